Context: an optimization exercise on an open-source flow, tuned for small area, a short achievable clock period and few clock cycles. The choices shown serve that exercise and are no tape-out recipe.
In this exercise RTL edits were held to simulation tests only and were not proved equivalent to the original.
The runs stand in the order in which they began. Some may have run side by side, so a run need not build on the results above it, and the first need not be the original design.
Not every run is shown, and edits may drop behaviour that the tests do not exercise.
Power figures rest on the tool's default switching activity, not on a simulated workload.

**flow/design.v**
```verilog
package fc_pkg;
  typedef enum logic [1:0] {
    LOAD_X  = 2'd0,
    COMPUTE = 2'd1,
    DRAIN   = 2'd2
  } fc_state_e;
  localparam int SAT_W = 64;
  function automatic int acc_width(input int t, input int n);
    acc_width = 2 * t + $clog2(n);
  endfunction
  function automatic logic signed [SAT_W-1:0] sat_to(input logic signed [SAT_W-1:0] v,
                                                     input int t);
    logic signed [SAT_W-1:0] hi;
    logic signed [SAT_W-1:0] lo;
    hi = (64'sd1 <<< (t - 1)) - 64'sd1;
    lo = -(64'sd1 <<< (t - 1));
    if (v > hi)      sat_to = hi;
    else if (v < lo) sat_to = lo;
    else             sat_to = v;
  endfunction
  function automatic logic signed [SAT_W-1:0] relu(input logic signed [SAT_W-1:0] v);
    relu = (v < 0) ? '0 : v;
  endfunction
endpackage
module fc_mac_lane #(
  parameter int T = 16,
  parameter int N = 8,
  parameter int R = 1
) (
  input  logic                clk,
  input  logic                reset,
  input  logic                clr,
  input  logic                en,
  input  logic signed [T-1:0] w,
  input  logic signed [T-1:0] x,
  output logic signed [T-1:0] result
);
  localparam int AW = fc_pkg::acc_width(T, N);
  logic signed [2*T-1:0]   prod;
  logic signed [AW-1:0]    acc;
  logic signed [fc_pkg::SAT_W-1:0] acc_wide;
  logic signed [fc_pkg::SAT_W-1:0] clamped;
  assign prod = (2 * T)'(w) * (2 * T)'(x);
  always_ff @(posedge clk or posedge reset) begin
    if (reset)    acc <= '0;
    else if (clr) acc <= '0;
    else if (en)  acc <= acc + AW'(prod);
  end
  always_comb begin
    acc_wide = fc_pkg::SAT_W'(acc);
    clamped  = fc_pkg::sat_to(acc_wide, T);
    if (R != 0) clamped = fc_pkg::relu(clamped);
    result = clamped[T-1:0];
  end
endmodule
module fc_mvm_par #(
  parameter int M = 8,
  parameter int N = 8,
  parameter int T = 16,
  parameter int P = 2,
  parameter int R = 1
) (
  input  logic                     clk,
  input  logic                     reset,
  input  logic                     input_valid,
  output logic                     input_ready,
  input  logic [T-1:0]             input_data,
  output logic                     output_valid,
  input  logic                     output_ready,
  output logic [T-1:0]             output_data,
  input  logic                     w_wr_en,
  input  logic [$clog2(M*N)-1:0]   w_addr,
  input  logic [T-1:0]             w_data,
  output logic                     w_ready
);
  localparam int G     = M / P;
  localparam int DEPTH = G * N;
  localparam int BAW   = (DEPTH > 1) ? $clog2(DEPTH) : 1;
  localparam int GW    = (G > 1) ? $clog2(G) : 1;
  localparam int CW    = $clog2(N + 1);
  localparam int XW    = (N > 1) ? $clog2(N) : 1;
  localparam int PW    = (P > 1) ? $clog2(P) : 1;
  fc_pkg::fc_state_e         state;
  logic [XW-1:0]     x_cnt;
  logic [CW-1:0]     col_cnt;
  logic [GW-1:0]     grp;
  logic [PW-1:0]     drain_idx;
  logic signed [T-1:0] x_buf [N];
  logic signed [T-1:0] x_q;
  logic signed [T-1:0] w_mem [P][DEPTH];
  logic signed [T-1:0] w_q [P];
  logic signed [T-1:0] lane_res [P];
  logic signed [T-1:0] out_rf [P];
  logic              accept;
  logic              out_fire;
  logic              lane_clr;
  logic              lane_en;
  logic [XW-1:0]     rd_col;
  logic [BAW-1:0]    rd_addr;
  logic              wr_hit;
  logic [PW-1:0]     wr_bank;
  logic [BAW-1:0]    wr_idx;
  assign accept   = input_valid & input_ready;
  assign out_fire = output_valid & output_ready;
  assign lane_clr = (state != fc_pkg::COMPUTE);
  assign lane_en  = (state == fc_pkg::COMPUTE) && (col_cnt < CW'(N));
  always_comb begin
    int col_i;
    int grp_i;
    col_i = 0;
    grp_i = int'(grp);
    if (state == fc_pkg::COMPUTE && int'(col_cnt) + 1 < N) col_i = int'(col_cnt) + 1;
    if (state == fc_pkg::DRAIN) grp_i = (int'(grp) + 1) % G;
    rd_col  = XW'(col_i);
    rd_addr = BAW'(grp_i * N + col_i);
  end
  always_comb begin
    int a;
    int row;
    int col;
    a       = int'(w_addr);
    row     = a / N;
    col     = a % N;
    wr_hit  = w_wr_en && w_ready && (a < M * N);
    wr_bank = PW'(row % P);
    wr_idx  = BAW'((row / P) * N + col);
  end
  always_ff @(posedge clk) begin
    for (int p = 0; p < P; p++) begin
      if (wr_hit && int'(wr_bank) == p) w_mem[p][wr_idx] <= w_data;
      w_q[p] <= w_mem[p][rd_addr];
    end
  end
  always_ff @(posedge clk) begin
    if (accept) x_buf[x_cnt] <= input_data;
    x_q <= (accept && x_cnt == rd_col) ? input_data : x_buf[rd_col];
  end
  for (genvar p = 0; p < P; p++) begin : g_lane
    fc_mac_lane #(.T(T), .N(N), .R(R)) u_lane (
      .clk    (clk),
      .reset  (reset),
      .clr    (lane_clr),
      .en     (lane_en),
      .w      (w_q[p]),
      .x      (x_q),
      .result (lane_res[p])
    );
  end
  always_ff @(posedge clk or posedge reset) begin
    if (reset) begin
      state        <= fc_pkg::LOAD_X;
      x_cnt        <= '0;
      col_cnt      <= '0;
      grp          <= '0;
      drain_idx    <= '0;
      input_ready  <= 1'b0;
      w_ready      <= 1'b0;
      output_valid <= 1'b0;
      output_data  <= '0;
      for (int p = 0; p < P; p++) out_rf[p] <= '0;
    end else begin
      unique case (state)
        fc_pkg::LOAD_X: begin
          if (accept) begin
            w_ready <= 1'b0;
            if (x_cnt == XW'(N - 1)) begin
              state       <= fc_pkg::COMPUTE;
              x_cnt       <= '0;
              col_cnt     <= '0;
              input_ready <= 1'b0;
            end else begin
              x_cnt <= x_cnt + 1'b1;
            end
          end else begin
            input_ready <= 1'b1;
            w_ready     <= (x_cnt == '0);
          end
        end
        fc_pkg::COMPUTE: begin
          if (col_cnt == CW'(N)) begin
            state        <= fc_pkg::DRAIN;
            drain_idx    <= '0;
            output_valid <= 1'b1;
            output_data  <= lane_res[0];
            for (int p = 0; p < P; p++) out_rf[p] <= lane_res[p];
          end else begin
            col_cnt <= col_cnt + 1'b1;
          end
        end
        fc_pkg::DRAIN: begin
          if (out_fire) begin
            if (drain_idx == PW'(P - 1)) begin
              output_valid <= 1'b0;
              drain_idx    <= '0;
              col_cnt      <= '0;
              if (grp == GW'(G - 1)) begin
                state       <= fc_pkg::LOAD_X;
                grp         <= '0;
                input_ready <= 1'b1;
                w_ready     <= 1'b1;
              end else begin
                state <= fc_pkg::COMPUTE;
                grp   <= grp + 1'b1;
              end
            end else begin
              drain_idx   <= drain_idx + 1'b1;
              output_data <= out_rf[drain_idx + 1'b1];
            end
          end
        end
        default: state <= fc_pkg::LOAD_X;
      endcase
    end
  end
endmodule
```
**flow/run.sh**
```bash
#!/bin/bash
# synth_recipe.tcl (not shown) runs the flow's synth.tcl, then flattens the netlist and writes it again
# the make line also repeats each setting of config.mk as NAME=value (left out here)
make -C /OpenROAD-flow-scripts/flow DESIGN_CONFIG=/design/flow/config.mk WORK_HOME=/design/flow/orfs CLKGATE_MAP_FILE= SYNTH_SCRIPT=/design/flow/synth_recipe.tcl finish
```
**flow/config.mk**
```make
export PLATFORM = sky130hd
export DESIGN_NAME = fc_mvm_par
export DESIGN_NICKNAME = fc_mvm_par
export VERILOG_FILES = /design/flow/design.v
export SDC_FILE = /design/flow/constraint.sdc
export NUM_CORES = 4
export LEC_CHECK = 0
export CAP_MARGIN = 20
export CORE_MARGIN = 2
export CORE_UTILIZATION = 40
export SLEW_MARGIN = 20
```
**flow/constraint.sdc**
```tcl
create_clock -name core_clock -period 9.0 [get_ports {clk}]
set_input_delay 1.8000 -clock core_clock [delete_from_list [all_inputs] [get_ports {clk}]]
set_output_delay 1.8000 -clock core_clock [all_outputs]
set_load 0.01 [all_outputs]
```
==> results list, run 1 <==
* Maximum fanout along the worst path: 17
- Of the synthesized area, sequential elements account for 0.521.
- The worst setup path is launched from a register.
- The count of endpoints failing hold in the final timing report is 0.
- Longest Clk Path Bufs: 3
- Data on the critical path arrives at its endpoint at 9.07 ns.
* Initial antenna violation count: 5
- Synth warn: 7
- For this run the aggregate overflow at the end of global routing stands at 0.
- Dividing the final minimum period by the clock period gives 0.934.
- The most used flip-flop cell after synthesis is sky130_fd_sc_hd__edfxtp_1.
- Cell-by-cell trace of the critical path: buf_4 -> buf_4 -> mux4_2 -> mux2i_4 -> buf_4 -> nor2b_1 -> fa_1 -> fa_1 -> fa_1 -> fa_1 -> fa_1 -> inv_1 -> fa_1 -> inv_1 -> ha_1 -> nand4_1 -> nor3_1 -> nand3_1 -> o32ai_1 -> o21a_1 -> o21a_1 -> a311oi_1 -> xor2_1 -> o21ai_0
- Number of remaining DRC errors: 0
- Chip Height: roughly 430 µm
- TritonCTS built the clock tree.
- After clock tree synthesis, the clock-pin slew on the worst setup and hold paths is around 0.06 ns.
- The flow ran to the end and the layout has no timing, DRC or antenna violations.
* Number of hold-repair buffers added at the cts stage: 0
- Worst reg2reg endpoint: g_lane[1].u_lane.acc[33]$_DFFE_PP0P_
* Class of the most critical setup path: reg2reg
- Number of synthesized flops with an enable pin: about 1200
- Growth of design area from synthesis to finish: 10.5%
- Detailed placement HPWL: approximately 120 mm
* Setup slack on the worst flop-to-flop path: between 0.5 and 0.6 ns
* Starting density of the core: 0.402
* Fillers: 16614
- Reg2Reg Depth: 24
- Number of port buffers: 61
* Number of cells produced by synthesis: approximately 6000
- Total setup violations reported at the end of the flow: 0
* TNS Setup: 0 ns
- Counting flops and latches in the post-synthesis netlist gives approximately 1300.
* Last element of the critical path: g_lane[1].u_lane.acc[33]$_DFFE_PP0P_
* Transition time of the tightest slew-check pin: between 1 and 1.5 ns
- Cell variety after synth: 78
- The most numerous cell type found on the critical path is sky130_fd_sc_hd__fa_1.
* Clock tree skew after final layout: roughly 0.056 ns
* Total Wirelength: about 190 mm
- Worst stage delay on the critical path: about 0.67 ns
* TritonCTS Buffers: between 100 and 150
- Headroom to the max-slew limit came out at 0.309.
- Data on the critical path is required at its endpoint by approximately 9.7 ns.
- Measured along the x axis, the die boundary spans approximately 430 µm.
- Global-route wire length before repair: 288 mm
* Max-cap violations: 0
* Post-CTS Repair Setup Buffers: 0
* Via count of the routed design: 45733
- STA classifies the critical path endpoint as a register.
- Of the cells placed in the final design, the portion with a size suffix greater than 1 is 0.0787.
- Root Buffer Master: sky130_fd_sc_hd__clkbuf_16
- The total count of max-transition violations in the final report was 0.
* RSZ-0062 raised after global routing: no
* Syn Std Cell Area: 73400 µm²
- Nets: between 6000 and 7000
* Ports placed on the boundary: 62
- For this run, the top clock speed supported by timing is around 0.12 GHz.
- Worst skew pair latency: just under 0.8 ns
- Once detail routing completed, the nets flagged for antenna violations numbered 0.
- Global-route total usage across every layer: 0.201
- Die ar.: 187000 µm²
- Using the TritonRoute via totals, the vias-per-cell ratio works out to between 5 and 6.
* Final critical delay including setup and external delays: 8.41 ns
- Hold Path Class: reg2reg
- The slowest stage of the critical path belongs to the cell sky130_fd_sc_hd__dfxtp_1.
- The floorplan has 157 rows.
- Each instance of the synthesized netlist takes up on average between 10 and 15 µm².
* Routability Congestion: around 0.84
- Entering global routing, the biggest net connects roughly 180 pins.
- In this run the number of H-tree levels came out at 4.
* Routed length per placed instance: between 20 and 25 µm
- Async set-or-reset flop fraction in the synthesized netlist: 0.0897
- Area of the placeable core: about 180000 µm²
* Starting DRC count in detailed routing: about 4300
- Number of resized instances in the post-cts repair step: 0
- The number of nets in the synthesized netlist is approximately 6700.
- Clock tree sinks: roughly 1300
- Before antenna repair, the detailed router went through 6 iterations.
- Vias in the first global route: a little under 50000
[stage by stage]
| stage | cells | utilization | cell area [µm²] | setup slack [ns] | hold WS, ns |
|---|---|---|---|---|---|
| finish | 8348 | 0.444 | 81100 | 0.593 | 0.479 |
| global route | 8348 | 0.444 | 81100 | 0.0650 | 0.518 |
| CTS | 8346 | 0.444 | 81100 | 0.595 | 0.484 |
| detailed placement | 8110 | 0.421 | 76900 | 0.636 | 0.471 |
| global placement | 8108 | 0.421 | 76900 | 0.773 | 0.465 |
| floorplan | 5841 | - | 73400 | 1.35 | 0.450 |
[sequential cells by signal, summed over array words and instances, names as in the netlist, 2 cells and up, named ones only]
register,flops
w_mem,1024
x_buf,128
g_lane.u_lane.acc,70
w_q,32
out_rf,16
output_data,16
col_cnt,4
x_cnt,3
grp,2
state,2
[cell usage after synthesis, types with 32 or more instances]
master,number,area share
sky130_fd_sc_hd__edfxtp_1,1152,0.47
sky130_fd_sc_hd__buf_2,51,0.0035
sky130_fd_sc_hd__a311oi_1,129,0.015
sky130_fd_sc_hd__dfxtp_1,35,0.0095
sky130_fd_sc_hd__o311ai_1,32,0.0038
sky130_fd_sc_hd__inv_1,719,0.037
sky130_fd_sc_hd__xnor2_1,43,0.0051
sky130_fd_sc_hd__and3_1,105,0.0089
sky130_fd_sc_hd__a21o_1,46,0.0047
sky130_fd_sc_hd__nand3_1,150,0.010
sky130_fd_sc_hd__a21oi_1,131,0.0089
sky130_fd_sc_hd__clkbuf_1,235,0.012
sky130_fd_sc_hd__o21ai_0,66,0.0045
sky130_fd_sc_hd__nor2b_1,187,0.016
sky130_fd_sc_hd__ha_1,216,0.037
sky130_fd_sc_hd__and2_1,73,0.0062
sky130_fd_sc_hd__o31ai_1,37,0.0038
sky130_fd_sc_hd__fa_1,620,0.17
sky130_fd_sc_hd__o22ai_1,146,0.012
sky130_fd_sc_hd__dfrtp_1,117,0.040
sky130_fd_sc_hd__o221ai_1,124,0.015
sky130_fd_sc_hd__mux4_2,64,0.020
sky130_fd_sc_hd__nor2_1,218,0.011
sky130_fd_sc_hd__nand2_1,851,0.044
[per-layer routing]
metal,track usage,share of wire
met1,0.270,0.42
met4,0.0546,0.022
met2,0.342,0.50
met3,0.0280,0.058
met5,0,0.000049
[cells by family after synthesis]
logic type / count (synthesis) / synth area share
AO/OA/AOI/OAI: 794 / 0.0785
XOR/XNOR: 72 / 0.00859
adder cells (fa/ha/maj): 836 / 0.206
buffers and inverters: 1054 / 0.0570
flip-flops: 1304 / 0.521
multiplexers: 105 / 0.0254
AND/OR/NAND/NOR: 1676 / 0.104
[how the worst min path moves through the flow]
| stage | end | start | slack [ns] | cells past startpoint |
|---|---|---|---|---|
| floorplan | out_rf[1][10]$_DFFE_PP0P_ | out_rf[1][10]$_DFFE_PP0P_ | 0.45 | 2 |
| global placement | out_rf[1][1]$_DFFE_PP0P_ | out_rf[1][1]$_DFFE_PP0P_ | 0.46 | 2 |
| detailed placement | out_rf[1][4]$_DFFE_PP0P_ | out_rf[1][4]$_DFFE_PP0P_ | 0.47 | 2 |
| CTS | out_rf[1][4]$_DFFE_PP0P_ | out_rf[1][4]$_DFFE_PP0P_ | 0.48 | 2 |
| global route | out_rf[1][0]$_DFFE_PP0P_ | out_rf[1][0]$_DFFE_PP0P_ | 0.52 | 2 |
| finish | out_rf[1][1]$_DFFE_PP0P_ | out_rf[1][1]$_DFFE_PP0P_ | 0.48 | 2 |
[critical path: cells and delay by family (launching register included)]
kind	cells	cell delay, ns
buffers and inverters	5	1.01
adders and majority gates	7	3.32
AOI/OAI and AO/OA	5	1.17
DFF	1	0.67
and+or+nand+nor	4	0.96
muxes	2	1.01
xor gates and xnor gates	1	0.15
[cell type report]
cell class                      count  area, µm²  share of cell area
Sequential cell                  1304      38200               0.471
Clock buffer                      176       3620              0.0447
Clock inverter                     60        558             0.00688
Multi-Input combinational cell   3483      31200               0.384
Antenna cell                        2       5.00           0.0000617
Inverter                          722       2730              0.0337
Tap cell                         2385       2980              0.0368
Timing Repair Buffer              216       1790              0.0221
[placed cells by master, fill, tap and decap left out, drive strengths merged, types with 10 or more instances in the layout]
cell and n:
a211oi 10, a21o 46, a21oi 132, a311oi 129
and2 73, and3 105, buf 171, clkbuf 176
clkdlybuf4s50 45, clkinv 52, dfrtp 117, dfxtp 35
edfxtp 1152, fa 620, ha 216, inv 725
mux2 11, mux2i 30, mux4 64, nand2 852
nand2b 27, nand3 150, nand4 17, nor2 219
nor2b 187, nor3 13, nor4 11, o21a 15
o21ai 70, o221ai 129, o22ai 146, o311ai 32
o31ai 38, xnor2 43, xor2 29
Testbench counts, summed over its fixed seeds: cycles 9,984.
Power of run 1 is not shown: default switching activity piles up to over one toggle a cycle in this logic, so the estimate is an artifact.
==> run 2: changes to the inputs <==
==> flow/design.v (replaced) <==
package fc_pkg;
  localparam int ACC_W = 35;
endpackage
module fc_mac_lane (
  input  logic        clk,
  input  logic        first,      
  input  logic [7:0]  one,        
  input  logic [7:0]  two,        
  input  logic [7:0]  neg,        
  input  logic [15:0] w,
  output logic [15:0] result      
);
  logic [34:0] acc_s, acc_c, acc_s_in, acc_c_in, acc_s_nx, acc_c_nx, sum;
  logic [16:0] wx1, wx2;
  logic [16:0] pp0;
  logic [16:0] pp1;
  logic [16:0] pp2;
  logic [16:0] pp3;
  logic [16:0] pp4;
  logic [16:0] pp5;
  logic [16:0] pp6;
  logic [16:0] pp7;
  assign wx1 = {w[15], w};
  assign wx2 = {w, 1'b0};
  assign pp0 = (({17{one[0]}} & wx1) | ({17{two[0]}} & wx2)) ^ {17{neg[0]}};
  assign pp1 = (({17{one[1]}} & wx1) | ({17{two[1]}} & wx2)) ^ {17{neg[1]}};
  assign pp2 = (({17{one[2]}} & wx1) | ({17{two[2]}} & wx2)) ^ {17{neg[2]}};
  assign pp3 = (({17{one[3]}} & wx1) | ({17{two[3]}} & wx2)) ^ {17{neg[3]}};
  assign pp4 = (({17{one[4]}} & wx1) | ({17{two[4]}} & wx2)) ^ {17{neg[4]}};
  assign pp5 = (({17{one[5]}} & wx1) | ({17{two[5]}} & wx2)) ^ {17{neg[5]}};
  assign pp6 = (({17{one[6]}} & wx1) | ({17{two[6]}} & wx2)) ^ {17{neg[6]}};
  assign pp7 = (({17{one[7]}} & wx1) | ({17{two[7]}} & wx2)) ^ {17{neg[7]}};
  assign acc_s_in = first ? '0 : acc_s;
  assign acc_c_in = first ? '0 : acc_c;
  logic fs0, fc0, fs1, fc1, fs2, fc2, fs3, fc3, fs4, fc4, fs5, fc5, fs6, fc6, fs7, fc7, fs8, fc8, fs9, fc9, fs10, fc10, fs11, fc11, fs12, fc12, fs13, fc13, fs14, fc14, fs15, fc15, fs16, fc16, fs17, fc17, fs18, fc18, fs19, fc19, fs20, fc20, fs21, fc21, fs22, fc22, fs23, fc23, fs24, fc24, fs25, fc25, fs26, fc26, fs27, fc27, fs28, fc28, fs29, fc29, fs30, fc30, fs31, fc31, fs32, fc32, fs33, fc33, fs34, fc34, fs35, fc35, fs36, fc36, fs37, fc37, fs38, fc38, fs39, fc39, fs40, fc40, fs41, fc41, fs42, fc42, fs43, fc43, fs44, fc44, fs45, fc45, fs46, fc46, fs47, fc47, fs48, fc48, fs49, fc49, fs50, fc50, fs51, fc51, fs52, fc52, fs53, fc53, fs54, fc54, fs55, fc55, fs56, fc56, fs57, fc57, fs58, fc58, fs59, fc59, fs60, fc60, fs61, fc61, fs62, fc62, fs63, fc63, fs64, fc64, fs65, fc65, fs66, fc66, fs67, fc67, fs68, fc68, fs69, fc69, fs70, fc70, fs71, fc71, fs72, fc72, fs73, fc73, fs74, fc74, fs75, fc75, fs76, fc76, fs77, fc77, fs78, fc78, fs79, fc79, fs80, fc80, fs81, fc81, fs82, fc82, fs83, fc83, fs84, fc84, fs85, fc85, fs86, fc86, fs87, fc87, fs88, fc88, fs89, fc89, fs90, fc90, fs91, fc91, fs92, fc92, fs93, fc93, fs94, fc94, fs95, fc95, fs96, fc96, fs97, fc97, fs98, fc98, fs99, fc99, fs100, fc100, fs101, fc101, fs102, fc102, fs103, fc103, fs104, fc104, fs105, fc105, fs106, fc106, fs107, fc107, fs108, fc108, fs109, fc109, fs110, fc110, fs111, fc111, fs112, fc112, fs113, fc113, fs114, fc114, fs115, fc115, fs116, fc116, fs117, fc117, fs118, fc118, fs119, fc119, fs120, fc120, fs121, fc121, fs122, fc122, fs123, fc123, fs124, fc124, fs125, fc125, fs126, fc126, fs127, fc127, fs128, fc128, fs129, fc129, fs130, fc130, fs131, fc131, fs132, fc132, fs133, fc133, fs134, fc134, fs135, fc135, fs136, fc136, fs137, fc137, fs138, fc138, fs139, fc139, fs140, fc140, fs141, fc141, fs142, fc142, fs143, fc143, fs144, fc144, fs145, fc145, fs146, fc146, fs147, fc147, fs148, fc148, fs149, fc149, fs150, fc150, fs151, fc151, fs152, fc152, fs153, fc153, fs154, fc154, fs155, fc155, fs156, fc156, fs157, fc157, fs158, fc158, fs159, fc159, fs160, fc160, fs161, fc161, fs162, fc162, fs163, fc163, fs164, fc164, fs165, fc165;
  assign fs0 = acc_s_in[0] ^ acc_c_in[0] ^ neg[0];
  assign fc0 = (acc_s_in[0] & acc_c_in[0]) | (neg[0] & (acc_s_in[0] ^ acc_c_in[0]));
  assign fs1 = acc_s_in[1] ^ acc_c_in[1] ^ pp0[1];
  assign fc1 = (acc_s_in[1] & acc_c_in[1]) | (pp0[1] & (acc_s_in[1] ^ acc_c_in[1]));
  assign fs2 = acc_s_in[2] ^ acc_c_in[2] ^ neg[1];
  assign fc2 = (acc_s_in[2] & acc_c_in[2]) | (neg[1] & (acc_s_in[2] ^ acc_c_in[2]));
  assign fs3 = pp0[2] ^ pp1[0] ^ fs2;
  assign fc3 = (pp0[2] & pp1[0]) | (fs2 & (pp0[2] ^ pp1[0]));
  assign fs4 = acc_s_in[3] ^ acc_c_in[3] ^ pp0[3];
  assign fc4 = (acc_s_in[3] & acc_c_in[3]) | (pp0[3] & (acc_s_in[3] ^ acc_c_in[3]));
  assign fs5 = pp1[1] ^ fc2 ^ fs4;
  assign fc5 = (pp1[1] & fc2) | (fs4 & (pp1[1] ^ fc2));
  assign fs6 = acc_s_in[4] ^ acc_c_in[4] ^ neg[2];
  assign fc6 = (acc_s_in[4] & acc_c_in[4]) | (neg[2] & (acc_s_in[4] ^ acc_c_in[4]));
  assign fs7 = pp0[4] ^ pp1[2] ^ pp2[0];
  assign fc7 = (pp0[4] & pp1[2]) | (pp2[0] & (pp0[4] ^ pp1[2]));
  assign fs8 = fs6 ^ fc4 ^ fs7;
  assign fc8 = (fs6 & fc4) | (fs7 & (fs6 ^ fc4));
  assign fs9 = acc_s_in[5] ^ acc_c_in[5] ^ pp0[5];
  assign fc9 = (acc_s_in[5] & acc_c_in[5]) | (pp0[5] & (acc_s_in[5] ^ acc_c_in[5]));
  assign fs10 = pp1[3] ^ pp2[1] ^ fc6;
  assign fc10 = (pp1[3] & pp2[1]) | (fc6 & (pp1[3] ^ pp2[1]));
  assign fs11 = fc7 ^ fs9 ^ fs10;
  assign fc11 = (fc7 & fs9) | (fs10 & (fc7 ^ fs9));
  assign fs12 = acc_s_in[6] ^ acc_c_in[6] ^ neg[3];
  assign fc12 = (acc_s_in[6] & acc_c_in[6]) | (neg[3] & (acc_s_in[6] ^ acc_c_in[6]));
  assign fs13 = pp0[6] ^ pp1[4] ^ pp2[2];
  assign fc13 = (pp0[6] & pp1[4]) | (pp2[2] & (pp0[6] ^ pp1[4]));
  assign fs14 = pp3[0] ^ fs12 ^ fc9;
  assign fc14 = (pp3[0] & fs12) | (fc9 & (pp3[0] ^ fs12));
  assign fs15 = fs13 ^ fc10 ^ fs14;
  assign fc15 = (fs13 & fc10) | (fs14 & (fs13 ^ fc10));
  assign fs16 = acc_s_in[7] ^ acc_c_in[7] ^ pp0[7];
  assign fc16 = (acc_s_in[7] & acc_c_in[7]) | (pp0[7] & (acc_s_in[7] ^ acc_c_in[7]));
  assign fs17 = pp1[5] ^ pp2[3] ^ pp3[1];
  assign fc17 = (pp1[5] & pp2[3]) | (pp3[1] & (pp1[5] ^ pp2[3]));
  assign fs18 = fc12 ^ fc13 ^ fs16;
  assign fc18 = (fc12 & fc13) | (fs16 & (fc12 ^ fc13));
  assign fs19 = fs17 ^ fc14 ^ fs18;
  assign fc19 = (fs17 & fc14) | (fs18 & (fs17 ^ fc14));
  assign fs20 = acc_s_in[8] ^ acc_c_in[8] ^ neg[4];
  assign fc20 = (acc_s_in[8] & acc_c_in[8]) | (neg[4] & (acc_s_in[8] ^ acc_c_in[8]));
  assign fs21 = pp0[8] ^ pp1[6] ^ pp2[4];
  assign fc21 = (pp0[8] & pp1[6]) | (pp2[4] & (pp0[8] ^ pp1[6]));
  assign fs22 = pp3[2] ^ pp4[0] ^ fs20;
  assign fc22 = (pp3[2] & pp4[0]) | (fs20 & (pp3[2] ^ pp4[0]));
  assign fs23 = fc16 ^ fc17 ^ fs21;
  assign fc23 = (fc16 & fc17) | (fs21 & (fc16 ^ fc17));
  assign fs24 = fs22 ^ fc18 ^ fs23;
  assign fc24 = (fs22 & fc18) | (fs23 & (fs22 ^ fc18));
  assign fs25 = acc_s_in[9] ^ acc_c_in[9] ^ pp0[9];
  assign fc25 = (acc_s_in[9] & acc_c_in[9]) | (pp0[9] & (acc_s_in[9] ^ acc_c_in[9]));
  assign fs26 = pp1[7] ^ pp2[5] ^ pp3[3];
  assign fc26 = (pp1[7] & pp2[5]) | (pp3[3] & (pp1[7] ^ pp2[5]));
  assign fs27 = pp4[1] ^ fc20 ^ fc21;
  assign fc27 = (pp4[1] & fc20) | (fc21 & (pp4[1] ^ fc20));
  assign fs28 = fs25 ^ fs26 ^ fc22;
  assign fc28 = (fs25 & fs26) | (fc22 & (fs25 ^ fs26));
  assign fs29 = fc23 ^ fs27 ^ fs28;
  assign fc29 = (fc23 & fs27) | (fs28 & (fc23 ^ fs27));
  assign fs30 = acc_s_in[10] ^ acc_c_in[10] ^ neg[5];
  assign fc30 = (acc_s_in[10] & acc_c_in[10]) | (neg[5] & (acc_s_in[10] ^ acc_c_in[10]));
  assign fs31 = pp0[10] ^ pp1[8] ^ pp2[6];
  assign fc31 = (pp0[10] & pp1[8]) | (pp2[6] & (pp0[10] ^ pp1[8]));
  assign fs32 = pp3[4] ^ pp4[2] ^ pp5[0];
  assign fc32 = (pp3[4] & pp4[2]) | (pp5[0] & (pp3[4] ^ pp4[2]));
  assign fs33 = fs30 ^ fc25 ^ fc26;
  assign fc33 = (fs30 & fc25) | (fc26 & (fs30 ^ fc25));
  assign fs34 = fs31 ^ fs32 ^ fc27;
  assign fc34 = (fs31 & fs32) | (fc27 & (fs31 ^ fs32));
  assign fs35 = fs33 ^ fc28 ^ fs34;
  assign fc35 = (fs33 & fc28) | (fs34 & (fs33 ^ fc28));
  assign fs36 = acc_s_in[11] ^ acc_c_in[11] ^ pp0[11];
  assign fc36 = (acc_s_in[11] & acc_c_in[11]) | (pp0[11] & (acc_s_in[11] ^ acc_c_in[11]));
  assign fs37 = pp1[9] ^ pp2[7] ^ pp3[5];
  assign fc37 = (pp1[9] & pp2[7]) | (pp3[5] & (pp1[9] ^ pp2[7]));
  assign fs38 = pp4[3] ^ pp5[1] ^ fc30;
  assign fc38 = (pp4[3] & pp5[1]) | (fc30 & (pp4[3] ^ pp5[1]));
  assign fs39 = fc31 ^ fc32 ^ fs36;
  assign fc39 = (fc31 & fc32) | (fs36 & (fc31 ^ fc32));
  assign fs40 = fs37 ^ fs38 ^ fc33;
  assign fc40 = (fs37 & fs38) | (fc33 & (fs37 ^ fs38));
  assign fs41 = fs39 ^ fc34 ^ fs40;
  assign fc41 = (fs39 & fc34) | (fs40 & (fs39 ^ fc34));
  assign fs42 = acc_s_in[12] ^ acc_c_in[12] ^ neg[6];
  assign fc42 = (acc_s_in[12] & acc_c_in[12]) | (neg[6] & (acc_s_in[12] ^ acc_c_in[12]));
  assign fs43 = pp0[12] ^ pp1[10] ^ pp2[8];
  assign fc43 = (pp0[12] & pp1[10]) | (pp2[8] & (pp0[12] ^ pp1[10]));
  assign fs44 = pp3[6] ^ pp4[4] ^ pp5[2];
  assign fc44 = (pp3[6] & pp4[4]) | (pp5[2] & (pp3[6] ^ pp4[4]));
  assign fs45 = pp6[0] ^ fs42 ^ fc36;
  assign fc45 = (pp6[0] & fs42) | (fc36 & (pp6[0] ^ fs42));
  assign fs46 = fc37 ^ fs43 ^ fs44;
  assign fc46 = (fc37 & fs43) | (fs44 & (fc37 ^ fs43));
  assign fs47 = fc38 ^ fc39 ^ fs45;
  assign fc47 = (fc38 & fc39) | (fs45 & (fc38 ^ fc39));
  assign fs48 = fs46 ^ fc40 ^ fs47;
  assign fc48 = (fs46 & fc40) | (fs47 & (fs46 ^ fc40));
  assign fs49 = acc_s_in[13] ^ acc_c_in[13] ^ pp0[13];
  assign fc49 = (acc_s_in[13] & acc_c_in[13]) | (pp0[13] & (acc_s_in[13] ^ acc_c_in[13]));
  assign fs50 = pp1[11] ^ pp2[9] ^ pp3[7];
  assign fc50 = (pp1[11] & pp2[9]) | (pp3[7] & (pp1[11] ^ pp2[9]));
  assign fs51 = pp4[5] ^ pp5[3] ^ pp6[1];
  assign fc51 = (pp4[5] & pp5[3]) | (pp6[1] & (pp4[5] ^ pp5[3]));
  assign fs52 = fc42 ^ fc43 ^ fc44;
  assign fc52 = (fc42 & fc43) | (fc44 & (fc42 ^ fc43));
  assign fs53 = fs49 ^ fs50 ^ fs51;
  assign fc53 = (fs49 & fs50) | (fs51 & (fs49 ^ fs50));
  assign fs54 = fc45 ^ fc46 ^ fs52;
  assign fc54 = (fc45 & fc46) | (fs52 & (fc45 ^ fc46));
  assign fs55 = fs53 ^ fc47 ^ fs54;
  assign fc55 = (fs53 & fc47) | (fs54 & (fs53 ^ fc47));
  assign fs56 = acc_s_in[14] ^ acc_c_in[14] ^ neg[7];
  assign fc56 = (acc_s_in[14] & acc_c_in[14]) | (neg[7] & (acc_s_in[14] ^ acc_c_in[14]));
  assign fs57 = pp0[14] ^ pp1[12] ^ pp2[10];
  assign fc57 = (pp0[14] & pp1[12]) | (pp2[10] & (pp0[14] ^ pp1[12]));
  assign fs58 = pp3[8] ^ pp4[6] ^ pp5[4];
  assign fc58 = (pp3[8] & pp4[6]) | (pp5[4] & (pp3[8] ^ pp4[6]));
  assign fs59 = pp6[2] ^ pp7[0] ^ fs56;
  assign fc59 = (pp6[2] & pp7[0]) | (fs56 & (pp6[2] ^ pp7[0]));
  assign fs60 = fc49 ^ fc50 ^ fc51;
  assign fc60 = (fc49 & fc50) | (fc51 & (fc49 ^ fc50));
  assign fs61 = fs57 ^ fs58 ^ fc52;
  assign fc61 = (fs57 & fs58) | (fc52 & (fs57 ^ fs58));
  assign fs62 = fs59 ^ fc53 ^ fs60;
  assign fc62 = (fs59 & fc53) | (fs60 & (fs59 ^ fc53));
  assign fs63 = fc54 ^ fs61 ^ fs62;
  assign fc63 = (fc54 & fs61) | (fs62 & (fc54 ^ fs61));
  assign fs64 = acc_s_in[15] ^ acc_c_in[15] ^ pp0[15];
  assign fc64 = (acc_s_in[15] & acc_c_in[15]) | (pp0[15] & (acc_s_in[15] ^ acc_c_in[15]));
  assign fs65 = pp1[13] ^ pp2[11] ^ pp3[9];
  assign fc65 = (pp1[13] & pp2[11]) | (pp3[9] & (pp1[13] ^ pp2[11]));
  assign fs66 = pp4[7] ^ pp5[5] ^ pp6[3];
  assign fc66 = (pp4[7] & pp5[5]) | (pp6[3] & (pp4[7] ^ pp5[5]));
  assign fs67 = pp7[1] ^ fc56 ^ fc57;
  assign fc67 = (pp7[1] & fc56) | (fc57 & (pp7[1] ^ fc56));
  assign fs68 = fc58 ^ fs64 ^ fs65;
  assign fc68 = (fc58 & fs64) | (fs65 & (fc58 ^ fs64));
  assign fs69 = fs66 ^ fc59 ^ fc60;
  assign fc69 = (fs66 & fc59) | (fc60 & (fs66 ^ fc59));
  assign fs70 = fs67 ^ fs68 ^ fc61;
  assign fc70 = (fs67 & fs68) | (fc61 & (fs67 ^ fs68));
  assign fs71 = fc62 ^ fs69 ^ fs70;
  assign fc71 = (fc62 & fs69) | (fs70 & (fc62 ^ fs69));
  assign fs72 = 1'b1 ^ acc_s_in[16] ^ acc_c_in[16];
  assign fc72 = (1'b1 & acc_s_in[16]) | (acc_c_in[16] & (1'b1 ^ acc_s_in[16]));
  assign fs73 = ~pp0[16] ^ pp1[14] ^ pp2[12];
  assign fc73 = (~pp0[16] & pp1[14]) | (pp2[12] & (~pp0[16] ^ pp1[14]));
  assign fs74 = pp3[10] ^ pp4[8] ^ pp5[6];
  assign fc74 = (pp3[10] & pp4[8]) | (pp5[6] & (pp3[10] ^ pp4[8]));
  assign fs75 = pp6[4] ^ pp7[2] ^ fs72;
  assign fc75 = (pp6[4] & pp7[2]) | (fs72 & (pp6[4] ^ pp7[2]));
  assign fs76 = fc64 ^ fc65 ^ fc66;
  assign fc76 = (fc64 & fc65) | (fc66 & (fc64 ^ fc65));
  assign fs77 = fs73 ^ fs74 ^ fc67;
  assign fc77 = (fs73 & fs74) | (fc67 & (fs73 ^ fs74));
  assign fs78 = fs75 ^ fc68 ^ fs76;
  assign fc78 = (fs75 & fc68) | (fs76 & (fs75 ^ fc68));
  assign fs79 = fc69 ^ fs77 ^ fs78;
  assign fc79 = (fc69 & fs77) | (fs78 & (fc69 ^ fs77));
  assign fs80 = fc70 ^ fs79 ^ fc71;
  assign fc80 = (fc70 & fs79) | (fc71 & (fc70 ^ fs79));
  assign fs81 = 1'b1 ^ acc_s_in[17] ^ acc_c_in[17];
  assign fc81 = (1'b1 & acc_s_in[17]) | (acc_c_in[17] & (1'b1 ^ acc_s_in[17]));
  assign fs82 = pp1[15] ^ pp2[13] ^ pp3[11];
  assign fc82 = (pp1[15] & pp2[13]) | (pp3[11] & (pp1[15] ^ pp2[13]));
  assign fs83 = pp4[9] ^ pp5[7] ^ pp6[5];
  assign fc83 = (pp4[9] & pp5[7]) | (pp6[5] & (pp4[9] ^ pp5[7]));
  assign fs84 = pp7[3] ^ fc72 ^ fs81;
  assign fc84 = (pp7[3] & fc72) | (fs81 & (pp7[3] ^ fc72));
  assign fs85 = fc73 ^ fc74 ^ fs82;
  assign fc85 = (fc73 & fc74) | (fs82 & (fc73 ^ fc74));
  assign fs86 = fs83 ^ fc75 ^ fc76;
  assign fc86 = (fs83 & fc75) | (fc76 & (fs83 ^ fc75));
  assign fs87 = fs84 ^ fs85 ^ fc77;
  assign fc87 = (fs84 & fs85) | (fc77 & (fs84 ^ fs85));
  assign fs88 = fc78 ^ fs86 ^ fs87;
  assign fc88 = (fc78 & fs86) | (fs87 & (fc78 ^ fs86));
  assign fs89 = fc79 ^ fs88 ^ fc80;
  assign fc89 = (fc79 & fs88) | (fc80 & (fc79 ^ fs88));
  assign fs90 = acc_s_in[18] ^ acc_c_in[18] ^ ~pp1[16];
  assign fc90 = (acc_s_in[18] & acc_c_in[18]) | (~pp1[16] & (acc_s_in[18] ^ acc_c_in[18]));
  assign fs91 = pp2[14] ^ pp3[12] ^ pp4[10];
  assign fc91 = (pp2[14] & pp3[12]) | (pp4[10] & (pp2[14] ^ pp3[12]));
  assign fs92 = pp5[8] ^ pp6[6] ^ pp7[4];
  assign fc92 = (pp5[8] & pp6[6]) | (pp7[4] & (pp5[8] ^ pp6[6]));
  assign fs93 = fc81 ^ fc82 ^ fc83;
  assign fc93 = (fc81 & fc82) | (fc83 & (fc81 ^ fc82));
  assign fs94 = fs90 ^ fs91 ^ fs92;
  assign fc94 = (fs90 & fs91) | (fs92 & (fs90 ^ fs91));
  assign fs95 = fc84 ^ fc85 ^ fs93;
  assign fc95 = (fc84 & fc85) | (fs93 & (fc84 ^ fc85));
  assign fs96 = fs94 ^ fc86 ^ fs95;
  assign fc96 = (fs94 & fc86) | (fs95 & (fs94 ^ fc86));
  assign fs97 = fc87 ^ fs96 ^ fc88;
  assign fc97 = (fc87 & fs96) | (fc88 & (fc87 ^ fs96));
  assign fs98 = 1'b1 ^ acc_s_in[19] ^ acc_c_in[19];
  assign fc98 = (1'b1 & acc_s_in[19]) | (acc_c_in[19] & (1'b1 ^ acc_s_in[19]));
  assign fs99 = pp2[15] ^ pp3[13] ^ pp4[11];
  assign fc99 = (pp2[15] & pp3[13]) | (pp4[11] & (pp2[15] ^ pp3[13]));
  assign fs100 = pp5[9] ^ pp6[7] ^ pp7[5];
  assign fc100 = (pp5[9] & pp6[7]) | (pp7[5] & (pp5[9] ^ pp6[7]));
  assign fs101 = fs98 ^ fc90 ^ fc91;
  assign fc101 = (fs98 & fc90) | (fc91 & (fs98 ^ fc90));
  assign fs102 = fc92 ^ fs99 ^ fs100;
  assign fc102 = (fc92 & fs99) | (fs100 & (fc92 ^ fs99));
  assign fs103 = fc93 ^ fc94 ^ fs101;
  assign fc103 = (fc93 & fc94) | (fs101 & (fc93 ^ fc94));
  assign fs104 = fs102 ^ fc95 ^ fs103;
  assign fc104 = (fs102 & fc95) | (fs103 & (fs102 ^ fc95));
  assign fs105 = fc96 ^ fs104 ^ fc97;
  assign fc105 = (fc96 & fs104) | (fc97 & (fc96 ^ fs104));
  assign fs106 = acc_s_in[20] ^ acc_c_in[20] ^ ~pp2[16];
  assign fc106 = (acc_s_in[20] & acc_c_in[20]) | (~pp2[16] & (acc_s_in[20] ^ acc_c_in[20]));
  assign fs107 = pp3[14] ^ pp4[12] ^ pp5[10];
  assign fc107 = (pp3[14] & pp4[12]) | (pp5[10] & (pp3[14] ^ pp4[12]));
  assign fs108 = pp6[8] ^ pp7[6] ^ fc98;
  assign fc108 = (pp6[8] & pp7[6]) | (fc98 & (pp6[8] ^ pp7[6]));
  assign fs109 = fc99 ^ fc100 ^ fs106;
  assign fc109 = (fc99 & fc100) | (fs106 & (fc99 ^ fc100));
  assign fs110 = fs107 ^ fs108 ^ fc101;
  assign fc110 = (fs107 & fs108) | (fc101 & (fs107 ^ fs108));
  assign fs111 = fc102 ^ fs109 ^ fc103;
  assign fc111 = (fc102 & fs109) | (fc103 & (fc102 ^ fs109));
  assign fs112 = fs110 ^ fc104 ^ fs111;
  assign fc112 = (fs110 & fc104) | (fs111 & (fs110 ^ fc104));
  assign fs113 = 1'b1 ^ acc_s_in[21] ^ acc_c_in[21];
  assign fc113 = (1'b1 & acc_s_in[21]) | (acc_c_in[21] & (1'b1 ^ acc_s_in[21]));
  assign fs114 = pp3[15] ^ pp4[13] ^ pp5[11];
  assign fc114 = (pp3[15] & pp4[13]) | (pp5[11] & (pp3[15] ^ pp4[13]));
  assign fs115 = pp6[9] ^ pp7[7] ^ fs113;
  assign fc115 = (pp6[9] & pp7[7]) | (fs113 & (pp6[9] ^ pp7[7]));
  assign fs116 = fc106 ^ fc107 ^ fs114;
  assign fc116 = (fc106 & fc107) | (fs114 & (fc106 ^ fc107));
  assign fs117 = fc108 ^ fs115 ^ fc109;
  assign fc117 = (fc108 & fs115) | (fc109 & (fc108 ^ fs115));
  assign fs118 = fs116 ^ fc110 ^ fs117;
  assign fc118 = (fs116 & fc110) | (fs117 & (fs116 ^ fc110));
  assign fs119 = fc111 ^ fs118 ^ fc112;
  assign fc119 = (fc111 & fs118) | (fc112 & (fc111 ^ fs118));
  assign fs120 = acc_s_in[22] ^ acc_c_in[22] ^ ~pp3[16];
  assign fc120 = (acc_s_in[22] & acc_c_in[22]) | (~pp3[16] & (acc_s_in[22] ^ acc_c_in[22]));
  assign fs121 = pp4[14] ^ pp5[12] ^ pp6[10];
  assign fc121 = (pp4[14] & pp5[12]) | (pp6[10] & (pp4[14] ^ pp5[12]));
  assign fs122 = pp7[8] ^ fc113 ^ fc114;
  assign fc122 = (pp7[8] & fc113) | (fc114 & (pp7[8] ^ fc113));
  assign fs123 = fs120 ^ fs121 ^ fc115;
  assign fc123 = (fs120 & fs121) | (fc115 & (fs120 ^ fs121));
  assign fs124 = fc116 ^ fs122 ^ fs123;
  assign fc124 = (fc116 & fs122) | (fs123 & (fc116 ^ fs122));
  assign fs125 = fc117 ^ fs124 ^ fc118;
  assign fc125 = (fc117 & fs124) | (fc118 & (fc117 ^ fs124));
  assign fs126 = 1'b1 ^ acc_s_in[23] ^ acc_c_in[23];
  assign fc126 = (1'b1 & acc_s_in[23]) | (acc_c_in[23] & (1'b1 ^ acc_s_in[23]));
  assign fs127 = pp4[15] ^ pp5[13] ^ pp6[11];
  assign fc127 = (pp4[15] & pp5[13]) | (pp6[11] & (pp4[15] ^ pp5[13]));
  assign fs128 = pp7[9] ^ fs126 ^ fc120;
  assign fc128 = (pp7[9] & fs126) | (fc120 & (pp7[9] ^ fs126));
  assign fs129 = fc121 ^ fs127 ^ fc122;
  assign fc129 = (fc121 & fs127) | (fc122 & (fc121 ^ fs127));
  assign fs130 = fs128 ^ fc123 ^ fs129;
  assign fc130 = (fs128 & fc123) | (fs129 & (fs128 ^ fc123));
  assign fs131 = fc124 ^ fs130 ^ fc125;
  assign fc131 = (fc124 & fs130) | (fc125 & (fc124 ^ fs130));
  assign fs132 = acc_s_in[24] ^ acc_c_in[24] ^ ~pp4[16];
  assign fc132 = (acc_s_in[24] & acc_c_in[24]) | (~pp4[16] & (acc_s_in[24] ^ acc_c_in[24]));
  assign fs133 = pp5[14] ^ pp6[12] ^ pp7[10];
  assign fc133 = (pp5[14] & pp6[12]) | (pp7[10] & (pp5[14] ^ pp6[12]));
  assign fs134 = fc126 ^ fc127 ^ fs132;
  assign fc134 = (fc126 & fc127) | (fs132 & (fc126 ^ fc127));
  assign fs135 = fs133 ^ fc128 ^ fs134;
  assign fc135 = (fs133 & fc128) | (fs134 & (fs133 ^ fc128));
  assign fs136 = fc129 ^ fs135 ^ fc130;
  assign fc136 = (fc129 & fs135) | (fc130 & (fc129 ^ fs135));
  assign fs137 = 1'b1 ^ acc_s_in[25] ^ acc_c_in[25];
  assign fc137 = (1'b1 & acc_s_in[25]) | (acc_c_in[25] & (1'b1 ^ acc_s_in[25]));
  assign fs138 = pp5[15] ^ pp6[13] ^ pp7[11];
  assign fc138 = (pp5[15] & pp6[13]) | (pp7[11] & (pp5[15] ^ pp6[13]));
  assign fs139 = fs137 ^ fc132 ^ fc133;
  assign fc139 = (fs137 & fc132) | (fc133 & (fs137 ^ fc132));
  assign fs140 = fs138 ^ fc134 ^ fs139;
  assign fc140 = (fs138 & fc134) | (fs139 & (fs138 ^ fc134));
  assign fs141 = fc135 ^ fs140 ^ fc136;
  assign fc141 = (fc135 & fs140) | (fc136 & (fc135 ^ fs140));
  assign fs142 = acc_s_in[26] ^ acc_c_in[26] ^ ~pp5[16];
  assign fc142 = (acc_s_in[26] & acc_c_in[26]) | (~pp5[16] & (acc_s_in[26] ^ acc_c_in[26]));
  assign fs143 = pp6[14] ^ pp7[12] ^ fc137;
  assign fc143 = (pp6[14] & pp7[12]) | (fc137 & (pp6[14] ^ pp7[12]));
  assign fs144 = fc138 ^ fs142 ^ fs143;
  assign fc144 = (fc138 & fs142) | (fs143 & (fc138 ^ fs142));
  assign fs145 = fc139 ^ fs144 ^ fc140;
  assign fc145 = (fc139 & fs144) | (fc140 & (fc139 ^ fs144));
  assign fs146 = 1'b1 ^ acc_s_in[27] ^ acc_c_in[27];
  assign fc146 = (1'b1 & acc_s_in[27]) | (acc_c_in[27] & (1'b1 ^ acc_s_in[27]));
  assign fs147 = pp6[15] ^ pp7[13] ^ fs146;
  assign fc147 = (pp6[15] & pp7[13]) | (fs146 & (pp6[15] ^ pp7[13]));
  assign fs148 = fc142 ^ fc143 ^ fs147;
  assign fc148 = (fc142 & fc143) | (fs147 & (fc142 ^ fc143));
  assign fs149 = fc144 ^ fs148 ^ fc145;
  assign fc149 = (fc144 & fs148) | (fc145 & (fc144 ^ fs148));
  assign fs150 = acc_s_in[28] ^ acc_c_in[28] ^ ~pp6[16];
  assign fc150 = (acc_s_in[28] & acc_c_in[28]) | (~pp6[16] & (acc_s_in[28] ^ acc_c_in[28]));
  assign fs151 = pp7[14] ^ fc146 ^ fs150;
  assign fc151 = (pp7[14] & fc146) | (fs150 & (pp7[14] ^ fc146));
  assign fs152 = fc147 ^ fs151 ^ fc148;
  assign fc152 = (fc147 & fs151) | (fc148 & (fc147 ^ fs151));
  assign fs153 = 1'b1 ^ acc_s_in[29] ^ acc_c_in[29];
  assign fc153 = (1'b1 & acc_s_in[29]) | (acc_c_in[29] & (1'b1 ^ acc_s_in[29]));
  assign fs154 = pp7[15] ^ fs153 ^ fc150;
  assign fc154 = (pp7[15] & fs153) | (fc150 & (pp7[15] ^ fs153));
  assign fs155 = fc151 ^ fs154 ^ fc152;
  assign fc155 = (fc151 & fs154) | (fc152 & (fc151 ^ fs154));
  assign fs156 = acc_s_in[30] ^ acc_c_in[30] ^ ~pp7[16];
  assign fc156 = (acc_s_in[30] & acc_c_in[30]) | (~pp7[16] & (acc_s_in[30] ^ acc_c_in[30]));
  assign fs157 = fc153 ^ fs156 ^ fc154;
  assign fc157 = (fc153 & fs156) | (fc154 & (fc153 ^ fs156));
  assign fs158 = 1'b1 ^ acc_s_in[31] ^ acc_c_in[31];
  assign fc158 = (1'b1 & acc_s_in[31]) | (acc_c_in[31] & (1'b1 ^ acc_s_in[31]));
  assign fs159 = fs158 ^ fc156 ^ fc157;
  assign fc159 = (fs158 & fc156) | (fc157 & (fs158 ^ fc156));
  assign fs160 = 1'b1 ^ acc_s_in[32] ^ acc_c_in[32];
  assign fc160 = (1'b1 & acc_s_in[32]) | (acc_c_in[32] & (1'b1 ^ acc_s_in[32]));
  assign fs161 = fc158 ^ fs160 ^ fc159;
  assign fc161 = (fc158 & fs160) | (fc159 & (fc158 ^ fs160));
  assign fs162 = 1'b1 ^ acc_s_in[33] ^ acc_c_in[33];
  assign fc162 = (1'b1 & acc_s_in[33]) | (acc_c_in[33] & (1'b1 ^ acc_s_in[33]));
  assign fs163 = fc160 ^ fs162 ^ fc161;
  assign fc163 = (fc160 & fs162) | (fc161 & (fc160 ^ fs162));
  assign fs164 = 1'b1 ^ acc_s_in[34] ^ acc_c_in[34];
  assign fc164 = (1'b1 & acc_s_in[34]) | (acc_c_in[34] & (1'b1 ^ acc_s_in[34]));
  assign fs165 = fc162 ^ fs164 ^ fc163;
  assign fc165 = (fc162 & fs164) | (fc163 & (fc162 ^ fs164));
  assign acc_s_nx[0] = pp0[0];
  assign acc_c_nx[0] = fs0;
  assign acc_s_nx[1] = fc0;
  assign acc_c_nx[1] = fs1;
  assign acc_s_nx[2] = fc1;
  assign acc_c_nx[2] = fs3;
  assign acc_s_nx[3] = fc3;
  assign acc_c_nx[3] = fs5;
  assign acc_s_nx[4] = fc5;
  assign acc_c_nx[4] = fs8;
  assign acc_s_nx[5] = fc8;
  assign acc_c_nx[5] = fs11;
  assign acc_s_nx[6] = fc11;
  assign acc_c_nx[6] = fs15;
  assign acc_s_nx[7] = fc15;
  assign acc_c_nx[7] = fs19;
  assign acc_s_nx[8] = fc19;
  assign acc_c_nx[8] = fs24;
  assign acc_s_nx[9] = fc24;
  assign acc_c_nx[9] = fs29;
  assign acc_s_nx[10] = fc29;
  assign acc_c_nx[10] = fs35;
  assign acc_s_nx[11] = fc35;
  assign acc_c_nx[11] = fs41;
  assign acc_s_nx[12] = fc41;
  assign acc_c_nx[12] = fs48;
  assign acc_s_nx[13] = fc48;
  assign acc_c_nx[13] = fs55;
  assign acc_s_nx[14] = fc55;
  assign acc_c_nx[14] = fs63;
  assign acc_s_nx[15] = fc63;
  assign acc_c_nx[15] = fs71;
  assign acc_s_nx[16] = fs80;
  assign acc_c_nx[16] = 1'b0;
  assign acc_s_nx[17] = fs89;
  assign acc_c_nx[17] = 1'b0;
  assign acc_s_nx[18] = fc89;
  assign acc_c_nx[18] = fs97;
  assign acc_s_nx[19] = fs105;
  assign acc_c_nx[19] = 1'b0;
  assign acc_s_nx[20] = fc105;
  assign acc_c_nx[20] = fs112;
  assign acc_s_nx[21] = fs119;
  assign acc_c_nx[21] = 1'b0;
  assign acc_s_nx[22] = fc119;
  assign acc_c_nx[22] = fs125;
  assign acc_s_nx[23] = fs131;
  assign acc_c_nx[23] = 1'b0;
  assign acc_s_nx[24] = fc131;
  assign acc_c_nx[24] = fs136;
  assign acc_s_nx[25] = fs141;
  assign acc_c_nx[25] = 1'b0;
  assign acc_s_nx[26] = fc141;
  assign acc_c_nx[26] = fs145;
  assign acc_s_nx[27] = fs149;
  assign acc_c_nx[27] = 1'b0;
  assign acc_s_nx[28] = fc149;
  assign acc_c_nx[28] = fs152;
  assign acc_s_nx[29] = fs155;
  assign acc_c_nx[29] = 1'b0;
  assign acc_s_nx[30] = fc155;
  assign acc_c_nx[30] = fs157;
  assign acc_s_nx[31] = fs159;
  assign acc_c_nx[31] = 1'b0;
  assign acc_s_nx[32] = fs161;
  assign acc_c_nx[32] = 1'b0;
  assign acc_s_nx[33] = fs163;
  assign acc_c_nx[33] = 1'b0;
  assign acc_s_nx[34] = fs165;
  assign acc_c_nx[34] = 1'b0;
  always_ff @(posedge clk) begin
    acc_s <= acc_s_nx;
    acc_c <= acc_c_nx;
  end
  assign sum = acc_s + acc_c;
  always_comb begin
    if (sum[34])            result = 16'h0000;
    else if (|sum[33:15])  result = 16'h7fff;
    else                    result = {1'b0, sum[14:0]};
  end
endmodule
module fc_mvm_par #(
  parameter int M = 8,
  parameter int N = 8,
  parameter int T = 16,
  parameter int P = 2,
  parameter int R = 1
) (
  input  logic                     clk,
  input  logic                     reset,
  input  logic                     input_valid,
  output logic                     input_ready,
  input  logic [T-1:0]             input_data,
  output logic                     output_valid,
  input  logic                     output_ready,
  output logic [T-1:0]             output_data,
  input  logic                     w_wr_en,
  input  logic [$clog2(M*N)-1:0]   w_addr,
  input  logic [T-1:0]             w_data,
  output logic                     w_ready
);
  logic [15:0] w_mem [64];
  always_ff @(posedge clk) begin
    if (w_wr_en && w_ready) w_mem[w_addr] <= w_data;
  end
  logic [2:0]  x_cnt;             
  logic        sk_v;              
  logic [15:0] sk_d;
  logic [2:0]  sk_col;
  logic        xv;                
  logic [15:0] x_d;
  logic [2:0]  x_col;
  logic [7:0]  b_one, b_two, b_neg;    
  logic        s1_first, s1_last;
  logic [15:0] w_sel [8];
  logic        acc_done;          
  logic [15:0] q [9];             
  logic [3:0]  cnt;               
  logic [15:0] res [8];
  logic accept, fire, cp, acc_done_n, move, xfree, sk_v_n;
  logic [3:0] cnt_n;
  logic [2:0] x_cnt_n;
  assign accept  = input_valid & input_ready;
  assign fire    = output_valid & output_ready;
  assign cp      = acc_done & (cnt <= 4'd1);
  assign acc_done_n = (acc_done & ~cp) | s1_last;
  assign cnt_n   = cnt - {3'b0, fire} + (cp ? 4'd8 : 4'd0);
  assign move    = xv & ((x_col != 3'd0) | ~acc_done_n | (cnt_n <= 4'd1));
  assign xfree   = move | ~xv;
  assign sk_v_n  = (sk_v | accept) & ~xfree;
  assign x_cnt_n = x_cnt + {2'b0, accept};
  always_ff @(posedge clk or posedge reset) begin
    if (reset) begin
      x_cnt        <= '0;
      sk_v         <= 1'b0;
      xv           <= 1'b0;
      s1_first     <= 1'b0;
      s1_last      <= 1'b0;
      acc_done     <= 1'b0;
      cnt          <= '0;
      output_valid <= 1'b0;
      input_ready  <= 1'b0;
      w_ready      <= 1'b0;
    end else begin
      x_cnt        <= x_cnt_n;
      sk_v         <= sk_v_n;
      if (xfree) xv <= sk_v | accept;
      s1_first     <= move & (x_col == 3'd0);
      s1_last      <= move & (x_col == 3'd7);
      acc_done     <= acc_done_n;
      cnt          <= cnt_n;
      output_valid <= (cnt_n != 4'd0);
      input_ready  <= ~sk_v_n;
      w_ready      <= (x_cnt_n == 3'd0) & ~sk_v_n;
    end
  end
  always_ff @(posedge clk) begin
    if (accept & ~xfree) begin
      sk_d   <= input_data;
      sk_col <= x_cnt;
    end
    if (xfree) begin
      x_d   <= sk_v ? sk_d : input_data;
      x_col <= sk_v ? sk_col : x_cnt;
    end
  end
  always_ff @(posedge clk) begin
    for (int i = 0; i < 8; i++) begin
      logic b2, b1, b0;
      b2 = x_d[2*i+1];
      b1 = x_d[2*i];
      b0 = (i == 0) ? 1'b0 : x_d[2*i-1];
      b_one[i] <= move & (b1 ^ b0);
      b_two[i] <= move & ((b2 & ~b1 & ~b0) | (~b2 & b1 & b0));
      b_neg[i] <= move & b2;
    end
    for (int r = 0; r < 8; r++) w_sel[r] <= w_mem[{r[2:0], x_col}];
  end
  for (genvar r = 0; r < 8; r++) begin : g_row
    fc_mac_lane u_lane (
      .clk    (clk),
      .first  (s1_first),
      .one    (b_one),
      .two    (b_two),
      .neg    (b_neg),
      .w      (w_sel[r]),
      .result (res[r])
    );
  end
  logic keep0;
  assign keep0 = (cnt == 4'd1) & ~fire;
  always_ff @(posedge clk or posedge reset) begin
    if (reset) q[0] <= '0;
    else if (cp & ~keep0) q[0] <= res[0];
    else if (fire) q[0] <= q[1];
  end
  always_ff @(posedge clk) begin
    for (int k = 1; k < 9; k++) begin
      if (cp) begin
        if (keep0) q[k] <= res[k-1];
        else if (k < 8) q[k] <= res[k];
      end else if (fire) begin
        if (k < 8) q[k] <= q[k+1];
      end
    end
  end
  assign output_data = q[0];
endmodule
==> run 2 against run 1 <==
  * Flip-flop and latch count is 524 higher
  * Wire length is 110% higher
  * Clock skew is 0.048 ns higher
  * Clock-buffer cell count is 93 higher
  * Highest routed layer unchanged
  * Die area is 71% higher
  * Global-route usage is 4.4 points higher
  * Synthesized cell count is 86% higher
  * Design area is 69% higher
  * Fmax is 50% higher
==> results list, run 2 <==
- Result of the run: complete, no violations
- Counting flops per register, the top entry is w_mem.
- Number of cells produced by synthesis: 10879
* Number of resized instances in the post-cts repair step: 0
- The clock period could shrink to between 5 and 6 ns.
- Flip-flop cell with the highest count after synthesis: sky130_fd_sc_hd__edfxtp_1
- The cell sitting at the root of the clock tree is a sky130_fd_sc_hd__clkbuf_16.
* Crit Reg-Reg Startpoint: g_row[6].u_lane.acc_c[14]$_DFF_P_
- Die ar.: ~320000 µm²
- Synth Net Count: around 12000
* Detail-routed via count per cell: 5.80
* Routability Congestion: around 0.93
- Transition time of the tightest slew-check pin: approximately 1.3 ns
- The number of cells on the worst reg-to-reg path is 12.
* Most common cell in the synthesized netlist: sky130_fd_sc_hd__inv_1
* Number of levels the H-tree was split into: 4
- Flip-flop and latch area: between 40000 and 50000 µm²
- After layout, the worst setup slack is about 3.4 ns.
- Summed over all nets, wire length on met2 after detailed routing comes to around 180 mm.
- Number of remaining DRC errors: 0
* Worst relative slew slack: 0.124
- The total count of max-transition violations in the final report came to 0.
* Clock tree sinks: about 1800
- Leading cell types by count after synthesis: sky130_fd_sc_hd__inv_1 (1269), sky130_fd_sc_hd__fa_1 (1233), sky130_fd_sc_hd__edfxtp_1 (1182)
* Growth of design area from synthesis to finish: 8.98%
- RSZ-0062 raised after global routing: no
- In this run, synthesis produced a sequential element count of ~1800.
* Initial antenna violation count: 29
- Top cells by area, synth: sky130_fd_sc_hd__edfxtp_1 (28%), sky130_fd_sc_hd__fa_1 (20%), sky130_fd_sc_hd__dfxtp_1 (9.8%)
- The register with the most flip-flops in the layout has 1024 of them.
- Yosys mapped a number of flops with a built-in enable equal to approximately 1200.
- At the later pin of the worst-skew pair, clock insertion delay measures roughly 0.92 ns.
- Detailed-routing wirelength on met1: around 160 mm
- The number of global-route vias before repair is between 80000 and 90000.
* Remaining global-route overflow: 0
* Setup slack on the worst flop-to-flop path: 3.39 ns
- In the global route stage, overall resource usage came out at 0.245.
- The count of endpoints failing hold in the final timing report was 0.
- Max-cap violations: 0
- The number of setup buffers added after CTS is 0.
* Standard-cell row count: approximately 210
- Of the cells placed in the final design, the portion with a size suffix greater than 1 is 0.0987.
- Via count of the routed design: 85432
- For the worst setup path, the data arrival time is roughly 6 ns.
* Fraction of post-synthesis cell area in the top cell type by area: 0.282
- Syn Area/Cell: ~12 µm²
- Top metal layer carrying routed signals: met5
* Total setup violations reported at the end of the flow: 0
- In this run, the number of DRC markers left after iteration 0 of detailed routing was 9103.
* Last element of the critical path: q[6][10]$_DFFE_PP_
- For this run, the register share of the synthesized area comes to 0.386.
- The pre-antenna-repair detailed-routing pass consisted of 7 iterations.
- Setup WS pre-CTS: between 3 and 4 ns
- TNS Setup: 0 ns
* Number of hold-repair buffers added at the cts stage: 0
* Area of the placeable core: 312000 µm²
- Nets: about 12000
* Total Wirelength: between 300 and 400 mm
- Input and output buffers added on the ports amount to 60.
- Starting density of the core: 0.403
- Cell type with the largest total area after synthesis: sky130_fd_sc_hd__edfxtp_1
- Final Cell Area: roughly 140000 µm²
- Cell variety after synth: 96
- Leading cell type in the layout, fill and taps excluded: sky130_fd_sc_hd__inv_1
* Fillers: between 20000 and 30000
- Worst reg2reg endpoint: q[6][10]$_DFFE_PP_
- Sort of element at the end of the critical path: register
- Final critical-path share of the clock period: 0.623
- Syn Std Cell Area: 126000 µm²
* Maximum fanout along the worst path: 20
- Once placement finished, the instance area stood at roughly 130000 µm².
* Global-route wire length before repair: ~590 mm
- Summing all multi-input logic gate instances after layout gives between 60000 and 70000 µm².
- Largest registers: w_mem x1024, g_row.u_lane.acc_s x280, g_row.u_lane.acc_c x184
* Async set-or-reset flop fraction in the synthesized netlist: 0.0164
* Launching element type of the critical path: register
- Worst setup path start: g_row[6].u_lane.acc_c[14]$_DFF_P_
- At the worst endpoint, the required time is 9.52 ns.
* TritonCTS Buffers: roughly 210
- Ports placed on the boundary: just over 60
* Clock tree skew after final layout: about 0.10 ns
* Routed length per placed instance: about 27 µm
- Entering global routing, the biggest net connects about 160 pins.
- Clock-pin slew was measured on the worst setup and hold paths at 0.06 ns.
- CTS tree: built
* Detailed placement HPWL: about 260 mm
- FMAX: between 0.15 and 0.2 GHz
* Width of the die: 565 µm
- The count of nets left with antenna violations once routing finished came out at 0.
- Routed met3 length: 34.6 mm
- In the layout the commonest cells are sky130_fd_sc_hd__inv_1 (1267), sky130_fd_sc_hd__fa_1 (1233), sky130_fd_sc_hd__edfxtp_1 (1182), sky130_fd_sc_hd__a22oi_1 (997), sky130_fd_sc_hd__xnor2_1 (957).
- Hold Path Class: reg2reg
- Chip Height: between 500 and 600 µm
* Longest Clk Path Bufs: 4
- The critical path in this run is classified as reg2reg.
- Synth warn: 7
## run 2: cell types whose count changed in the layout (fill, tap and decap cells not counted), moves of 114 or more
cell and change:
sky130_fd_sc_hd__a21oi_1 +114, sky130_fd_sc_hd__dfxtp_1 +558, sky130_fd_sc_hd__xnor2_1 +915, sky130_fd_sc_hd__mux2_2 +145
sky130_fd_sc_hd__inv_1 +549, sky130_fd_sc_hd__xor2_1 +272, sky130_fd_sc_hd__a311oi_1 -120, sky130_fd_sc_hd__fa_1 +613
sky130_fd_sc_hd__nand2b_1 +247, sky130_fd_sc_hd__o21ai_0 +131, sky130_fd_sc_hd__nand2_1 -399, sky130_fd_sc_hd__a22oi_1 +994
sky130_fd_sc_hd__mux4_2 +192, sky130_fd_sc_hd__o22ai_1 -134
## run 2: worst min-delay path by stage
stage                            start                    to  slack [ns]  depth (start not counted)
global placement    q[1][10]$_DFFE_PP_  q[0][10]$_DFFE_PP0P_        0.46                          2
CTS                   x_d[0]$_DFFE_PP_      b_two[0]$_DFF_P_        0.45                          1
detailed placement    x_d[0]$_DFFE_PP_      b_two[0]$_DFF_P_        0.44                          1
finish                x_d[0]$_DFFE_PP_      b_two[0]$_DFF_P_        0.44                          1
floorplan             x_d[0]$_DFFE_PP_      b_two[0]$_DFF_P_        0.40                          1
global route          x_d[0]$_DFFE_PP_      b_two[0]$_DFF_P_        0.46                          1
## run 2: kinds of logic after synthesis
kind of cell | share of synthesized area
compound gates | 0.113
fa+ha+maj | 0.215
buf+inv | 0.0656
mux | 0.0617
flops | 0.386
simple gates | 0.0714
xor+xnor | 0.0876
other cells | 0.0000298
## run 2: through the flow
stage	util	hold WS [ns]	std cells
finish	0.439	0.444	14740
global route	0.439	0.465	14735
CTS	0.439	0.448	14723
detailed placement	0.416	0.438	14350
global placement	0.416	0.460	14350
floorplan	-	0.401	10879
## run 2: cell type report
type / instances / area share
multi-input cells: 6865 / 0.504
flip-flops and latches: 1828 / 0.355
clock buffers: 269 / 0.0413
well taps: 4140 / 0.0378
inverters: 1273 / 0.0350
repair buffers: 245 / 0.0161
clock inverters: 104 / 0.0109
diodes: 16 / 0.000292
## run 2: per-layer routing
metal / global-route usage / up-vias
li1: - / 36427
met5: 0 / -
met2: 0.382 / 3982
met3: 0.0536 / 919
met4: 0.113 / 20
met1: 0.326 / 44084
## run 2: worst max-delay path: stages (launching register included)
cell and delay, ns:
sky130_fd_sc_hd__dfxtp_1 0.32, sky130_fd_sc_hd__ha_1 0.44, sky130_fd_sc_hd__a21oi_1 0.46, sky130_fd_sc_hd__o21ai_0 0.16, sky130_fd_sc_hd__a211oi_1 0.63, sky130_fd_sc_hd__a21boi_0 0.27, sky130_fd_sc_hd__or3_1 0.36, sky130_fd_sc_hd__a211o_1 0.29
sky130_fd_sc_hd__nor4_1 0.34, sky130_fd_sc_hd__nand4_1 0.13, sky130_fd_sc_hd__or3_1 0.71, sky130_fd_sc_hd__o21ai_0 0.77, sky130_fd_sc_hd__o2111ai_1 0.32
Testbench counts for the RTL of run 2, summed over its fixed seeds: cycles 1,624.
Power of run 2 is left out for the same reason.
==> run 3: changes to the inputs <==
--- a/flow/config.mk
+++ b/flow/config.mk
@@ -5,7 +5,9 @@
 export SDC_FILE = /design/flow/constraint.sdc
 export NUM_CORES = 4
 export LEC_CHECK = 0
+export ABC_CLOCK_PERIOD_IN_PS = 3500
 export CAP_MARGIN = 20
 export CORE_MARGIN = 2
-export CORE_UTILIZATION = 40
+export CORE_UTILIZATION = 50
+export SETUP_SLACK_MARGIN = 5
 export SLEW_MARGIN = 20
==> run 3 against run 2 <==
  * Area after synthesis is the same
  * Global-route usage grew 12 points
  * Die area shrank 20%
  * Synthesized cell count is the same
  * First-iteration DRC count grew 31%
  * Wire length grew 22%
  * Fmax grew 32%
  * Critical path depth grew 3
  * Largest cell class unchanged
==> results list, run 3 <==
- Of all flip-flops after synthesis, the portion carrying an async set or reset was 0.0164.
* Max-cap violations: 0
* Final critical delay including setup and external delays: 4.24 ns
- Dividing the final minimum period by the clock period gives 0.471.
- The register with the most flip-flops in the layout has roughly 1000 of them.
* Starting DRC count in detailed routing: 11908
- Ratio of cells with drive above 1 in the final layout: 0.246
* Maximum fanout along the worst path: 8
- Number of hold violations in the final report: 0
- Most common cell in the synthesized netlist: sky130_fd_sc_hd__inv_1
- When the netlist entered floorplanning its net count stood at between 10000 and 15000.
- After detailed placement, the total cell area comes to ~130000 µm².
- Area used by multi-input combinational logic: 73500 µm²
- By area the synthesized netlist is led by sky130_fd_sc_hd__edfxtp_1 (28%), sky130_fd_sc_hd__fa_1 (20%), sky130_fd_sc_hd__dfxtp_1 (9.8%).
- Worst skew pair latency: around 0.94 ns
- Row generation in the floorplan step produced between 150 and 200 rows.
- The number of clock buffers added by TritonCTS is between 200 and 250.
- For this design the top-level I/O count stands at 62.
- The total count of max-transition violations in the final report was 0.
- The number of hold buffers added after CTS was 0.
- The number of global-route vias before repair was approximately 94000.
- Setup violations remaining at the end of the flow were counted as 0.
* RSZ-0062 raised after global routing: yes
* Clock tree sinks: around 1800
- Maximum number of pins on one net before global-route repair: roughly 130
* Number of levels the H-tree was split into: 4
* Crit Reg-Reg Startpoint: b_one[5]$_DFF_P_
* Initial antenna violation count: between 40 and 50
* Number of port buffers: 60
- Chip Height: around 510 µm
- Residual antenna-violating net count after detailed routing: 0
- More flip-flops sit in one register than any other, and that register is w_mem.
* Number of cells produced by synthesis: roughly 11000
- Starting density of the core: 0.502
- The worst setup path is captured at a register.
* Global-route wire length before repair: roughly 670 mm
- TritonCTS built the clock tree.
- After detailed routing, the average wire length per cell comes to 32.9 µm.
- Flip-flop and latch area: about 50000 µm²
- First-pass iteration count of the detailed router: 9
- CP Data Required Time: around 10 ns
* Longest Clk Path Bufs: 3
- After routing the design area is about 150000 µm².
- The worst hold path terminates at b_two[0]$_DFF_P_.
- The die is approximately 500 µm wide.
* Class of the most critical setup path: reg2reg
- Die ar.: 256000 µm²
- FMAX: between 0.2 and 0.25 GHz
- Fill cells in the final layout number 19826.
* Count of state elements after synthesis: 1828
- Transition time of the tightest slew-check pin: ~1.3 ns
* Flip-flop cell with the highest count after synthesis: sky130_fd_sc_hd__edfxtp_1
- Number of remaining DRC errors: 0
- Cell type with the largest total area after synthesis: sky130_fd_sc_hd__edfxtp_1
* Launching element type of the critical path: register
- Nets: roughly 13000
* Setup slack on the worst flop-to-flop path: about 4.8 ns
- Averaged over all synthesized cells, the footprint is between 10 and 15 µm².
* Global-route total usage across every layer: 0.365
- In the routed layout, each cell is associated on average with a via count of 6.39.
* Fraction of post-synthesis cell area in the top cell type by area: 0.282
- Synth warn: 7
- Detailed placement HPWL: approximately 260 mm
* Hold wc startpoint: x_d[0]$_DFFE_PP_
- The cell sitting at the root of the clock tree is a sky130_fd_sc_hd__clkbuf_16.
- Util after Layout: 0.601
* Largest registers: w_mem x1024, g_row.u_lane.acc_s x280, g_row.u_lane.acc_c x184
- The library cells used most frequently in the layout, excluding fill and tap cells, are sky130_fd_sc_hd__edfxtp_1 (1182), sky130_fd_sc_hd__inv_1 (1150), sky130_fd_sc_hd__fa_1 (940), sky130_fd_sc_hd__xnor2_1 (907), sky130_fd_sc_hd__a22oi_1 (830).
- Result of the run: complete, no violations
- Summed over all layers, the global routing overflow is 0.
- The commonest cells after synthesis are sky130_fd_sc_hd__inv_1 (1269), sky130_fd_sc_hd__fa_1 (1233), sky130_fd_sc_hd__edfxtp_1 (1182).
* Final Hold Slack: between 0.4 and 0.5 ns
* Worst relative slew slack: 0.143
* Hold Path Class: reg2reg
* Syn Std Cell Area: 126000 µm²
* Growth of design area from synthesis to finish: 19.7%
- Cell variety after synth: 96
- Clock tree skew after final layout: approximately 0.1 ns
* Area of the placeable core: roughly 250000 µm²
- Clock-pin transition on the worst setup and hold timing paths: approximately 0.06 ns
* Data arrival time of the worst path: between 4 and 5 ns
* TNS Setup: 0 ns
- Via count of the routed design: between 90000 and 100k
- Sequential-to-total area share from yosys stat: 0.386
- The congestion estimate from routability-driven global placement came to between 0.9 and 1.
- The endpoint identified for the worst register-to-register timing path is g_row[2].u_lane.acc_s[23]$_DFF_P_.
* Hold Path Cell Cnt: 1
- Total Wirelength: ~480 mm
* Leading cell type in the layout, fill and taps excluded: sky130_fd_sc_hd__edfxtp_1
- The number of cells on the worst reg-to-reg path is 15.
- Yosys mapped a number of flops with a built-in enable equal to roughly 1200.
-- run 3: cell counts after synthesis --
Identical to the previous run, type by type.
-- run 3: critical path: stages, from the launching register on --
cell	delay, ns
sky130_fd_sc_hd__dfxtp_4	0.36
sky130_fd_sc_hd__buf_12	0.16
sky130_fd_sc_hd__buf_12	0.19
sky130_fd_sc_hd__buf_12	0.12
sky130_fd_sc_hd__buf_16	0.15
sky130_fd_sc_hd__buf_4	0.15
sky130_fd_sc_hd__buf_4	0.16
sky130_fd_sc_hd__a22oi_2	0.19
sky130_fd_sc_hd__xnor2_1	0.13
sky130_fd_sc_hd__fa_2	0.38
sky130_fd_sc_hd__fa_2	0.37
sky130_fd_sc_hd__inv_2	0.06
sky130_fd_sc_hd__fa_1	0.43
sky130_fd_sc_hd__fa_2	0.36
sky130_fd_sc_hd__fa_2	0.35
sky130_fd_sc_hd__fa_1	0.47
-- run 3: per-stage QoR --
stage	worst slack, ns	instances
floorplan	4.92	10879
global placement	3.50	13565
detailed placement	3.53	13565
CTS	4.83	14420
global route	4.70	14572
finish	4.76	14587
-- run 3: cell families (layout without fill, tap and decap cells) --
group	after synthesis	count (layout)	share of synthesized area
other cells	1	18	0.0000298
buf+inv	2186	2518	0.0656
compound gates	2001	2001	0.113
fa+ha+maj	1421	1421	0.215
xor+xnor	1259	1259	0.0876
mux	436	436	0.0617
simple gates	1747	1758	0.0714
flops	1828	1828	0.386
-- run 3: layer usage --
metal / global-route usage / routed length (µm) / up-vias
met1: 0.467 / 175000 / 47405
met3: 0.126 / 62100 / 1808
met4: 0.223 / 39200 / 30
met2: 0.534 / 204000 / 6111
li1: - / - / 37812
met5: 0 / 257 / -
-- run 3: final cells by class --
type / instances / area share
antenna: 17 / 0.000282
clock buffer: 257 / 0.0362
clock inverter: 126 / 0.0112
inverter: 1273 / 0.0323
multi-input combinational: 6876 / 0.488
sequential: 1828 / 0.324
tap: 3348 / 0.0278
timing repair buffer: 853 / 0.0797
timing repair inverter: 9 / 0.000515
-- run 3: how the worst max path moves through the flow --
stage	from	to	depth (start not counted)
floorplan	b_neg[2]$_DFF_P_	g_row[0].u_lane.acc_s[17]$_DFF_P_	12
global placement	g_row[3].u_lane.acc_c[0]$_DFF_P_	q[4][1]$_DFFE_PP_	13
detailed placement	g_row[3].u_lane.acc_c[0]$_DFF_P_	q[4][1]$_DFFE_PP_	13
CTS	b_one[4]$_DFF_P_	g_row[2].u_lane.acc_s[19]$_DFF_P_	13
global route	b_one[2]$_DFF_P_	g_row[3].u_lane.acc_s[19]$_DFF_P_	14
finish	b_one[5]$_DFF_P_	g_row[2].u_lane.acc_s[23]$_DFF_P_	15
-- run 3: timing repair --
| item | 4_1_cts | 5_1_grt |
|---|---|---|
| pin swaps | 379 | 298 |
| setup buffers | 359 | 127 |
| gates cloned | 113 | 23 |
| setup endpoints to repair | 482 | 359 |
| resized for setup | 1018 | 593 |
Power of run 3 is left out for the same reason.
==> run 4: changes to the inputs <==
==> flow/design.v (replaced) <==
package fc_pkg;
  localparam int ACC_W = 35;
endpackage
module fc_mac_lane (
  input  logic        clk,
  input  logic        first,      
  input  logic        valid,      
  input  logic [15:0] w,          
  input  logic [15:0] x1,         
  input  logic [17:0] x3,         
  output logic [15:0] result      
);
  logic [34:0] acc_s, acc_c, acc_s_in, acc_c_in, acc_s_nx, acc_c_nx, sum;
  logic [17:0] m1, m2, m3, m4;
  logic [18:0] wx;
  logic [5:0] neg, d1, d2, d3, d4, sb;
  localparam logic [34:0] INIT = 35'h6db700000;
  logic [17:0] pp0;
  logic [17:0] pp1;
  logic [17:0] pp2;
  logic [17:0] pp3;
  logic [17:0] pp4;
  logic [17:0] pp5;
  assign m1 = {{2{x1[15]}}, x1};
  assign m2 = {x1[15], x1, 1'b0};
  assign m3 = x3;
  assign m4 = {x1, 2'b00};
  assign wx = {{2{w[15]}}, w, 1'b0};
  always_comb begin
    for (int i = 0; i < 6; i++) begin
      logic b3, c2, c1, c0;
      b3 = wx[3*i+3];
      c2 = wx[3*i+2] ^ b3;
      c1 = wx[3*i+1] ^ b3;
      c0 = wx[3*i] ^ b3;
      neg[i] = valid & b3;
      d1[i] = ~c2 & (c1 ^ c0);
      d2[i] = (~c2 & c1 & c0) | (c2 & ~c1 & ~c0);
      d3[i] = c2 & (c1 ^ c0);
      d4[i] = c2 & c1 & c0;
    end
  end
  assign pp0 = (({18{d1[0]}} & m1) | ({18{d2[0]}} & m2) | ({18{d3[0]}} & m3) | ({18{d4[0]}} & m4)) ^ {18{neg[0]}};
  assign pp1 = (({18{d1[1]}} & m1) | ({18{d2[1]}} & m2) | ({18{d3[1]}} & m3) | ({18{d4[1]}} & m4)) ^ {18{neg[1]}};
  assign pp2 = (({18{d1[2]}} & m1) | ({18{d2[2]}} & m2) | ({18{d3[2]}} & m3) | ({18{d4[2]}} & m4)) ^ {18{neg[2]}};
  assign pp3 = (({18{d1[3]}} & m1) | ({18{d2[3]}} & m2) | ({18{d3[3]}} & m3) | ({18{d4[3]}} & m4)) ^ {18{neg[3]}};
  assign pp4 = (({18{d1[4]}} & m1) | ({18{d2[4]}} & m2) | ({18{d3[4]}} & m3) | ({18{d4[4]}} & m4)) ^ {18{neg[4]}};
  assign pp5 = (({18{d1[5]}} & m1) | ({18{d2[5]}} & m2) | ({18{d3[5]}} & m3) | ({18{d4[5]}} & m4)) ^ {18{neg[5]}};
  assign sb[0] = valid & ~pp0[17];
  assign sb[1] = valid & ~pp1[17];
  assign sb[2] = valid & ~pp2[17];
  assign sb[3] = valid & ~pp3[17];
  assign sb[4] = valid & ~pp4[17];
  assign sb[5] = valid & ~pp5[17];
  assign acc_s_in = first ? INIT : acc_s;
  assign acc_c_in = first ? '0 : acc_c;
  logic hs0, hc0, hs1, hc1, hs2, hc2, fs0, fc0, hs3, hc3, fs1, fc1, hs4, hc4, fs2, fc2, hs5, hc5, fs3, fc3, fs4, fc4, hs6, hc6, fs5, fc5, fs6, fc6, hs7, hc7, fs7, fc7, fs8, fc8, hs8, hc8, fs9, fc9, fs10, fc10, fs11, fc11, hs9, hc9, fs12, fc12, hs10, hc10, fs13, fc13, hs11, hc11, hs12, hc12, hs13, hc13, hs14, hc14, hs15, hc15, fs14, fc14, hs16, hc16, fs15, fc15, hs17, hc17, fs16, fc16, hs18, hc18, fs17, fc17, fs18, fc18, fs19, fc19, fs20, fc20, fs21, fc21, fs22, fc22, fs23, fc23, fs24, fc24, fs25, fc25, fs26, fc26, fs27, fc27, fs28, fc28, fs29, fc29, fs30, fc30, fs31, fc31, fs32, fc32, fs33, fc33, fs34, fc34, fs35, fc35, fs36, fc36, fs37, fc37, fs38, fc38, fs39, fc39, fs40, fc40, fs41, fc41, fs42, fc42, fs43, fc43, fs44, fc44, fs45, fc45, fs46, fc46, fs47, fc47, fs48, fc48, fs49, fc49, hs19, hc19, fs50, fc50, hs20, hc20, fs51, fc51, hs21, hc21, hs22, hc22, hs23, hc23, hs24, hc24, hs25, hc25, fs52, fc52, fs53, fc53, fs54, fc54, fs55, fc55, fs56, fc56, fs57, fc57, fs58, fc58, fs59, fc59, fs60, fc60, fs61, fc61, fs62, fc62, fs63, fc63, fs64, fc64, fs65, fc65, fs66, fc66, fs67, fc67, fs68, fc68, fs69, fc69, fs70, fc70, fs71, fc71, fs72, fc72, fs73, fc73, fs74, fc74, fs75, fc75, fs76, fc76, fs77, fc77, fs78, fc78, fs79, fc79, hs26, hc26, hs27, hc27, hs28, hc28, fs80, fc80, fs81, fc81, fs82, fc82, fs83, fc83, fs84, fc84, fs85, fc85, fs86, fc86, fs87, fc87, fs88, fc88, fs89, fc89, fs90, fc90, fs91, fc91, fs92, fc92, fs93, fc93, fs94, fc94, fs95, fc95, fs96, fc96, fs97, fc97, fs98, fc98, fs99, fc99, fs100, fc100, fs101, fc101, fs102, fc102, fs103, fc103, fs104, fc104, fs105, fc105, fs106, fc106, fs107, fc107, fs108, fc108, fs109, fc109, fs110, fc110, fs111, fc111, fs112, fc112, hs29, hc29;
  assign hs0 = neg[3] ^ acc_s_in[9];
  assign hc0 = neg[3] & acc_s_in[9];
  assign hs1 = acc_s_in[10] ^ acc_c_in[10];
  assign hc1 = acc_s_in[10] & acc_c_in[10];
  assign hs2 = acc_s_in[11] ^ acc_c_in[11];
  assign hc2 = acc_s_in[11] & acc_c_in[11];
  assign fs0 = neg[4] ^ acc_s_in[12] ^ acc_c_in[12];
  assign fc0 = (neg[4] & acc_s_in[12]) | (acc_c_in[12] & (neg[4] ^ acc_s_in[12]));
  assign hs3 = pp0[12] ^ pp1[9];
  assign hc3 = pp0[12] & pp1[9];
  assign fs1 = acc_s_in[13] ^ acc_c_in[13] ^ pp0[13];
  assign fc1 = (acc_s_in[13] & acc_c_in[13]) | (pp0[13] & (acc_s_in[13] ^ acc_c_in[13]));
  assign hs4 = pp1[10] ^ pp2[7];
  assign hc4 = pp1[10] & pp2[7];
  assign fs2 = acc_s_in[14] ^ acc_c_in[14] ^ pp0[14];
  assign fc2 = (acc_s_in[14] & acc_c_in[14]) | (pp0[14] & (acc_s_in[14] ^ acc_c_in[14]));
  assign hs5 = pp1[11] ^ pp2[8];
  assign hc5 = pp1[11] & pp2[8];
  assign fs3 = neg[5] ^ acc_s_in[15] ^ acc_c_in[15];
  assign fc3 = (neg[5] & acc_s_in[15]) | (acc_c_in[15] & (neg[5] ^ acc_s_in[15]));
  assign fs4 = pp0[15] ^ pp1[12] ^ pp2[9];
  assign fc4 = (pp0[15] & pp1[12]) | (pp2[9] & (pp0[15] ^ pp1[12]));
  assign hs6 = pp3[6] ^ pp4[3];
  assign hc6 = pp3[6] & pp4[3];
  assign fs5 = acc_s_in[16] ^ acc_c_in[16] ^ pp0[16];
  assign fc5 = (acc_s_in[16] & acc_c_in[16]) | (pp0[16] & (acc_s_in[16] ^ acc_c_in[16]));
  assign fs6 = pp1[13] ^ pp2[10] ^ pp3[7];
  assign fc6 = (pp1[13] & pp2[10]) | (pp3[7] & (pp1[13] ^ pp2[10]));
  assign hs7 = pp4[4] ^ pp5[1];
  assign hc7 = pp4[4] & pp5[1];
  assign fs7 = acc_s_in[17] ^ acc_c_in[17] ^ sb[0];
  assign fc7 = (acc_s_in[17] & acc_c_in[17]) | (sb[0] & (acc_s_in[17] ^ acc_c_in[17]));
  assign fs8 = pp1[14] ^ pp2[11] ^ pp3[8];
  assign fc8 = (pp1[14] & pp2[11]) | (pp3[8] & (pp1[14] ^ pp2[11]));
  assign hs8 = pp4[5] ^ pp5[2];
  assign hc8 = pp4[5] & pp5[2];
  assign fs9 = acc_s_in[18] ^ acc_c_in[18] ^ pp1[15];
  assign fc9 = (acc_s_in[18] & acc_c_in[18]) | (pp1[15] & (acc_s_in[18] ^ acc_c_in[18]));
  assign fs10 = pp2[12] ^ pp3[9] ^ pp4[6];
  assign fc10 = (pp2[12] & pp3[9]) | (pp4[6] & (pp2[12] ^ pp3[9]));
  assign fs11 = acc_s_in[19] ^ acc_c_in[19] ^ pp1[16];
  assign fc11 = (acc_s_in[19] & acc_c_in[19]) | (pp1[16] & (acc_s_in[19] ^ acc_c_in[19]));
  assign hs9 = pp2[13] ^ pp3[10];
  assign hc9 = pp2[13] & pp3[10];
  assign fs12 = acc_s_in[20] ^ acc_c_in[20] ^ sb[1];
  assign fc12 = (acc_s_in[20] & acc_c_in[20]) | (sb[1] & (acc_s_in[20] ^ acc_c_in[20]));
  assign hs10 = pp2[14] ^ pp3[11];
  assign hc10 = pp2[14] & pp3[11];
  assign fs13 = acc_s_in[21] ^ acc_c_in[21] ^ pp2[15];
  assign fc13 = (acc_s_in[21] & acc_c_in[21]) | (pp2[15] & (acc_s_in[21] ^ acc_c_in[21]));
  assign hs11 = acc_s_in[22] ^ acc_c_in[22];
  assign hc11 = acc_s_in[22] & acc_c_in[22];
  assign hs12 = acc_s_in[23] ^ acc_c_in[23];
  assign hc12 = acc_s_in[23] & acc_c_in[23];
  assign hs13 = neg[1] ^ acc_s_in[3];
  assign hc13 = neg[1] & acc_s_in[3];
  assign hs14 = acc_s_in[4] ^ acc_c_in[4];
  assign hc14 = acc_s_in[4] & acc_c_in[4];
  assign hs15 = acc_s_in[5] ^ acc_c_in[5];
  assign hc15 = acc_s_in[5] & acc_c_in[5];
  assign fs14 = neg[2] ^ acc_s_in[6] ^ acc_c_in[6];
  assign fc14 = (neg[2] & acc_s_in[6]) | (acc_c_in[6] & (neg[2] ^ acc_s_in[6]));
  assign hs16 = pp0[6] ^ pp1[3];
  assign hc16 = pp0[6] & pp1[3];
  assign fs15 = acc_s_in[7] ^ acc_c_in[7] ^ pp0[7];
  assign fc15 = (acc_s_in[7] & acc_c_in[7]) | (pp0[7] & (acc_s_in[7] ^ acc_c_in[7]));
  assign hs17 = pp1[4] ^ pp2[1];
  assign hc17 = pp1[4] & pp2[1];
  assign fs16 = acc_s_in[8] ^ acc_c_in[8] ^ pp0[8];
  assign fc16 = (acc_s_in[8] & acc_c_in[8]) | (pp0[8] & (acc_s_in[8] ^ acc_c_in[8]));
  assign hs18 = pp1[5] ^ pp2[2];
  assign hc18 = pp1[5] & pp2[2];
  assign fs17 = acc_c_in[9] ^ pp0[9] ^ pp1[6];
  assign fc17 = (acc_c_in[9] & pp0[9]) | (pp1[6] & (acc_c_in[9] ^ pp0[9]));
  assign fs18 = pp2[3] ^ pp3[0] ^ hs0;
  assign fc18 = (pp2[3] & pp3[0]) | (hs0 & (pp2[3] ^ pp3[0]));
  assign fs19 = pp0[10] ^ pp1[7] ^ pp2[4];
  assign fc19 = (pp0[10] & pp1[7]) | (pp2[4] & (pp0[10] ^ pp1[7]));
  assign fs20 = pp3[1] ^ hc0 ^ hs1;
  assign fc20 = (pp3[1] & hc0) | (hs1 & (pp3[1] ^ hc0));
  assign fs21 = pp0[11] ^ pp1[8] ^ pp2[5];
  assign fc21 = (pp0[11] & pp1[8]) | (pp2[5] & (pp0[11] ^ pp1[8]));
  assign fs22 = pp3[2] ^ hc1 ^ hs2;
  assign fc22 = (pp3[2] & hc1) | (hs2 & (pp3[2] ^ hc1));
  assign fs23 = pp2[6] ^ pp3[3] ^ pp4[0];
  assign fc23 = (pp2[6] & pp3[3]) | (pp4[0] & (pp2[6] ^ pp3[3]));
  assign fs24 = hc2 ^ fs0 ^ hs3;
  assign fc24 = (hc2 & fs0) | (hs3 & (hc2 ^ fs0));
  assign fs25 = pp3[4] ^ pp4[1] ^ fc0;
  assign fc25 = (pp3[4] & pp4[1]) | (fc0 & (pp3[4] ^ pp4[1]));
  assign fs26 = hc3 ^ hs4 ^ fs1;
  assign fc26 = (hc3 & hs4) | (fs1 & (hc3 ^ hs4));
  assign fs27 = pp3[5] ^ pp4[2] ^ hc4;
  assign fc27 = (pp3[5] & pp4[2]) | (hc4 & (pp3[5] ^ pp4[2]));
  assign fs28 = hs5 ^ fc1 ^ fs2;
  assign fc28 = (hs5 & fc1) | (fs2 & (hs5 ^ fc1));
  assign fs29 = pp5[0] ^ fs3 ^ hc5;
  assign fc29 = (pp5[0] & fs3) | (hc5 & (pp5[0] ^ fs3));
  assign fs30 = hs6 ^ fc2 ^ fs4;
  assign fc30 = (hs6 & fc2) | (fs4 & (hs6 ^ fc2));
  assign fs31 = fc3 ^ hc6 ^ hs7;
  assign fc31 = (fc3 & hc6) | (hs7 & (fc3 ^ hc6));
  assign fs32 = fc4 ^ fs5 ^ fs6;
  assign fc32 = (fc4 & fs5) | (fs6 & (fc4 ^ fs5));
  assign fs33 = hc7 ^ hs8 ^ fc5;
  assign fc33 = (hc7 & hs8) | (fc5 & (hc7 ^ hs8));
  assign fs34 = fc6 ^ fs7 ^ fs8;
  assign fc34 = (fc6 & fs7) | (fs8 & (fc6 ^ fs7));
  assign fs35 = pp5[3] ^ hc8 ^ fc7;
  assign fc35 = (pp5[3] & hc8) | (fc7 & (pp5[3] ^ hc8));
  assign fs36 = fc8 ^ fs9 ^ fs10;
  assign fc36 = (fc8 & fs9) | (fs10 & (fc8 ^ fs9));
  assign fs37 = pp4[7] ^ pp5[4] ^ hs9;
  assign fc37 = (pp4[7] & pp5[4]) | (hs9 & (pp4[7] ^ pp5[4]));
  assign fs38 = fc9 ^ fc10 ^ fs11;
  assign fc38 = (fc9 & fc10) | (fs11 & (fc9 ^ fc10));
  assign fs39 = pp4[8] ^ pp5[5] ^ hc9;
  assign fc39 = (pp4[8] & pp5[5]) | (hc9 & (pp4[8] ^ pp5[5]));
  assign fs40 = hs10 ^ fc11 ^ fs12;
  assign fc40 = (hs10 & fc11) | (fs12 & (hs10 ^ fc11));
  assign fs41 = pp3[12] ^ pp4[9] ^ pp5[6];
  assign fc41 = (pp3[12] & pp4[9]) | (pp5[6] & (pp3[12] ^ pp4[9]));
  assign fs42 = hc10 ^ fc12 ^ fs13;
  assign fc42 = (hc10 & fc12) | (fs13 & (hc10 ^ fc12));
  assign fs43 = pp2[16] ^ pp3[13] ^ pp4[10];
  assign fc43 = (pp2[16] & pp3[13]) | (pp4[10] & (pp2[16] ^ pp3[13]));
  assign fs44 = pp5[7] ^ hs11 ^ fc13;
  assign fc44 = (pp5[7] & hs11) | (fc13 & (pp5[7] ^ hs11));
  assign fs45 = sb[2] ^ pp3[14] ^ pp4[11];
  assign fc45 = (sb[2] & pp3[14]) | (pp4[11] & (sb[2] ^ pp3[14]));
  assign fs46 = pp5[8] ^ hc11 ^ hs12;
  assign fc46 = (pp5[8] & hc11) | (hs12 & (pp5[8] ^ hc11));
  assign fs47 = acc_s_in[24] ^ acc_c_in[24] ^ pp3[15];
  assign fc47 = (acc_s_in[24] & acc_c_in[24]) | (pp3[15] & (acc_s_in[24] ^ acc_c_in[24]));
  assign fs48 = pp4[12] ^ pp5[9] ^ hc12;
  assign fc48 = (pp4[12] & pp5[9]) | (hc12 & (pp4[12] ^ pp5[9]));
  assign fs49 = acc_s_in[25] ^ acc_c_in[25] ^ pp3[16];
  assign fc49 = (acc_s_in[25] & acc_c_in[25]) | (pp3[16] & (acc_s_in[25] ^ acc_c_in[25]));
  assign hs19 = pp4[13] ^ pp5[10];
  assign hc19 = pp4[13] & pp5[10];
  assign fs50 = acc_s_in[26] ^ acc_c_in[26] ^ sb[3];
  assign fc50 = (acc_s_in[26] & acc_c_in[26]) | (sb[3] & (acc_s_in[26] ^ acc_c_in[26]));
  assign hs20 = pp4[14] ^ pp5[11];
  assign hc20 = pp4[14] & pp5[11];
  assign fs51 = acc_s_in[27] ^ acc_c_in[27] ^ pp4[15];
  assign fc51 = (acc_s_in[27] & acc_c_in[27]) | (pp4[15] & (acc_s_in[27] ^ acc_c_in[27]));
  assign hs21 = acc_s_in[28] ^ acc_c_in[28];
  assign hc21 = acc_s_in[28] & acc_c_in[28];
  assign hs22 = acc_s_in[29] ^ acc_c_in[29];
  assign hc22 = acc_s_in[29] & acc_c_in[29];
  assign hs23 = neg[0] ^ acc_s_in[0];
  assign hc23 = neg[0] & acc_s_in[0];
  assign hs24 = acc_s_in[1] ^ acc_c_in[1];
  assign hc24 = acc_s_in[1] & acc_c_in[1];
  assign hs25 = acc_s_in[2] ^ acc_c_in[2];
  assign hc25 = acc_s_in[2] & acc_c_in[2];
  assign fs52 = acc_c_in[3] ^ pp0[3] ^ pp1[0];
  assign fc52 = (acc_c_in[3] & pp0[3]) | (pp1[0] & (acc_c_in[3] ^ pp0[3]));
  assign fs53 = pp0[4] ^ pp1[1] ^ hc13;
  assign fc53 = (pp0[4] & pp1[1]) | (hc13 & (pp0[4] ^ pp1[1]));
  assign fs54 = pp0[5] ^ pp1[2] ^ hc14;
  assign fc54 = (pp0[5] & pp1[2]) | (hc14 & (pp0[5] ^ pp1[2]));
  assign fs55 = pp2[0] ^ hc15 ^ fs14;
  assign fc55 = (pp2[0] & hc15) | (fs14 & (pp2[0] ^ hc15));
  assign fs56 = fc14 ^ hc16 ^ hs17;
  assign fc56 = (fc14 & hc16) | (hs17 & (fc14 ^ hc16));
  assign fs57 = hc17 ^ hs18 ^ fc15;
  assign fc57 = (hc17 & hs18) | (fc15 & (hc17 ^ hs18));
  assign fs58 = hc18 ^ fc16 ^ fs17;
  assign fc58 = (hc18 & fc16) | (fs17 & (hc18 ^ fc16));
  assign fs59 = fc17 ^ fs19 ^ fc18;
  assign fc59 = (fc17 & fs19) | (fc18 & (fc17 ^ fs19));
  assign fs60 = fc19 ^ fs21 ^ fc20;
  assign fc60 = (fc19 & fs21) | (fc20 & (fc19 ^ fs21));
  assign fs61 = fc21 ^ fs23 ^ fc22;
  assign fc61 = (fc21 & fs23) | (fc22 & (fc21 ^ fs23));
  assign fs62 = fc23 ^ fs25 ^ fc24;
  assign fc62 = (fc23 & fs25) | (fc24 & (fc23 ^ fs25));
  assign fs63 = fc25 ^ fs27 ^ fc26;
  assign fc63 = (fc25 & fs27) | (fc26 & (fc25 ^ fs27));
  assign fs64 = fc27 ^ fs29 ^ fc28;
  assign fc64 = (fc27 & fs29) | (fc28 & (fc27 ^ fs29));
  assign fs65 = fc29 ^ fs31 ^ fc30;
  assign fc65 = (fc29 & fs31) | (fc30 & (fc29 ^ fs31));
  assign fs66 = fc31 ^ fc32 ^ fs33;
  assign fc66 = (fc31 & fc32) | (fs33 & (fc31 ^ fc32));
  assign fs67 = fc33 ^ fc34 ^ fs35;
  assign fc67 = (fc33 & fc34) | (fs35 & (fc33 ^ fc34));
  assign fs68 = fc35 ^ fs37 ^ fc36;
  assign fc68 = (fc35 & fs37) | (fc36 & (fc35 ^ fs37));
  assign fs69 = fs39 ^ fc37 ^ fc38;
  assign fc69 = (fs39 & fc37) | (fc38 & (fs39 ^ fc37));
  assign fs70 = fs41 ^ fc39 ^ fc40;
  assign fc70 = (fs41 & fc39) | (fc40 & (fs41 ^ fc39));
  assign fs71 = fc41 ^ fs43 ^ fc42;
  assign fc71 = (fc41 & fs43) | (fc42 & (fc41 ^ fs43));
  assign fs72 = fc43 ^ fs45 ^ fs46;
  assign fc72 = (fc43 & fs45) | (fs46 & (fc43 ^ fs45));
  assign fs73 = fc45 ^ fs47 ^ fs48;
  assign fc73 = (fc45 & fs47) | (fs48 & (fc45 ^ fs47));
  assign fs74 = hs19 ^ fc47 ^ fc48;
  assign fc74 = (hs19 & fc47) | (fc48 & (hs19 ^ fc47));
  assign fs75 = hc19 ^ hs20 ^ fc49;
  assign fc75 = (hc19 & hs20) | (fc49 & (hc19 ^ hs20));
  assign fs76 = pp5[12] ^ hc20 ^ fc50;
  assign fc76 = (pp5[12] & hc20) | (fc50 & (pp5[12] ^ hc20));
  assign fs77 = pp4[16] ^ pp5[13] ^ hs21;
  assign fc77 = (pp4[16] & pp5[13]) | (hs21 & (pp4[16] ^ pp5[13]));
  assign fs78 = sb[4] ^ pp5[14] ^ hc21;
  assign fc78 = (sb[4] & pp5[14]) | (hc21 & (sb[4] ^ pp5[14]));
  assign fs79 = acc_s_in[30] ^ acc_c_in[30] ^ pp5[15];
  assign fc79 = (acc_s_in[30] & acc_c_in[30]) | (pp5[15] & (acc_s_in[30] ^ acc_c_in[30]));
  assign hs26 = acc_s_in[31] ^ acc_c_in[31];
  assign hc26 = acc_s_in[31] & acc_c_in[31];
  assign hs27 = acc_s_in[32] ^ acc_c_in[32];
  assign hc27 = acc_s_in[32] & acc_c_in[32];
  assign hs28 = acc_c_in[0] ^ pp0[0];
  assign hc28 = acc_c_in[0] & pp0[0];
  assign fs80 = pp0[1] ^ hc23 ^ hs24;
  assign fc80 = (pp0[1] & hc23) | (hs24 & (pp0[1] ^ hc23));
  assign fs81 = pp0[2] ^ hc24 ^ hs25;
  assign fc81 = (pp0[2] & hc24) | (hs25 & (pp0[2] ^ hc24));
  assign fs82 = hc25 ^ hs13 ^ fs52;
  assign fc82 = (hc25 & hs13) | (fs52 & (hc25 ^ hs13));
  assign fs83 = hs14 ^ fc52 ^ fs53;
  assign fc83 = (hs14 & fc52) | (fs53 & (hs14 ^ fc52));
  assign fs84 = hs15 ^ fc53 ^ fs54;
  assign fc84 = (hs15 & fc53) | (fs54 & (hs15 ^ fc53));
  assign fs85 = hs16 ^ fc54 ^ fs55;
  assign fc85 = (hs16 & fc54) | (fs55 & (hs16 ^ fc54));
  assign fs86 = fs15 ^ fc55 ^ fs56;
  assign fc86 = (fs15 & fc55) | (fs56 & (fs15 ^ fc55));
  assign fs87 = fs16 ^ fc56 ^ fs57;
  assign fc87 = (fs16 & fc56) | (fs57 & (fs16 ^ fc56));
  assign fs88 = fs18 ^ fc57 ^ fs58;
  assign fc88 = (fs18 & fc57) | (fs58 & (fs18 ^ fc57));
  assign fs89 = fs20 ^ fc58 ^ fs59;
  assign fc89 = (fs20 & fc58) | (fs59 & (fs20 ^ fc58));
  assign fs90 = fs22 ^ fc59 ^ fs60;
  assign fc90 = (fs22 & fc59) | (fs60 & (fs22 ^ fc59));
  assign fs91 = fs24 ^ fc60 ^ fs61;
  assign fc91 = (fs24 & fc60) | (fs61 & (fs24 ^ fc60));
  assign fs92 = fc61 ^ fs26 ^ fs62;
  assign fc92 = (fc61 & fs26) | (fs62 & (fc61 ^ fs26));
  assign fs93 = fs28 ^ fc62 ^ fs63;
  assign fc93 = (fs28 & fc62) | (fs63 & (fs28 ^ fc62));
  assign fs94 = fs30 ^ fc63 ^ fs64;
  assign fc94 = (fs30 & fc63) | (fs64 & (fs30 ^ fc63));
  assign fs95 = fs32 ^ fc64 ^ fs65;
  assign fc95 = (fs32 & fc64) | (fs65 & (fs32 ^ fc64));
  assign fs96 = fs34 ^ fc65 ^ fs66;
  assign fc96 = (fs34 & fc65) | (fs66 & (fs34 ^ fc65));
  assign fs97 = fs36 ^ fc66 ^ fs67;
  assign fc97 = (fs36 & fc66) | (fs67 & (fs36 ^ fc66));
  assign fs98 = fs38 ^ fc67 ^ fs68;
  assign fc98 = (fs38 & fc67) | (fs68 & (fs38 ^ fc67));
  assign fs99 = fs40 ^ fc68 ^ fs69;
  assign fc99 = (fs40 & fc68) | (fs69 & (fs40 ^ fc68));
  assign fs100 = fs42 ^ fc69 ^ fs70;
  assign fc100 = (fs42 & fc69) | (fs70 & (fs42 ^ fc69));
  assign fs101 = fs44 ^ fc70 ^ fs71;
  assign fc101 = (fs44 & fc70) | (fs71 & (fs44 ^ fc70));
  assign fs102 = fc44 ^ fs72 ^ fc71;
  assign fc102 = (fc44 & fs72) | (fc71 & (fc44 ^ fs72));
  assign fs103 = fc46 ^ fs73 ^ fc72;
  assign fc103 = (fc46 & fs73) | (fc72 & (fc46 ^ fs73));
  assign fs104 = fs49 ^ fc73 ^ fs74;
  assign fc104 = (fs49 & fc73) | (fs74 & (fs49 ^ fc73));
  assign fs105 = fs50 ^ fc74 ^ fs75;
  assign fc105 = (fs50 & fc74) | (fs75 & (fs50 ^ fc74));
  assign fs106 = fs51 ^ fc75 ^ fs76;
  assign fc106 = (fs51 & fc75) | (fs76 & (fs51 ^ fc75));
  assign fs107 = fc51 ^ fs77 ^ fc76;
  assign fc107 = (fc51 & fs77) | (fc76 & (fc51 ^ fs77));
  assign fs108 = hs22 ^ fs78 ^ fc77;
  assign fc108 = (hs22 & fs78) | (fc77 & (hs22 ^ fs78));
  assign fs109 = hc22 ^ fc78 ^ fs79;
  assign fc109 = (hc22 & fc78) | (fs79 & (hc22 ^ fc78));
  assign fs110 = pp5[16] ^ hs26 ^ fc79;
  assign fc110 = (pp5[16] & hs26) | (fc79 & (pp5[16] ^ hs26));
  assign fs111 = sb[5] ^ hc26 ^ hs27;
  assign fc111 = (sb[5] & hc26) | (hs27 & (sb[5] ^ hc26));
  assign fs112 = acc_s_in[33] ^ acc_c_in[33] ^ hc27;
  assign fc112 = (acc_s_in[33] & acc_c_in[33]) | (hc27 & (acc_s_in[33] ^ acc_c_in[33]));
  assign hs29 = acc_s_in[34] ^ acc_c_in[34];
  assign hc29 = acc_s_in[34] & acc_c_in[34];
  assign acc_s_nx[0] = hs28;
  assign acc_c_nx[0] = hs23;
  assign acc_s_nx[1] = hc28;
  assign acc_c_nx[1] = fs80;
  assign acc_s_nx[2] = fc80;
  assign acc_c_nx[2] = fs81;
  assign acc_s_nx[3] = fc81;
  assign acc_c_nx[3] = fs82;
  assign acc_s_nx[4] = fc82;
  assign acc_c_nx[4] = fs83;
  assign acc_s_nx[5] = fc83;
  assign acc_c_nx[5] = fs84;
  assign acc_s_nx[6] = fc84;
  assign acc_c_nx[6] = fs85;
  assign acc_s_nx[7] = fc85;
  assign acc_c_nx[7] = fs86;
  assign acc_s_nx[8] = fc86;
  assign acc_c_nx[8] = fs87;
  assign acc_s_nx[9] = fc87;
  assign acc_c_nx[9] = fs88;
  assign acc_s_nx[10] = fc88;
  assign acc_c_nx[10] = fs89;
  assign acc_s_nx[11] = fc89;
  assign acc_c_nx[11] = fs90;
  assign acc_s_nx[12] = fc90;
  assign acc_c_nx[12] = fs91;
  assign acc_s_nx[13] = fc91;
  assign acc_c_nx[13] = fs92;
  assign acc_s_nx[14] = fc92;
  assign acc_c_nx[14] = fs93;
  assign acc_s_nx[15] = fc93;
  assign acc_c_nx[15] = fs94;
  assign acc_s_nx[16] = fc94;
  assign acc_c_nx[16] = fs95;
  assign acc_s_nx[17] = fc95;
  assign acc_c_nx[17] = fs96;
  assign acc_s_nx[18] = fc96;
  assign acc_c_nx[18] = fs97;
  assign acc_s_nx[19] = fc97;
  assign acc_c_nx[19] = fs98;
  assign acc_s_nx[20] = fc98;
  assign acc_c_nx[20] = fs99;
  assign acc_s_nx[21] = fc99;
  assign acc_c_nx[21] = fs100;
  assign acc_s_nx[22] = fc100;
  assign acc_c_nx[22] = fs101;
  assign acc_s_nx[23] = fc101;
  assign acc_c_nx[23] = fs102;
  assign acc_s_nx[24] = fc102;
  assign acc_c_nx[24] = fs103;
  assign acc_s_nx[25] = fc103;
  assign acc_c_nx[25] = fs104;
  assign acc_s_nx[26] = fc104;
  assign acc_c_nx[26] = fs105;
  assign acc_s_nx[27] = fc105;
  assign acc_c_nx[27] = fs106;
  assign acc_s_nx[28] = fc106;
  assign acc_c_nx[28] = fs107;
  assign acc_s_nx[29] = fc107;
  assign acc_c_nx[29] = fs108;
  assign acc_s_nx[30] = fc108;
  assign acc_c_nx[30] = fs109;
  assign acc_s_nx[31] = fc109;
  assign acc_c_nx[31] = fs110;
  assign acc_s_nx[32] = fc110;
  assign acc_c_nx[32] = fs111;
  assign acc_s_nx[33] = fc111;
  assign acc_c_nx[33] = fs112;
  assign acc_s_nx[34] = fc112;
  assign acc_c_nx[34] = hs29;
  always_ff @(posedge clk) begin
    acc_s <= acc_s_nx;
    acc_c <= acc_c_nx;
  end
  assign sum = acc_s + acc_c;
  always_comb begin
    if (sum[34])            result = 16'h0000;
    else if (|sum[33:15])  result = 16'h7fff;
    else                    result = {1'b0, sum[14:0]};
  end
endmodule
module fc_mvm_par #(
  parameter int M = 8,
  parameter int N = 8,
  parameter int T = 16,
  parameter int P = 2,
  parameter int R = 1
) (
  input  logic                     clk,
  input  logic                     reset,
  input  logic                     input_valid,
  output logic                     input_ready,
  input  logic [T-1:0]             input_data,
  output logic                     output_valid,
  input  logic                     output_ready,
  output logic [T-1:0]             output_data,
  input  logic                     w_wr_en,
  input  logic [$clog2(M*N)-1:0]   w_addr,
  input  logic [T-1:0]             w_data,
  output logic                     w_ready
);
  logic [15:0] w_mem [64];
  always_ff @(posedge clk) begin
    if (w_wr_en && w_ready) w_mem[w_addr] <= w_data;
  end
  logic [2:0]  x_cnt;             
  logic        sk_v;              
  logic [15:0] sk_d;
  logic [2:0]  sk_col;
  logic        xv;                
  logic [15:0] x_d;
  logic [2:0]  x_col;
  logic [15:0] x1_s1;             
  logic [17:0] x3_s1;             
  logic        s1_valid, s1_first, s1_last;
  logic [15:0] w_sel [8];
  logic        acc_done;          
  logic [15:0] q [9];             
  logic [3:0]  cnt;               
  logic [15:0] res [8];
  logic accept, fire, cp, acc_done_n, move, xfree, sk_v_n;
  logic [3:0] cnt_n;
  logic [2:0] x_cnt_n;
  assign accept  = input_valid & input_ready;
  assign fire    = output_valid & output_ready;
  assign cp      = acc_done & (cnt <= 4'd1);
  assign acc_done_n = (acc_done & ~cp) | s1_last;
  assign cnt_n   = cnt - {3'b0, fire} + (cp ? 4'd8 : 4'd0);
  assign move    = xv & ((x_col != 3'd0) | ~acc_done_n | (cnt_n <= 4'd1));
  assign xfree   = move | ~xv;
  assign sk_v_n  = (sk_v | accept) & ~xfree;
  assign x_cnt_n = x_cnt + {2'b0, accept};
  always_ff @(posedge clk or posedge reset) begin
    if (reset) begin
      x_cnt        <= '0;
      sk_v         <= 1'b0;
      xv           <= 1'b0;
      s1_valid     <= 1'b0;
      s1_first     <= 1'b0;
      s1_last      <= 1'b0;
      acc_done     <= 1'b0;
      cnt          <= '0;
      output_valid <= 1'b0;
      input_ready  <= 1'b0;
      w_ready      <= 1'b0;
    end else begin
      x_cnt        <= x_cnt_n;
      sk_v         <= sk_v_n;
      if (xfree) xv <= sk_v | accept;
      s1_valid     <= move;
      s1_first     <= move & (x_col == 3'd0);
      s1_last      <= move & (x_col == 3'd7);
      acc_done     <= acc_done_n;
      cnt          <= cnt_n;
      output_valid <= (cnt_n != 4'd0);
      input_ready  <= ~sk_v_n;
      w_ready      <= (x_cnt_n == 3'd0) & ~sk_v_n;
    end
  end
  always_ff @(posedge clk) begin
    if (accept & ~xfree) begin
      sk_d   <= input_data;
      sk_col <= x_cnt;
    end
    if (xfree) begin
      x_d   <= sk_v ? sk_d : input_data;
      x_col <= sk_v ? sk_col : x_cnt;
    end
  end
  logic [17:0] x_ext;
  assign x_ext = {{2{x_d[15]}}, x_d};
  always_ff @(posedge clk) begin
    x1_s1 <= move ? x_d : 16'd0;
    x3_s1 <= move ? x_ext + {x_ext[16:0], 1'b0} : 18'd0;
    for (int r = 0; r < 8; r++) w_sel[r] <= w_mem[{r[2:0], x_col}];
  end
  for (genvar r = 0; r < 8; r++) begin : g_row
    fc_mac_lane u_lane (
      .clk    (clk),
      .first  (s1_first),
      .valid  (s1_valid),
      .w      (w_sel[r]),
      .x1     (x1_s1),
      .x3     (x3_s1),
      .result (res[r])
    );
  end
  logic keep0;
  assign keep0 = (cnt == 4'd1) & ~fire;
  always_ff @(posedge clk or posedge reset) begin
    if (reset) q[0] <= '0;
    else if (cp & ~keep0) q[0] <= res[0];
    else if (fire) q[0] <= q[1];
  end
  always_ff @(posedge clk) begin
    for (int k = 1; k < 9; k++) begin
      if (cp) begin
        if (keep0) q[k] <= res[k-1];
        else if (k < 8) q[k] <= res[k];
      end else if (fire) begin
        if (k < 8) q[k] <= q[k+1];
      end
    end
  end
  assign output_data = q[0];
endmodule
--- a/flow/config.mk
+++ b/flow/config.mk
@@ -5,7 +5,6 @@
 export SDC_FILE = /design/flow/constraint.sdc
 export NUM_CORES = 4
 export LEC_CHECK = 0
-export ABC_CLOCK_PERIOD_IN_PS = 3500
 export CAP_MARGIN = 20
 export CORE_MARGIN = 2
 export CORE_UTILIZATION = 50
==> run 4 against run 3 <==
  * Clock-buffer cell count rose by 42
  * Clock skew fell by 0.0074 ns
  * Utilization fell by 3.2 points
  * Design area rose by 0.21%
  * First-iteration DRC count fell by 4.5%
  * Highest routed layer unchanged
  * Worst hold slack improved by 0.0054 ns
  * Via count rose by 6.3%
==> results list, run 4 <==
- TNS Setup: 0 ns
* Remaining global-route overflow: 0
- Setup violations remaining at the end of the flow were counted as 0.
* Growth of design area from synthesis to finish: 13.1%
* Width of the die: between 500 and 600 µm
- For the worst flop-to-flop path, the logic depth is 16.
* Starting DRC count in detailed routing: ~11000
- STA puts the critical path data arrival time at a little under 5 ns.
- Final critical delay including setup and external delays: 4.22 ns
- Detailed placement HPWL: around 280 mm
- In this run the number of cells on the critical path is 16.
- Dividing the final minimum period by the clock period gives 0.469.
- On the critical path the largest part of the delay comes from compound AO/OA/AOI/OAI gates.
- At the pin with the least slew margin, the transition time is 1.13 ns.
- The worst setup path is of the reg2reg kind.
- Worst relative slew slack: 0.240
* Number of cells produced by synthesis: between 10000 and 15000
- For met1 alone, demand over resource in global routing was 0.414.
* Detail-routed via count per cell: 6.21
- Worst path buffer plus inverter count: 3
- The slowest stage of the critical path is the sky130_fd_sc_hd__nor4_4 cell.
* First-pass iteration count of the detailed router: 10
- Max FFs per register: just over 1000
* Fraction of post-synthesis cell area in the top cell type by area: 0.266
* Die ar.: between 200000 and 300000 µm²
- Total Wirelength: roughly 430 mm
- The most critical setup path has its startpoint at g_row[2].u_lane.acc_s[0]$_DFF_P_.
* Synth Net Count: 13890
* Residual antenna-violating net count after detailed routing: 0
* Final max-slew violation count: 0
- Of all nets on the critical path, the largest fanout is 5.
- Maximum number of pins on one net before global-route repair: 140
* Cell variety after synth: between 90 and 100
* Number of hold-repair buffers added at the cts stage: 0
- The register with the most flip-flops in the final layout is w_mem.
- Async set-or-reset flop fraction in the synthesized netlist: 0.0160
- CTS tree: built
- Port buffering added 60 buffers.
* Post-route non-filler standard cell count: about 16000
- Leading cell type in the layout, fill and taps excluded: sky130_fd_sc_hd__edfxtp_1
- Setup repair after global routing could not meet its margin everywhere.
- Syn Area/Cell: 10.8 µm²
- Area of the placeable core: between 200000 and 300000 µm²
- Last element of the critical path: q[2][11]$_DFFE_PP_
- Largest registers: w_mem x1024, g_row.u_lane.acc_c x280, g_row.u_lane.acc_s x280
- Number of remaining DRC errors: 0
- Most frequent cells in the layout: sky130_fd_sc_hd__edfxtp_1 (1182), sky130_fd_sc_hd__inv_1 (1088), sky130_fd_sc_hd__xnor2_1 (973), sky130_fd_sc_hd__nand2_1 (930), sky130_fd_sc_hd__fa_1 (905)
- Synth warn: 7
- Row generation in the floorplan step produced 189 rows.
- The first global-routing pass estimated 621 mm of wire.
- The startpoint identified for the worst register-to-register timing path is g_row[2].u_lane.acc_s[0]$_DFF_P_.
- In this run the register-to-register setup slack is 4.78 ns.
- STA puts the critical path data required time at around 9.6 ns.
* Worst stage delay on the critical path: 0.37 ns
- After the last flow step, the layout net total stands at approximately 14000.
- Number of synthesized flops with an enable pin: roughly 1200
- Ports placed on the boundary: 62
- For this run, the total global-route usage over all layers was measured as 0.302.
- Clock latency on the worst-skew pair, taken at its later pin, is about 0.94 ns.
- Result of the run: complete, no violations
- Worst reg2reg endpoint: q[2][11]$_DFFE_PP_
- Via count of the routed design: around 99000
- By count the netlist is led by sky130_fd_sc_hd__edfxtp_1 (1182), sky130_fd_sc_hd__inv_1 (1106), sky130_fd_sc_hd__nand2_1 (1001).
- Max-cap violations in this run came to 0.
- Among all cell types in the netlist, the one instantiated most often is sky130_fd_sc_hd__edfxtp_1.
- Syn Std Cell Area: approximately 130000 µm²
* Count of state elements after synthesis: a little under 2000
- In this run the worst hold path is classified as reg2reg.
- Ratio of cells with drive above 1 in the final layout: 0.160
- The number of antenna violations at the first check in global routing was 35.
- In this run, placement finished with an instance count of approximately 15000.
* Clock tree sinks: just under 2000
- The initial utilization of the core area, before any placement, comes to 0.503.
- sky130_fd_sc_hd__edfxtp_1 takes more of the synthesized area than any other cell.
- Flip-flop cell with the highest count after synthesis: sky130_fd_sc_hd__edfxtp_1
- Sequential-to-total area share from yosys stat: 0.379
- Clock skew on the completed layout was measured at 0.0911 ns.
- Met3 demand-to-capacity share in global routing: 0.0573
- Longest Clk Path Bufs: 4
* Vias in the first global route: 96795
- Number of levels the H-tree was split into: 4
- Dividing the detail-routed wire length by the instance count gives 27.0 µm.
* Met2 Track Usage GR: 0.467
* Clock-pin transition on the worst setup and hold timing paths: 0.06 ns
* Cell-by-cell trace of the critical path: ha_4 -> fa_2 -> a21o_1 -> a221oi_4 -> o221ai_1 -> buf_4 -> a21o_1 -> a211o_1 -> a2111oi_4 -> nand4_1 -> nor4_4 -> o2111ai_4 -> buf_12 -> buf_12 -> nor2_4 -> o221ai_2
- The worst setup path is captured at a register.
- Routability Congestion: a little over 0.9
- Layer carrying the most global-route usage: met2
- The tree is rooted in a sky130_fd_sc_hd__clkbuf_16.
- Ranked by total cell area, the synthesized netlist is headed by sky130_fd_sc_hd__edfxtp_1 (27%), sky130_fd_sc_hd__fa_1 (14%), sky130_fd_sc_hd__dfxtp_1 (11%).
- Number of hold violations in the final report: 0
- The die is ~520 µm tall.
* Launching element type of the critical path: register
- TritonCTS Buffers: ~220
* FMAX: between 0.2 and 0.25 GHz
run 4: cell types whose count changed after synthesis, sizes merged, moves of 319 or more:
cell	previous run	this run
a22o	17	462
fa	1233	914
a22oi	997	71
ha	188	523
nand2	455	1001
a221oi	10	466
run 4: per-layer routing:
layer | up-vias | share of wire
met3 | 1286 | 0.094
met4 | 18 | 0.053
met5 | - | 0.00075
met2 | 4961 | 0.44
met1 | 49333 | 0.41
li1 | 43482 | -
run 4: worst min path at each step:
stage	endpoint	start	cells past startpoint	slack [ns]
finish	sk_col[1]$_DFFE_PP_	x_cnt[1]$_DFF_PP0_	0	0.48
global route	sk_col[1]$_DFFE_PP_	x_cnt[1]$_DFF_PP0_	0	0.51
CTS	sk_col[1]$_DFFE_PP_	x_cnt[1]$_DFF_PP0_	0	0.48
detailed placement	sk_col[1]$_DFFE_PP_	x_cnt[1]$_DFF_PP0_	0	0.46
global placement	q[0][13]$_DFFE_PP0P_	q[1][13]$_DFFE_PP_	2	0.46
floorplan	acc_done$_DFF_PP0_	s1_last$_DFF_PP0_	1	0.43
run 4: stage by stage:
stage | hold slack, ns | util | setup WS (ns) | cell area [µm²]
after floorplan | 0.432 | - | 4.97 | 134000
after global placement | 0.463 | 0.516 | 3.08 | 137000
after detailed placement | 0.462 | 0.516 | 3.16 | 137000
after CTS | 0.478 | 0.558 | 4.86 | 148000
after global routing | 0.506 | 0.569 | 4.75 | 151000
final | 0.477 | 0.569 | 4.78 | 151000
run 4: cells by family after synthesis:
group | after synthesis | synth area share
AOI/OAI and AO/OA | 2646 | 0.145
xor gates and xnor gates | 1126 | 0.0738
adders and majority gates | 1437 | 0.186
buffers and inverters | 2085 | 0.0587
DFF | 1933 | 0.379
muxes | 439 | 0.0583
other | 1 | 0.0000281
and+or+nand+nor | 2743 | 0.0990
run 4: cell type report:
class                           instances  area, µm²
Clock buffer                          299       5990
Fill cell                           21965     115000
Sequential cell                      1933      50900
Timing Repair Buffer                  527       5500
Multi-Input combinational cell       8398      78500
Clock inverter                        100       1330
Inverter                             1140       4360
Antenna cell                           13       32.5
Tap cell                             3533       4420
run 4: repair_timing:
item / 4_1_cts / 5_1_grt
endpoints found under the setup margin: 515 / 370
setup buffers: 129 / 93
pin swaps: 139 / 93
cloned: 6 / 18
resized for setup: 635 / 391
Testbench counts for the RTL of run 4, summed over its fixed seeds: cycles 1,624.
Power of run 4 is left out for the same reason.
==> run 5: changes to the inputs <==
--- a/flow/design.v
+++ b/flow/design.v
@@ -10,7 +10,7 @@
   input  logic [17:0] x3,         
   output logic [15:0] result      
 );
-  logic [34:0] acc_s, acc_c, acc_s_in, acc_c_in, acc_s_nx, acc_c_nx, sum;
+  logic [34:0] acc_s, acc_c, acc_s_in, acc_c_in, acc_s_nx, acc_c_nx;
   logic [17:0] m1, m2, m3, m4;
   logic [18:0] wx;
   logic [5:0] neg, d1, d2, d3, d4, sb;
@@ -415,11 +415,21 @@
     acc_s <= acc_s_nx;
     acc_c <= acc_c_nx;
   end
-  assign sum = acc_s + acc_c;
+  logic [15:0] lo;
+  logic [20:0] up;
+  logic [19:0] ua, ub, uk;
+  logic neg_sum, up_zero;
+  assign lo = {1'b0, acc_s[14:0]} + {1'b0, acc_c[14:0]};
+  assign ua = acc_s[34:15];
+  assign ub = acc_c[34:15];
+  assign up = {1'b0, ua[18:0], 1'b1} + {1'b0, ub[18:0], lo[15]};
+  assign neg_sum = ua[19] ^ ub[19] ^ up[20];
+  assign uk = {ua[18:0] | ub[18:0], lo[15]};
+  assign up_zero = ((ua ^ ub) == uk);
   always_comb begin
-    if (sum[34])            result = 16'h0000;
-    else if (|sum[33:15])  result = 16'h7fff;
-    else                    result = {1'b0, sum[14:0]};
+    if (neg_sum)       result = 16'h0000;
+    else if (!up_zero) result = 16'h7fff;
+    else               result = {1'b0, lo[14:0]};
   end
 endmodule
 module fc_mvm_par #(
@@ -442,9 +452,27 @@
   input  logic [T-1:0]             w_data,
   output logic                     w_ready
 );
-  logic [15:0] w_mem [64];
+  logic [15:0] ring [8][8];       
+  logic [2:0]  ph;                
+  logic        pend_v;            
+  logic [2:0]  pend_row, pend_col;
+  logic [15:0] pend_d;
+  logic        w_acc, pend_land, pend_v_n;
+  assign w_acc     = w_wr_en & w_ready;
+  assign pend_land = pend_v & (pend_col == ph);
+  assign pend_v_n  = w_acc | (pend_v & ~pend_land);
   always_ff @(posedge clk) begin
-    if (w_wr_en && w_ready) w_mem[w_addr] <= w_data;
+    ph     <= ph + 3'd1;
+    pend_v <= pend_v_n;
+    if (w_acc) begin
+      pend_row <= w_addr[5:3];
+      pend_col <= w_addr[2:0];
+      pend_d   <= w_data;
+    end
+    for (int r = 0; r < 8; r++) begin
+      for (int p = 0; p < 7; p++) ring[r][p] <= ring[r][p+1];
+      ring[r][7] <= (pend_land && pend_row == r[2:0]) ? pend_d : ring[r][0];
+    end
   end
   logic [2:0]  x_cnt;             
   logic        sk_v;              
@@ -458,18 +486,23 @@
   logic        s1_valid, s1_first, s1_last;
   logic [15:0] w_sel [8];
   logic        acc_done;          
-  logic [15:0] q [9];             
-  logic [3:0]  cnt;               
+  logic [15:0] slot [8];          
+  logic [2:0]  rp;                
+  logic [3:0]  sc;                
   logic [15:0] res [8];
-  logic accept, fire, cp, acc_done_n, move, xfree, sk_v_n;
-  logic [3:0] cnt_n;
+  logic accept, ofree, cp, acc_done_n, move, xfree, sk_v_n;
+  logic [3:0] sc_n;
   logic [2:0] x_cnt_n;
   assign accept  = input_valid & input_ready;
-  assign fire    = output_valid & output_ready;
-  assign cp      = acc_done & (cnt <= 4'd1);
+  assign ofree   = ~output_valid | output_ready;
+  assign cp      = acc_done & (sc == 4'd0);
   assign acc_done_n = (acc_done & ~cp) | s1_last;
-  assign cnt_n   = cnt - {3'b0, fire} + (cp ? 4'd8 : 4'd0);
-  assign move    = xv & ((x_col != 3'd0) | ~acc_done_n | (cnt_n <= 4'd1));
+  always_comb begin
+    if (cp)                       sc_n = ofree ? 4'd7 : 4'd8;
+    else if (ofree && sc != 4'd0) sc_n = sc - 4'd1;
+    else                          sc_n = sc;
+  end
+  assign move    = xv & ((x_col != 3'd0) | ~acc_done_n | (sc_n == 4'd0));
   assign xfree   = move | ~xv;
   assign sk_v_n  = (sk_v | accept) & ~xfree;
   assign x_cnt_n = x_cnt + {2'b0, accept};
@@ -482,8 +515,10 @@
       s1_first     <= 1'b0;
       s1_last      <= 1'b0;
       acc_done     <= 1'b0;
-      cnt          <= '0;
+      sc           <= '0;
+      rp           <= '0;
       output_valid <= 1'b0;
+      output_data  <= '0;
       input_ready  <= 1'b0;
       w_ready      <= 1'b0;
     end else begin
@@ -494,10 +529,22 @@
       s1_first     <= move & (x_col == 3'd0);
       s1_last      <= move & (x_col == 3'd7);
       acc_done     <= acc_done_n;
-      cnt          <= cnt_n;
-      output_valid <= (cnt_n != 4'd0);
+      sc           <= sc_n;
+      if (cp) begin
+        rp <= ofree ? 3'd1 : 3'd0;
+        if (ofree) begin
+          output_valid <= 1'b1;
+          output_data  <= res[0];
+        end
+      end else if (ofree) begin
+        output_valid <= (sc != 4'd0);
+        if (sc != 4'd0) begin
+          output_data <= slot[rp];
+          rp          <= rp + 3'd1;
+        end
+      end
       input_ready  <= ~sk_v_n;
-      w_ready      <= (x_cnt_n == 3'd0) & ~sk_v_n;
+      w_ready      <= (x_cnt_n == 3'd0) & ~sk_v_n & ~pend_v_n;
     end
   end
   always_ff @(posedge clk) begin
@@ -509,13 +556,18 @@
       x_d   <= sk_v ? sk_d : input_data;
       x_col <= sk_v ? sk_col : x_cnt;
     end
+    if (cp) for (int k = 0; k < 8; k++) slot[k] <= res[k];
   end
   logic [17:0] x_ext;
-  assign x_ext = {{2{x_d[15]}}, x_d};
+  logic [2:0]  rd_pos;
+  assign x_ext  = {{2{x_d[15]}}, x_d};
+  assign rd_pos = x_col - ph;
   always_ff @(posedge clk) begin
     x1_s1 <= move ? x_d : 16'd0;
     x3_s1 <= move ? x_ext + {x_ext[16:0], 1'b0} : 18'd0;
-    for (int r = 0; r < 8; r++) w_sel[r] <= w_mem[{r[2:0], x_col}];
+    for (int r = 0; r < 8; r++)
+      w_sel[r] <= (pend_v && pend_row == r[2:0] && pend_col == x_col) ? pend_d
+                                                                      : ring[r][rd_pos];
   end
   for (genvar r = 0; r < 8; r++) begin : g_row
     fc_mac_lane u_lane (
@@ -528,22 +580,4 @@
       .result (res[r])
     );
   end
-  logic keep0;
-  assign keep0 = (cnt == 4'd1) & ~fire;
-  always_ff @(posedge clk or posedge reset) begin
-    if (reset) q[0] <= '0;
-    else if (cp & ~keep0) q[0] <= res[0];
-    else if (fire) q[0] <= q[1];
-  end
-  always_ff @(posedge clk) begin
-    for (int k = 1; k < 9; k++) begin
-      if (cp) begin
-        if (keep0) q[k] <= res[k-1];
-        else if (k < 8) q[k] <= res[k];
-      end else if (fire) begin
-        if (k < 8) q[k] <= q[k+1];
-      end
-    end
-  end
-  assign output_data = q[0];
 endmodule
--- a/flow/config.mk
+++ b/flow/config.mk
@@ -7,6 +7,6 @@
 export LEC_CHECK = 0
 export CAP_MARGIN = 20
 export CORE_MARGIN = 2
-export CORE_UTILIZATION = 50
+export CORE_UTILIZATION = 45
 export SETUP_SLACK_MARGIN = 5
 export SLEW_MARGIN = 20
==> run 5 against run 4 <==
  * Still clean on timing, DRC and antenna
  * Utilization shrank 4.8 points
  * First-iteration DRC count decreased by 3.9%
  * Design area down 6.6%
  * Die area is 2.0% higher
  * Wire length fell by 4.5%
  * Synthesized cell count is 2.3% higher
  * Clock-buffer cell count fell by 3
  * Global-route usage fell by 1.8 points
  * Area after synthesis decreased by 8.2%
  * Non-clock buffer count grew 58
  * Critical path depth rose by 11
  * Critical path type unchanged
==> results list, run 5 <==
- Leading cell type in the layout, fill and taps excluded: sky130_fd_sc_hd__dfxtp_1
- Static timing analysis puts the maximum clock frequency at about 0.24 GHz.
- Routed length per placed instance: 25.2 µm
- For the pin with the worst max-slew slack, the measured transition is 1.23 ns.
* Most common cell in the synthesized netlist: sky130_fd_sc_hd__dfxtp_1
- TNS Setup: 0 ns
- Before CTS, the worst setup slack after placement is about 3.7 ns.
- Clock skew on the completed layout was measured at about 0.09 ns.
- The synthesized design spends more area on one cell type than any other, namely sky130_fd_sc_hd__dfxtp_1.
- For this run, asynchronously set or reset flops after synthesis account for 0.0173.
- CTS tree: built
* Number of port buffers: 60
* Worst skew pair latency: 0.93 ns
- In this run the tightest slew margin relative to its limit is 0.177.
- For this run, the post-layout net count is about 14000.
* Final critical delay including setup and external delays: between 4 and 5 ns
- Counting flops per register, the top entry is ring.
- The number of global-route vias before repair was approximately 94000.
* Total Wirelength: 411 mm
- Global routing finished with a remaining overflow of 0.
- The die covers between 200000 and 300000 µm².
* Detail-routed via count per cell: around 5.9
- Data arrival time of the worst path: roughly 4.8 ns
* Largest registers: ring x1024, g_row.u_lane.acc_c x280, g_row.u_lane.acc_s x280
- CP Data Required Time: 9.61 ns
- The register with the most flip-flops in the layout has 1024 of them.
- IR analysis of the VDD net gives a maximum drop of approximately 0.32 mV.
* Global-route wire length before repair: between 600 and 700 mm
* Number of hold-repair buffers added at the cts stage: 0
- The synthesized design contains 180 enable-type register cells.
- Counting every instance in the synthesized netlist gives roughly 13000.
* Syn Area/Cell: 9.66 µm²
* Root Buffer Master: sky130_fd_sc_hd__clkbuf_16
* Residual antenna-violating net count after detailed routing: 0
* Fillers: 24051
* Result of the run: complete, no violations
* Growth of design area from synthesis to finish: 15.0%
* Cell Pwr Density: approximately 380 nW/µm²
- Setup slack on the critical path of the routed design comes to approximately 4.8 ns.
- Ratio of cells with drive above 1 in the final layout: 0.145
- Number of remaining DRC errors: 0
- Across all layers, the routed design uses between 90000 and 100k vias.
- RSZ-0062 raised after global routing: yes
- Entering global routing, the biggest net connects between 100 and 150 pins.
- Flip-flop cell with the highest count after synthesis: sky130_fd_sc_hd__dfxtp_1
- Initial antenna violation count: 32
- Width of the die: approximately 530 µm
* Ports placed on the boundary: a little over 60
- Count of state elements after synthesis: around 2000
* First-pass iteration count of the detailed router: 9
* Sort of element at the end of the critical path: register
- Power comes to 53000 µW.
* Cell variety after synth: 72
- Number of hold violations in the final report: 0
- Max-cap violations: 0
- Launching element type of the critical path: register
- For this run, the total global-route usage over all layers was measured as 0.285.
- Yosys attributes the largest share of cell area to sky130_fd_sc_hd__dfxtp_1 (29%), sky130_fd_sc_hd__fa_1 (15%), sky130_fd_sc_hd__xnor2_1 (7.0%).
- Counting instances in the post-synthesis netlist gives the leading cell types as sky130_fd_sc_hd__dfxtp_1 (1748), sky130_fd_sc_hd__inv_1 (1388), sky130_fd_sc_hd__nand2_1 (1059).
- Syn Std Cell Area: 123000 µm²
- Of the post-synthesis cell area, the dominant cell type holds 0.285.
- The longest clock path from root to sink contains 4 buffers.
* Clock-pin transition on the worst setup and hold timing paths: ~0.06 ns
* Synth warn: 9
- In this run the standard cell core region covers between 200000 and 300000 µm².
* Maximum fanout along the worst path: 2
- Total setup violations reported at the end of the flow: 0
* Class of the most critical setup path: reg2reg
* Clock tree sinks: between 1500 and 2000
- Chip Height: about 530 µm
- The total count of max-transition violations in the final report came to 0.
- Final critical-path share of the clock period: 0.469
* Standard-cell row count: approximately 190
- Hold Path Class: reg2reg
- Counting every net in the synthesized netlist gives roughly 14000.
- Number of levels the H-tree was split into: 4
- Routability Congestion: between 0.9 and 1
* P_leak: slightly below 0.06 µW
* Starting density of the core: 0.453
* Starting DRC count in detailed routing: around 11000
* TritonCTS Buffers: 216
- Detailed placement HPWL: approximately 260 mm
* Sequential-to-total area share from yosys stat: 0.336
- Most frequent cells in the layout: sky130_fd_sc_hd__dfxtp_1 (1610), sky130_fd_sc_hd__inv_1 (1364), sky130_fd_sc_hd__nand2_1 (1009), sky130_fd_sc_hd__xnor2_1 (976), sky130_fd_sc_hd__fa_1 (905)
- Final hold analysis gives a worst-case slack of roughly 0.28 ns.
## run 5: changes by cell type in the layout (fill, tap and decap cells not counted), sizes merged, moves of 140 or more
cell    previous run  this run
a21oi            358       514
dfxtp            720      1748
edfxtp          1182       180
ha               523       674
inv             1131      1408
mux4             256        59
nor2b            353       213
## run 5: cells by family after synthesis
kind of cell,after synthesis,synth area share
simple gates,2664,0.100
compound gates,2574,0.150
buf+inv,2366,0.0727
flops,1962,0.336
fa+ha+maj,1596,0.219
xor+xnor,1206,0.0861
mux,332,0.0348
other cells,1,0.0000306
## run 5: cell type report
type | count | area, µm² | area share
flip-flops and latches | 1962 | 41600 | 0.295
inverters | 1421 | 5430 | 0.0385
well taps | 3570 | 4470 | 0.0317
multi-input cells | 8374 | 75600 | 0.536
clock inverters | 98 | 1220 | 0.00867
clock buffers | 296 | 6160 | 0.0437
repair buffers | 585 | 6580 | 0.0466
diodes | 8 | 20.0 | 0.000142
## run 5: report_power, final
group          internal [µW]  total [µW]  switching, µW
Combinational          12000       30800          18900
Clock                   5430        9250           3820
Sequential             11100       12900           1770
## run 5: critical path, cell delays in order, from the launching register on
cell	delay, ns
sky130_fd_sc_hd__dfxtp_2	0.34
sky130_fd_sc_hd__ha_4	0.24
sky130_fd_sc_hd__a21oi_4	0.12
sky130_fd_sc_hd__o211ai_1	0.14
sky130_fd_sc_hd__nor2b_1	0.18
sky130_fd_sc_hd__o21bai_1	0.12
sky130_fd_sc_hd__a21oi_2	0.21
sky130_fd_sc_hd__o21ai_2	0.09
sky130_fd_sc_hd__buf_4	0.14
sky130_fd_sc_hd__buf_4	0.12
sky130_fd_sc_hd__buf_4	0.12
sky130_fd_sc_hd__buf_4	0.12
sky130_fd_sc_hd__buf_4	0.12
sky130_fd_sc_hd__buf_4	0.13
sky130_fd_sc_hd__buf_4	0.12
sky130_fd_sc_hd__buf_4	0.12
sky130_fd_sc_hd__buf_4	0.12
sky130_fd_sc_hd__buf_4	0.12
sky130_fd_sc_hd__buf_4	0.12
sky130_fd_sc_hd__buf_4	0.12
sky130_fd_sc_hd__buf_4	0.12
sky130_fd_sc_hd__buf_4	0.12
sky130_fd_sc_hd__buf_4	0.12
sky130_fd_sc_hd__buf_4	0.12
sky130_fd_sc_hd__buf_4	0.12
sky130_fd_sc_hd__buf_4	0.12
sky130_fd_sc_hd__xnor2_1	0.24
sky130_fd_sc_hd__a21oi_2	0.08
## run 5: worst paths after layout
check	start	to	slack, ns	depth (start not counted)
setup / recovery	g_row[4].u_lane.acc_s[1]$_DFF_P_	slot[4][13]$_SDFFCE_PP0P_	4.78	27
hold / removal	ring[19][0]$_DFF_P_	ring[18][0]$_DFF_P_	0.28	0
setup reg to reg	g_row[4].u_lane.acc_s[1]$_DFF_P_	slot[4][13]$_SDFFCE_PP0P_	4.78	27
hold reg to reg	ring[19][0]$_DFF_P_	ring[18][0]$_DFF_P_	0.28	0
max in group asynchronous	reset	output_data[13]$_DFFE_PP0P_	7.15	3
min in group asynchronous	reset	s1_first$_DFF_PP0_	1.26	2
## run 5: timing repair
action / in CTS / in global routing
endpoints found under the hold margin: 0 / 0
cloned: 20 / 11
setup buffers: 169 / 95
gates resized for setup: 533 / 463
pin swaps: 115 / 102
setup endpoints to repair: 552 / 357
## run 5: through the flow
stage          cell area [µm²]  cells   util
3_3_place_gp            126000  15616  0.466
6_report                141000  16314  0.521
4_1_cts                 138000  16199  0.509
3_5_place_dp            126000  15616  0.466
2_1_floorplan           123000  12701      -
5_1_grt                 141000  16307  0.520
## run 5: per-layer routing
| layer | GRT usage | routed length, µm | vias up |
|---|---|---|---|
| li1 | - | - | 42488 |
| met1 | 0.386 | 170000 | 47098 |
| met2 | 0.436 | 177000 | 4913 |
| met3 | 0.0660 | 43000 | 1174 |
| met4 | 0.116 | 20500 | 14 |
| met5 | 0 | 106 | - |
Testbench counts for the RTL of run 5, summed over its fixed seeds: cycles 1,624.
==> run 6: changes to the inputs <==
--- a/flow/design.v
+++ b/flow/design.v
@@ -3,13 +3,25 @@
 endpackage
 module fc_mac_lane (
   input  logic        clk,
-  input  logic        first,      
-  input  logic        valid,      
-  input  logic [15:0] w,          
-  input  logic [15:0] x1,         
-  input  logic [17:0] x3,         
-  output logic [15:0] result      
+  input  logic        first_d,    
+  input  logic        valid_d,    
+  input  logic [15:0] w_d,        
+  input  logic [15:0] x1_d,       
+  input  logic [17:0] x3_d,       
+  input  logic        load,       
+  output logic [15:0] result,     
+  output logic [15:0] slot        
 );
+  logic        first, valid;
+  logic [15:0] w, x1;
+  logic [17:0] x3;
+  always_ff @(posedge clk) begin
+    first <= first_d;
+    valid <= valid_d;
+    w     <= w_d;
+    x1    <= x1_d;
+    x3    <= x3_d;
+  end
   logic [34:0] acc_s, acc_c, acc_s_in, acc_c_in, acc_s_nx, acc_c_nx;
   logic [17:0] m1, m2, m3, m4;
   logic [18:0] wx;
@@ -416,14 +428,14 @@
     acc_c <= acc_c_nx;
   end
   logic [15:0] lo;
-  logic [20:0] up;
+  logic [19:0] up;
   logic [19:0] ua, ub, uk;
   logic neg_sum, up_zero;
   assign lo = {1'b0, acc_s[14:0]} + {1'b0, acc_c[14:0]};
   assign ua = acc_s[34:15];
   assign ub = acc_c[34:15];
-  assign up = {1'b0, ua[18:0], 1'b1} + {1'b0, ub[18:0], lo[15]};
-  assign neg_sum = ua[19] ^ ub[19] ^ up[20];
+  assign up = {1'b0, ua[18:0]} + {1'b0, ub[18:0]};
+  assign neg_sum = ua[19] ^ ub[19] ^ (up[19] | ((&(ua[18:0] ^ ub[18:0])) & lo[15]));
   assign uk = {ua[18:0] | ub[18:0], lo[15]};
   assign up_zero = ((ua ^ ub) == uk);
   always_comb begin
@@ -431,6 +443,9 @@
     else if (!up_zero) result = 16'h7fff;
     else               result = {1'b0, lo[14:0]};
   end
+  always_ff @(posedge clk) begin
+    if (load) slot <= result;
+  end
 endmodule
 module fc_mvm_par #(
   parameter int M = 8,
@@ -481,10 +496,12 @@
   logic        xv;                
   logic [15:0] x_d;
   logic [2:0]  x_col;
-  logic [15:0] x1_s1;             
-  logic [17:0] x3_s1;             
-  logic        s1_valid, s1_first, s1_last;
-  logic [15:0] w_sel [8];
+  logic [2:0]  rd_pos;            
+  logic        s1_last;           
+  logic [15:0] x1_nx;             
+  logic [17:0] x3_nx;             
+  logic        s1_valid_nx, s1_first_nx;
+  logic [15:0] w_nx [8];          
   logic        acc_done;          
   logic [15:0] slot [8];          
   logic [2:0]  rp;                
@@ -511,8 +528,6 @@
       x_cnt        <= '0;
       sk_v         <= 1'b0;
       xv           <= 1'b0;
-      s1_valid     <= 1'b0;
-      s1_first     <= 1'b0;
       s1_last      <= 1'b0;
       acc_done     <= 1'b0;
       sc           <= '0;
@@ -525,8 +540,6 @@
       x_cnt        <= x_cnt_n;
       sk_v         <= sk_v_n;
       if (xfree) xv <= sk_v | accept;
-      s1_valid     <= move;
-      s1_first     <= move & (x_col == 3'd0);
       s1_last      <= move & (x_col == 3'd7);
       acc_done     <= acc_done_n;
       sc           <= sc_n;
@@ -553,30 +566,34 @@
       sk_col <= x_cnt;
     end
     if (xfree) begin
-      x_d   <= sk_v ? sk_d : input_data;
-      x_col <= sk_v ? sk_col : x_cnt;
+      x_d    <= sk_v ? sk_d : input_data;
+      x_col  <= sk_v ? sk_col : x_cnt;
+      rd_pos <= (sk_v ? sk_col : x_cnt) - ph - 3'd1;
+    end else begin
+      rd_pos <= rd_pos - 3'd1;    
     end
-    if (cp) for (int k = 0; k < 8; k++) slot[k] <= res[k];
   end
   logic [17:0] x_ext;
-  logic [2:0]  rd_pos;
   assign x_ext  = {{2{x_d[15]}}, x_d};
-  assign rd_pos = x_col - ph;
-  always_ff @(posedge clk) begin
-    x1_s1 <= move ? x_d : 16'd0;
-    x3_s1 <= move ? x_ext + {x_ext[16:0], 1'b0} : 18'd0;
+  assign s1_valid_nx = move;
+  assign s1_first_nx = move & (x_col == 3'd0);
+  assign x1_nx = move ? x_d : 16'd0;
+  assign x3_nx = move ? x_ext + {x_ext[16:0], 1'b0} : 18'd0;
+  always_comb begin
     for (int r = 0; r < 8; r++)
-      w_sel[r] <= (pend_v && pend_row == r[2:0] && pend_col == x_col) ? pend_d
-                                                                      : ring[r][rd_pos];
+      w_nx[r] = (pend_v && pend_row == r[2:0] && pend_col == x_col) ? pend_d
+                                                                    : ring[r][rd_pos];
   end
   for (genvar r = 0; r < 8; r++) begin : g_row
     fc_mac_lane u_lane (
       .clk    (clk),
-      .first  (s1_first),
-      .valid  (s1_valid),
-      .w      (w_sel[r]),
-      .x1     (x1_s1),
-      .x3     (x3_s1),
+      .first_d (s1_first_nx),
+      .valid_d (s1_valid_nx),
+      .w_d     (w_nx[r]),
+      .x1_d    (x1_nx),
+      .x3_d    (x3_nx),
+      .load    (cp),
+      .slot    (slot[r]),
       .result (res[r])
     );
   end
--- a/flow/config.mk
+++ b/flow/config.mk
@@ -7,6 +7,6 @@
 export LEC_CHECK = 0
 export CAP_MARGIN = 20
 export CORE_MARGIN = 2
-export CORE_UTILIZATION = 45
+export CORE_UTILIZATION = 42
 export SETUP_SLACK_MARGIN = 5
 export SLEW_MARGIN = 20
==> run 6 against run 5 <==
  * Worst hold slack improved by 0.0073 ns
  * Utilization decreased by 4.5 points
  * Die area rose by 6.2%
  * First-iteration DRC count shrank 0.59%
  * Global-route usage is 2.0 points lower
  * Via count fell by 1.5%
  * Fmax grew 5.4%
  * Flip-flop and latch count is 3 higher
==> results list, run 6 <==
* Result of the run: complete, no violations
* Ports placed on the boundary: 62
- Max-cap violations in this run came to 0.
* Maximum number of pins on one net before global-route repair: ~160
- The library cell used most frequently in the layout, excluding fill and tap cells, is sky130_fd_sc_hd__dfxtp_1.
- The number of global-route vias before repair came to 93542.
- Switching power of the nets: 19900 µW
- Of the cells placed in the final design, the portion with a size suffix greater than 1 is 0.118.
- For this run, the total global-route usage over all layers was measured as 0.265.
- The initialized floorplan defines roughly 200 standard-cell rows.
- Data arrival time of the worst path: 4.75 ns
- The share of the Yosys chip area taken by registers is 0.339.
* Final max-slew violation count: 0
* Number of hold violations in the final report: 0
- Final Hold Slack: 0.291 ns
- Worst relative slew slack: 0.158
* Most common cell in the synthesized netlist: sky130_fd_sc_hd__dfxtp_1
- In the routed design, unresolved DRC markers number 0.
- Subtracting the final worst setup slack from the clock period gives about 4 ns.
- The share of total power dissipated in the clock network is 0.204.
* Chip Height: roughly 540 µm
- For this run, the number of Yosys warnings is 8.
- Worst skew pair latency: 0.94 ns
- Of the total power, combinational logic draws 0.518.
* Number of port buffers: 60
- STA classifies the critical path endpoint as a register.
- Final critical-path share of the clock period: 0.445
* Starting DRC count in detailed routing: roughly 11000
- Root Buffer Master: sky130_fd_sc_hd__clkbuf_16
- Transition time of the tightest slew-check pin: 1.26 ns
- FMAX: 0.250 GHz
* Leading cell types by count after synthesis: sky130_fd_sc_hd__dfxtp_1 (1753), sky130_fd_sc_hd__inv_1 (1387), sky130_fd_sc_hd__xnor2_1 (1018)
- Summing all multi-input logic gate instances after layout gives between 70000 and 80000 µm².
* Clock tree sinks: between 1500 and 2000
- # placed instances: around 15000
- The first global-routing pass estimated a little under 600 mm of wire.
- Starting density of the core: 0.422
- For the final database, setup skew stands at approximately 0.13 ns.
- The register with the most flip-flops in the layout has around 1000 of them.
* Hold Path Class: reg2reg
- Number of hold-repair buffers added at the cts stage: 0
- Syn Std Cell Area: ~120000 µm²
* Via count of the routed design: ~94000
- Counting flops with a built-in enable in the synthesized netlist gives between 150 and 200.
- For this run, the detailed router's first-pass iteration total came to 9.
* Cell Pwr Density: around 330 nW/µm²
- Of all flip-flops after synthesis, the portion carrying an async set or reset was 0.0163.
* Flip-flop cell with the highest count after synthesis: sky130_fd_sc_hd__dfxtp_1
* Syn Area/Cell: 9.83 µm²
- The die covers 294000 µm².
- Top cells by area, synth: sky130_fd_sc_hd__dfxtp_1 (29%), sky130_fd_sc_hd__fa_1 (15%), sky130_fd_sc_hd__xnor2_1 (7.3%)
- Once detail routing completed, the nets flagged for antenna violations numbered 0.
- The worst setup path is launched from a register.
- The number of antenna violations at the first check in global routing was between 40 and 50.
- Summed over all instances, the cell type with the most area after synthesis is sky130_fd_sc_hd__dfxtp_1.
* Routability Congestion: slightly above 0.9
* Routed length per placed instance: approximately 25 µm
- Of all nets on the critical path, the largest fanout is 8.
- After detailed routing, the total wire length is approximately 410 mm.
- Remaining global-route overflow: 0
- CTS tree: built
* RSZ-0062 raised after global routing: yes
- Width of the die: 542 µm
- Internal power contribution: between 20000 and 25000 µW
- In the layout the commonest cells are sky130_fd_sc_hd__dfxtp_1 (1657), sky130_fd_sc_hd__inv_1 (1370), sky130_fd_sc_hd__xnor2_1 (1001), sky130_fd_sc_hd__fa_1 (909), sky130_fd_sc_hd__nand2_1 (767).
- Post-route non-filler standard cell count: about 16000
- Register with the most flip-flops: ring
- In this run the standard cell core region covers slightly below 300000 µm².
- P_leak: approximately 0.057 µW
* Growth of design area from synthesis to finish: 12.7%
- Fraction of post-synthesis cell area in the top cell type by area: 0.288
- The number of nets in the synthesized netlist is between 10000 and 15000.
- Nets: approximately 14000
- Fillers: 26157
* Detail-routed via count per cell: 5.86
- In this run, distinct cell masters in the synthesized netlist total between 80 and 90.
- The H-tree was split into 4 levels.
- At the worst endpoint, the required time is 9.75 ns.
* Flip-flop and latch area: between 40000 and 50000 µm²
- TNS Setup: 0 ns
- Once routing completed, OpenROAD measured the worst setup slack at ~5.0 ns.
- The synthesized design contains about 2000 register bits.
- Timing analysis after detailed placement gives a worst setup slack of approximately 2.8 ns.
* Class of the most critical setup path: reg2reg
- The clock passes through at most 4 buffers.
* Clock-pin transition on the worst setup and hold timing paths: 0.06 ns
- TritonCTS Buffers: 214
- Number of cells produced by synthesis: ~12000
- IR analysis of the VDD net gives a maximum drop of roughly 0.18 mV.
- Setup violations remaining at the end of the flow were counted as 0.
* Switching share of power: 0.446
- Largest registers: ring x1024, g_row.u_lane.acc_c x280, g_row.u_lane.acc_s x280
- Detailed placement HPWL: about 260 mm
- Portion of total power attributed to sequential cells: 0.278
-- run 6: cell type report --
type	count	area share
well taps	3781	0.0345
flip-flops and latches	1965	0.303
clock buffers	295	0.0453
clock inverters	94	0.00757
multi-input cells	8068	0.533
inverters	1421	0.0395
diodes	21	0.000383
repair buffers	451	0.0362
-- run 6: what timing repair did --
item,CTS,global route
resized for setup,358,207
endpoints found under the setup margin,402,198
setup buffers,87,82
pin swaps,15,30
hold endpoints to repair,0,0
cloned,10,12
-- run 6: path summary, 6_finish.rpt --
check | startpoint | endpoint | slack [ns] | cells after the start
worst min register to register | ring[59][0]$_DFF_P_ | ring[58][0]$_DFF_P_ | 0.29 | 0
worst max register to register | g_row[7].u_lane.x1[14]$_SDFF_PN0_ | g_row[0].u_lane.acc_c[16]$_DFF_P_ | 5.00 | 14
worst min-delay path | ring[59][0]$_DFF_P_ | ring[58][0]$_DFF_P_ | 0.29 | 0
min in group asynchronous | reset | x_cnt[2]$_DFF_PP0_ | 1.40 | 2
worst max-delay path | g_row[7].u_lane.x1[14]$_SDFF_PN0_ | g_row[0].u_lane.acc_c[16]$_DFF_P_ | 5.00 | 14
max in group asynchronous | reset | acc_done$_DFF_PP0_ | 7.04 | 2
-- run 6: kinds of logic after synthesis --
kind of cell             after synthesis  share of synthesized area
AO/OA/AOI/OAI                       2676                      0.168
AND/OR/NAND/NOR                     2366                     0.0916
buffers and inverters               2353                     0.0730
flip-flops                          1965                      0.339
adder cells (fa/ha/maj)             1601                      0.221
XOR/XNOR                            1213                     0.0874
multiplexers                         208                     0.0193
other                                  1                  0.0000308
-- run 6: worst max-delay path, cell delays in order, from the launching register on --
cell                       delay, ns
sky130_fd_sc_hd__dfxtp_4        0.38
sky130_fd_sc_hd__buf_16         0.16
sky130_fd_sc_hd__buf_4          0.20
sky130_fd_sc_hd__buf_4          0.18
sky130_fd_sc_hd__inv_1          0.05
sky130_fd_sc_hd__o21ai_0        0.06
sky130_fd_sc_hd__a221oi_1       0.34
sky130_fd_sc_hd__xnor2_1        0.19
sky130_fd_sc_hd__fa_1           0.52
sky130_fd_sc_hd__inv_1          0.07
sky130_fd_sc_hd__fa_1           0.45
sky130_fd_sc_hd__fa_1           0.56
sky130_fd_sc_hd__inv_1          0.06
sky130_fd_sc_hd__fa_1           0.54
sky130_fd_sc_hd__inv_1          0.04
-- run 6: routing by layer --
| layer | track usage | part of all wire |
|---|---|---|
| met2 | 0.411 | 0.44 |
| met1 | 0.349 | 0.41 |
| met4 | 0.127 | 0.057 |
| met5 | 0 | 0.00056 |
| met3 | 0.0602 | 0.10 |
-- run 6: through the flow --
step / util / power (µW) / area [µm²]
global placement: 0.435 / 33700 / 125000
floorplan: - / 27200 / 122000
CTS: 0.469 / 44000 / 135000
global route: 0.476 / 47800 / 137000
detailed placement: 0.435 / 34300 / 125000
finish: 0.476 / 44600 / 137000
-- run 6: power by group through the flow --
stage          Combinational [µW]  Clock, µW  Sequential (µW)
2_1_floorplan               15400          0            11700
3_3_place_gp                21100          0            12600
3_5_place_dp                21600          0            12600
4_1_cts                     22400       9220            12400
5_1_grt                     25700       9570            12600
6_report                    23100       9100            12400
Testbench counts for the RTL of run 6, summed over its fixed seeds: cycles 1,624.
==> run 7: changes to the inputs <==
--- a/flow/config.mk
+++ b/flow/config.mk
@@ -7,6 +7,7 @@
 export LEC_CHECK = 0
 export CAP_MARGIN = 20
 export CORE_MARGIN = 2
-export CORE_UTILIZATION = 42
+export CORE_UTILIZATION = 45
+export PLACE_DENSITY = 0.7
 export SETUP_SLACK_MARGIN = 5
 export SLEW_MARGIN = 20
==> run 7 against run 6 <==
  * Still clean
  * Clock skew down 0.080 ns
  * Worst hold slack better by 0.039 ns
  * Critical path depth shrank 5
  * Combinational power down 2%
  * Flip-flop and latch count stayed put
  * Total power decreased by 0.84%
  * Largest cell class unchanged
  * Largest power group unchanged
==> results list, run 7 <==
- First-pass iteration count of the detailed router: 9
- After detailed routing, the total wire length is ~380 mm.
* Routability Congestion: between 0.9 and 1
- Clock tree sinks: roughly 2000
- The worst setup path is captured at a register.
- Async set-or-reset flop fraction in the synthesized netlist: 0.0163
* Final critical-path share of the clock period: 0.451
* Leading cell types by count after synthesis: sky130_fd_sc_hd__dfxtp_1 (1753), sky130_fd_sc_hd__inv_1 (1387), sky130_fd_sc_hd__xnor2_1 (1018)
* Most common cell in the synthesized netlist: sky130_fd_sc_hd__dfxtp_1
* Number of port buffers: 60
- Pin placement for this block handled just over 60 I/O pins.
- Cell type with the largest total area after synthesis: sky130_fd_sc_hd__dfxtp_1
- The total count of max-transition violations in the final report was 0.
- Syn Std Cell Area: ~120000 µm²
- After layout, the minimum clock period comes to 4.06 ns.
* Vias in the first global route: ~90000
* Sequential-to-total area share from yosys stat: 0.339
- Counting flops with a built-in enable in the synthesized netlist gives 180.
- Remaining global-route overflow: 0
- Across all layers, the routed design uses 93206 vias.
- In the final layout, the share of cells above drive strength 1 is 0.105.
- Once layout is complete, the cells apart from fillers number roughly 16000.
- The number of antenna violations at the first check in global routing was 31.
- The largest registers in the layout are ring x1024, g_row.u_lane.acc_c x280, g_row.u_lane.acc_s x280.
* Synth Net Count: approximately 14000
- Detail-routed via count per cell: 5.91
- The count of endpoints failing hold in the final timing report was 0.
- Width of the die: ~520 µm
- Syn Area/Cell: 9.83 µm²
- In the final design database the tool counted roughly 14000 nets.
- The die covers about 270000 µm².
- Register with the most flip-flops: ring
- Data arrival time of the worst path: 4.73 ns
* Worst skew pair latency: about 0.89 ns
* Longest Clk Path Bufs: 3
* Worst relative slew slack: 0.199
- Worst IR drop on VDD: between 0.2 and 0.25 mV
- Transition time of the tightest slew-check pin: 1.20 ns
- By area the synthesized netlist is led by sky130_fd_sc_hd__dfxtp_1 (29%), sky130_fd_sc_hd__fa_1 (15%), sky130_fd_sc_hd__xnor2_1 (7.3%).
- Starting density of the core: 0.453
- After detailed routing, the average wire length per cell comes to about 24 µm.
- RSZ-0062 raised after global routing: yes
* Flip-flop cell with the highest count after synthesis: sky130_fd_sc_hd__dfxtp_1
* Launching element type of the critical path: register
- Setup violations remaining at the end of the flow were counted as 0.
- Synth warn: 8
* Hold Path Class: reg2reg
* Chip Height: between 500 and 600 µm
* TNS Setup: 0 ns
- Starting DRC count in detailed routing: around 11000
- Growth of design area from synthesis to finish: 11.1%
- Counting distinct cell types in the post-synthesis netlist gives just under 90.
- The first global-routing pass estimated between 500 and 600 mm of wire.
- Maximum number of pins on one net before global-route repair: roughly 150
- Once layout is done, the placed cells without fillers occupy ~140000 µm².
- TritonCTS Buffers: about 200
* CTS tree: built
- Max FFs per register: roughly 1000
- The count of nets left with antenna violations once routing finished came out at 0.
- In the global route stage, overall resource usage came out at 0.268.
* Root Buffer Master: sky130_fd_sc_hd__clkbuf_16
- Clock tree skew after final layout: about 0.047 ns
- Clock-pin slew was measured on the worst setup and hold paths at around 0.07 ns.
- CTS built an H-tree with a depth of 4.
- Power spread over the standard cell area amounts to around 330 nW/µm².
* Cell area reported after detailed placement: 125000 µm²
* Number of cells produced by synthesis: 12383
- Along the worst path, the maximum fanout reaches 23.
* Leading cell type in the layout, fill and taps excluded: sky130_fd_sc_hd__dfxtp_1
* Max-cap violations: 0
* Detailed placement HPWL: about 240 mm
- Fill cells in the final layout number 23634.
- The synthesized design contains 1965 register bits.
* Number of remaining DRC errors: 0
- The worst setup path is of the reg2reg kind.
* Standard-cell row count: 190
* Number of hold-repair buffers added at the cts stage: 0
- Area of the placeable core: approximately 270000 µm²
- CP Data Required Time: 9.67 ns
- For this design the static power due to leakage is 0.0563 µW.
* Most frequent cells in the layout: sky130_fd_sc_hd__dfxtp_1 (1661), sky130_fd_sc_hd__inv_1 (1371), sky130_fd_sc_hd__xnor2_1 (1010), sky130_fd_sc_hd__fa_1 (911), sky130_fd_sc_hd__nand2_1 (776)
- # placed instances: 15267
* Result of the run: complete, no violations
- Fraction of post-synthesis cell area in the top cell type by area: 0.288
- Final Hold Slack: around 0.33 ns
- Timing would allow up to around 0.25 GHz.
==> run 7: logic make-up (layout without fill, tap and decap cells) <==
group / count (synthesis) / after routing / share of synthesized area
flops: 1965 / 1965 / 0.339
other cells: 1 / 14 / 0.0000308
buf+inv: 2353 / 2176 / 0.0730
xor+xnor: 1213 / 1213 / 0.0874
compound gates: 2676 / 2676 / 0.168
simple gates: 2366 / 2371 / 0.0916
mux: 208 / 208 / 0.0193
fa+ha+maj: 1601 / 1601 / 0.221
==> run 7: routing by layer <==
layer | GRT usage | up-vias | wire (µm)
li1 | - | 41605 | -
met3 | 0.0656 | 1299 | 42300
met4 | 0.120 | 18 | 22200
met2 | 0.404 | 5113 | 161000
met1 | 0.364 | 45171 | 156000
met5 | 0 | - | 118
==> run 7: through the flow <==
| step | power [µW] | setup slack [ns] | util |
|---|---|---|---|
| 6_report | 44200 | 4.94 | 0.504 |
| 2_1_floorplan | 27200 | 5.02 | - |
| 5_1_grt | 47400 | 4.99 | 0.503 |
| 3_3_place_gp | 33500 | 3.29 | 0.466 |
| 4_1_cts | 43600 | 4.86 | 0.498 |
| 3_5_place_dp | 34100 | 3.17 | 0.466 |
==> run 7: what timing repair did <==
action                                  in CTS  in global routing
gates cloned                                 8                 11
endpoints found under the setup margin     325                238
setup buffers                               44                 55
resized for setup                          186                222
pin swaps                                    7                 13
==> run 7: area by class of cell <==
class                      instances  area (µm²)  share of cell area
multi-input combinational       8070       72400               0.536
sequential                      1965       41600               0.307
clock buffer                     277        5760              0.0426
inverter                        1421        5410              0.0400
tap                             3552        4440              0.0329
timing repair buffer             377        4100              0.0303
clock inverter                   101        1440              0.0106
antenna                           13        32.5            0.000241
==> run 7: worst max-delay path, cell delays in order (launching register included) <==
cell	delay [ns]
sky130_fd_sc_hd__dfxtp_1	0.36
sky130_fd_sc_hd__inv_1	0.13
sky130_fd_sc_hd__ha_1	0.24
sky130_fd_sc_hd__buf_4	0.24
sky130_fd_sc_hd__and2_4	0.33
sky130_fd_sc_hd__or4_1	0.50
sky130_fd_sc_hd__nor2_1	0.11
sky130_fd_sc_hd__buf_4	0.25
sky130_fd_sc_hd__nand2_1	0.63
sky130_fd_sc_hd__a31oi_1	1.04
==> run 7: power breakdown <==
group	internal, µW	total [µW]	switching (µW)	leakage, µW
clock network	5200	8980	3780	0.00348
logic	8280	22700	14400	0.0364
registers	10900	12600	1640	0.0164
total	24400	44200	19800	0.0563
==> run 7: worst paths after layout <==
kind,start,to,slack [ns],cells after the start
hold reg to reg,ring[20][4]$_DFF_P_,ring[19][4]$_DFF_P_,0.33,0
min in group asynchronous,reset,output_data[11]$_DFFE_PP0P_,1.48,2
setup / recovery,rd_pos[0]$_DFF_P_,g_row[7].u_lane.w[14]$_DFF_P_,4.94,9
hold / removal,ring[20][4]$_DFF_P_,ring[19][4]$_DFF_P_,0.33,0
setup reg to reg,rd_pos[0]$_DFF_P_,g_row[7].u_lane.w[14]$_DFF_P_,4.94,9
max in group asynchronous,reset,sk_v$_DFF_PP0_,6.81,2
==> run 8: changes to the inputs <==
--- a/flow/config.mk
+++ b/flow/config.mk
@@ -8,6 +8,8 @@
 export CAP_MARGIN = 20
 export CORE_MARGIN = 2
 export CORE_UTILIZATION = 45
+export CTS_CLUSTER_DIAMETER = 100
+export CTS_CLUSTER_SIZE = 24
 export PLACE_DENSITY = 0.7
 export SETUP_SLACK_MARGIN = 5
 export SLEW_MARGIN = 20
==> run 8 against run 7 <==
  * Clock-buffer cell count fell by 151
  * Clock skew rose by 0.025 ns
  * Area after synthesis did not move
  * Final cell count fell by 1.2%
  * Fmax fell by 0.11%
  * Wire length fell by 1.2%
  * Register-to-register slack barely moved
  * Total power fell by 8.0%
  * Via count fell by 1.0%
  * Highest routed layer unchanged
  * Worst setup slack got worse by 0.0046 ns
  * Still clean on timing, DRC and antenna
==> results list, run 8 <==
- Max FFs per register: between 1000 and 1500
* Remaining global-route overflow: 0
* Global-route wire length before repair: roughly 560 mm
- Hold Path Cell Cnt: 0
- Fraction of post-synthesis cell area in the top cell type by area: 0.288
* Cell Pwr Density: between 300 and 400 nW/µm²
* Chip Height: about 520 µm
* Clock-pin transition on the worst setup and hold timing paths: 0.10 ns
* Standard-cell row count: between 150 and 200
- Synth warn: 8
- The number of global-route vias before repair was 88852.
* Clock tree sinks: around 2000
- The synthesized design contains around 2000 register bits.
- STA puts the critical path data required time at roughly 9.5 ns.
* Met3 demand-to-capacity share in global routing: 0.0658
- In this run the worst path has a maximum fanout of 15.
- Width of the die: around 520 µm
- Data on the critical path arrives at its endpoint at 4.55 ns.
- CTS tree: built
- STA classifies the critical path endpoint as a register.
- The clock tree synthesis step divided the H-tree into 3 levels.
* Endpoint, Worst Hold: ring[4][13]$_DFF_P_
- Routability Congestion: 0.908
- In this run the register-to-register setup slack is roughly 5 ns.
- Summed over all cells, the static leakage comes to 0.0545 µW.
- Tot Pwr: between 40000 and 50000 µW
* Growth of design area from synthesis to finish: 7.99%
- Detailed placement HPWL: roughly 240 mm
* Initial antenna violation count: 32
* Number of hold-repair buffers added at the cts stage: 0
* Launching element type of the critical path: register
- Clock tree skew after final layout: 0.0714 ns
- Entering global routing, the biggest net connects between 100 and 150 pins.
- For met2 alone, demand over resource in global routing was 0.397.
* Syn Area/Cell: a little under 10 µm²
* Number of hold violations in the final report: 0
- Flip-flop cell with the highest count after synthesis: sky130_fd_sc_hd__dfxtp_1
* Area of the placeable core: 268000 µm²
- Async set-or-reset flop fraction in the synthesized netlist: 0.0163
* Most frequent cells in the layout: sky130_fd_sc_hd__dfxtp_1 (1657), sky130_fd_sc_hd__inv_1 (1372), sky130_fd_sc_hd__xnor2_1 (1012), sky130_fd_sc_hd__fa_1 (910), sky130_fd_sc_hd__nand2_1 (777)
- The die covers between 200000 and 300000 µm².
- The worst path needs 4.07 ns of the cycle, external delays included.
- Summing all multi-input logic gate instances after layout gives around 72000 µm².
* Global-route total usage across every layer: 0.264
- Result of the run: complete, no violations
- Clock tree synthesis inserted a total of 104 buffers.
- For this run, the register share of the synthesized area comes to 0.339.
* Final critical-path share of the clock period: 0.452
* Total Wirelength: 378 mm
- Leading cell type in the layout, fill and taps excluded: sky130_fd_sc_hd__dfxtp_1
- The sequential cells in the finished layout cover a total of between 40000 and 50000 µm².
- Hold Path Class: reg2reg
- The total count of max-transition violations in the final report was 0.
- The first detailed-routing pass ran for 9 iterations.
* Via count of the routed design: between 90000 and 100k
- The worst setup path is of the reg2reg kind.
* Met1 usage: 0.359
- Number of remaining DRC errors: 0
* Syn Std Cell Area: 122000 µm²
- Reg2Reg Depth: 10
- For the pin with the worst max-slew slack, the measured transition is 1.21 ns.
* Number of cells produced by synthesis: 12383
* Largest registers: ring x1024, g_row.u_lane.acc_c x280, g_row.u_lane.acc_s x280
- The number of nets handed over by synthesis was between 10000 and 15000.
* Residual antenna-violating net count after detailed routing: 0
- Setup violations remaining at the end of the flow were counted as 0.
- No sink is reached through more buffers than the 3 on the longest clock path.
- Most common cell in the synthesized netlist: sky130_fd_sc_hd__dfxtp_1
* Worst skew pair latency: about 0.8 ns
* Max-cap violations: 0
- Cell type with the largest total area after synthesis: sky130_fd_sc_hd__dfxtp_1
- Sorting the synthesized cells by how often they occur yields sky130_fd_sc_hd__dfxtp_1 (1753), sky130_fd_sc_hd__inv_1 (1387), sky130_fd_sc_hd__xnor2_1 (1018).
- After synthesis, the cell types taking the most area are sky130_fd_sc_hd__dfxtp_1 (29%), sky130_fd_sc_hd__fa_1 (15%), sky130_fd_sc_hd__xnor2_1 (7.3%).
* Register with the most flip-flops: ring
- For this configuration, the core starts out at a cell density of 0.453.
- Number of port buffers: 60
- 62 I/O pins were placed.
- Layer carrying the most global-route usage: met2
- In this run the tightest slew margin relative to its limit is 0.196.
- Routed length per placed instance: between 20 and 25 µm
- Worst IR drop on VDD: around 0.28 mV
* Root Buffer Master: sky130_fd_sc_hd__clkbuf_16
- In the final timing run, aggregate negative setup slack is 0 ns.
- Fillers: 24154
- Hold wc startpoint: ring[5][13]$_DFF_P_
- The final layout contains approximately 14000 nets.
* Cell variety after synth: 89
* FMAX: roughly 0.25 GHz
* Worst reg2reg endpoint: g_row[1].u_lane.slot[10]$_SDFFCE_PP0P_
* Detail-routed via count per cell: between 5 and 6
* Number of synthesized flops with an enable pin: 180
- In this run, the number of DRC markers left after iteration 0 of detailed routing was approximately 11000.
* RSZ-0062 raised after global routing: yes
- Crit Reg-Reg Startpoint: g_row[1].u_lane.acc_c[1]$_DFF_P_
* Ratio of cells with drive above 1 in the final layout: 0.0925
-- run 8: cell type report --
cell class / instances / area share
Multi-Input combinational cell: 8070 / 0.551
Timing Repair Buffer: 393 / 0.0320
Sequential cell: 1965 / 0.316
Antenna cell: 20 / 0.000381
Clock inverter: 35 / 0.00410
Inverter: 1421 / 0.0412
Clock buffer: 126 / 0.0209
Tap cell: 3552 / 0.0338
-- run 8: metal layers --
layer | share of wire | vias up
li1 | - | 41325
met1 | 0.41 | 44804
met2 | 0.42 | 4986
met3 | 0.11 | 1139
met4 | 0.053 | 16
met5 | 0.00030 | -
-- run 8: logic make-up (layout without fill, tap and decap cells) --
kind of cell | Yosys count | in the layout | synth area share
compound gates | 2676 | 2676 | 0.168
xor+xnor | 1213 | 1213 | 0.0874
fa+ha+maj | 1601 | 1601 | 0.221
buf+inv | 2353 | 1975 | 0.0730
flops | 1965 | 1965 | 0.339
mux | 208 | 208 | 0.0193
other cells | 1 | 21 | 0.0000308
simple gates | 2366 | 2371 | 0.0916
-- run 8: what timing repair did --
item	in CTS	in global routing
endpoints found under the setup margin	337	228
setup buffers	44	71
resized for setup	193	224
pin swaps	7	11
endpoints found under the hold margin	0	0
gates cloned	7	12
-- run 8: metrics by stage --
step	instances	utilization	hold WS (ns)	worst slack [ns]	cell area [µm²]
2_1_floorplan	12383	-	0.326	5.02	122000
5_1_grt	15567	0.489	0.325	4.85	131000
6_report	15582	0.490	0.323	4.93	131000
4_1_cts	15479	0.483	0.309	4.86	130000
3_5_place_dp	15267	0.466	0.333	3.17	125000
3_3_place_gp	15267	0.466	0.327	3.29	125000
-- run 8: worst max-delay path, stage by stage (launching register included) --
cell and delay (ns):
sky130_fd_sc_hd__dfxtp_1 0.33, sky130_fd_sc_hd__ha_1 0.29, sky130_fd_sc_hd__a21oi_1 0.21, sky130_fd_sc_hd__o211ai_1 0.17, sky130_fd_sc_hd__o21ai_1 0.35, sky130_fd_sc_hd__o211ai_1 0.23
sky130_fd_sc_hd__a311oi_1 0.68, sky130_fd_sc_hd__o21ai_0 0.25, sky130_fd_sc_hd__xnor2_1 0.18, sky130_fd_sc_hd__buf_4 0.22, sky130_fd_sc_hd__a21oi_1 0.81
-- run 8: how the worst max path moves through the flow --
| stage | end | slack, ns | startpoint |
|---|---|---|---|
| CTS | g_row[0].u_lane.w[12]$_DFF_P_ | 4.86 | rd_pos[0]$_DFF_P_ |
| detailed placement | sk_d[12]$_DFFE_PP_ | 3.17 | output_ready |
| global placement | sk_d[4]$_DFFE_PP_ | 3.29 | output_ready |
| floorplan | g_row[3].u_lane.acc_c[17]$_DFF_P_ | 5.02 | g_row[3].u_lane.w[2]$_DFF_P_ |
| finish | g_row[1].u_lane.slot[10]$_SDFFCE_PP0P_ | 4.93 | g_row[1].u_lane.acc_c[1]$_DFF_P_ |
| global route | g_row[0].u_lane.w[14]$_DFF_P_ | 4.85 | rd_pos[0]$_DFF_P_ |
-- run 8: report_power, final --
part	leakage, µW	total (µW)	internal, µW	switching [µW]
Clock	0.00159	5470	2320	3150
Combinational	0.0365	22700	8280	14400
Sequential	0.0164	12500	10900	1620

==> what the ideal ports hide <==
How much do the figures lean on ideal ports? The routed layouts below were timed once more, with nothing changed but the port constraints.
Step 1, drivers: a clkbuf_16 drives clk and a buf_2 each remaining input, both assumed.
Step 2 also shifts input and output timing later by t, the mid clock arrival at the registers, as if the neighbouring blocks saw the same clock.
a / b / c = ideal / step 1 / step 2; a / b = the first two.
run | t (ns) | slack for setup (ns) | hold slack, ns | worst setup path at the end | pins driven straight from the clock port
run 1 | 0.849 | 0.593 / 0.593 / 0.593 | 0.479 / 0.479 / 0.479 | register to register | 1
run 2 | 0.979 | 3.391 / 3.391 / 3.265 | 0.444 / 0.444 / 0.444 | input to register | 1
run 3 | 0.985 | 4.757 / 4.757 / 4.185 | 0.472 / 0.472 / 0.472 | input to register | 1
run 4 | 0.991 | 4.777 / 4.777 / 4.109 | 0.477 / 0.477 / 0.477 | input to register | 1
run 5 | 0.978 | 4.780 / 4.780 / 4.304 | 0.284 / 0.284 / 0.284 | input to register | 1
run 6 | 0.983 | 4.997 / 4.997 / 4.279 | 0.291 / 0.291 / 0.291 | input to register | 1
run 7 | 0.963 | 4.938 / 4.938 / 4.219 | 0.331 / 0.331 / 0.331 | input to register | 1
run 8 | 0.887 | 4.934 / 4.934 / 4.261 | 0.323 / 0.323 / 0.323 | input to register | 1
After both steps every run listed still meets setup and hold. The setup slack of run 7, which loses most, moves by 0.000 ns with the drivers and by -0.719 ns with both steps.
